Context: an optimization exercise on an open-source flow, tuned for small area, a short achievable clock period and few clock cycles per item. The choices shown serve that exercise and are no tape-out recipe. Where RTL was checked, it was by simulation tests only, not by an equivalence proof against the original. Runs are listed by start time; runs that overlapped did not see each other's results, and the first one shown may already differ from the original design. Not every run is shown, and edits may drop behaviour that the tests do not exercise. No functional check of the RTL was part of runs 2, 3 and 6. No activity file was given, so power comes from the tool's default toggle rates.

**flow/run.sh**
```bash
#!/bin/bash
# synth_recipe.tcl (not shown) runs the flow's synth.tcl, then flattens the netlist and writes it again
# the make line also repeats each setting of config.mk as NAME=value (left out here)
make -C /OpenROAD-flow-scripts/flow DESIGN_CONFIG=/design/flow/config.mk WORK_HOME=/design/flow/orfs CLKGATE_MAP_FILE= SYNTH_SCRIPT=/design/flow/synth_recipe.tcl finish
```
**flow/config.mk**
```make
export PLATFORM = sky130hd
export DESIGN_NAME = sample_scope_position_stepper
export DESIGN_NICKNAME = sample_scope_position_stepper
export VERILOG_FILES = /design/flow/design.v
export SDC_FILE = /design/flow/constraint.sdc
export NUM_CORES = 4
export LEC_CHECK = 0
export CAP_MARGIN = 20
export CORE_MARGIN = 2
export CORE_UTILIZATION = 40
export SLEW_MARGIN = 20
```
**flow/constraint.sdc**
```tcl
create_clock -name core_clock -period 7.0 [get_ports {clk_i}]
set_input_delay 1.4000 -clock core_clock [delete_from_list [all_inputs] [get_ports {clk_i}]]
set_output_delay 1.4000 -clock core_clock [all_outputs]
set_load 0.01 [all_outputs]
```
**flow/design.v**
```verilog
`default_nettype none
package ssps_pkg;
  localparam int ADDR_BITS = 24;
  localparam int FRAC_BITS = 16;
  localparam int POS_W   = ADDR_BITS + 1;
  localparam int DELTA_W = 32;
  localparam int ACC_W   = DELTA_W + 1;
  localparam int STEPS_W = ACC_W - FRAC_BITS;
  localparam int MAX_W   = (POS_W > STEPS_W) ? POS_W : STEPS_W;
  localparam int P_W     = MAX_W + 2;
  localparam int DVD_W   = MAX_W + 1;
  localparam int CNT_W   = $clog2(DVD_W);
  localparam int SMP_W   = 16;
  localparam int VOL_W   = 9;
  localparam int PROD_W  = SMP_W + VOL_W + 1;
  localparam int VAL_W   = 8;
  localparam int ROW_W   = 12;
  localparam int BASE_W  = 10;
  localparam int CFG_W   = 32;
  localparam int IDX_W   = 3;
  localparam int IN_BITS  = ADDR_BITS + 2 + SMP_W;
  localparam int IN_W     = ((IN_BITS + 7) / 8) * 8;
  localparam int OUT_BITS = VAL_W + ROW_W + ADDR_BITS + 2;
  localparam int OUT_W    = ((OUT_BITS + 7) / 8) * 8;
  typedef enum logic [IDX_W-1:0] {
    CFG_LOOP_MODE    = 3'd0,
    CFG_WIDE_SAMPLES = 3'd1,
    CFG_VOLUME       = 3'd2,
    CFG_SAMPLE_END   = 3'd3,
    CFG_LOOP_BEGIN   = 3'd4,
    CFG_LOOP_SPAN    = 3'd5,
    CFG_STEP_DELTA   = 3'd6,
    CFG_BASELINE_ROW = 3'd7
  } cfg_idx_e;
  typedef enum logic [1:0] {
    LOOP_NONE     = 2'd0,
    LOOP_FWD      = 2'd1,
    LOOP_PINGPONG = 2'd2
  } loop_mode_e;
  localparam logic OP_START  = 1'b0;
  localparam logic OP_COLUMN = 1'b1;
  typedef enum logic [5:0] {
    ST_IDLE  = 6'b000001,
    ST_STEP  = 6'b000010,
    ST_WRAP  = 6'b000100,
    ST_DIV   = 6'b001000,
    ST_APPLY = 6'b010000,
    ST_FIN   = 6'b100000
  } state_e;
endpackage
`default_nettype wire
`default_nettype none
import ssps_pkg::*;
module sample_scope_position_stepper (
  input  wire logic                        clk_i,
  input  wire logic                        rst_ni,
  input  wire logic                        cfg_valid_i,
  output logic                             cfg_ready_o,
  input  wire logic [ssps_pkg::IDX_W-1:0]  cfg_index_i,
  input  wire logic [ssps_pkg::CFG_W-1:0]  cfg_data_i,
  input  wire logic                        s_axis_tvalid_i,
  output logic                             s_axis_tready_o,
  input  wire logic [ssps_pkg::IN_W-1:0]   s_axis_tdata_i,
  input  wire logic                        s_axis_tuser_i,
  output logic                             m_axis_tvalid_o,
  input  wire logic                        m_axis_tready_i,
  output logic [ssps_pkg::OUT_W-1:0]       m_axis_tdata_o
);
  logic [1:0]           mode_q;
  logic                 wide_q;
  logic [VOL_W-1:0]     vol_q;
  logic [POS_W-1:0]     end_q;
  logic [ADDR_BITS-1:0] beg_q;
  logic [POS_W-1:0]     span_q;
  logic [DELTA_W-1:0]   delta_q;
  logic [BASE_W-1:0]    base_row_q;
  logic [POS_W-1:0]     pos_q, pos_d;
  logic [FRAC_BITS-1:0] frac_q, frac_d;
  logic                 back_q, back_d;
  logic                 act_q, act_d;
  ssps_pkg::state_e     state_q;
  ssps_pkg::state_e     state_d;
  logic                 out_valid_q, out_valid_d;
  logic [OUT_W-1:0]     out_q, out_d;
  logic signed [VAL_W-1:0] val_q, val_d;
  logic signed [P_W-1:0]   p_q, p_d;
  logic signed [P_W-1:0]   wbase_q, wbase_d;
  logic                 sub_q, sub_d;
  logic [POS_W-1:0]     rem_q, rem_d;
  logic [DVD_W-1:0]     dvd_q, dvd_d;
  logic [CNT_W-1:0]     cnt_q, cnt_d;
  logic [ADDR_BITS-1:0]    in_pos;
  logic                    in_back;
  logic                    in_act;
  logic signed [SMP_W-1:0] in_smp;
  assign in_pos  = s_axis_tdata_i[ADDR_BITS-1:0];
  assign in_back = s_axis_tdata_i[ADDR_BITS];
  assign in_act  = s_axis_tdata_i[ADDR_BITS+1];
  assign in_smp  = s_axis_tdata_i[ADDR_BITS+2 +: SMP_W];
  logic in_acc;
  logic commit;
  assign cfg_ready_o     = 1'b1;
  assign s_axis_tready_o = (state_q == ST_IDLE);
  assign in_acc          = s_axis_tvalid_i && s_axis_tready_o;
  assign commit          = (state_q == ST_FIN) && (!out_valid_q || m_axis_tready_i);
  assign m_axis_tvalid_o = out_valid_q;
  assign m_axis_tdata_o  = out_q;
  logic signed [PROD_W-1:0] prod;
  logic signed [VAL_W-1:0]  scaled;
  assign prod   = in_smp * $signed({1'b0, vol_q});
  assign scaled = wide_q ? prod[23:16] : prod[15:8];
  logic [ACC_W-1:0]   acc;
  logic [STEPS_W-1:0] steps;
  assign acc   = ACC_W'(frac_q) + ACC_W'(delta_q);
  assign steps = acc[ACC_W-1:FRAC_BITS];
  logic signed [P_W-1:0] end_s, beg_s;
  logic                  span_ok, ge_end, lt_beg;
  assign end_s   = $signed(P_W'(end_q));
  assign beg_s   = $signed(P_W'(beg_q));
  assign span_ok = span_q >= POS_W'(2);
  assign ge_end  = p_q >= end_s;
  assign lt_beg  = p_q < beg_s;
  logic [POS_W:0] trial;
  logic           fits;
  assign trial = {rem_q, dvd_q[DVD_W-1]};
  assign fits  = trial >= {1'b0, span_q};
  logic [POS_W-1:0]     clamped;
  logic [ADDR_BITS-1:0] fetch;
  logic signed [ROW_W-1:0] row;
  always_comb begin
    if (p_q[P_W-1]) begin
      clamped = '0;
    end else if (|p_q[P_W-2:POS_W]) begin
      clamped = '1;
    end else begin
      clamped = p_q[POS_W-1:0];
    end
    fetch = clamped[ADDR_BITS] ? '1 : clamped[ADDR_BITS-1:0];
    row   = $signed(ROW_W'(base_row_q)) - ROW_W'(val_q);
  end
  always_comb begin
    state_d     = state_q;
    pos_d       = pos_q;
    frac_d      = frac_q;
    back_d      = back_q;
    act_d       = act_q;
    val_d       = val_q;
    p_d         = p_q;
    wbase_d     = wbase_q;
    sub_d       = sub_q;
    rem_d       = rem_q;
    dvd_d       = dvd_q;
    cnt_d       = cnt_q;
    out_d       = out_q;
    out_valid_d = out_valid_q && !m_axis_tready_i;
    case (state_q)
      ST_IDLE: begin
        if (in_acc) begin
          if (s_axis_tuser_i == OP_START) begin
            p_d     = $signed(P_W'(in_pos));
            frac_d  = '0;
            back_d  = in_back;
            act_d   = in_act;
            val_d   = '0;
            state_d = ST_FIN;
          end else begin
            val_d   = act_q ? scaled : '0;
            state_d = ST_STEP;
          end
        end
      end
      ST_STEP: begin
        frac_d = acc[FRAC_BITS-1:0];
        if (mode_q != LOOP_NONE && mode_q != LOOP_FWD && back_q) begin
          p_d = $signed(P_W'(pos_q)) - $signed(P_W'(steps));
        end else begin
          p_d = $signed(P_W'(pos_q)) + $signed(P_W'(steps));
        end
        state_d = ST_WRAP;
      end
      ST_WRAP: begin
        state_d = ST_FIN;
        rem_d   = '0;
        cnt_d   = CNT_W'(DVD_W - 1);
        case (mode_q)
          LOOP_NONE: begin
            if (ge_end) act_d = 1'b0;
          end
          LOOP_FWD: begin
            if (ge_end) begin
              if (span_ok) begin
                dvd_d   = DVD_W'(p_q - end_s);
                wbase_d = beg_s;
                sub_d   = 1'b0;
                state_d = ST_DIV;
              end else begin
                p_d = beg_s;
              end
            end
          end
          default: begin
            if (back_q && lt_beg) begin
              back_d = 1'b0;
              if (span_ok) begin
                dvd_d   = DVD_W'(beg_s - p_q - P_W'(1));
                wbase_d = beg_s;
                sub_d   = 1'b0;
                state_d = ST_DIV;
              end else begin
                p_d = beg_s;
              end
            end else if (ge_end) begin
              back_d = 1'b1;
              if (span_ok) begin
                dvd_d   = DVD_W'(p_q - end_s);
                wbase_d = end_s - P_W'(1);
                sub_d   = 1'b1;
                state_d = ST_DIV;
              end else begin
                p_d = end_s - P_W'(1);
              end
            end
          end
        endcase
      end
      ST_DIV: begin
        rem_d = fits ? POS_W'(trial - {1'b0, span_q}) : trial[POS_W-1:0];
        dvd_d = {dvd_q[DVD_W-2:0], 1'b0};
        cnt_d = cnt_q - CNT_W'(1);
        if (cnt_q == '0) state_d = ST_APPLY;
      end
      ST_APPLY: begin
        p_d     = sub_q ? wbase_q - $signed(P_W'(rem_q)) : wbase_q + $signed(P_W'(rem_q));
        state_d = ST_FIN;
      end
      ST_FIN: begin
        if (commit) begin
          pos_d       = clamped;
          out_d       = OUT_W'({back_q, act_q, fetch, row, val_q});
          out_valid_d = 1'b1;
          state_d     = ST_IDLE;
        end
      end
      default: begin
        state_d = ST_IDLE;
      end
    endcase
  end
  always_ff @(posedge clk_i or negedge rst_ni) begin
    if (!rst_ni) begin
      state_q     <= ST_IDLE;
      out_valid_q <= 1'b0;
      pos_q       <= '0;
      frac_q      <= '0;
      back_q      <= 1'b0;
      act_q       <= 1'b0;
      mode_q      <= '0;
      wide_q      <= 1'b0;
      vol_q       <= '0;
      end_q       <= '0;
      beg_q       <= '0;
      span_q      <= '0;
      delta_q     <= '0;
      base_row_q  <= '0;
    end else begin
      state_q     <= state_d;
      out_valid_q <= out_valid_d;
      pos_q       <= pos_d;
      frac_q      <= frac_d;
      back_q      <= back_d;
      act_q       <= act_d;
      if (cfg_valid_i && cfg_ready_o) begin
        case (cfg_index_i)
          CFG_LOOP_MODE:    mode_q     <= cfg_data_i[1:0];
          CFG_WIDE_SAMPLES: wide_q     <= cfg_data_i[0];
          CFG_VOLUME:       vol_q      <= cfg_data_i[VOL_W-1:0];
          CFG_SAMPLE_END:   end_q      <= cfg_data_i[POS_W-1:0];
          CFG_LOOP_BEGIN:   beg_q      <= cfg_data_i[ADDR_BITS-1:0];
          CFG_LOOP_SPAN:    span_q     <= cfg_data_i[POS_W-1:0];
          CFG_STEP_DELTA:   delta_q    <= cfg_data_i[DELTA_W-1:0];
          CFG_BASELINE_ROW: base_row_q <= cfg_data_i[BASE_W-1:0];
          default: ;
        endcase
      end
    end
  end
  always_ff @(posedge clk_i) begin
    val_q   <= val_d;
    p_q     <= p_d;
    wbase_q <= wbase_d;
    sub_q   <= sub_d;
    rem_q   <= rem_d;
    dvd_q   <= dvd_d;
    cnt_q   <= cnt_d;
    out_q   <= out_d;
  end
endmodule
`default_nettype wire
```
==> results of run 1 <==
## registers in the layout (all words and copies together), names as in the netlist, 2 cells and up
name and flops:
dvd_q 26, m_axis_tdata_o 46, vol_q 9, state_q 6, cnt_q 5, mode_q 2, delta_q 32, base_row_q 10
beg_q 24, val_q 8, frac_q 16, end_q 25, rem_q 25, p_q 27, span_q 25, pos_q 25
wbase_q 27
## placed cells by master (no fill, tap or decap), types with 54 or more instances in the layout
| cell type | synthesis | final |
|---|---|---|
| inv_1 | 295 | 294 |
| nand2_1 | 323 | 323 |
| ha_1 | 240 | 240 |
| nor2_1 | 234 | 232 |
| nor3_1 | 56 | 54 |
| a21o_1 | 61 | 61 |
| buf_4 | 3 | 78 |
| fa_1 | 122 | 122 |
| a21oi_1 | 217 | 216 |
| edfxtp_1 | 165 | 165 |
| o21ai_0 | 173 | 173 |
| xnor2_1 | 148 | 148 |
| mux2_2 | 107 | 107 |
| and2_1 | 92 | 92 |
| clkdlybuf4s50_1 | 0 | 129 |
| xor2_1 | 65 | 65 |
| dfrtp_1 | 177 | 177 |
## power groups by stage
stage	Combinational [uW]	Sequential, uW	Clock, uW
4_1_cts	10200	3320	2450
5_1_grt	11500	3370	2530
3_3_place_gp	10100	3340	0
6_report	10200	3320	2410
2_1_floorplan	7340	3070	0
3_5_place_dp	10200	3350	0
## worst max-delay path: cells and delay by family
family          cells  cell delay (ns)
compound gates      9             1.87
fa+ha+maj           6             2.68
buf+inv             3             0.87
simple gates        2             0.14
## worst paths after layout
check	end	slack, ns	cells after the start
max in group asynchronous	span_q[12]$_DFFE_PN0P_	4.89	2
min in group asynchronous	pos_q[7]$_DFFE_PN0P_	0.79	1
setup / recovery	val_q[6]$_SDFFCE_PN0P_	0.37	20
hold reg to reg	m_axis_tdata_o[4]$_DFFE_PP_	0.48	0
hold / removal	m_axis_tdata_o[4]$_DFFE_PP_	0.48	0
setup reg to reg	p_q[14]$_DFFE_PP_	0.83	22
## cell families after synthesis
family                     Yosys count  share of synthesized area
AOI/OAI and AO/OA                  785                      0.169
xor gates and xnor gates           213                     0.0633
adders and majority gates          362                      0.185
buffers and inverters              425                     0.0550
DFF                                343                      0.319
muxes                              126                     0.0473
other                                2                   0.000255
and+or+nand+nor                    975                      0.161
## metrics by stage
step / power, uW / instances / cell area [um^2] / hold WS, ns
2_1_floorplan: 10400 / 3232 / 29500 / 0.426
3_3_place_gp: 13400 / 4269 / 32100 / 0.470
6_report: 15900 / 4354 / 33700 / 0.479
5_1_grt: 17400 / 4352 / 33700 / 0.503
4_1_cts: 16000 / 4352 / 33700 / 0.487
3_5_place_dp: 13500 / 4270 / 32100 / 0.473
## layout make-up
class,instances,area share
multi-input combinational,2464,0.550
sequential,343,0.279
timing repair buffer,209,0.0566
clock buffer,59,0.0383
tap,959,0.0356
inverter,295,0.0329
clock inverter,23,0.00721
antenna,2,0.000149
## layer usage
| layer | share of wire | track usage | vias up |
|---|---|---|---|
| li1 | - | - | 11599 |
| met1 | 0.43 | 0.330 | 11738 |
| met2 | 0.47 | 0.406 | 771 |
| met3 | 0.068 | 0.0370 | 145 |
| met4 | 0.035 | 0.0826 | 12 |
| met5 | 0.00074 | 0 | - |
==> impl_metrics.toml, run 1 <==
[logic_synthesis]
synthDominantCellAreaShare = 0.168
avgSynthCellArea_um2 = 9.13
synth_largest_area_cell = "edfxtp_1"
synth-edff-count = 165
synthFlopType = "dfrtp_1"
syn_area_mm2 = 0.0295
ys_async_sr_fraction = 0.519
synth_warnings = 1
yosysUniqueCellTypes = 86
synth.ff_latch_count = 343
yosysMostFrequentCell = "nand2_1"
seq_area_frac_synth = 0.319
syn_inst = 3231
synth.top_cells.by_count = "nand2_1, inv_1, ha_1"
synthTopCellsByArea = "edfxtp_1, dfrtp_1, ha_1"

[cts]
cts_max_level = 2
post_cts_buffers = 0
cts_hold_buf = 0
cts-buffers-inserted = 44
ctsResizeCount = 0
insertion_delay_ns = 0.59
root_buffer = "clkbuf_16"
cts_tree = "done"
cts_num_sinks = 343
cts.path.max_buffers = 3
path_clk_slew_ns = 0.06

[floorplan]
fp.dieW_um = 276
die_h_um = 276
io_pins = 140
die_area_mm2 = 0.0759
rows = 99
core_mm2 = 0.0730
initial_core_util = 0.404

[critical_path]
crit_chain = "clkdlybuf4s50_1, buf_4, nand2_1, fa_1, inv_1, fa_1, ha_1, fa_1, fa_1, ha_1, a21o_1, a21o_1, a22o_1, a32oi_1, o21ai_1, a21oi_1, o21bai_1, a21oi_1, nor4b_1, a211o_1"
path_class = "in2reg"
slowest_delay_ns = 0.64
critPathRequiredTime_ns = 7.34
critPathArrivalTime_ns = 6.96
cp-startpoint = "s_axis_tdata_i[31]"
endpoint_kind = "flip-flop"
cp_slowest_cell = "clkdlybuf4s50_1"
start_kind = "input port"
path_common_cell = "fa_1"
reg2reg_from = "delta_q[1]$_DFFE_PN0P_"
crit_fanout = 7

[timing]
setup_viol = 0
worstMarginPinSlew_ns = 1.11
slew_violations = 0
rsz0062_at_grt = "false"
setup_slack_ns = 0.375
slew_headroom = 0.260
period_share = 0.946
fin_setup_tns_ns = 0
timing.fmax_ghz = 0.151
period_needed_ns = 6.63
finClkSkew_ns = 0.0214
hold_viol_final = 0

[pwr]
ir_worst_vdd_uv = 304
switching_share = 0.457
powerDensity_mw_per_mm2 = 473
intPower_uw = 8640
clockPowerShare = 0.151
power_frac_comb = 0.640
pwr-share-seq = 0.209
power.leakage_uw = 0.0146
p_sw_uw = 7280

[global_routing]
grt-ovfl-total = 0
grt_max_degree = 67
grt_pass1_wl_um = 142000
track_usage = 0.246
antenna_found_initial = 15
grt_pass1_vias = 23644

[layout]
nFillCells = 7067
area_delta_synth_final_pct = 14.2
nNetsFinal = 3808
multiInputGateArea_mm2 = 0.0185
layout-drive-gt1-share = 0.0925
final_util = 0.462
seq_area_mm2 = 0.00941

[detailed_routing]
drt-total-wl_um = 93200
drc = 0
vias_per_cell = 5.57
routedWlPerCell_um = 21.4
first_pass_iters = 6
drt_iter0_drc = 1911
ant_nets = 0
via_count = 24265

[run_status]
outcome = "finished clean"

[placement]
dpl_worst_slack_ns = -0.269
hpwl_um = 72200
gp_congestion = 0.956
port_buffers = 130

[min_path]
hold_start = "val_q[4]$_SDFFCE_PN0P_"
hold_class = "reg2reg"

[run]
cap_violations = 0
Testbench counts, summed over its fixed seeds: cycles 33,160, items 3,802.
==> inputs of run 2 (changes only) <==
==> flow/design.v (replaced) <==
`default_nettype none
package ssps_pkg;
  localparam int ADDR_BITS = 24;
  localparam int FRAC_BITS = 16;
  localparam int POS_W     = ADDR_BITS + 1;
  localparam int DELTA_W   = 32;
  localparam int Y_W       = 28;    
  localparam int DV_W      = 26;    
  localparam int SMP_W     = 16;
  localparam int VOL_W     = 9;
  localparam int VAL_W     = 8;
  localparam int ROW_W     = 12;
  localparam int BASE_W    = 10;
  localparam int CFG_W     = 32;
  localparam int IDX_W     = 3;
  localparam int IN_W      = 48;
  localparam int OUT_W     = 48;
  localparam int WD_W      = 26;    
  typedef enum logic [IDX_W-1:0] {
    CFG_LOOP_MODE    = 3'd0,
    CFG_WIDE_SAMPLES = 3'd1,
    CFG_VOLUME       = 3'd2,
    CFG_SAMPLE_END   = 3'd3,
    CFG_LOOP_BEGIN   = 3'd4,
    CFG_LOOP_SPAN    = 3'd5,
    CFG_STEP_DELTA   = 3'd6,
    CFG_BASELINE_ROW = 3'd7
  } cfg_idx_e;
  typedef enum logic [1:0] {
    PR_IDLE = 2'd0,
    PR_R    = 2'd1,
    PR_DIV  = 2'd2,
    PR_G    = 2'd3
  } prep_e;
  typedef enum logic [2:0] {
    SL_IDLE  = 3'd0,
    SL_P     = 3'd1,
    SL_DEC   = 3'd2,
    SL_DIV   = 3'd3,
    SL_APPLY = 3'd4,
    SL_CONV  = 3'd5
  } slow_e;
endpackage
`default_nettype wire
`default_nettype none
import ssps_pkg::*;
module sample_scope_position_stepper (
  input  wire logic                        clk_i,
  input  wire logic                        rst_ni,
  input  wire logic                        cfg_valid_i,
  output logic                             cfg_ready_o,
  input  wire logic [ssps_pkg::IDX_W-1:0]  cfg_index_i,
  input  wire logic [ssps_pkg::CFG_W-1:0]  cfg_data_i,
  input  wire logic                        s_axis_tvalid_i,
  output logic                             s_axis_tready_o,
  input  wire logic [ssps_pkg::IN_W-1:0]   s_axis_tdata_i,
  input  wire logic                        s_axis_tuser_i,
  output logic                             m_axis_tvalid_o,
  input  wire logic                        m_axis_tready_i,
  output logic [ssps_pkg::OUT_W-1:0]       m_axis_tdata_o
);
  localparam logic signed [Y_W-1:0] P_MAX = Y_W'((1 << POS_W) - 1);
  logic [1:0]           mode_q;
  logic                 wide_q;
  logic [VOL_W-1:0]     vol_q;
  logic [POS_W-1:0]     end_q;
  logic [ADDR_BITS-1:0] beg_q;
  logic [POS_W-1:0]     span_q;
  logic [DELTA_W-1:0]   delta_q;
  logic [BASE_W-1:0]    base_row_q;
  logic cfg_we, cfg_rel;
  assign cfg_ready_o = 1'b1;
  assign cfg_we      = cfg_valid_i;
  assign cfg_rel     = cfg_we && (cfg_index_i == CFG_LOOP_MODE || cfg_index_i == CFG_SAMPLE_END ||
                                  cfg_index_i == CFG_LOOP_BEGIN || cfg_index_i == CFG_LOOP_SPAN ||
                                  cfg_index_i == CFG_STEP_DELTA);
  logic signed [Y_W-1:0] e_s, b_s, s_s, d_s;
  logic [FRAC_BITS-1:0]  dfrac;
  assign e_s   = Y_W'(end_q);
  assign b_s   = Y_W'(beg_q);
  assign s_s   = Y_W'(span_q);
  assign d_s   = Y_W'(delta_q[DELTA_W-1:FRAC_BITS]);
  assign dfrac = delta_q[FRAC_BITS-1:0];
  logic [POS_W-1:0]      r0_q;         
  logic signed [Y_W-1:0] g0_q, h0_q;   
  logic                  sge2_q, ord_q, csf_q, csb_q;
  logic            a_v_q, a_user_q;
  logic [WD_W-1:0] a_dat_q;
  logic            k_v_q, k_user_q;
  logic [WD_W-1:0] k_dat_q;
  logic [WD_W-1:0] in_dat;
  logic            in_acc, a_pop;
  assign s_axis_tready_o = !k_v_q;
  assign in_acc = s_axis_tvalid_i && !k_v_q;
  assign in_dat = s_axis_tuser_i ? WD_W'(s_axis_tdata_i[ADDR_BITS+2 +: SMP_W])
                                 : s_axis_tdata_i[WD_W-1:0];
  logic signed [Y_W-1:0] y_q, y_d;
  logic                  back_q, back_d;
  logic                  act_q, act_d;
  logic [FRAC_BITS-1:0]  frac_q, frac_d;
  logic                  cy_q, cy_d;      
  logic                  b_v_q, b_v_d;
  logic [VAL_W-1:0]      vraw_q;
  logic                  vact_q;
  logic                  o_v_q;
  logic [POS_W-1:0]      pos_q;
  logic [VAL_W-1:0]      oval_q;
  logic [ROW_W-1:0]      orow_q;
  logic                  oback_q, oact_q;
  logic                  c_free, c_load;
  assign c_free = !o_v_q || m_axis_tready_i;
  assign c_load = b_v_q && c_free;
  ssps_pkg::prep_e pr_q;
  ssps_pkg::prep_e pr_d;
  ssps_pkg::slow_e sl_q;
  ssps_pkg::slow_e sl_d;
  logic signed [Y_W-1:0] ps_q, ps_d;
  logic                  fwdres_q, fwdres_d;
  logic [POS_W-1:0]      rem_q, rem_d;
  logic [DV_W-1:0]       dv_q, dv_d;
  logic [4:0]            cnt_q, cnt_d;
  logic [POS_W-1:0]      r0_d;
  logic b_free, can_proc, proc_start, proc_col;
  assign b_free   = !b_v_q || c_free;
  assign can_proc = a_v_q && b_free && (sl_q == SL_IDLE) && (pr_q == PR_IDLE);
  assign proc_start = can_proc && !a_user_q;
  assign proc_col   = can_proc && a_user_q;
  assign a_pop      = can_proc;
  logic dir;
  assign dir = back_q && mode_q[1];
  logic signed [Y_W-1:0] x, ys, yr, yg, yh, wr;
  logic bnc, win, rge, sat, fast;
  assign x   = y_q + d_s + Y_W'(cy_q);
  assign ys  = y_q + s_s;
  assign yr  = y_q + $signed(Y_W'(r0_q)) + Y_W'(cy_q);
  assign yg  = y_q + g0_q + Y_W'(cy_q);
  assign yh  = y_q + h0_q + Y_W'(cy_q);
  assign bnc = !x[Y_W-1];
  assign win = !ys[Y_W-1] && y_q[Y_W-1];
  assign rge = !yr[Y_W-1];
  assign sat = y_q[Y_W-2] && !y_q[Y_W-1];
  assign wr  = rge ? yg : yh;
  always_comb begin
    case (mode_q)
      2'd0:    fast = 1'b1;
      2'd1:    fast = !bnc || (win && sge2_q && csf_q);
      default: begin
        if (!back_q) fast = !bnc || (win && sge2_q && csb_q);
        else         fast = bnc ? (win && sge2_q && csf_q) : (win && ord_q);
      end
    endcase
  end
  logic signed [Y_W-1:0] pc_raw;
  logic [POS_W-1:0]      pc_cl;
  assign pc_raw = dir ? (b_s + ~y_q) : (y_q + e_s);
  always_comb begin
    if (pc_raw[Y_W-1])           pc_cl = '0;
    else if (pc_raw > P_MAX)     pc_cl = '1;
    else                         pc_cl = pc_raw[POS_W-1:0];
  end
  logic [POS_W-1:0]      cv_p;
  logic                  cv_dir;
  logic signed [Y_W-1:0] cv_y;
  logic [POS_W-1:0]      ps_cl;
  always_comb begin
    if (ps_q[Y_W-1])       ps_cl = '0;
    else if (ps_q > P_MAX) ps_cl = '1;
    else                   ps_cl = ps_q[POS_W-1:0];
  end
  always_comb begin
    if (sl_q == SL_CONV) begin
      cv_p   = ps_cl;
      cv_dir = dir;
    end else if (pr_q != PR_IDLE) begin
      cv_p   = pos_q;
      cv_dir = dir;
    end else begin
      cv_p   = POS_W'(a_dat_q[ADDR_BITS-1:0]);
      cv_dir = a_dat_q[ADDR_BITS] && mode_q[1];
    end
  end
  assign cv_y = cv_dir ? (b_s + ~(Y_W'(cv_p))) : (Y_W'(cv_p) - e_s);
  logic signed [SMP_W+VOL_W:0] prod;
  logic [VAL_W-1:0]            scaled;
  assign prod   = $signed(a_dat_q[SMP_W-1:0]) * $signed({1'b0, vol_q});
  assign scaled = wide_q ? prod[23:16] : prod[15:8];
  logic [POS_W:0] trial;
  logic           fits;
  assign trial = {rem_q, dv_q[DV_W-1]};
  assign fits  = trial >= {1'b0, span_q};
  logic [FRAC_BITS:0] fsum;
  always_comb begin
    y_d      = y_q;
    back_d   = back_q;
    act_d    = act_q;
    frac_d   = frac_q;
    b_v_d    = b_v_q && !c_free;
    pr_d     = pr_q;
    sl_d     = sl_q;
    ps_d     = ps_q;
    fwdres_d = fwdres_q;
    rem_d    = rem_q;
    dv_d     = dv_q;
    cnt_d    = cnt_q;
    r0_d     = r0_q;
    if (proc_start) begin
      y_d    = cv_y;
      back_d = a_dat_q[ADDR_BITS];
      act_d  = a_dat_q[ADDR_BITS+1];
      frac_d = '0;
      b_v_d  = 1'b1;
    end else if (proc_col) begin
      frac_d = frac_q + dfrac;
      if (fast) begin
        b_v_d = 1'b1;
        if (mode_q == 2'd0) begin
          y_d = sat ? y_q : x;
          if (bnc) act_d = 1'b0;
        end else begin
          y_d = bnc ? wr : x;
          if (bnc && mode_q[1]) back_d = !back_q;
        end
      end else begin
        y_d  = x;
        sl_d = SL_P;
      end
    end
    case (sl_q)
      SL_P: begin
        ps_d = pc_raw;
        sl_d = SL_DEC;
      end
      SL_DEC: begin
        rem_d = '0;
        cnt_d = 5'(DV_W - 1);
        sl_d  = SL_CONV;
        if (mode_q == 2'd1) begin
          if (ps_q >= e_s) begin
            fwdres_d = 1'b1;
            ps_d     = ps_q - e_s;
            sl_d     = sge2_q ? SL_DIV : SL_APPLY;
          end
        end else if (back_q && ps_q < b_s) begin
          back_d   = 1'b0;
          fwdres_d = 1'b1;
          ps_d     = b_s - ps_q - Y_W'(1);
          sl_d     = sge2_q ? SL_DIV : SL_APPLY;
        end else if (ps_q >= e_s) begin
          back_d   = 1'b1;
          fwdres_d = 1'b0;
          ps_d     = ps_q - e_s;
          sl_d     = sge2_q ? SL_DIV : SL_APPLY;
        end
        dv_d = ps_d[DV_W-1:0];
      end
      SL_DIV: begin
        rem_d = fits ? POS_W'(trial - {1'b0, span_q}) : trial[POS_W-1:0];
        dv_d  = {dv_q[DV_W-2:0], 1'b0};
        cnt_d = cnt_q - 5'd1;
        if (cnt_q == '0) sl_d = SL_APPLY;
      end
      SL_APPLY: begin
        ps_d = fwdres_q ? (b_s + Y_W'(rem_q)) : (e_s - Y_W'(1) - Y_W'(rem_q));
        sl_d = SL_CONV;
      end
      SL_CONV: begin
        y_d   = cv_y;
        b_v_d = 1'b1;
        sl_d  = SL_IDLE;
      end
      default: ;
    endcase
    if (pr_q != PR_IDLE) y_d = cv_y;
    case (pr_q)
      PR_R: begin
        rem_d = '0;
        dv_d  = {delta_q[DELTA_W-1:FRAC_BITS], 10'd0};
        cnt_d = 5'd15;
        if (sge2_q && POS_W'(delta_q[DELTA_W-1:FRAC_BITS]) >= span_q) begin
          pr_d = PR_DIV;
        end else begin
          r0_d = POS_W'(delta_q[DELTA_W-1:FRAC_BITS]);
          pr_d = PR_G;
        end
      end
      PR_DIV: begin
        rem_d = fits ? POS_W'(trial - {1'b0, span_q}) : trial[POS_W-1:0];
        dv_d  = {dv_q[DV_W-2:0], 1'b0};
        cnt_d = cnt_q - 5'd1;
        if (cnt_q == '0) pr_d = PR_G;
        r0_d  = rem_d;
      end
      PR_G:    pr_d = PR_IDLE;
      default: ;
    endcase
    if (cfg_rel) pr_d = PR_R;
    fsum = {1'b0, frac_d} + {1'b0, dfrac};
    cy_d = fsum[FRAC_BITS];
  end
  always_ff @(posedge clk_i or negedge rst_ni) begin
    if (!rst_ni) begin
      mode_q     <= '0;
      wide_q     <= 1'b0;
      vol_q      <= '0;
      end_q      <= '0;
      beg_q      <= '0;
      span_q     <= '0;
      delta_q    <= '0;
      base_row_q <= '0;
      a_v_q      <= 1'b0;
      k_v_q      <= 1'b0;
      y_q        <= '0;
      back_q     <= 1'b0;
      act_q      <= 1'b0;
      frac_q     <= '0;
      cy_q       <= 1'b0;
      b_v_q      <= 1'b0;
      o_v_q      <= 1'b0;
      pos_q      <= '0;
      pr_q       <= PR_R;
      sl_q       <= SL_IDLE;
    end else begin
      if (cfg_we) begin
        case (cfg_index_i)
          CFG_LOOP_MODE:    mode_q     <= cfg_data_i[1:0];
          CFG_WIDE_SAMPLES: wide_q     <= cfg_data_i[0];
          CFG_VOLUME:       vol_q      <= cfg_data_i[VOL_W-1:0];
          CFG_SAMPLE_END:   end_q      <= cfg_data_i[POS_W-1:0];
          CFG_LOOP_BEGIN:   beg_q      <= cfg_data_i[ADDR_BITS-1:0];
          CFG_LOOP_SPAN:    span_q     <= cfg_data_i[POS_W-1:0];
          CFG_STEP_DELTA:   delta_q    <= cfg_data_i[DELTA_W-1:0];
          CFG_BASELINE_ROW: base_row_q <= cfg_data_i[BASE_W-1:0];
          default: ;
        endcase
      end
      if (!a_v_q || a_pop) begin
        a_v_q <= k_v_q || in_acc;
        k_v_q <= 1'b0;
      end else if (in_acc) begin
        k_v_q <= 1'b1;
      end
      y_q    <= y_d;
      back_q <= back_d;
      act_q  <= act_d;
      frac_q <= frac_d;
      cy_q   <= cy_d;
      b_v_q  <= b_v_d;
      pr_q   <= pr_d;
      sl_q   <= sl_d;
      if (c_load) begin
        o_v_q <= 1'b1;
        pos_q <= pc_cl;
      end else if (m_axis_tready_i) begin
        o_v_q <= 1'b0;
      end
    end
  end
  always_ff @(posedge clk_i) begin
    if (!a_v_q || a_pop) begin
      a_user_q <= k_v_q ? k_user_q : s_axis_tuser_i;
      a_dat_q  <= k_v_q ? k_dat_q : in_dat;
    end
    if (in_acc) begin
      k_user_q <= s_axis_tuser_i;
      k_dat_q  <= in_dat;
    end
    if (can_proc) begin
      vraw_q <= scaled;
      vact_q <= a_user_q && act_q;
    end
    if (c_load) begin
      oval_q  <= vact_q ? vraw_q : '0;
      orow_q  <= ROW_W'(base_row_q) - ROW_W'($signed(vact_q ? vraw_q : '0));
      oback_q <= back_q;
      oact_q  <= act_q;
    end
    ps_q     <= ps_d;
    fwdres_q <= fwdres_d;
    rem_q    <= rem_d;
    dv_q     <= dv_d;
    cnt_q    <= cnt_d;
    r0_q     <= r0_d;
    g0_q     <= b_s - e_s + $signed(Y_W'(r0_q));
    h0_q     <= b_s - e_s + s_s + $signed(Y_W'(r0_q));
    sge2_q   <= span_q >= POS_W'(2);
    ord_q    <= (b_s + s_s) <= e_s;
    csf_q    <= (b_s + s_s) <= Y_W'(1 << POS_W);
    csb_q    <= e_s >= s_s;
  end
  assign m_axis_tvalid_o = o_v_q;
  assign m_axis_tdata_o  = {2'b00, oback_q, oact_q,
                            pos_q[ADDR_BITS] ? {ADDR_BITS{1'b1}} : pos_q[ADDR_BITS-1:0],
                            orow_q, oval_q};
endmodule
`default_nettype wire
==> impl_metrics.toml, run 2 <==
[run_status]
outcome = "finished clean"

[layout]
final_cell_mix = "ha_1, inv_1, nand2_1"
area_delta_synth_final_pct = 11.6
largest_reg_flops = 32
final_common_cell = "ha_1"
nNetsFinal = 6535
layout-drive-gt1-share = 0.0752

[cts]
post_cts_buffers = 0
cts_num_sinks = 463
cts_max_level = 2
cts_tree = "done"
insertion_delay_ns = 0.71
path_clk_slew_ns = 0.06
cts.path.max_buffers = 3
ctsResizeCount = 0
cts_hold_buf = 0
cts-buffers-inserted = 61
root_buffer = "clkbuf_16"

[critical_path]
path_class = "reg2reg"
cp_slowest_cell = "dfrtp_1"
crit_buf_inv = 4
slowest_delay_ns = 0.48
endpoint_kind = "flip-flop"
path_delay_family = "compound AO/OA/AOI/OAI gates"
critPathArrivalTime_ns = 7.16
critPathRequiredTime_ns = 7.62
start_kind = "flip-flop"
crit_fanout = 6

[placement]
hpwl_um = 150000
port_buffers = 130
gp_congestion = 1.00

[logic_synthesis]
synthTopCellsByArea = "ha_1, edfxtp_1, dfrtp_1"
seq_area_frac_synth = 0.253
synthFlopType = "dfrtp_1"
synth-edff-count = 195
yosysMostFrequentCell = "ha_1"
synth_largest_area_cell = "ha_1"
ys_async_sr_fraction = 0.451
syn_inst = 5542
syn_area_mm2 = 0.0484
synth.top_cells.by_count = "ha_1, inv_1, nand2_1"
synth_warnings = 1
synthDominantCellAreaShare = 0.161
avgSynthCellArea_um2 = 8.73
synth.ff_latch_count = 463
yosysUniqueCellTypes = 82

[detailed_routing]
ant_nets = 0
drt-total-wl_um = 186000
first_pass_iters = 5
vias_per_cell = 5.88
drc = 0
routedWlPerCell_um = 25.4
drt_iter0_drc = 4654
via_count = 43100

[timing]
worstMarginPinSlew_ns = 1.15
timing.fmax_ghz = 0.153
hold_slack_ns = 0.506
period_share = 0.934
finClkSkew_ns = 0.0489
slew_headroom = 0.227
period_needed_ns = 6.54
rsz0062_at_grt = "false"
slew_violations = 0
fin_setup_tns_ns = 0
setup_viol = 0
hold_viol_final = 0

[global_routing]
antenna_found_initial = 10
grt-ovfl-total = 0
grt_pass1_vias = 40169
track_usage = 0.297
grt_max_degree = 95
grt_pass1_wl_um = 270000

[floorplan]
core_mm2 = 0.120
io_pins = 140
initial_core_util = 0.403
die_area_mm2 = 0.124
fp.dieW_um = 352
die_h_um = 352
rows = 127

[min_path]
hold_class = "reg2reg"

[run]
cap_violations = 0
==> run 2: changes by cell type after synthesis, sizes merged, moves of 59 or more <==
cell / before / now
a21oi: 217 / 412
xor2: 65 / 132
o21a: 25 / 103
a21o: 61 / 188
xnor2: 148 / 273
nand2: 323 / 449
nor2: 234 / 426
inv: 295 / 473
o21ai: 177 / 337
ha: 240 / 622
dfxtp: 0 / 59
==> run 2: area by class of cell <==
class	count	area [um^2]
Inverter	474	1780
Tap cell	1612	2020
Timing Repair Buffer	225	2050
Multi-Input combinational cell	4439	33800
Fill cell	11815	65900
Clock inverter	37	423
Antenna cell	1	2.50
Sequential cell	463	12300
Clock buffer	79	1720
==> run 2: tightest hold or removal path, cell delays in order (launching register included) <==
cell	delay, ns
edfxtp_1	0.36
nand2_1	0.05
nand2_1	0.06
==> run 2: worst paths after layout <==
check / startpoint / end / slack (ns) / cells past startpoint
max reg2reg: beg_q[0]$_DFFE_PN0P_ / h0_q[26]$_DFF_P_ / 0.46 / 26
min reg2reg: a_dat_q[25]$_DFFE_PN_ / act_q$_DFFE_PN0P_ / 0.51 / 2
min: a_dat_q[25]$_DFFE_PN_ / act_q$_DFFE_PN0P_ / 0.51 / 2
max in group asynchronous: rst_ni / pos_q[1]$_DFFE_PN0P_ / 4.70 / 2
max: beg_q[0]$_DFFE_PN0P_ / h0_q[26]$_DFF_P_ / 0.46 / 26
min in group asynchronous: rst_ni / delta_q[23]$_DFFE_PN0P_ / 0.74 / 1
==> run 2: cells by family after synthesis <==
family,Yosys count,synth area share
multiplexers,186,0.0423
XOR/XNOR,405,0.0733
other,2,0.000155
AND/OR/NAND/NOR,1533,0.150
adder cells (fa/ha/maj),782,0.227
buffers and inverters,641,0.0501
flip-flops,463,0.253
AO/OA/AOI/OAI,1530,0.204
==> run 2: layer usage <==
layer | vias to the layer above | GRT usage | wire length (um)
met5 | - | 0 | 22
met1 | 20824 | 0.410 | 81100
met2 | 1881 | 0.446 | 78700
li1 | 20023 | - | -
met4 | 4 | 0.152 | 10800
met3 | 368 | 0.0467 | 15500
==> run 2: metrics by stage <==
| step | setup WS [ns] | util | std cells | cell area, um^2 |
|---|---|---|---|---|
| final | 0.463 | 0.450 | 7330 | 54000 |
| after global routing | 0.0649 | 0.450 | 7330 | 54000 |
| after CTS | 0.588 | 0.450 | 7328 | 54000 |
| after detailed placement | 0.621 | 0.432 | 7212 | 51900 |
| after global placement | 0.637 | 0.432 | 7212 | 51900 |
| after floorplan | 1.36 | - | 5543 | 48400 |
Power of run 2 is not shown: the default activity estimate is doubtful for this run.
==> inputs of run 3 (changes only) <==
==> flow/design.v (replaced) <==
`default_nettype none
package ssps_pkg;
  localparam int ADDR_BITS = 24;
  localparam int FRAC_BITS = 16;
  localparam int POS_W     = ADDR_BITS + 1;
  localparam int DELTA_W   = 32;
  localparam int Y_W       = 28;    
  localparam int SMP_W     = 16;
  localparam int VOL_W     = 9;
  localparam int VAL_W     = 8;
  localparam int ROW_W     = 12;
  localparam int BASE_W    = 10;
  localparam int CFG_W     = 32;
  localparam int IDX_W     = 3;
  localparam int IN_W      = 48;
  localparam int OUT_W     = 48;
  localparam int WD_W      = 26;    
  typedef enum logic [IDX_W-1:0] {
    CFG_LOOP_MODE    = 3'd0,
    CFG_WIDE_SAMPLES = 3'd1,
    CFG_VOLUME       = 3'd2,
    CFG_SAMPLE_END   = 3'd3,
    CFG_LOOP_BEGIN   = 3'd4,
    CFG_LOOP_SPAN    = 3'd5,
    CFG_STEP_DELTA   = 3'd6,
    CFG_BASELINE_ROW = 3'd7
  } cfg_idx_e;
  typedef enum logic [1:0] {
    PR_IDLE = 2'd0,
    PR_A    = 2'd1,
    PR_DIV  = 2'd2,
    PR_RS   = 2'd3
  } prep_e;
  typedef enum logic [2:0] {
    SL_IDLE = 3'd0,
    SL_P    = 3'd1,
    SL_B    = 3'd2,
    SL_E    = 3'd3,
    SL_DIV  = 3'd4,
    SL_AP   = 3'd5,
    SL_CV   = 3'd6
  } slow_e;
endpackage
`default_nettype wire
`default_nettype none
import ssps_pkg::*;
module sample_scope_position_stepper (
  input  wire logic                        clk_i,
  input  wire logic                        rst_ni,
  input  wire logic                        cfg_valid_i,
  output logic                             cfg_ready_o,
  input  wire logic [ssps_pkg::IDX_W-1:0]  cfg_index_i,
  input  wire logic [ssps_pkg::CFG_W-1:0]  cfg_data_i,
  input  wire logic                        s_axis_tvalid_i,
  output logic                             s_axis_tready_o,
  input  wire logic [ssps_pkg::IN_W-1:0]   s_axis_tdata_i,
  input  wire logic                        s_axis_tuser_i,
  output logic                             m_axis_tvalid_o,
  input  wire logic                        m_axis_tready_i,
  output logic [ssps_pkg::OUT_W-1:0]       m_axis_tdata_o
);
  logic [1:0]           mode_q;
  logic                 wide_q;
  logic [VOL_W-1:0]     vol_q;
  logic [POS_W-1:0]     end_q;
  logic [ADDR_BITS-1:0] beg_q;
  logic [POS_W-1:0]     span_q;
  logic [DELTA_W-1:0]   delta_q;
  logic [BASE_W-1:0]    base_row_q;
  logic wr_mode, wr_end, wr_beg, wr_span, wr_delta;
  assign cfg_ready_o = 1'b1;
  assign wr_mode  = cfg_valid_i && cfg_index_i == CFG_LOOP_MODE;
  assign wr_end   = cfg_valid_i && cfg_index_i == CFG_SAMPLE_END;
  assign wr_beg   = cfg_valid_i && cfg_index_i == CFG_LOOP_BEGIN;
  assign wr_span  = cfg_valid_i && cfg_index_i == CFG_LOOP_SPAN;
  assign wr_delta = cfg_valid_i && cfg_index_i == CFG_STEP_DELTA;
  logic signed [Y_W-1:0] e_s, b_s, s_s, d_s;
  logic [FRAC_BITS-1:0]  dfrac;
  logic                  sge2;
  assign e_s   = Y_W'(end_q);
  assign b_s   = Y_W'(beg_q);
  assign s_s   = Y_W'(span_q);
  assign d_s   = Y_W'(delta_q[DELTA_W-1:FRAC_BITS]);
  assign dfrac = delta_q[FRAC_BITS-1:0];
  assign sge2  = |span_q[POS_W-1:1];
  logic [POS_W-1:0]      r0_q;      
  logic signed [Y_W-1:0] rs_q;      
  logic                  exact_q;   
  logic                  nr_q, nex_q, ncv_q;    
  logic            a_v_q, a_user_q;
  logic [WD_W-1:0] a_dat_q;
  logic            in_acc;
  logic signed [Y_W-1:0] y_q, y_d;
  logic                  raw_q, raw_d;    
  logic                  back_q, back_d;
  logic                  act_q, act_d;
  logic [FRAC_BITS-1:0]  frac_q, frac_d;
  logic                  cy_q, cy_d;      
  logic                  b_v_q, b_v_d;
  logic [VAL_W-1:0]      vraw_q;
  logic                  vact_q;
  logic                  o_v_q;
  logic [POS_W-1:0]      pos_q;
  logic [VAL_W-1:0]      oval_q;
  logic [ROW_W-1:0]      orow_q;
  logic                  oback_q, oact_q;
  logic                  c_free, c_load;
  assign c_free = !o_v_q || m_axis_tready_i;
  assign c_load = b_v_q && c_free;
  ssps_pkg::prep_e pr_q;
  ssps_pkg::prep_e pr_d;
  ssps_pkg::slow_e sl_q;
  ssps_pkg::slow_e sl_d;
  logic signed [Y_W-1:0] ps_q, ps_d;
  logic                  fwdres_q, fwdres_d;
  logic [POS_W-1:0]      rem_q, rem_d;
  logic [4:0]            cnt_q, cnt_d;
  logic [POS_W-1:0]      r0_d;
  logic signed [Y_W-1:0] rs_d;
  logic                  exact_d, nr_d, nex_d, ncv_d;
  logic b_free, prep_busy, can_proc, proc_start, proc_col;
  assign prep_busy  = nr_q || nex_q || ncv_q;
  assign b_free     = !b_v_q || c_free;
  assign can_proc   = a_v_q && b_free && (sl_q == SL_IDLE) && (!a_user_q || !prep_busy);
  assign proc_start = can_proc && !a_user_q;
  assign proc_col   = can_proc && a_user_q;
  assign s_axis_tready_o = !a_v_q || can_proc;
  assign in_acc          = s_axis_tvalid_i && s_axis_tready_o;
  logic dir;
  assign dir = back_q && mode_q[1];
  logic signed [Y_W-1:0] x, ys, yr, yg, wsel;
  logic bnc, win, sat, fast, wrap_ok;
  assign x    = y_q + d_s + Y_W'(cy_q);
  assign ys   = y_q + s_s;
  assign yr   = y_q + $signed(Y_W'(r0_q)) + Y_W'(cy_q);
  assign yg   = y_q + rs_q + Y_W'(cy_q);
  assign bnc  = !x[Y_W-1];
  assign win  = !ys[Y_W-1] && y_q[Y_W-1];
  assign sat  = y_q[Y_W-2] && !y_q[Y_W-1];
  assign wsel = yr[Y_W-1] ? yr : yg;
  assign wrap_ok = win && exact_q;
  always_comb begin
    if (mode_q == 2'd0)  fast = 1'b1;
    else if (!dir)       fast = !bnc || (wrap_ok && sge2);
    else                 fast = wrap_ok && (sge2 || !bnc);
  end
  localparam logic [2:0] GS_Y = 3'd0, GS_POS = 3'd1, GS_PS = 3'd2, GS_REM = 3'd3,
                         GS_TRIAL = 3'd4, GS_D = 3'd5, GS_R0 = 3'd6, GS_E = 3'd7;
  localparam logic [1:0] GB_B = 2'd0, GB_E = 2'd1, GB_NE = 2'd2, GB_NS = 2'd3;
  logic [2:0]            ga_sel;
  logic [1:0]            ga_bsel;
  logic                  ga_inv, ga_ci;
  logic signed [Y_W-1:0] ga_a, ga_b, ga_s;
  logic [POS_W-1:0]      ga_cl;
  logic [POS_W:0]        trial;
  assign trial = {rem_q, ps_q[Y_W-1]};
  always_comb begin
    case (ga_sel)
      GS_Y:     ga_a = y_q;
      GS_POS:   ga_a = Y_W'(pos_q);
      GS_PS:    ga_a = ps_q;
      GS_REM:   ga_a = Y_W'(rem_q);
      GS_TRIAL: ga_a = Y_W'(trial);
      GS_D:     ga_a = d_s;
      GS_R0:    ga_a = Y_W'(r0_q);
      default:  ga_a = e_s;
    endcase
    case (ga_bsel)
      GB_B:    ga_b = b_s;
      GB_E:    ga_b = e_s;
      GB_NE:   ga_b = ~e_s;
      default: ga_b = ~s_s;
    endcase
  end
  assign ga_s = (ga_a ^ {Y_W{ga_inv}}) + ga_b + Y_W'(ga_ci);
  always_comb begin
    if (ga_s[Y_W-1])          ga_cl = '0;
    else if (|ga_s[Y_W-2:POS_W]) ga_cl = '1;
    else                      ga_cl = ga_s[POS_W-1:0];
  end
  logic signed [SMP_W+VOL_W:0] prod;
  logic [VAL_W-1:0]            scaled;
  assign prod   = $signed(a_dat_q[SMP_W-1:0]) * $signed({1'b0, vol_q});
  assign scaled = wide_q ? prod[23:16] : prod[15:8];
  logic [FRAC_BITS:0] fsum;
  logic               ga_c_op;
  logic               fits;
  logic [POS_W-1:0]   rem_step;
  logic               skip;
  assign ga_c_op  = b_v_q && !raw_q;    
  assign fits     = !ga_s[Y_W-1];
  assign rem_step = fits ? ga_s[POS_W-1:0] : trial[POS_W-1:0];
  assign skip     = (rem_q == '0) && (ps_q[Y_W-1 -: 4] == 4'd0) && (cnt_q >= 5'd4);
  always_comb begin
    y_d      = y_q;
    raw_d    = raw_q;
    back_d   = back_q;
    act_d    = act_q;
    frac_d   = frac_q;
    b_v_d    = b_v_q && !c_free;
    pr_d     = pr_q;
    sl_d     = sl_q;
    ps_d     = ps_q;
    fwdres_d = fwdres_q;
    rem_d    = rem_q;
    cnt_d    = cnt_q;
    r0_d     = r0_q;
    rs_d     = rs_q;
    exact_d  = exact_q;
    nr_d     = nr_q;
    nex_d    = nex_q;
    ncv_d    = ncv_q;
    ga_sel  = GS_Y;
    ga_inv  = dir;
    ga_bsel = dir ? GB_B : GB_E;
    ga_ci   = 1'b0;
    if (ga_c_op) begin
    end else if (sl_q != SL_IDLE) begin
      case (sl_q)
        SL_P: begin
          ps_d = ga_s;
          sl_d = dir ? SL_B : SL_E;
        end
        SL_B: begin
          ga_sel  = GS_PS;
          ga_inv  = 1'b1;
          ga_bsel = GB_B;
          if (!ga_s[Y_W-1]) begin
            back_d   = 1'b0;
            fwdres_d = 1'b1;
            ps_d     = {ga_s[Y_W-3:0], 2'b00};
            rem_d    = '0;
            cnt_d    = 5'd26;
            sl_d     = sge2 ? SL_DIV : SL_AP;
          end else begin
            sl_d = SL_E;
          end
        end
        SL_E: begin
          ga_sel  = GS_PS;
          ga_inv  = 1'b0;
          ga_bsel = GB_NE;
          ga_ci   = 1'b1;
          if (!ga_s[Y_W-1]) begin
            if (mode_q[1]) back_d = 1'b1;
            fwdres_d = !mode_q[1];
            ps_d     = {ga_s[Y_W-3:0], 2'b00};
            rem_d    = '0;
            cnt_d    = 5'd26;
            sl_d     = sge2 ? SL_DIV : SL_AP;
          end else begin
            sl_d = SL_CV;
          end
        end
        SL_DIV: begin
          ga_sel  = GS_TRIAL;
          ga_inv  = 1'b0;
          ga_bsel = GB_NS;
          ga_ci   = 1'b1;
          if (skip) begin
            ps_d  = ps_q <<< 4;
            cnt_d = cnt_q - 5'd4;
          end else begin
            rem_d = rem_step;
            ps_d  = ps_q <<< 1;
            cnt_d = cnt_q - 5'd1;
            if (cnt_q == 5'd1) sl_d = SL_AP;
          end
        end
        SL_AP: begin
          ga_sel  = GS_REM;
          ga_inv  = !fwdres_q;
          ga_bsel = fwdres_q ? GB_B : GB_E;
          ps_d    = Y_W'(ga_cl);
          sl_d    = SL_CV;
        end
        default: begin
          ga_sel  = GS_PS;
          ga_inv  = dir;
          ga_bsel = dir ? GB_B : GB_NE;
          ga_ci   = !dir;
          y_d     = ga_s;
          b_v_d   = 1'b1;
          sl_d    = SL_IDLE;
        end
      endcase
    end else if (nr_q) begin
      case (pr_q)
        PR_DIV: begin
          ga_sel  = GS_TRIAL;
          ga_inv  = 1'b0;
          ga_bsel = GB_NS;
          ga_ci   = 1'b1;
          if (skip) begin
            ps_d  = ps_q <<< 4;
            cnt_d = cnt_q - 5'd4;
          end else begin
            rem_d = rem_step;
            ps_d  = ps_q <<< 1;
            cnt_d = cnt_q - 5'd1;
            if (cnt_q == 5'd1) begin
              r0_d = rem_step;
              pr_d = PR_RS;
            end
          end
        end
        PR_RS: begin
          ga_sel  = GS_R0;
          ga_inv  = 1'b0;
          ga_bsel = GB_NS;
          ga_ci   = 1'b1;
          rs_d    = ga_s;
          nr_d    = 1'b0;
          pr_d    = PR_IDLE;
        end
        default: begin
          ga_sel  = GS_D;
          ga_inv  = 1'b0;
          ga_bsel = GB_NS;
          ga_ci   = 1'b1;
          rem_d   = '0;
          ps_d    = {delta_q[DELTA_W-1:FRAC_BITS], 12'd0};
          cnt_d   = 5'd16;
          if (sge2 && !ga_s[Y_W-1]) begin
            pr_d = PR_DIV;
          end else begin
            r0_d = POS_W'(delta_q[DELTA_W-1:FRAC_BITS]);
            pr_d = PR_RS;
          end
        end
      endcase
    end else if (nex_q) begin
      ga_sel  = GS_E;
      ga_inv  = 1'b0;
      ga_bsel = GB_NS;
      ga_ci   = 1'b1;
      exact_d = (ga_s == b_s);
      nex_d   = 1'b0;
    end else if (ncv_q) begin
      ga_sel  = raw_q ? GS_Y : GS_POS;
      ga_inv  = dir;
      ga_bsel = dir ? GB_B : GB_NE;
      ga_ci   = !dir;
      y_d     = ga_s;
      raw_d   = 1'b0;
      ncv_d   = 1'b0;
    end
    if (proc_start) begin
      y_d    = Y_W'(a_dat_q[ADDR_BITS-1:0]);
      raw_d  = 1'b1;
      ncv_d  = 1'b1;
      back_d = a_dat_q[ADDR_BITS];
      act_d  = a_dat_q[ADDR_BITS+1];
      frac_d = '0;
      b_v_d  = 1'b1;
    end else if (proc_col) begin
      frac_d = frac_q + dfrac;
      if (fast) begin
        b_v_d = 1'b1;
        if (mode_q == 2'd0) begin
          y_d = sat ? y_q : x;
          if (bnc) act_d = 1'b0;
        end else begin
          y_d = bnc ? wsel : x;
          if (bnc && mode_q[1]) back_d = !back_q;
        end
      end else begin
        y_d  = x;
        sl_d = SL_P;
      end
    end
    if (wr_span || wr_delta) begin
      nr_d = 1'b1;
      pr_d = PR_A;
    end
    if (wr_span || wr_beg || wr_end) nex_d = 1'b1;
    if (wr_mode || wr_beg || wr_end) ncv_d = 1'b1;
    fsum = {1'b0, frac_d} + {1'b0, dfrac};
    cy_d = fsum[FRAC_BITS];
  end
  always_ff @(posedge clk_i or negedge rst_ni) begin
    if (!rst_ni) begin
      mode_q     <= '0;
      wide_q     <= 1'b0;
      vol_q      <= '0;
      end_q      <= '0;
      beg_q      <= '0;
      span_q     <= '0;
      delta_q    <= '0;
      base_row_q <= '0;
      a_v_q      <= 1'b0;
      y_q        <= '0;
      raw_q      <= 1'b0;
      back_q     <= 1'b0;
      act_q      <= 1'b0;
      frac_q     <= '0;
      cy_q       <= 1'b0;
      b_v_q      <= 1'b0;
      o_v_q      <= 1'b0;
      pos_q      <= '0;
      pr_q       <= PR_A;
      sl_q       <= SL_IDLE;
      nr_q       <= 1'b1;
      nex_q      <= 1'b1;
      ncv_q      <= 1'b0;
    end else begin
      if (cfg_valid_i) begin
        case (cfg_index_i)
          CFG_LOOP_MODE:    mode_q     <= cfg_data_i[1:0];
          CFG_WIDE_SAMPLES: wide_q     <= cfg_data_i[0];
          CFG_VOLUME:       vol_q      <= cfg_data_i[VOL_W-1:0];
          CFG_SAMPLE_END:   end_q      <= cfg_data_i[POS_W-1:0];
          CFG_LOOP_BEGIN:   beg_q      <= cfg_data_i[ADDR_BITS-1:0];
          CFG_LOOP_SPAN:    span_q     <= cfg_data_i[POS_W-1:0];
          CFG_STEP_DELTA:   delta_q    <= cfg_data_i[DELTA_W-1:0];
          CFG_BASELINE_ROW: base_row_q <= cfg_data_i[BASE_W-1:0];
          default: ;
        endcase
      end
      if (in_acc)        a_v_q <= 1'b1;
      else if (can_proc) a_v_q <= 1'b0;
      y_q    <= y_d;
      raw_q  <= raw_d;
      back_q <= back_d;
      act_q  <= act_d;
      frac_q <= frac_d;
      cy_q   <= cy_d;
      b_v_q  <= b_v_d;
      pr_q   <= pr_d;
      sl_q   <= sl_d;
      nr_q   <= nr_d;
      nex_q  <= nex_d;
      ncv_q  <= ncv_d;
      if (c_load) begin
        o_v_q <= 1'b1;
        pos_q <= raw_q ? y_q[POS_W-1:0] : ga_cl;
      end else if (m_axis_tready_i) begin
        o_v_q <= 1'b0;
      end
    end
  end
  always_ff @(posedge clk_i) begin
    if (in_acc) begin
      a_user_q <= s_axis_tuser_i;
      a_dat_q  <= s_axis_tuser_i ? WD_W'(s_axis_tdata_i[ADDR_BITS+2 +: SMP_W])
                                 : s_axis_tdata_i[WD_W-1:0];
    end
    if (can_proc) begin
      vraw_q <= scaled;
      vact_q <= a_user_q && act_q;
    end
    if (c_load) begin
      oval_q  <= vact_q ? vraw_q : '0;
      orow_q  <= ROW_W'(base_row_q) - ROW_W'($signed(vact_q ? vraw_q : '0));
      oback_q <= back_q;
      oact_q  <= act_q;
    end
    ps_q     <= ps_d;
    fwdres_q <= fwdres_d;
    rem_q    <= rem_d;
    cnt_q    <= cnt_d;
    r0_q     <= r0_d;
    rs_q     <= rs_d;
    exact_q  <= exact_d;
  end
  assign m_axis_tvalid_o = o_v_q;
  assign m_axis_tdata_o  = {2'b00, oback_q, oact_q,
                            pos_q[ADDR_BITS] ? {ADDR_BITS{1'b1}} : pos_q[ADDR_BITS-1:0],
                            orow_q, oval_q};
endmodule
`default_nettype wire
==> impl_metrics.toml, run 3 <==
[logic_synthesis]
seq_area_frac_synth = 0.323
synth-edff-count = 171
synthTopCellsByArea = "dfrtp_1, edfxtp_1, ha_1"
synth_warnings = 1
ys_async_sr_fraction = 0.554
yosysUniqueCellTypes = 93
syn_area_mm2 = 0.0324
syn_inst = 3508
avgSynthCellArea_um2 = 9.23
synthDominantCellAreaShare = 0.162
yosysMostFrequentCell = "a21oi_1"
synth.ff_latch_count = 383
synth_largest_area_cell = "dfrtp_1"
synth.top_cells.by_count = "a21oi_1, nand2_1, nor2_1"
synthFlopType = "dfrtp_1"

[timing]
finClkSkew_ns = 0.0286
setup_viol = 0
timing.fmax_ghz = 0.151
period_share = 0.945
worstMarginPinSlew_ns = 1.34
rsz0062_at_grt = "false"
slew_violations = 0
slew_headroom = 0.101
hold_viol_final = 0
period_needed_ns = 6.62

[run]
cap_violations = 0

[detailed_routing]
drt-total-wl_um = 123000
first_pass_iters = 9
vias_per_cell = 6.07
via_count = 28771
ant_nets = 0
drc = 0
routedWlPerCell_um = 25.9
drt_iter0_drc = 3178

[cts]
cts_tree = "done"
cts.path.max_buffers = 3
insertion_delay_ns = 0.62
root_buffer = "clkbuf_16"
path_clk_slew_ns = 0.06
cts_hold_buf = 0
cts_num_sinks = 383
cts-buffers-inserted = 47
cts_max_level = 2

[global_routing]
grt_pass1_wl_um = 182000
track_usage = 0.294
antenna_found_initial = 15
grt_max_degree = 77
grt_pass1_vias = 27175
grt-ovfl-total = 0

[layout]
largest_reg_flops = 32
nNetsFinal = 4065
final_util = 0.463
nFillCells = 7815
final_common_cell = "a21oi_1"
final_cell_mix = "a21oi_1, nand2_1, nor2_1"
layout-drive-gt1-share = 0.126
instances_no_fill = 4739
area_delta_synth_final_pct = 14.9

[critical_path]
path_class = "reg2reg"
critPathRequiredTime_ns = 7.48
crit_fanout = 11
endpoint_kind = "flip-flop"
start_kind = "flip-flop"
critPathArrivalTime_ns = 7.09

[floorplan]
initial_core_util = 0.403
die_area_mm2 = 0.0832
rows = 104
core_mm2 = 0.0803
io_pins = 140
fp.dieW_um = 288
die_h_um = 288

[min_path]
hold_class = "reg2reg"

[placement]
hpwl_um = 93500
dp.cells = 4652
gp_congestion = 1.03
port_buffers = 130

[run_status]
outcome = "finished clean"
-- run 3: through the flow --
step / setup TNS [ns] / hold WS, ns / cell area, um^2 / setup slack, ns
6_report: 0 / 0.518 / 37200 / 0.384
5_1_grt: 0 / 0.544 / 37200 / 0.00855
4_1_cts: 0 / 0.524 / 37200 / 0.381
3_5_place_dp: 0 / 0.511 / 35500 / 0.434
3_3_place_gp: 0 / 0.491 / 35500 / 0.448
2_1_floorplan: -0.625 / 0.426 / 32400 / -0.0208
-- run 3: worst paths after layout --
path,endpoint,cells past startpoint,slack (ns),startpoint
max in group asynchronous,cy_q$_DFF_PN0_,2,4.69,rst_ni
worst max register to register,exact_q$_DFFE_PP_,22,0.38,nr_q$_DFFE_PN1P_
worst min register to register,frac_q[15]$_DFF_PN0_,1,0.52,frac_q[15]$_DFF_PN0_
worst max-delay path,exact_q$_DFFE_PP_,22,0.38,nr_q$_DFFE_PN1P_
min in group asynchronous,delta_q[29]$_DFFE_PN0P_,1,0.82,rst_ni
worst min-delay path,frac_q[15]$_DFF_PN0_,1,0.52,frac_q[15]$_DFF_PN0_
-- run 3: area by class of cell --
type	count	area, um^2	share of cell area
diodes	1	2.50	0.0000673
clock buffers	69	1380	0.0372
clock inverters	17	240	0.00646
inverters	196	736	0.0198
multi-input cells	2736	20500	0.552
flip-flops and latches	383	10400	0.281
well taps	1060	1330	0.0357
repair buffers	277	2500	0.0673
-- run 3: cells by family (layout without fill, tap and decap cells) --
group	count (synthesis)	count (layout)	synth area share
compound gates	983	983	0.197
flops	383	383	0.323
xor+xnor	175	175	0.0493
fa+ha+maj	335	335	0.158
simple gates	1025	1025	0.153
other cells	2	4	0.000232
buf+inv	390	559	0.0468
mux	215	215	0.0721
-- run 3: worst max-delay path, cell delays in order, from the launching register on --
cell       delay (ns)
dfstp_2          0.65
nor2_1           0.16
o22a_1           0.22
o221a_2          0.27
nor2_1           0.29
and2_1           0.22
a21oi_1          0.07
o21ai_0          0.33
o21ai_0          0.19
xnor2_1          0.17
fa_1             0.48
fa_1             0.51
a21o_1           0.19
a21oi_1          0.29
xnor3_1          0.27
a2111oi_1        0.46
nand4_1          0.14
or4_1            0.57
nor4_1           0.33
nand4_1          0.13
nor4_1           0.18
buf_4            0.17
and4_1           0.20
-- run 3: per-layer routing --
metal	share of wire	routed length [um]	global-route usage	vias to the layer above
li1	-	-	-	13015
met1	0.43	53000	0.411	14109
met2	0.42	51800	0.432	1313
met3	0.084	10300	0.0539	316
met4	0.060	7400	0.153	18
met5	0.00081	99	0	-
-- run 3: timing repair --
action / CTS / global route
setup buffers: 0 / 0
setup endpoints to repair: 0 / 30
resized for setup: 0 / 4
Power of run 3 is left out: the tool's default activity adds up to more than one toggle a clock period on the data nets, which glitch-free logic cannot reach.
==> inputs of run 4 (changes only) <==
--- a/flow/design.v
+++ b/flow/design.v
@@ -132,6 +132,10 @@
   logic bnc, win, sat, fast, wrap_ok;
-  assign x    = y_q + d_s + Y_W'(cy_q);
+  logic [Y_W:0] x_w, yr_w, yg_w;
+  assign x_w  = {y_q, 1'b1} + {d_s, cy_q};
+  assign yr_w = {y_q, 1'b1} + {Y_W'(r0_q), cy_q};
+  assign yg_w = {y_q, 1'b1} + {rs_q, cy_q};
+  assign x    = x_w[Y_W:1];
   assign ys   = y_q + s_s;
-  assign yr   = y_q + $signed(Y_W'(r0_q)) + Y_W'(cy_q);
-  assign yg   = y_q + rs_q + Y_W'(cy_q);
+  assign yr   = yr_w[Y_W:1];
+  assign yg   = yg_w[Y_W:1];
   assign bnc  = !x[Y_W-1];
@@ -146,42 +150,74 @@
   end
-  localparam logic [2:0] GS_Y = 3'd0, GS_POS = 3'd1, GS_PS = 3'd2, GS_REM = 3'd3,
-                         GS_TRIAL = 3'd4, GS_D = 3'd5, GS_R0 = 3'd6, GS_E = 3'd7;
-  localparam logic [1:0] GB_B = 2'd0, GB_E = 2'd1, GB_NE = 2'd2, GB_NS = 2'd3;
-  logic [2:0]            ga_sel;
-  logic [1:0]            ga_bsel;
-  logic                  ga_inv, ga_ci;
+  localparam int NSRC = 8;
+  localparam int S_Y = 0, S_POS = 1, S_PS = 2, S_REM = 3, S_TRIAL = 4, S_D = 5, S_R0 = 6, S_E = 7;
+  localparam int G_CONV = NSRC, G_SUBS = NSRC + 1, G_DDIR = NSRC + 2, G_DONE = NSRC + 3,
+                 G_AP = NSRC + 4, G_W = NSRC + 5;
+  logic [G_W-1:0] gop_q, gop_d, gop;
   logic signed [Y_W-1:0] ga_a, ga_b, ga_s;
+  logic [Y_W:0]          ga_w;
+  logic                  ga_d, ga_ci;
   logic [POS_W-1:0]      ga_cl;
   logic [POS_W:0]        trial;
-  assign trial = {rem_q, ps_q[Y_W-1]};
+  logic                  ga_c_op;
+  assign trial   = {rem_q, ps_q[Y_W-1]};
+  assign ga_c_op = b_v_q && !raw_q;    
   always_comb begin
-    case (ga_sel)
-      GS_Y:     ga_a = y_q;
-      GS_POS:   ga_a = Y_W'(pos_q);
-      GS_PS:    ga_a = ps_q;
-      GS_REM:   ga_a = Y_W'(rem_q);
-      GS_TRIAL: ga_a = Y_W'(trial);
-      GS_D:     ga_a = d_s;
-      GS_R0:    ga_a = Y_W'(r0_q);
-      default:  ga_a = e_s;
-    endcase
-    case (ga_bsel)
-      GB_B:    ga_b = b_s;
-      GB_E:    ga_b = e_s;
-      GB_NE:   ga_b = ~e_s;
-      default: ga_b = ~s_s;
-    endcase
+    gop = gop_q;
+    if (ga_c_op) begin
+      gop = '0;
+      gop[S_Y] = 1'b1;
+      gop[G_DDIR]    = 1'b1;
+    end
+  end
+  always_comb begin
+    ga_a = '0;
+    if (gop[S_Y])     ga_a = ga_a | y_q;
+    if (gop[S_POS])   ga_a = ga_a | Y_W'(pos_q);
+    if (gop[S_PS])    ga_a = ga_a | ps_q;
+    if (gop[S_REM])   ga_a = ga_a | Y_W'(rem_q);
+    if (gop[S_TRIAL]) ga_a = ga_a | Y_W'(trial);
+    if (gop[S_D])     ga_a = ga_a | d_s;
+    if (gop[S_R0])    ga_a = ga_a | Y_W'(r0_q);
+    if (gop[S_E])     ga_a = ga_a | e_s;
+    ga_d  = (gop[G_DDIR] && dir) || gop[G_DONE] || (gop[G_AP] && !fwdres_q);
+    if (gop[G_SUBS])      ga_b = ~s_s;
+    else if (gop[G_AP])   ga_b = fwdres_q ? b_s : e_s;
+    else if (ga_d)        ga_b = b_s;
+    else if (gop[G_CONV]) ga_b = ~e_s;
+    else                  ga_b = e_s;
+    ga_ci = gop[G_SUBS] || (gop[G_CONV] && !ga_d);
   end
-  assign ga_s = (ga_a ^ {Y_W{ga_inv}}) + ga_b + Y_W'(ga_ci);
+  assign ga_w = {ga_a ^ {Y_W{ga_d && !gop[G_SUBS]}}, 1'b1} + {ga_b, ga_ci};
+  assign ga_s = ga_w[Y_W:1];
   always_comb begin
-    if (ga_s[Y_W-1])          ga_cl = '0;
+    if (ga_s[Y_W-1])             ga_cl = '0;
     else if (|ga_s[Y_W-2:POS_W]) ga_cl = '1;
-    else                      ga_cl = ga_s[POS_W-1:0];
+    else                         ga_cl = ga_s[POS_W-1:0];
   end
-  logic signed [SMP_W+VOL_W:0] prod;
-  logic [VAL_W-1:0]            scaled;
-  assign prod   = $signed(a_dat_q[SMP_W-1:0]) * $signed({1'b0, vol_q});
+  localparam int PW = 24;
+  logic [SMP_W-1:0] smp;
+  logic [PW-1:0]    pp [VOL_W];
+  logic [PW-1:0]    prod;
+  logic [VAL_W-1:0] scaled;
+  assign smp = a_dat_q[SMP_W-1:0];
+  assign pp[0] = PW'({~(vol_q[0] & smp[SMP_W-1]), vol_q[0] & smp[SMP_W-1],
+                      {(SMP_W-1){vol_q[0]}} & smp[SMP_W-2:0]});
+  for (genvar i = 1; i < VOL_W; i++) begin : g_pp
+    assign pp[i] = PW'({~(vol_q[i] & smp[SMP_W-1]), {(SMP_W-1){vol_q[i]}} & smp[SMP_W-2:0]}) << i;
+  end
+  function automatic logic [2*PW-1:0] csa(input logic [PW-1:0] a, input logic [PW-1:0] b,
+                                          input logic [PW-1:0] c);
+    csa = {((a & b) | (a & c) | (b & c)) << 1, a ^ b ^ c};
+  endfunction
+  logic [2*PW-1:0] t1, t2, t3, t4, t5, t6, t7;
+  assign t1 = csa(pp[0], pp[1], pp[2]);
+  assign t2 = csa(pp[3], pp[4], pp[5]);
+  assign t3 = csa(pp[6], pp[7], pp[8]);
+  assign t4 = csa(t1[PW-1:0], t1[2*PW-1:PW], t2[PW-1:0]);
+  assign t5 = csa(t2[2*PW-1:PW], t3[PW-1:0], t3[2*PW-1:PW]);
+  assign t6 = csa(t4[PW-1:0], t4[2*PW-1:PW], t5[PW-1:0]);
+  assign t7 = csa(t6[PW-1:0], t6[2*PW-1:PW], t5[2*PW-1:PW]);
+  assign prod   = t7[PW-1:0] + t7[2*PW-1:PW];
   assign scaled = wide_q ? prod[23:16] : prod[15:8];
   logic [FRAC_BITS:0] fsum;
-  logic               ga_c_op;
   logic               fits;
@@ -189,3 +225,3 @@
   logic               skip;
-  assign ga_c_op  = b_v_q && !raw_q;    
+  ssps_pkg::slow_e    sl_n;    
   assign fits     = !ga_s[Y_W-1];
@@ -201,3 +237,3 @@
     pr_d     = pr_q;
-    sl_d     = sl_q;
+    sl_n     = sl_q;
     ps_d     = ps_q;
@@ -212,6 +248,2 @@
     ncv_d    = ncv_q;
-    ga_sel  = GS_Y;
-    ga_inv  = dir;
-    ga_bsel = dir ? GB_B : GB_E;
-    ga_ci   = 1'b0;
     if (ga_c_op) begin
@@ -221,8 +253,5 @@
           ps_d = ga_s;
-          sl_d = dir ? SL_B : SL_E;
+          sl_n = dir ? SL_B : SL_E;
         end
         SL_B: begin
-          ga_sel  = GS_PS;
-          ga_inv  = 1'b1;
-          ga_bsel = GB_B;
           if (!ga_s[Y_W-1]) begin
@@ -233,5 +262,5 @@
             cnt_d    = 5'd26;
-            sl_d     = sge2 ? SL_DIV : SL_AP;
+            sl_n     = sge2 ? SL_DIV : SL_AP;
           end else begin
-            sl_d = SL_E;
+            sl_n = SL_E;
           end
@@ -239,6 +268,2 @@
         SL_E: begin
-          ga_sel  = GS_PS;
-          ga_inv  = 1'b0;
-          ga_bsel = GB_NE;
-          ga_ci   = 1'b1;
           if (!ga_s[Y_W-1]) begin
@@ -249,5 +274,5 @@
             cnt_d    = 5'd26;
-            sl_d     = sge2 ? SL_DIV : SL_AP;
+            sl_n     = sge2 ? SL_DIV : SL_AP;
           end else begin
-            sl_d = SL_CV;
+            sl_n = SL_CV;
           end
@@ -255,6 +280,2 @@
         SL_DIV: begin
-          ga_sel  = GS_TRIAL;
-          ga_inv  = 1'b0;
-          ga_bsel = GB_NS;
-          ga_ci   = 1'b1;
           if (skip) begin
@@ -266,3 +287,3 @@
             cnt_d = cnt_q - 5'd1;
-            if (cnt_q == 5'd1) sl_d = SL_AP;
+            if (cnt_q == 5'd1) sl_n = SL_AP;
           end
@@ -270,16 +291,9 @@
         SL_AP: begin
-          ga_sel  = GS_REM;
-          ga_inv  = !fwdres_q;
-          ga_bsel = fwdres_q ? GB_B : GB_E;
-          ps_d    = Y_W'(ga_cl);
-          sl_d    = SL_CV;
+          ps_d = Y_W'(ga_cl);
+          sl_n = SL_CV;
         end
         default: begin
-          ga_sel  = GS_PS;
-          ga_inv  = dir;
-          ga_bsel = dir ? GB_B : GB_NE;
-          ga_ci   = !dir;
-          y_d     = ga_s;
-          b_v_d   = 1'b1;
-          sl_d    = SL_IDLE;
+          y_d   = ga_s;
+          b_v_d = 1'b1;
+          sl_n  = SL_IDLE;
         end
@@ -289,6 +303,2 @@
         PR_DIV: begin
-          ga_sel  = GS_TRIAL;
-          ga_inv  = 1'b0;
-          ga_bsel = GB_NS;
-          ga_ci   = 1'b1;
           if (skip) begin
@@ -307,18 +317,10 @@
         PR_RS: begin
-          ga_sel  = GS_R0;
-          ga_inv  = 1'b0;
-          ga_bsel = GB_NS;
-          ga_ci   = 1'b1;
-          rs_d    = ga_s;
-          nr_d    = 1'b0;
-          pr_d    = PR_IDLE;
+          rs_d = ga_s;
+          nr_d = 1'b0;
+          pr_d = PR_IDLE;
         end
         default: begin
-          ga_sel  = GS_D;
-          ga_inv  = 1'b0;
-          ga_bsel = GB_NS;
-          ga_ci   = 1'b1;
-          rem_d   = '0;
-          ps_d    = {delta_q[DELTA_W-1:FRAC_BITS], 12'd0};
-          cnt_d   = 5'd16;
+          rem_d = '0;
+          ps_d  = {delta_q[DELTA_W-1:FRAC_BITS], 12'd0};
+          cnt_d = 5'd16;
           if (sge2 && !ga_s[Y_W-1]) begin
@@ -332,6 +334,2 @@
     end else if (nex_q) begin
-      ga_sel  = GS_E;
-      ga_inv  = 1'b0;
-      ga_bsel = GB_NS;
-      ga_ci   = 1'b1;
       exact_d = (ga_s == b_s);
@@ -339,10 +337,7 @@
     end else if (ncv_q) begin
-      ga_sel  = raw_q ? GS_Y : GS_POS;
-      ga_inv  = dir;
-      ga_bsel = dir ? GB_B : GB_NE;
-      ga_ci   = !dir;
-      y_d     = ga_s;
-      raw_d   = 1'b0;
-      ncv_d   = 1'b0;
+      y_d   = ga_s;
+      raw_d = 1'b0;
+      ncv_d = 1'b0;
     end
+    sl_d = sl_n;
     if (proc_start) begin
@@ -379,2 +374,31 @@
     cy_d = fsum[FRAC_BITS];
+    gop_d = '0;
+    case (sl_n)
+      SL_B:   begin gop_d[S_PS] = 1'b1;    gop_d[G_CONV] = 1'b1; gop_d[G_DONE] = 1'b1; end
+      SL_E:   begin gop_d[S_PS] = 1'b1;    gop_d[G_CONV] = 1'b1; end
+      SL_DIV: begin gop_d[S_TRIAL] = 1'b1; gop_d[G_SUBS] = 1'b1; end
+      SL_AP:  begin gop_d[S_REM] = 1'b1;   gop_d[G_AP] = 1'b1; end
+      SL_CV:  begin gop_d[S_PS] = 1'b1;    gop_d[G_CONV] = 1'b1; gop_d[G_DDIR] = 1'b1; end
+      default: begin
+        if (nr_d) begin
+          gop_d[G_SUBS] = 1'b1;
+          case (pr_d)
+            PR_DIV:  gop_d[S_TRIAL] = 1'b1;
+            PR_RS:   gop_d[S_R0] = 1'b1;
+            default: gop_d[S_D] = 1'b1;
+          endcase
+        end else if (nex_d) begin
+          gop_d[G_SUBS] = 1'b1;
+          gop_d[S_E] = 1'b1;
+        end else if (ncv_d) begin
+          gop_d[G_CONV]  = 1'b1;
+          gop_d[G_DDIR] = 1'b1;
+          if (raw_d) gop_d[S_Y] = 1'b1;
+          else       gop_d[S_POS] = 1'b1;
+        end else begin
+          gop_d[S_Y] = 1'b1;
+          gop_d[G_DDIR]    = 1'b1;
+        end
+      end
+    endcase
   end
@@ -405,2 +429,3 @@
       ncv_q      <= 1'b0;
+      gop_q      <= G_W'((1 << S_D) | (1 << G_SUBS));
     end else begin
@@ -433,2 +458,3 @@
       ncv_q  <= ncv_d;
+      gop_q  <= gop_d;
       if (c_load) begin
--- a/flow/config.mk
+++ b/flow/config.mk
@@ -10,2 +10,3 @@
 export CORE_UTILIZATION = 40
+export SETUP_SLACK_MARGIN = 3
 export SLEW_MARGIN = 20
==> impl_metrics.toml, run 4 <==
[run_status]
outcome = "finished clean"

[run]
cap_violations = 0

[timing]
finClkSkew_ns = 0.0380
worstMarginPinSlew_ns = 1.11
setup_viol = 0
hold_viol_final = 0
rsz0062_at_grt = "true"
slew_headroom = 0.257
timing.fmax_ghz = 0.185
period_needed_ns = 5.42
fin_setup_tns_ns = 0
period_share = 0.774
slew_violations = 0

[detailed_routing]
drt-total-wl_um = 145000
vias_per_cell = 6.35
first_pass_iters = 7
drt_iter0_drc = 3997
drc = 0
via_count = 31414
ant_nets = 0
routedWlPerCell_um = 29.3

[floorplan]
io_pins = 140
die_area_mm2 = 0.0818
fp.dieW_um = 286
core_mm2 = 0.0789
initial_core_util = 0.403
rows = 103
die_h_um = 286

[global_routing]
grt_pass1_vias = 29217
grt-ovfl-total = 0
top_usage_layer = "met2"
grt_use_met2 = 0.484
grtUsageMet3 = 0.0983
grt_max_degree = 85
antenna_found_initial = 9
grt_pass1_wl_um = 202000
use_met1 = 0.437
track_usage = 0.337

[placement]
hpwl_um = 98500
port_buffers = 130
dp.cells = 4493
gp_congestion = 1.06

[logic_synthesis]
synth_warnings = 2
syn_inst = 3391
synthDominantCellAreaShare = 0.172
yosysUniqueCellTypes = 105
syn_area_mm2 = 0.0318
synth-edff-count = 171
yosysMostFrequentCell = "a21oi_1"
synthTopCellsByArea = "dfrtp_1, edfxtp_1, ha_1"
avgSynthCellArea_um2 = 9.38
ys_async_sr_fraction = 0.567
synth.top_cells.by_count = "a21oi_1, nor2_1, nand2_1"
seq_area_frac_synth = 0.338
synth_largest_area_cell = "dfrtp_1"
synthFlopType = "dfrtp_1"
synth.ff_latch_count = 395

[critical_path]
path_class = "reg2reg"
regToRegEndpoint = "exact_q$_DFFE_PP_"
slowest_delay_ns = 0.45
crit_chain = "buf_12, nand2b_4, buf_6, nand2b_4, buf_4, a222oi_1, nand3_1, xor2_1, ha_1, and3_4, a211o_1, nor3_2, o211ai_1, nand2_1, xor2_1, buf_4, xnor2_2, nor4b_4, nand4_1, nor4b_2"
reg2reg_setup_slack_ns = 1.58
crit_fanout = 5
endpoint = "exact_q$_DFFE_PP_"
critPathRequiredTime_ns = 7.42
reg2reg_from = "b_v_q$_DFF_PN0_"
cp_slowest_cell = "dfrtp_2"
endpoint_kind = "flip-flop"
critPathArrivalTime_ns = 5.84
start_kind = "flip-flop"
cp-startpoint = "b_v_q$_DFF_PN0_"
reg2reg_depth = 20

[layout]
final_cell_mix = "buf_4, nor2_1, nand2_1, dfrtp_1, a21oi_1"
seq_area_mm2 = 0.0108
multiInputGateArea_mm2 = 0.0226
nFillCells = 6907
layout-drive-gt1-share = 0.306
final_common_cell = "buf_4"
instances_no_fill = 4947
nNetsFinal = 4241
largest_reg_flops = 32
area_delta_synth_final_pct = 35.7

[cts]
cts.path.max_buffers = 3
cts_max_level = 2
cts_num_sinks = 395
cts_hold_buf = 0
path_clk_slew_ns = 0.07
cts_tree = "done"
cts-buffers-inserted = 49
insertion_delay_ns = 0.64
root_buffer = "clkbuf_16"

[min_path]
hold_class = "reg2reg"
[run 4: cell types whose count changed after synthesis, sizes merged, moves of 17 or more]
cell | previous run | this run
nand2 | 277 | 224
o221a | 22 | 2
o21ai | 214 | 196
a21oi | 317 | 274
a221o | 21 | 4
a221oi | 31 | 13
inv | 195 | 177
fa | 124 | 106
xnor2 | 115 | 88
a22oi | 11 | 101
xor2 | 57 | 88
[run 4: layer usage]
| layer | wire length (um) | vias up |
|---|---|---|
| met2 | 59100 | 2192 |
| met4 | 13100 | 8 |
| met5 | 58 | - |
| met1 | 54400 | 15233 |
| li1 | - | 13309 |
| met3 | 18100 | 672 |
[run 4: worst min-delay path by stage]
stage                              startpoint          endpoint  slack [ns]  cells after the start
floorplan           a_dat_q[24]$_SDFFCE_PP0P_  back_q$_DFF_PN0_        0.42                      2
global placement            act_q$_DFFE_PN0P_  oact_q$_DFFE_PP_        0.45                      0
detailed placement          act_q$_DFFE_PN0P_  oact_q$_DFFE_PP_        0.45                      0
CTS                         act_q$_DFFE_PN0P_  oact_q$_DFFE_PP_        0.46                      0
global route                act_q$_DFFE_PN0P_  oact_q$_DFFE_PP_        0.49                      0
finish                      act_q$_DFFE_PN0P_  oact_q$_DFFE_PP_        0.47                      0
[run 4: cells by family (layout without fill, tap and decap cells)]
group | count (synthesis) | after routing | share of synthesized area
XOR/XNOR | 177 | 177 | 0.0492
flip-flops | 395 | 395 | 0.338
other | 2 | 9 | 0.000236
multiplexers | 203 | 203 | 0.0697
AND/OR/NAND/NOR | 982 | 987 | 0.155
adder cells (fa/ha/maj) | 302 | 302 | 0.144
buffers and inverters | 364 | 858 | 0.0449
AO/OA/AOI/OAI | 966 | 966 | 0.199
[run 4: timing repair]
item | 4_1_cts | 5_1_grt
pin swaps | 118 | 173
cloned | 13 | 7
setup buffers | 218 | 118
setup endpoints to repair | 270 | 266
resized for setup | 370 | 405
[run 4: stage by stage]
stage          utilization  hold slack [ns]  setup slack [ns]  area, um^2
5_1_grt              0.547            0.490              1.58       43100
3_3_place_gp         0.444            0.448             0.867       35000
2_1_floorplan            -            0.419              1.65       32500
3_5_place_dp         0.444            0.448             0.947       35000
4_1_cts              0.511            0.465              1.92       40300
6_report             0.547            0.466              1.58       43200
[run 4: critical path: cells and delay by family (launching register included)]
kind / cells / cell delay (ns)
buffers and inverters: 4 / 0.65
adders and majority gates: 1 / 0.42
and+or+nand+nor: 9 / 2.20
AOI/OAI and AO/OA: 3 / 0.90
xor gates and xnor gates: 3 / 0.56
DFF: 1 / 0.45
[run 4: cell type report]
cell class	count	share of cell area
multi-input cells	2638	0.524
flip-flops and latches	395	0.250
repair buffers	588	0.144
clock buffers	76	0.0334
well taps	1050	0.0304
inverters	178	0.0164
clock inverters	16	0.00264
diodes	6	0.000348
Testbench counts for the RTL of run 4, summed over its fixed seeds: cycles 4,945, items 3,802.
Power of run 4 is left out for the same reason.
==> inputs of run 5 (changes only) <==
--- a/flow/config.mk
+++ b/flow/config.mk
@@ -10,3 +10,3 @@
 export CORE_UTILIZATION = 40
-export SETUP_SLACK_MARGIN = 3
+export SETUP_SLACK_MARGIN = 2
 export SLEW_MARGIN = 20
==> impl_metrics.toml, run 5 <==
[run_status]
outcome = "finished clean"

[layout]
largest_reg_flops = 32
layout-drive-gt1-share = 0.197
final_cell_mix = "nor2_1, a21oi_1, nand2_1"
nFillCells = 7434
area_delta_synth_final_pct = 21.5
nNetsFinal = 4028
final_common_cell = "nor2_1"

[detailed_routing]
drt_iter0_drc = 3901
top_layer_used = "met5"
routedWlPerCell_um = 28.1
wl_met2_um = 56200
via_count = 29402
first_pass_iters = 9
met1Wirelength_um = 53000
drt-total-wl_um = 133000
drc = 0
wl_met3_um = 12700
vias_per_cell = 6.22
ant_nets = 0

[logic_synthesis]
seq_area_frac_synth = 0.338
yosysUniqueCellTypes = 105
synth.top_cells.by_count = "a21oi_1, nor2_1, nand2_1"
avgSynthCellArea_um2 = 9.38
yosysMostFrequentCell = "a21oi_1"
synth.ff_latch_count = 395
synthTopCellsByArea = "dfrtp_1, edfxtp_1, ha_1"
synth_warnings = 2
syn_area_mm2 = 0.0318
synth-edff-count = 171
syn_inst = 3391
synth_largest_area_cell = "dfrtp_1"
synthFlopType = "dfrtp_1"
synthDominantCellAreaShare = 0.172
ys_async_sr_fraction = 0.567

[floorplan]
initial_core_util = 0.403
io_pins = 140
fp.dieW_um = 286
core_mm2 = 0.0789
rows = 103
die_h_um = 286
die_area_mm2 = 0.0818

[cts]
cts_num_sinks = 395
cts_max_level = 2
cts-buffers-inserted = 49
insertion_delay_ns = 0.63
cts_tree = "done"
path_clk_slew_ns = 0.06
root_buffer = "clkbuf_16"
cts_hold_buf = 0
cts.path.max_buffers = 3

[timing]
slew_violations = 0
hold_viol_final = 0
finClkSkew_ns = 0.0377
slew_headroom = 0.220
rsz0062_at_grt = "true"
period_share = 0.739
worstMarginPinSlew_ns = 1.16
period_needed_ns = 5.17
fin_setup_tns_ns = 0
timing.fmax_ghz = 0.193
setup_viol = 0

[min_path]
hold_class = "reg2reg"

[critical_path]
crit_chain = "nand2b_4, a21oi_4, buf_4, nor4_4, buf_4, buf_12, a21oi_1, o211ai_1, o21ai_0, ha_2, or4_1, o211ai_1, a21oi_1, a31o_2, nor3_4, xor2_4, buf_6, buf_12, nand2_4, a211oi_4, buf_6, and2_4, clkbuf_16"
cp_slowest_cell = "dfrtp_2"
endpoint_kind = "flip-flop"
crit_buf_inv = 7
critPathArrivalTime_ns = 5.51
slowest_delay_ns = 0.50
start_kind = "flip-flop"
path_class = "reg2reg"
critPathRequiredTime_ns = 7.34
reg2reg_setup_slack_ns = 1.83
crit_fanout = 11
path_delay_family = "simple AND/OR/NAND/NOR gates"

[placement]
hpwl_um = 97700
gp_congestion = 1.04
port_buffers = 130

[run]
cap_violations = 0

[global_routing]
grt_max_degree = 130
grt_pass1_wl_um = 189000
grt_pass1_vias = 27449
grt-ovfl-total = 0
track_usage = 0.313
antenna_found_initial = 8
-- run 5: cell counts after synthesis --
No cell type changed its count.
-- run 5: layer usage --
metal,GRT usage,up-vias
met2,0.467,1691
met1,0.414,14352
met4,0.209,10
met5,0,-
li1,-,12876
met3,0.0599,473
-- run 5: layout make-up --
cell class | count | area [um^2] | share of cell area
antenna | 2 | 5.00 | 0.000130
clock inverter | 14 | 145 | 0.00376
multi-input combinational | 2641 | 20700 | 0.537
tap | 1050 | 1310 | 0.0340
sequential | 395 | 10800 | 0.279
inverter | 178 | 676 | 0.0175
timing repair buffer | 372 | 3510 | 0.0908
clock buffer | 77 | 1480 | 0.0382
-- run 5: what timing repair did --
item                                    in CTS  in global routing
endpoints found under the setup margin     246                179
setup buffers                               83                 60
gates cloned                                 4                 10
gates resized for setup                    105                150
pin swaps                                   34                 52
-- run 5: final timing paths --
path                            cells after the start                     to                       from
worst max register to register                     23     rem_q[5]$_DFFE_PP_            b_v_q$_DFF_PN0_
worst min-delay path                                2      act_q$_DFFE_PN0P_  a_dat_q[25]$_SDFFCE_PP0P_
max in group asynchronous                           2   vol_q[6]$_DFFE_PN0P_                     rst_ni
worst max-delay path                               23     rem_q[5]$_DFFE_PP_            b_v_q$_DFF_PN0_
min in group asynchronous                           1  pos_q[18]$_DFFE_PN0P_                     rst_ni
worst min register to register                      2      act_q$_DFFE_PN0P_  a_dat_q[25]$_SDFFCE_PP0P_
-- run 5: logic make-up after synthesis --
kind of cell | Yosys count | share of synthesized area
other cells | 2 | 0.000236
buf+inv | 364 | 0.0449
fa+ha+maj | 302 | 0.144
compound gates | 966 | 0.199
simple gates | 982 | 0.155
xor+xnor | 177 | 0.0492
mux | 203 | 0.0697
flops | 395 | 0.338
-- run 5: stage by stage --
step | util | instances | hold slack [ns] | setup WS (ns) | instance area, um^2
3_3_place_gp | 0.439 | 4479 | 0.481 | 0.841 | 34600
3_5_place_dp | 0.439 | 4479 | 0.495 | 0.830 | 34600
2_1_floorplan | - | 3392 | 0.419 | 1.65 | 32100
5_1_grt | 0.490 | 4727 | 0.527 | 1.69 | 38600
4_1_cts | 0.474 | 4657 | 0.512 | 1.92 | 37400
6_report | 0.490 | 4729 | 0.506 | 1.83 | 38600
-- run 5: worst min-delay path: stages, from the launching register on --
cell,delay (ns)
edfxtp_1,0.35
nand2_1,0.05
o21ai_0,0.06
Power of run 5 is left out for the same reason.
==> inputs of run 6 (changes only) <==
--- a/flow/design.v
+++ b/flow/design.v
@@ -99,3 +99,4 @@
   logic                  b_v_q, b_v_d;
-  logic [VAL_W-1:0]      vraw_q;
+  logic [15:0]           psum_q, pcar_q;    
+  logic                  pc8_q;             
   logic                  vact_q;
@@ -113,3 +114,2 @@
   ssps_pkg::slow_e sl_d;
-  logic signed [Y_W-1:0] ps_q, ps_d;
   logic                  fwdres_q, fwdres_d;
@@ -161,12 +161,5 @@
   logic                  ga_c_op;
-  assign trial   = {rem_q, ps_q[Y_W-1]};
+  assign trial   = {rem_q, (sl_q == SL_IDLE) ? delta_q[FRAC_BITS + 5'(cnt_q - 5'd1)] : y_q[Y_W-1]};
   assign ga_c_op = b_v_q && !raw_q;    
-  always_comb begin
-    gop = gop_q;
-    if (ga_c_op) begin
-      gop = '0;
-      gop[S_Y] = 1'b1;
-      gop[G_DDIR]    = 1'b1;
-    end
-  end
+  assign gop = gop_q;
   always_comb begin
@@ -175,3 +168,2 @@
     if (gop[S_POS])   ga_a = ga_a | Y_W'(pos_q);
-    if (gop[S_PS])    ga_a = ga_a | ps_q;
     if (gop[S_REM])   ga_a = ga_a | Y_W'(rem_q);
@@ -199,4 +191,2 @@
   logic [PW-1:0]    pp [VOL_W];
-  logic [PW-1:0]    prod;
-  logic [VAL_W-1:0] scaled;
   assign smp = a_dat_q[SMP_W-1:0];
@@ -219,4 +209,8 @@
   assign t7 = csa(t6[PW-1:0], t6[2*PW-1:PW], t5[2*PW-1:PW]);
-  assign prod   = t7[PW-1:0] + t7[2*PW-1:PW];
-  assign scaled = wide_q ? prod[23:16] : prod[15:8];
+  logic [8:0] plo;
+  assign plo = {1'b0, t7[7:0]} + {1'b0, t7[PW+7:PW]};
+  logic [16:0]      phi;
+  logic [VAL_W-1:0] vraw;
+  assign phi  = {psum_q, 1'b1} + {pcar_q, pc8_q};
+  assign vraw = wide_q ? phi[16:9] : phi[8:1];
   logic [FRAC_BITS:0] fsum;
@@ -228,3 +222,3 @@
   assign rem_step = fits ? ga_s[POS_W-1:0] : trial[POS_W-1:0];
-  assign skip     = (rem_q == '0) && (ps_q[Y_W-1 -: 4] == 4'd0) && (cnt_q >= 5'd4);
+  assign skip     = (rem_q == '0) && (y_q[Y_W-1 -: 4] == 4'd0) && (cnt_q >= 5'd4);
   always_comb begin
@@ -238,3 +232,2 @@
     sl_n     = sl_q;
-    ps_d     = ps_q;
     fwdres_d = fwdres_q;
@@ -252,3 +245,3 @@
         SL_P: begin
-          ps_d = ga_s;
+          y_d  = ga_s;
           sl_n = dir ? SL_B : SL_E;
@@ -259,3 +252,3 @@
             fwdres_d = 1'b1;
-            ps_d     = {ga_s[Y_W-3:0], 2'b00};
+            y_d      = {ga_s[Y_W-3:0], 2'b00};
             rem_d    = '0;
@@ -271,3 +264,3 @@
             fwdres_d = !mode_q[1];
-            ps_d     = {ga_s[Y_W-3:0], 2'b00};
+            y_d      = {ga_s[Y_W-3:0], 2'b00};
             rem_d    = '0;
@@ -281,3 +274,3 @@
           if (skip) begin
-            ps_d  = ps_q <<< 4;
+            y_d   = y_q <<< 4;
             cnt_d = cnt_q - 5'd4;
@@ -285,3 +278,3 @@
             rem_d = rem_step;
-            ps_d  = ps_q <<< 1;
+            y_d   = y_q <<< 1;
             cnt_d = cnt_q - 5'd1;
@@ -291,3 +284,3 @@
         SL_AP: begin
-          ps_d = Y_W'(ga_cl);
+          y_d  = Y_W'(ga_cl);
           sl_n = SL_CV;
@@ -303,13 +296,7 @@
         PR_DIV: begin
-          if (skip) begin
-            ps_d  = ps_q <<< 4;
-            cnt_d = cnt_q - 5'd4;
-          end else begin
-            rem_d = rem_step;
-            ps_d  = ps_q <<< 1;
-            cnt_d = cnt_q - 5'd1;
-            if (cnt_q == 5'd1) begin
-              r0_d = rem_step;
-              pr_d = PR_RS;
-            end
+          rem_d = rem_step;
+          cnt_d = cnt_q - 5'd1;
+          if (cnt_q == 5'd1) begin
+            r0_d = rem_step;
+            pr_d = PR_RS;
           end
@@ -323,3 +310,2 @@
           rem_d = '0;
-          ps_d  = {delta_q[DELTA_W-1:FRAC_BITS], 12'd0};
           cnt_d = 5'd16;
@@ -375,8 +361,11 @@
     gop_d = '0;
-    case (sl_n)
-      SL_B:   begin gop_d[S_PS] = 1'b1;    gop_d[G_CONV] = 1'b1; gop_d[G_DONE] = 1'b1; end
-      SL_E:   begin gop_d[S_PS] = 1'b1;    gop_d[G_CONV] = 1'b1; end
+    if (proc_col || (!raw_d && ((b_v_q && !c_free) || (sl_q == SL_CV && !ga_c_op)))) begin
+      gop_d[S_Y]    = 1'b1;
+      gop_d[G_DDIR] = 1'b1;
+    end else case (sl_n)
+      SL_B:   begin gop_d[S_Y] = 1'b1;    gop_d[G_CONV] = 1'b1; gop_d[G_DONE] = 1'b1; end
+      SL_E:   begin gop_d[S_Y] = 1'b1;    gop_d[G_CONV] = 1'b1; end
       SL_DIV: begin gop_d[S_TRIAL] = 1'b1; gop_d[G_SUBS] = 1'b1; end
       SL_AP:  begin gop_d[S_REM] = 1'b1;   gop_d[G_AP] = 1'b1; end
-      SL_CV:  begin gop_d[S_PS] = 1'b1;    gop_d[G_CONV] = 1'b1; gop_d[G_DDIR] = 1'b1; end
+      SL_CV:  begin gop_d[S_Y] = 1'b1;    gop_d[G_CONV] = 1'b1; gop_d[G_DDIR] = 1'b1; end
       default: begin
@@ -474,3 +463,5 @@
     if (can_proc) begin
-      vraw_q <= scaled;
+      psum_q <= t7[PW-1:8];
+      pcar_q <= t7[2*PW-1:PW+8];
+      pc8_q  <= plo[8];
       vact_q <= a_user_q && act_q;
@@ -478,4 +469,4 @@
     if (c_load) begin
-      oval_q  <= vact_q ? vraw_q : '0;
-      orow_q  <= ROW_W'(base_row_q) - ROW_W'($signed(vact_q ? vraw_q : '0));
+      oval_q  <= vact_q ? vraw : '0;
+      orow_q  <= ROW_W'(base_row_q) - ROW_W'($signed(vact_q ? vraw : '0));
       oback_q <= back_q;
@@ -483,3 +474,2 @@
     end
-    ps_q     <= ps_d;
     fwdres_q <= fwdres_d;
==> impl_metrics.toml, run 6 <==
[run_status]
outcome = "finished clean"

[logic_synthesis]
synthDominantCellAreaShare = 0.173
ys_async_sr_fraction = 0.570
yosysUniqueCellTypes = 95
seq_area_frac_synth = 0.337
synth.top_cells.by_count = "nand2_1, dfrtp_1, a21oi_1"
yosysMostFrequentCell = "nand2_1"
synth-edff-count = 168
syn_inst = 3306
synth_warnings = 2
synth.ff_latch_count = 391
synth_largest_area_cell = "dfrtp_1"
avgSynthCellArea_um2 = 9.53
syn_area_mm2 = 0.0315
synthTopCellsByArea = "dfrtp_1, edfxtp_1, ha_1"
synthFlopType = "dfrtp_1"

[timing]
fin_setup_tns_ns = 0
setup_viol = 0
slew_headroom = 0.203
finClkSkew_ns = 0.0336
rsz0062_at_grt = "true"
worstMarginPinSlew_ns = 1.20
period_share = 0.730
slew_violations = 0
timing.fmax_ghz = 0.196
period_needed_ns = 5.11
hold_viol_final = 0

[critical_path]
endpoint_kind = "flip-flop"
critPathRequiredTime_ns = 7.34
crit_fanout = 7
path_class = "reg2reg"
start_kind = "flip-flop"
critPathArrivalTime_ns = 5.45

[floorplan]
die_area_mm2 = 0.0810
fp.dieW_um = 285
io_pins = 140
die_h_um = 285
core_mm2 = 0.0777
initial_core_util = 0.405
rows = 102

[layout]
instances_no_fill = 4601
largest_reg_flops = 32
multiInputGateArea_mm2 = 0.0207
layout-drive-gt1-share = 0.196
final_cell_mix = "nand2_1, dfrtp_1, ha_1"
nFillCells = 7156
final_common_cell = "nand2_1"
seq_area_mm2 = 0.0106
final_util = 0.494
nNetsFinal = 3913
area_delta_synth_final_pct = 21.8

[cts]
cts_max_level = 2
cts.path.max_buffers = 3
insertion_delay_ns = 0.63
cts-buffers-inserted = 48
cts_tree = "done"
root_buffer = "clkbuf_16"
path_clk_slew_ns = 0.06
cts_num_sinks = 391

[min_path]
hold_class = "reg2reg"

[global_routing]
grt_pass1_wl_um = 170000
grt_pass1_vias = 26292
antenna_found_initial = 6
grt-ovfl-total = 0
track_usage = 0.276
grt_max_degree = 86

[placement]
gp_congestion = 0.983
dp.cells = 4408
port_buffers = 130
hpwl_um = 83600

[run]
cap_violations = 0

[detailed_routing]
vias_per_cell = 6.01
routedWlPerCell_um = 25.0
ant_nets = 0
drt_iter0_drc = 3134
drt-total-wl_um = 115000
drc = 0
via_count = 27649
first_pass_iters = 6
run 6: final timing paths:
path                                      startpoint                         to  depth (start not counted)  slack [ns]
max in group asynchronous                     rst_ni       end_q[4]$_DFFE_PN0P_                          2        4.85
setup / recovery                  cnt_q[0]$_DFFE_PP_         rem_q[1]$_DFFE_PP_                         26        1.89
setup reg to reg                  cnt_q[0]$_DFFE_PP_         rem_q[1]$_DFFE_PP_                         26        1.89
min in group asynchronous                     rst_ni      pos_q[22]$_DFFE_PN0P_                          1        0.81
hold / removal             base_row_q[0]$_DFFE_PN0P_  base_row_q[0]$_DFFE_PN0P_                          1        0.51
hold reg to reg            base_row_q[0]$_DFFE_PN0P_  base_row_q[0]$_DFFE_PN0P_                          1        0.51
run 6: worst max-delay path, cell delays in order, from the launching register on:
cell       delay, ns
edfxtp_1        0.46
inv_2           0.07
ha_4            0.29
mux4_2          0.29
mux2_4          0.29
o2111ai_4       0.22
o21ai_4         0.11
a21oi_2         0.17
xnor2_1         0.11
inv_1           0.08
fa_2            0.23
nor2b_4         0.05
o31a_1          0.31
o211ai_2        0.26
a21oi_2         0.14
o311ai_4        0.24
buf_6           0.18
nand2_8         0.07
xnor2_4         0.19
buf_12          0.16
inv_16          0.05
o32ai_2         0.08
nand2_1         0.15
a31oi_4         0.20
buf_6           0.16
buf_12          0.11
buf_16          0.11
run 6: cells by family (layout without fill, tap and decap cells):
| family | Yosys count | after routing | synth area share |
|---|---|---|---|
| adder cells (fa/ha/maj) | 303 | 303 | 0.146 |
| AO/OA/AOI/OAI | 905 | 905 | 0.188 |
| flip-flops | 391 | 391 | 0.337 |
| buffers and inverters | 354 | 607 | 0.0443 |
| XOR/XNOR | 202 | 202 | 0.0567 |
| other | 2 | 4 | 0.000238 |
| AND/OR/NAND/NOR | 915 | 915 | 0.144 |
| multiplexers | 234 | 234 | 0.0828 |
run 6: metal layers:
layer	track usage	wire length [um]	share of wire
met5	0	0	0
met4	0.106	5120	0.045
met3	0.0571	11700	0.10
met2	0.409	48700	0.42
met1	0.393	49400	0.43
run 6: through the flow:
| step | area [um^2] | setup slack (ns) | hold slack (ns) |
|---|---|---|---|
| global route | 38400 | 1.74 | 0.528 |
| CTS | 37200 | 1.89 | 0.514 |
| floorplan | 31600 | 2.01 | 0.415 |
| detailed placement | 34300 | 0.758 | 0.501 |
| finish | 38400 | 1.89 | 0.513 |
| global placement | 34300 | 0.779 | 0.502 |
run 6: area by class of cell:
cell class              count  area share
multi-input cells        2562       0.539
flip-flops and latches    391       0.277
repair buffers            335      0.0881
clock buffers              71      0.0356
well taps                1040      0.0339
inverters                 181      0.0185
clock inverters            18     0.00681
repair inverters            2    0.000587
diodes                      1   0.0000652
run 6: repair_timing:
item	in CTS	in global routing
pin swaps	44	67
hold buffers	0	0
setup buffers	67	25
gates cloned	8	3
resized for setup	121	222
setup endpoints to repair	184	175
Power of run 6 is left out for the same reason.
==> inputs of run 7 (changes only) <==
--- a/flow/design.v
+++ b/flow/design.v
@@ -114,2 +114,3 @@
   ssps_pkg::slow_e sl_d;
+  logic signed [Y_W-1:0] ps_q, ps_d;
   logic                  fwdres_q, fwdres_d;
@@ -161,3 +162,3 @@
   logic                  ga_c_op;
-  assign trial   = {rem_q, (sl_q == SL_IDLE) ? delta_q[FRAC_BITS + 5'(cnt_q - 5'd1)] : y_q[Y_W-1]};
+  assign trial   = {rem_q, ps_q[Y_W-1]};
   assign ga_c_op = b_v_q && !raw_q;    
@@ -168,2 +169,3 @@
     if (gop[S_POS])   ga_a = ga_a | Y_W'(pos_q);
+    if (gop[S_PS])    ga_a = ga_a | ps_q;
     if (gop[S_REM])   ga_a = ga_a | Y_W'(rem_q);
@@ -222,3 +224,3 @@
   assign rem_step = fits ? ga_s[POS_W-1:0] : trial[POS_W-1:0];
-  assign skip     = (rem_q == '0) && (y_q[Y_W-1 -: 4] == 4'd0) && (cnt_q >= 5'd4);
+  assign skip     = (rem_q == '0) && (ps_q[Y_W-1 -: 4] == 4'd0) && (cnt_q >= 5'd4);
   always_comb begin
@@ -232,2 +234,3 @@
     sl_n     = sl_q;
+    ps_d     = ps_q;
     fwdres_d = fwdres_q;
@@ -245,3 +248,3 @@
         SL_P: begin
-          y_d  = ga_s;
+          ps_d = ga_s;
           sl_n = dir ? SL_B : SL_E;
@@ -252,3 +255,3 @@
             fwdres_d = 1'b1;
-            y_d      = {ga_s[Y_W-3:0], 2'b00};
+            ps_d     = {ga_s[Y_W-3:0], 2'b00};
             rem_d    = '0;
@@ -264,3 +267,3 @@
             fwdres_d = !mode_q[1];
-            y_d      = {ga_s[Y_W-3:0], 2'b00};
+            ps_d     = {ga_s[Y_W-3:0], 2'b00};
             rem_d    = '0;
@@ -274,3 +277,3 @@
           if (skip) begin
-            y_d   = y_q <<< 4;
+            ps_d  = ps_q <<< 4;
             cnt_d = cnt_q - 5'd4;
@@ -278,3 +281,3 @@
             rem_d = rem_step;
-            y_d   = y_q <<< 1;
+            ps_d  = ps_q <<< 1;
             cnt_d = cnt_q - 5'd1;
@@ -284,3 +287,3 @@
         SL_AP: begin
-          y_d  = Y_W'(ga_cl);
+          ps_d = Y_W'(ga_cl);
           sl_n = SL_CV;
@@ -296,7 +299,13 @@
         PR_DIV: begin
-          rem_d = rem_step;
-          cnt_d = cnt_q - 5'd1;
-          if (cnt_q == 5'd1) begin
-            r0_d = rem_step;
-            pr_d = PR_RS;
+          if (skip) begin
+            ps_d  = ps_q <<< 4;
+            cnt_d = cnt_q - 5'd4;
+          end else begin
+            rem_d = rem_step;
+            ps_d  = ps_q <<< 1;
+            cnt_d = cnt_q - 5'd1;
+            if (cnt_q == 5'd1) begin
+              r0_d = rem_step;
+              pr_d = PR_RS;
+            end
           end
@@ -310,2 +319,3 @@
           rem_d = '0;
+          ps_d  = {delta_q[DELTA_W-1:FRAC_BITS], 12'd0};
           cnt_d = 5'd16;
@@ -365,7 +375,7 @@
     end else case (sl_n)
-      SL_B:   begin gop_d[S_Y] = 1'b1;    gop_d[G_CONV] = 1'b1; gop_d[G_DONE] = 1'b1; end
-      SL_E:   begin gop_d[S_Y] = 1'b1;    gop_d[G_CONV] = 1'b1; end
+      SL_B:   begin gop_d[S_PS] = 1'b1;    gop_d[G_CONV] = 1'b1; gop_d[G_DONE] = 1'b1; end
+      SL_E:   begin gop_d[S_PS] = 1'b1;    gop_d[G_CONV] = 1'b1; end
       SL_DIV: begin gop_d[S_TRIAL] = 1'b1; gop_d[G_SUBS] = 1'b1; end
       SL_AP:  begin gop_d[S_REM] = 1'b1;   gop_d[G_AP] = 1'b1; end
-      SL_CV:  begin gop_d[S_Y] = 1'b1;    gop_d[G_CONV] = 1'b1; gop_d[G_DDIR] = 1'b1; end
+      SL_CV:  begin gop_d[S_PS] = 1'b1;    gop_d[G_CONV] = 1'b1; gop_d[G_DDIR] = 1'b1; end
       default: begin
@@ -474,2 +484,3 @@
     end
+    ps_q     <= ps_d;
     fwdres_q <= fwdres_d;
==> impl_metrics.toml, run 7 <==
[logic_synthesis]
yosysUniqueCellTypes = 99
synth-edff-count = 196
avgSynthCellArea_um2 = 9.55
syn_area_mm2 = 0.0327
seq_area_frac_synth = 0.352
synthFlopType = "dfrtp_1"
synth.ff_latch_count = 420
synthDominantCellAreaShare = 0.180
synth_largest_area_cell = "edfxtp_1"
ys_async_sr_fraction = 0.533
synth.top_cells.by_count = "nor2_1, a21oi_1, dfrtp_1"
synth_warnings = 2
yosysMostFrequentCell = "nor2_1"
synthTopCellsByArea = "edfxtp_1, dfrtp_1, ha_1"
syn_inst = 3423

[layout]
nFillCells = 7654
nNetsFinal = 3944
layout-drive-gt1-share = 0.143
area_delta_synth_final_pct = 15.8
final_common_cell = "nor2_1"
final_cell_mix = "nor2_1, a21oi_1, nand2_1, dfrtp_1, edfxtp_1"
largest_reg_flops = 32

[timing]
slew_headroom = 0.245
period_share = 0.700
slew_violations = 0
fin_setup_tns_ns = 0
worstMarginPinSlew_ns = 1.13
period_needed_ns = 4.90
finClkSkew_ns = 0.0256
hold_viol_final = 0
setup_viol = 0
timing.fmax_ghz = 0.204
rsz0062_at_grt = "true"

[detailed_routing]
ant_nets = 0
drt-total-wl_um = 119000
vias_per_cell = 6.08
drc = 0
routedWlPerCell_um = 25.6
first_pass_iters = 6
drt_iter0_drc = 3113
via_count = 28333

[cts]
cts_max_level = 2
insertion_delay_ns = 0.63
cts_num_sinks = 420
cts_tree = "done"
root_buffer = "clkbuf_16"
cts-buffers-inserted = 52
path_clk_slew_ns = 0.06
cts_hold_buf = 0
cts.path.max_buffers = 3

[global_routing]
grt_pass1_vias = 27168
grt_pass1_wl_um = 177000
grt_max_degree = 91
track_usage = 0.277
top_usage_layer = "met2"
grt_use_met2 = 0.421
antenna_found_initial = 7
grt-ovfl-total = 0
use_met1 = 0.380
grtUsageMet3 = 0.0485

[run]
cap_violations = 0

[critical_path]
endpoint_kind = "flip-flop"
start_kind = "flip-flop"
reg2reg_from = "gop_q[6]$_DFF_PN0_"
reg2reg_setup_slack_ns = 2.10
reg2reg_depth = 16
crit_chain = "buf_4, a22oi_1, nand4_1, xor2_1, ha_1, nor2b_1, o31a_1, o31ai_4, a2111oi_2, o21ba_2, o41ai_4, xnor2_4, or2_4, nor3b_4, buf_6, a221oi_1"
cp_slowest_cell = "dfrtp_2"
slowest_delay_ns = 0.61
path_class = "reg2reg"
regToRegEndpoint = "pos_q[7]$_DFFE_PN0P_"
crit_buf_inv = 2
path_delay_family = "compound AO/OA/AOI/OAI gates"
critPathRequiredTime_ns = 7.44
crit_fanout = 17
critPathArrivalTime_ns = 5.35

[placement]
port_buffers = 130
hpwl_um = 86700
gp_congestion = 1.02

[floorplan]
rows = 104
initial_core_util = 0.405
io_pins = 140
die_area_mm2 = 0.0840
fp.dieW_um = 290
core_mm2 = 0.0807
die_h_um = 290

[min_path]
hold_start = "act_q$_DFFE_PN0P_"
hold_depth = 0
hold_class = "reg2reg"
hold_end = "oact_q$_DFFE_PP_"

[run_status]
outcome = "finished clean"
[run 7: cell count changes in the layout (fill, tap and decap cells not counted), moves of 24 or more]
cell	before	now
o22ai_1	12	36
buf_4	147	103
nor2_1	186	275
edfxtp_1	168	196
o21ai_1	45	14
a21oi_1	188	260
[run 7: through the flow]
stage / std cells / worst slack (ns) / hold slack, ns / util / cell area, um^2
after floorplan: 3424 / 1.99 / 0.425 / - / 32900
after global placement: 4517 / 1.29 / 0.432 / 0.438 / 35400
after detailed placement: 4517 / 1.23 / 0.436 / 0.438 / 35400
after CTS: 4635 / 2.02 / 0.451 / 0.464 / 37400
after global routing: 4656 / 1.94 / 0.461 / 0.469 / 37900
final: 4657 / 2.10 / 0.450 / 0.469 / 37900
[run 7: metal layers]
layer  wire [um]  part of all wire
met4        6830             0.057
met5           0                 0
met1       50100              0.42
met2       51500              0.43
met3       10500             0.088
[run 7: how the worst max path moves through the flow]
stage / slack [ns] / endpoint / start / cells after the start
floorplan: 1.99 / cnt_q[0]$_DFFE_PP_ / fwdres_q$_SDFFCE_PN1P_ / 18
global placement: 1.29 / pos_q[3]$_DFFE_PN0P_ / gop_q[8]$_DFF_PN0_ / 16
detailed placement: 1.23 / pos_q[6]$_DFFE_PN0P_ / gop_q[8]$_DFF_PN0_ / 16
CTS: 2.02 / exact_q$_DFFE_PP_ / back_q$_DFF_PN0_ / 19
global route: 1.94 / ps_q[20]$_DFFE_PP_ / back_q$_DFF_PN0_ / 18
finish: 2.10 / pos_q[7]$_DFFE_PN0P_ / gop_q[6]$_DFF_PN0_ / 16
[run 7: repair_timing]
item	CTS	global route
cloned	2	1
gates resized for setup	23	61
pin swaps	9	18
endpoints found under the setup margin	218	154
setup buffers	18	20
[run 7: final cells by class]
type,instances,area (um^2),area share
multi-input combinational,2634,20200,0.533
timing repair buffer,251,2360,0.0624
inverter,193,724,0.0191
clock inverter,30,280,0.00740
clock buffer,68,1480,0.0390
tap,1060,1330,0.0350
sequential,420,11500,0.304
antenna,1,2.50,0.0000661
[run 7: cell families after synthesis]
logic type | after synthesis | share of synthesized area
fa+ha+maj | 303 | 0.141
compound gates | 940 | 0.190
buf+inv | 372 | 0.0446
other cells | 2 | 0.000230
simple gates | 980 | 0.148
xor+xnor | 194 | 0.0527
flops | 420 | 0.352
mux | 212 | 0.0714
Testbench counts for the RTL of run 7, summed over its fixed seeds: cycles 4,945, items 3,802.
Power of run 7 is left out for the same reason.
==> inputs of run 8 (changes only) <==
--- a/flow/design.v
+++ b/flow/design.v
@@ -142,3 +142,3 @@
   assign bnc  = !x[Y_W-1];
-  assign win  = !ys[Y_W-1] && y_q[Y_W-1];
+  assign win  = (!ys[Y_W-1] && y_q[Y_W-1]) || (y_q == '0 && yg[Y_W-1]);
   assign sat  = y_q[Y_W-2] && !y_q[Y_W-1];
--- a/flow/config.mk
+++ b/flow/config.mk
@@ -10,3 +10,3 @@
 export CORE_UTILIZATION = 40
-export SETUP_SLACK_MARGIN = 2
+export SETUP_SLACK_MARGIN = 2.5
 export SLEW_MARGIN = 20
==> impl_metrics.toml, run 8 <==
[run_status]
outcome = "finished clean"

[critical_path]
path_delay_family = "compound AO/OA/AOI/OAI gates"
start_kind = "flip-flop"
slowest_delay_ns = 0.55
endpoint_kind = "flip-flop"
path_class = "reg2reg"
crit_buf_inv = 3
crit_fanout = 6
crit_chain = "a222oi_1, nand3_1, xor2_1, ha_1, a21o_1, a21o_1, a221o_1, buf_4, or3b_4, o211a_1, o22a_2, xnor2_4, buf_12, and2_4, buf_6, a21oi_2, o21ai_1, o21ai_1"
cp_slowest_cell = "dfrtp_4"
critPathRequiredTime_ns = 7.37
critPathArrivalTime_ns = 5.10
reg2reg_setup_slack_ns = 2.28

[logic_synthesis]
synth_largest_area_cell = "edfxtp_1"
seq_area_frac_synth = 0.352
syn_area_mm2 = 0.0327
avgSynthCellArea_um2 = 9.59
synthFlopType = "dfrtp_1"
yosysUniqueCellTypes = 99
synth.top_cells.by_count = "nor2_1, a21oi_1, dfrtp_1"
ys_async_sr_fraction = 0.533
synth-edff-count = 196
synth.ff_latch_count = 420
syn_inst = 3408
synth_warnings = 2
synthDominantCellAreaShare = 0.180
yosysMostFrequentCell = "nor2_1"
synthTopCellsByArea = "edfxtp_1, dfrtp_1, ha_1"

[floorplan]
fp.dieW_um = 290
io_pins = 140
die_h_um = 290
die_area_mm2 = 0.0840
core_mm2 = 0.0807
rows = 104
initial_core_util = 0.405

[detailed_routing]
drc = 0
routedWlPerCell_um = 26.5
ant_nets = 0
drt-total-wl_um = 126000
drt_iter0_drc = 3524
via_count = 29016
vias_per_cell = 6.10
first_pass_iters = 8

[layout]
area_delta_synth_final_pct = 22.7
final_common_cell = "nor2_1"
nNetsFinal = 4042
n_antenna_cell = 0
final_cell_mix = "nor2_1, a21oi_1, dfrtp_1"
layout-drive-gt1-share = 0.202
largest_reg_flops = 32
nFillCells = 7539

[cts]
cts_hold_buf = 0
cts_tree = "done"
insertion_delay_ns = 0.63
cts-buffers-inserted = 52
path_clk_slew_ns = 0.07
cts_num_sinks = 420
root_buffer = "clkbuf_16"
cts_max_level = 2
cts.path.max_buffers = 3

[timing]
slew_headroom = 0.152
setup_viol = 0
worstMarginPinSlew_ns = 1.27
fin_setup_tns_ns = 0
slew_violations = 0
finClkSkew_ns = 0.0243
period_needed_ns = 4.72
timing.fmax_ghz = 0.212
rsz0062_at_grt = "true"
hold_viol_final = 0
period_share = 0.675

[global_routing]
antenna_found_initial = 11
grt_use_met2 = 0.459
grt_pass1_vias = 27509
grt_pass1_wl_um = 182000
grt-ovfl-total = 0
grt_max_degree = 130
track_usage = 0.288
top_usage_layer = "met2"
grtUsageMet3 = 0.0583
use_met1 = 0.383

[placement]
gp_congestion = 1.01
hpwl_um = 91700
port_buffers = 130

[min_path]
hold_class = "reg2reg"

[run]
cap_violations = 0
run 8: changes by cell type in the layout (fill, tap and decap cells not counted), moves of 18 or more:
cell,change
inv_1,-23
buf_4,+57
o22ai_1,-24
mux2_2,-21
a21oi_1,-40
o21ai_2,+20
mux2i_1,+26
a211oi_1,-21
o21ai_0,-19
o21ai_1,+18
run 8: per-stage QoR:
step | utilization | instances | area [um^2] | setup slack (ns) | hold slack (ns)
final | 0.497 | 4754 | 40100 | 2.28 | 0.465
after global routing | 0.497 | 4754 | 40100 | 2.16 | 0.488
after floorplan | - | 3409 | 32800 | 2.03 | 0.426
after global placement | 0.439 | 4513 | 35400 | 1.38 | 0.446
after detailed placement | 0.439 | 4513 | 35400 | 1.33 | 0.456
after CTS | 0.478 | 4695 | 38600 | 2.46 | 0.469
run 8: cell families (layout without fill, tap and decap cells):
group / Yosys count / in the layout / share of synthesized area
buffers and inverters: 344 / 625 / 0.0413
flip-flops: 420 / 420 / 0.352
other: 2 / 3 / 0.000230
multiplexers: 239 / 239 / 0.0789
adder cells (fa/ha/maj): 303 / 303 / 0.141
AND/OR/NAND/NOR: 989 / 991 / 0.150
AO/OA/AOI/OAI: 906 / 908 / 0.181
XOR/XNOR: 205 / 205 / 0.0554
run 8: path summary, 6_finish.rpt:
| check | from | to | cells after the start |
|---|---|---|---|
| max in group asynchronous | rst_ni | y_q[16]$_DFFE_PN0P_ | 2 |
| setup / recovery | gop_q[1]$_DFF_PN0_ | ps_q[18]$_DFFE_PP_ | 18 |
| hold / removal | a_dat_q[25]$_SDFFCE_PP0P_ | act_q$_DFFE_PN0P_ | 2 |
| min in group asynchronous | rst_ni | delta_q[9]$_DFFE_PN0P_ | 1 |
| hold reg to reg | a_dat_q[25]$_SDFFCE_PP0P_ | act_q$_DFFE_PN0P_ | 2 |
| setup reg to reg | gop_q[1]$_DFF_PN0_ | ps_q[18]$_DFFE_PP_ | 18 |
run 8: final cells by class:
class | count | area (um^2) | area share
clock buffer | 71 | 1500 | 0.0373
clock inverter | 27 | 255 | 0.00637
inverter | 174 | 671 | 0.0167
multi-input combinational | 2649 | 21200 | 0.529
sequential | 420 | 11500 | 0.288
tap | 1060 | 1330 | 0.0331
timing repair buffer | 351 | 3570 | 0.0891
timing repair inverter | 2 | 27.5 | 0.000686
run 8: per-layer routing:
metal	part of all wire	wire length, um
met1	0.40	50200
met2	0.45	57000
met3	0.10	12600
met4	0.050	6280
met5	0	0
run 8: timing repair:
action / 4_1_cts / 5_1_grt
endpoints found under the setup margin: 245 / 216
gates resized for setup: 144 / 227
pin swaps: 74 / 111
setup buffers: 75 / 51
gates cloned: 9 / 8
run 8: worst min-delay path, delay by kind of cell, from the launching register on:
kind,cells,cell delay (ns)
AND/OR/NAND/NOR,1,0.04
flip-flops,1,0.33
AO/OA/AOI/OAI,1,0.06
Testbench counts for the RTL of run 8, summed over its fixed seeds: cycles 4,885, items 3,802.
Power of run 8 is left out for the same reason.
==> inputs of run 9 (changes only) <==
--- a/flow/config.mk
+++ b/flow/config.mk
@@ -10,3 +10,3 @@
 export CORE_UTILIZATION = 40
-export SETUP_SLACK_MARGIN = 2.5
+export SETUP_SLACK_MARGIN = 2
 export SLEW_MARGIN = 20
==> impl_metrics.toml, run 9 <==
[run_status]
outcome = "finished clean"

[min_path]
hold_class = "reg2reg"

[timing]
timing.fmax_ghz = 0.199
period_needed_ns = 5.02
rsz0062_at_grt = "true"
slew_headroom = 0.250
fin_setup_tns_ns = 0
period_share = 0.718
setup_viol = 0
slew_violations = 0
hold_slack_ns = 0.476
hold_viol_final = 0
finClkSkew_ns = 0.0456
worstMarginPinSlew_ns = 1.12

[logic_synthesis]
synth_xor_area_frac = 0.0554
avgSynthCellArea_um2 = 9.59
syn_inst = 3408
synthTopCellsByArea = "edfxtp_1, dfrtp_1, ha_1"
synthSimpleGateAreaFrac = 0.150
seq_area_frac_synth = 0.352
synth_fa_ha_area_frac = 0.141
synthFlopType = "dfrtp_1"
synthDominantCellAreaShare = 0.180
synth_largest_area_cell = "edfxtp_1"
yosysUniqueCellTypes = 99
synth-compound-area-share = 0.181
synthMuxAreaShare = 0.0789
yosysMostFrequentCell = "nor2_1"
synth.top_cells.by_count = "nor2_1, a21oi_1, dfrtp_1"
synth-edff-count = 196
synth.ff_latch_count = 420
synth_comb_area_leader = "compound AO/OA/AOI/OAI gates"
syn_area_mm2 = 0.0327
synth_warnings = 2
ys_async_sr_fraction = 0.533

[critical_path]
path_class = "reg2reg"
start_kind = "flip-flop"
crit_fanout = 20
endpoint_kind = "flip-flop"
critPathArrivalTime_ns = 5.39
critPathRequiredTime_ns = 7.37

[layout]
nNetsFinal = 3931
area_delta_synth_final_pct = 15.6
final_cell_mix = "nor2_1, a21oi_1, dfrtp_1"
layout-drive-gt1-share = 0.134
largest_reg_flops = 32
final_common_cell = "nor2_1"

[floorplan]
die_h_um = 290
initial_core_util = 0.405
rows = 104
core_mm2 = 0.0807
io_pins = 140
die_area_mm2 = 0.0840
fp.dieW_um = 290

[cts]
root_buffer = "clkbuf_16"
cts.path.max_buffers = 3
path_clk_slew_ns = 0.07
cts_max_level = 2
cts-buffers-inserted = 51
cts_hold_buf = 0
cts_tree = "done"
cts_num_sinks = 420
insertion_delay_ns = 0.64

[detailed_routing]
vias_per_cell = 6.09
first_pass_iters = 8
drt-total-wl_um = 121000
drc = 0
ant_nets = 0
via_count = 28251
routedWlPerCell_um = 26.1
drt_iter0_drc = 3131

[placement]
gp_congestion = 0.987
port_buffers = 130
hpwl_um = 91400

[run]
cap_violations = 0

[global_routing]
grt_pass1_vias = 26971
track_usage = 0.279
grt_max_degree = 140
grt_pass1_wl_um = 177000
antenna_found_initial = 14
grt-ovfl-total = 0
[run 9: metrics by stage]
step                worst slack (ns)  std cells   util  cell area (um^2)
finish                          1.98       4642  0.469             37800
global route                    1.90       4641  0.468             37800
CTS                             1.98       4615  0.463             37300
detailed placement              1.33       4513  0.439             35400
global placement                1.36       4513  0.439             35400
floorplan                       2.01       3409      -             32800
[run 9: what timing repair did]
item,4_1_cts,5_1_grt
pin swaps,4,11
gates cloned,0,4
gates resized for setup,30,51
setup endpoints to repair,210,130
setup buffers,7,22
[run 9: layer usage]
layer  track usage  wire (um)  vias up
met1         0.381      50200    13874
met3        0.0468      10700      289
met5             0         20        -
li1              -          -    12662
met4         0.124       6210        2
met2         0.434      54100     1424
[run 9: cell type report]
cell class | instances | area, um^2
clock buffers | 67 | 1430
clock inverters | 28 | 323
inverters | 174 | 671
diodes | 1 | 2.50
repair buffers | 246 | 2320
well taps | 1060 | 1330
fillers | 7705 | 42900
multi-input cells | 2646 | 20200
flip-flops and latches | 420 | 11500
[run 9: worst max-delay path: stages, from the launching register on]
cell	delay [ns]
dfrtp_4	0.55
clkbuf_4	0.23
a222oi_1	0.43
nand3_1	0.25
xor2_1	0.22
ha_1	0.33
and2_4	0.18
a21o_1	0.18
a221o_1	0.34
a21o_1	0.21
nor3_4	0.27
a211oi_2	0.12
or3_4	0.51
buf_12	0.17
clkinv_8	0.12
nor2_4	0.05
nor2_4	0.13
nor4_4	0.06
buf_4	0.21
clkbuf_16	0.20
[run 9: kinds of logic (layout without fill, tap and decap cells)]
family | after synthesis | in the layout
mux | 239 | 239
simple gates | 989 | 989
compound gates | 906 | 906
flops | 420 | 420
other cells | 2 | 4
fa+ha+maj | 303 | 303
xor+xnor | 205 | 206
buf+inv | 344 | 515
[run 9: worst paths after layout]
path / slack (ns) / start / endpoint / depth (start not counted)
worst min register to register: 0.48 / act_q$_DFFE_PN0P_ / oact_q$_DFFE_PP_ / 0
worst max register to register: 1.98 / gop_q[6]$_DFF_PN0_ / cnt_q[0]$_DFFE_PP_ / 19
min in group asynchronous: 0.76 / rst_ni / delta_q[9]$_DFFE_PN0P_ / 1
worst min-delay path: 0.48 / act_q$_DFFE_PN0P_ / oact_q$_DFFE_PP_ / 0
worst max-delay path: 1.98 / gop_q[6]$_DFF_PN0_ / cnt_q[0]$_DFFE_PP_ / 19
max in group asynchronous: 4.92 / rst_ni / gop_q[6]$_DFF_PN0_ / 2
Power of run 9 is left out for the same reason.
==> inputs of run 10 (changes only) <==
--- a/flow/design.v
+++ b/flow/design.v
@@ -89,5 +89,6 @@
   logic                  nr_q, nex_q, ncv_q;    
-  logic            a_v_q, a_user_q;
-  logic [WD_W-1:0] a_dat_q;
-  logic            in_acc;
+  logic            in_user;
+  logic [WD_W-1:0] in_start;
+  assign in_user  = s_axis_tuser_i;
+  assign in_start = s_axis_tdata_i[WD_W-1:0];
   logic signed [Y_W-1:0] y_q, y_d;
@@ -103,3 +104,3 @@
   logic                  o_v_q;
-  logic [POS_W-1:0]      pos_q;
+  logic [POS_W+1:0]      pos_q;    
   logic [VAL_W-1:0]      oval_q;
@@ -124,7 +125,6 @@
   assign b_free     = !b_v_q || c_free;
-  assign can_proc   = a_v_q && b_free && (sl_q == SL_IDLE) && (!a_user_q || !prep_busy);
-  assign proc_start = can_proc && !a_user_q;
-  assign proc_col   = can_proc && a_user_q;
-  assign s_axis_tready_o = !a_v_q || can_proc;
-  assign in_acc          = s_axis_tvalid_i && s_axis_tready_o;
+  assign s_axis_tready_o = b_free && (sl_q == SL_IDLE) && (!in_user || !prep_busy);
+  assign can_proc   = s_axis_tvalid_i && s_axis_tready_o;
+  assign proc_start = can_proc && !in_user;
+  assign proc_col   = can_proc && in_user;
   logic dir;
@@ -151,4 +151,5 @@
   end
-  localparam int NSRC = 8;
-  localparam int S_Y = 0, S_POS = 1, S_PS = 2, S_REM = 3, S_TRIAL = 4, S_D = 5, S_R0 = 6, S_E = 7;
+  localparam int NSRC = 9;
+  localparam int S_Y = 0, S_POS = 1, S_PS = 2, S_REM = 3, S_TRIAL = 4, S_D = 5, S_R0 = 6, S_E = 7,
+                 S_PSC = 8;
   localparam int G_CONV = NSRC, G_SUBS = NSRC + 1, G_DDIR = NSRC + 2, G_DONE = NSRC + 3,
@@ -159,3 +160,3 @@
   logic                  ga_d, ga_ci;
-  logic [POS_W-1:0]      ga_cl;
+  logic [POS_W-1:0]      pos_cl, ps_cl;
   logic [POS_W:0]        trial;
@@ -168,4 +169,5 @@
     if (gop[S_Y])     ga_a = ga_a | y_q;
-    if (gop[S_POS])   ga_a = ga_a | Y_W'(pos_q);
+    if (gop[S_POS])   ga_a = ga_a | Y_W'(pos_cl);
     if (gop[S_PS])    ga_a = ga_a | ps_q;
+    if (gop[S_PSC])   ga_a = ga_a | Y_W'(ps_cl);
     if (gop[S_REM])   ga_a = ga_a | Y_W'(rem_q);
@@ -186,5 +188,6 @@
   always_comb begin
-    if (ga_s[Y_W-1])             ga_cl = '0;
-    else if (|ga_s[Y_W-2:POS_W]) ga_cl = '1;
-    else                         ga_cl = ga_s[POS_W-1:0];
+    pos_cl = (|pos_q[POS_W+1:POS_W]) ? '1 : pos_q[POS_W-1:0];
+    if (ps_q[Y_W-1])             ps_cl = '0;
+    else if (|ps_q[Y_W-2:POS_W]) ps_cl = '1;
+    else                         ps_cl = ps_q[POS_W-1:0];
   end
@@ -193,3 +196,3 @@
   logic [PW-1:0]    pp [VOL_W];
-  assign smp = a_dat_q[SMP_W-1:0];
+  assign smp = s_axis_tdata_i[ADDR_BITS+2 +: SMP_W];
   assign pp[0] = PW'({~(vol_q[0] & smp[SMP_W-1]), vol_q[0] & smp[SMP_W-1],
@@ -287,3 +290,3 @@
         SL_AP: begin
-          ps_d = Y_W'(ga_cl);
+          ps_d = ga_s;
           sl_n = SL_CV;
@@ -339,7 +342,7 @@
     if (proc_start) begin
-      y_d    = Y_W'(a_dat_q[ADDR_BITS-1:0]);
+      y_d    = Y_W'(in_start[ADDR_BITS-1:0]);
       raw_d  = 1'b1;
       ncv_d  = 1'b1;
-      back_d = a_dat_q[ADDR_BITS];
-      act_d  = a_dat_q[ADDR_BITS+1];
+      back_d = in_start[ADDR_BITS];
+      act_d  = in_start[ADDR_BITS+1];
       frac_d = '0;
@@ -379,3 +382,3 @@
       SL_AP:  begin gop_d[S_REM] = 1'b1;   gop_d[G_AP] = 1'b1; end
-      SL_CV:  begin gop_d[S_PS] = 1'b1;    gop_d[G_CONV] = 1'b1; gop_d[G_DDIR] = 1'b1; end
+      SL_CV:  begin gop_d[S_PSC] = 1'b1;   gop_d[G_CONV] = 1'b1; gop_d[G_DDIR] = 1'b1; end
       default: begin
@@ -413,3 +416,2 @@
       base_row_q <= '0;
-      a_v_q      <= 1'b0;
       y_q        <= '0;
@@ -443,4 +445,2 @@
       end
-      if (in_acc)        a_v_q <= 1'b1;
-      else if (can_proc) a_v_q <= 1'b0;
       y_q    <= y_d;
@@ -460,3 +460,3 @@
         o_v_q <= 1'b1;
-        pos_q <= raw_q ? y_q[POS_W-1:0] : ga_cl;
+        pos_q <= raw_q ? (POS_W+2)'(y_q[POS_W-1:0]) : ga_s[POS_W+1:0];
       end else if (m_axis_tready_i) begin
@@ -467,7 +467,2 @@
   always_ff @(posedge clk_i) begin
-    if (in_acc) begin
-      a_user_q <= s_axis_tuser_i;
-      a_dat_q  <= s_axis_tuser_i ? WD_W'(s_axis_tdata_i[ADDR_BITS+2 +: SMP_W])
-                                 : s_axis_tdata_i[WD_W-1:0];
-    end
     if (can_proc) begin
@@ -476,3 +471,3 @@
       pc8_q  <= plo[8];
-      vact_q <= a_user_q && act_q;
+      vact_q <= in_user && act_q;
     end
@@ -494,3 +489,3 @@
   assign m_axis_tdata_o  = {2'b00, oback_q, oact_q,
-                            pos_q[ADDR_BITS] ? {ADDR_BITS{1'b1}} : pos_q[ADDR_BITS-1:0],
+                            (|pos_q[POS_W+1:ADDR_BITS]) ? {ADDR_BITS{1'b1}} : pos_q[ADDR_BITS-1:0],
                             orow_q, oval_q};
==> impl_metrics.toml, run 10 <==
[detailed_routing]
via_count = 27244
routedWlPerCell_um = 24.0
wl_met3_um = 8370
drt_iter0_drc = 3016
vias_per_cell = 5.98
met1Wirelength_um = 46900
drc = 0
ant_nets = 0
first_pass_iters = 6
top_layer_used = "met5"
drt-total-wl_um = 110000
wl_met2_um = 49100

[logic_synthesis]
seq_area_frac_synth = 0.337
yosysMostFrequentCell = "nor2_1"
synth.ff_latch_count = 395
synth-edff-count = 169
synthTopCellsByArea = "dfrtp_1, edfxtp_1, ha_1"
synth_largest_area_cell = "dfrtp_1"
synth_warnings = 2
synthFlopType = "dfrtp_1"
synthDominantCellAreaShare = 0.174
yosysUniqueCellTypes = 87
synth.top_cells.by_count = "nor2_1, nand2_1, a21oi_1, dfrtp_1, o21ai_0"
syn_area_mm2 = 0.0318
avgSynthCellArea_um2 = 9.45
syn_inst = 3370
ys_async_sr_fraction = 0.572

[global_routing]
grt_pass1_wl_um = 165000
antenna_found_initial = 4
grt-ovfl-total = 0
grt_max_degree = 121
grt_pass1_vias = 26225
track_usage = 0.263

[cts]
root_buffer = "clkbuf_16"
cts.path.max_buffers = 3
cts_num_sinks = 395
cts-buffers-inserted = 49
cts_max_level = 2
insertion_delay_ns = 0.63
path_clk_slew_ns = 0.06
cts_tree = "done"

[layout]
area_delta_synth_final_pct = 15.5
final_common_cell = "nor2_1"
final_cell_mix = "nor2_1, nand2_1, a21oi_1, dfrtp_1, o21ai_0"
largest_reg_flops = 32
nNetsFinal = 3855
layout-drive-gt1-share = 0.124

[timing]
worstMarginPinSlew_ns = 1.15
slew_violations = 0
fin_setup_tns_ns = 0
hold_viol_final = 0
setup_viol = 0
finClkSkew_ns = 0.0280
period_share = 0.698
rsz0062_at_grt = "true"
period_needed_ns = 4.88
slew_headroom = 0.226
timing.fmax_ghz = 0.205

[critical_path]
slowest_delay_ns = 0.54
reg2reg_setup_slack_ns = 2.12
crit_fanout = 13
reg2reg_from = "gop_q[3]$_DFF_PN0_"
regToRegEndpoint = "gop_q[4]$_DFF_PN0_"
path_class = "reg2reg"
reg2reg_depth = 20
critPathRequiredTime_ns = 7.52
crit_chain = "buf_12, a222oi_1, and3_1, nand3_1, xor2_1, ha_1, o21a_1, o31a_1, o31ai_4, buf_4, a21oi_4, buf_4, a211oi_2, a211oi_4, buf_12, buf_12, o311a_1, a21oi_2, nand3_1, o32ai_1"
path_common_cell = "buf_12"
start_kind = "flip-flop"
endpoint_kind = "flip-flop"
critPathArrivalTime_ns = 5.40
cp_slowest_cell = "dfrtp_4"

[floorplan]
io_pins = 140
fp.dieW_um = 286
die_area_mm2 = 0.0819
initial_core_util = 0.404
rows = 103
die_h_um = 286
core_mm2 = 0.0789

[run]
cap_violations = 0

[placement]
port_buffers = 130
gp_congestion = 0.948
hpwl_um = 81500

[run_status]
outcome = "finished clean"

[min_path]
hold_class = "reg2reg"
hold_depth = 0
hold_end = "oact_q$_DFFE_PP_"
hold_start = "act_q$_DFFE_PN0P_"
-- run 10: cell types whose count changed in the layout (fill, tap and decap cells not counted), moves of 17 or more --
| cell | delta |
|---|---|
| nor3_1 | -20 |
| a22o_1 | +17 |
| or2_2 | -19 |
| nor2_1 | -51 |
| xor2_1 | -17 |
| or3_1 | +21 |
| o21ai_1 | -19 |
| a211oi_1 | +25 |
| a22oi_1 | -42 |
| buf_4 | -18 |
| nand2_1 | +20 |
| edfxtp_1 | -27 |
| o21ai_0 | +46 |
| a21oi_1 | -30 |
-- run 10: layout make-up --
type / instances / area [um^2]
Multi-Input combinational cell: 2602 / 20000
Clock inverter: 31 / 423
Sequential cell: 395 / 10800
Timing Repair Buffer: 232 / 2250
Clock buffer: 61 / 1340
Fill cell: 7542 / 42100
Inverter: 183 / 687
Tap cell: 1050 / 1310
Antenna cell: 3 / 7.51
-- run 10: routing by layer --
metal | vias up | global-route usage
met5 | - | 0
li1 | 12464 | -
met3 | 280 | 0.0407
met4 | 2 | 0.105
met1 | 13282 | 0.363
met2 | 1216 | 0.415
-- run 10: per-stage QoR --
step / hold WS, ns / utilization / worst slack, ns / area [um^2] / std cells
6_report: 0.478 / 0.466 / 2.12 / 36800 / 4557
5_1_grt: 0.526 / 0.466 / 1.93 / 36800 / 4554
4_1_cts: 0.491 / 0.460 / 2.00 / 36300 / 4529
3_5_place_dp: 0.478 / 0.435 / 1.22 / 34300 / 4430
3_3_place_gp: 0.470 / 0.435 / 1.31 / 34300 / 4430
2_1_floorplan: 0.440 / - / 2.00 / 32000 / 3371
-- run 10: how the worst max path moves through the flow --
| stage | to | start | slack (ns) |
|---|---|---|---|
| after floorplan | cnt_q[0]$_DFFE_PP_ | fwdres_q$_SDFFCE_PN1P_ | 2.00 |
| after global placement | exact_q$_DFFE_PP_ | gop_q[3]$_DFF_PN0_ | 1.31 |
| after detailed placement | exact_q$_DFFE_PP_ | gop_q[3]$_DFF_PN0_ | 1.22 |
| after CTS | exact_q$_DFFE_PP_ | gop_q[3]$_DFF_PN0_ | 2.00 |
| after global routing | exact_q$_DFFE_PP_ | gop_q[3]$_DFF_PN0_ | 1.93 |
| final | gop_q[4]$_DFF_PN0_ | gop_q[3]$_DFF_PN0_ | 2.12 |
-- run 10: worst max-delay path: cells and delay by family (launching register included) --
family | cells | cell delay (ns)
flip-flops | 1 | 0.54
buffers and inverters | 5 | 0.83
adder cells (fa/ha/maj) | 1 | 0.32
XOR/XNOR | 1 | 0.18
AO/OA/AOI/OAI | 10 | 2.40
AND/OR/NAND/NOR | 3 | 0.51
-- run 10: what timing repair did --
item	CTS	global route
endpoints found under the hold margin	0	0
endpoints found under the setup margin	164	151
cloned	1	3
gates resized for setup	23	58
setup buffers	6	22
hold buffers	0	0
pin swaps	5	21
-- run 10: cell families after synthesis --
kind of cell,Yosys count,share of synthesized area
mux,231,0.0787
compound gates,926,0.191
simple gates,941,0.147
flops,395,0.337
fa+ha+maj,303,0.144
xor+xnor,198,0.0566
buf+inv,374,0.0455
other cells,2,0.000236
Testbench counts for the RTL of run 10, summed over its fixed seeds: cycles 4,885, items 3,802.
Power of run 10 is left out for the same reason.
==> inputs of run 11 (changes only) <==
--- a/flow/design.v
+++ b/flow/design.v
@@ -93,2 +93,4 @@
   assign in_start = s_axis_tdata_i[WD_W-1:0];
+  logic start_here;
+  assign start_here = s_axis_tvalid_i && !s_axis_tuser_i;
   logic signed [Y_W-1:0] y_q, y_d;
@@ -151,7 +153,6 @@
   end
-  localparam int NSRC = 9;
-  localparam int S_Y = 0, S_POS = 1, S_PS = 2, S_REM = 3, S_TRIAL = 4, S_D = 5, S_R0 = 6, S_E = 7,
-                 S_PSC = 8;
+  localparam int NSRC = 8;
+  localparam int S_Y = 0, S_POS = 1, S_PS = 2, S_REM = 3, S_TRIAL = 4, S_E = 5, S_PSC = 6, S_IN = 7;
   localparam int G_CONV = NSRC, G_SUBS = NSRC + 1, G_DDIR = NSRC + 2, G_DONE = NSRC + 3,
-                 G_AP = NSRC + 4, G_W = NSRC + 5;
+                 G_AP = NSRC + 4, G_DIN = NSRC + 5, G_W = NSRC + 6;
   logic [G_W-1:0] gop_q, gop_d, gop;
@@ -172,8 +173,8 @@
     if (gop[S_PSC])   ga_a = ga_a | Y_W'(ps_cl);
+    if (gop[S_IN])    ga_a = ga_a | (start_here ? Y_W'(in_start[ADDR_BITS-1:0]) : Y_W'(pos_cl));
     if (gop[S_REM])   ga_a = ga_a | Y_W'(rem_q);
     if (gop[S_TRIAL]) ga_a = ga_a | Y_W'(trial);
-    if (gop[S_D])     ga_a = ga_a | d_s;
-    if (gop[S_R0])    ga_a = ga_a | Y_W'(r0_q);
     if (gop[S_E])     ga_a = ga_a | e_s;
-    ga_d  = (gop[G_DDIR] && dir) || gop[G_DONE] || (gop[G_AP] && !fwdres_q);
+    ga_d  = (gop[G_DDIR] && dir) || gop[G_DONE] || (gop[G_AP] && !fwdres_q) ||
+            (gop[G_DIN] && (start_here ? in_start[ADDR_BITS] && mode_q[1] : dir));
     if (gop[G_SUBS])      ga_b = ~s_s;
@@ -299,2 +300,5 @@
       endcase
+    end else if (nex_q) begin
+      exact_d = (ga_s == b_s);
+      nex_d   = 1'b0;
     end else if (nr_q) begin
@@ -321,3 +325,2 @@
         default: begin
-          rem_d = '0;
           ps_d  = {delta_q[DELTA_W-1:FRAC_BITS], 12'd0};
@@ -325,6 +328,9 @@
           if (sge2 && !ga_s[Y_W-1]) begin
-            pr_d = PR_DIV;
+            rem_d = '0;
+            pr_d  = PR_DIV;
           end else begin
-            r0_d = POS_W'(delta_q[DELTA_W-1:FRAC_BITS]);
-            pr_d = PR_RS;
+            r0_d = rem_q;
+            rs_d = ga_s;
+            nr_d = 1'b0;
+            pr_d = PR_IDLE;
           end
@@ -332,6 +338,3 @@
       endcase
-    end else if (nex_q) begin
-      exact_d = (ga_s == b_s);
-      nex_d   = 1'b0;
-    end else if (ncv_q) begin
+    end else if (ncv_q && (raw_q || !start_here)) begin
       y_d   = ga_s;
@@ -342,5 +345,11 @@
     if (proc_start) begin
-      y_d    = Y_W'(in_start[ADDR_BITS-1:0]);
-      raw_d  = 1'b1;
-      ncv_d  = 1'b1;
+      if (gop_q[S_IN]) begin
+        y_d   = ga_s;
+        raw_d = 1'b0;
+        ncv_d = 1'b0;
+      end else begin
+        y_d   = Y_W'(in_start[ADDR_BITS-1:0]);
+        raw_d = 1'b1;
+        ncv_d = 1'b1;
+      end
       back_d = in_start[ADDR_BITS];
@@ -366,4 +375,5 @@
     if (wr_span || wr_delta) begin
-      nr_d = 1'b1;
-      pr_d = PR_A;
+      nr_d  = 1'b1;
+      pr_d  = PR_A;
+      rem_d = POS_W'(wr_delta ? cfg_data_i[DELTA_W-1:FRAC_BITS] : delta_q[DELTA_W-1:FRAC_BITS]);
     end
@@ -374,3 +384,4 @@
     gop_d = '0;
-    if (proc_col || (!raw_d && ((b_v_q && !c_free) || (sl_q == SL_CV && !ga_c_op)))) begin
+    if (proc_col || (proc_start && gop_q[S_IN]) ||
+        (!raw_d && ((b_v_q && !c_free) || (sl_q == SL_CV && !ga_c_op)))) begin
       gop_d[S_Y]    = 1'b1;
@@ -384,3 +395,6 @@
       default: begin
-        if (nr_d) begin
+        if (nex_d) begin
+          gop_d[G_SUBS] = 1'b1;
+          gop_d[S_E] = 1'b1;
+        end else if (nr_d) begin
           gop_d[G_SUBS] = 1'b1;
@@ -388,16 +402,12 @@
             PR_DIV:  gop_d[S_TRIAL] = 1'b1;
-            PR_RS:   gop_d[S_R0] = 1'b1;
-            default: gop_d[S_D] = 1'b1;
+            default: gop_d[S_REM] = 1'b1;    
           endcase
-        end else if (nex_d) begin
-          gop_d[G_SUBS] = 1'b1;
-          gop_d[S_E] = 1'b1;
-        end else if (ncv_d) begin
-          gop_d[G_CONV]  = 1'b1;
+        end else if (ncv_d && raw_d) begin
+          gop_d[S_Y]    = 1'b1;
+          gop_d[G_CONV] = 1'b1;
           gop_d[G_DDIR] = 1'b1;
-          if (raw_d) gop_d[S_Y] = 1'b1;
-          else       gop_d[S_POS] = 1'b1;
         end else begin
-          gop_d[S_Y] = 1'b1;
-          gop_d[G_DDIR]    = 1'b1;
+          gop_d[S_IN]   = 1'b1;
+          gop_d[G_CONV] = 1'b1;
+          gop_d[G_DIN]  = 1'b1;
         end
@@ -416,3 +426,2 @@
       base_row_q <= '0;
-      y_q        <= '0;
       raw_q      <= 1'b0;
@@ -429,4 +438,5 @@
       nex_q      <= 1'b1;
-      ncv_q      <= 1'b0;
-      gop_q      <= G_W'((1 << S_D) | (1 << G_SUBS));
+      ncv_q      <= 1'b1;    
+      rem_q      <= '0;
+      gop_q      <= G_W'((1 << S_E) | (1 << G_SUBS));
     end else begin
@@ -445,3 +455,2 @@
       end
-      y_q    <= y_d;
       raw_q  <= raw_d;
@@ -457,2 +466,3 @@
       ncv_q  <= ncv_d;
+      rem_q  <= rem_d;
       gop_q  <= gop_d;
@@ -481,5 +491,5 @@
     fwdres_q <= fwdres_d;
-    rem_q    <= rem_d;
     cnt_q    <= cnt_d;
     r0_q     <= r0_d;
+    y_q      <= y_d;
     rs_q     <= rs_d;
==> impl_metrics.toml, run 11 <==
[run_status]
outcome = "finished clean"

[critical_path]
critPathArrivalTime_ns = 6.36
path_common_cell = "buf_6"
start_kind = "input port"
regToRegEndpoint = "y_q[23]$_DFFE_PP_"
path_class = "in2reg"
reg2reg_setup_slack_ns = 1.39
critPathRequiredTime_ns = 7.34
cp-startpoint = "s_axis_tuser_i"
reg2reg_from = "pos_q[26]$_DFFE_PN0P_"
endpoint_kind = "flip-flop"
reg2reg_depth = 28
slowest_delay_ns = 0.41
crit_fanout = 6
cp_slowest_cell = "a222oi_1"

[timing]
period_share = 0.860
hold_viol_final = 0
timing.fmax_ghz = 0.166
setup_slack_ns = 0.978
setup_viol = 0
worstMarginPinSlew_ns = 1.12
finClkSkew_ns = 0.0310
slew_violations = 0
rsz0062_at_grt = "true"
period_needed_ns = 6.02
slew_headroom = 0.256

[layout]
area_delta_synth_final_pct = 25.3
seq_area_mm2 = 0.0107
nNetsFinal = 4078
final_util = 0.508
final_common_cell = "nand2_1"
nFillCells = 7174
multiInputGateArea_mm2 = 0.0208
final_cell_mix = "nand2_1, buf_4, dfrtp_1"
largest_reg_flops = 32
layout-drive-gt1-share = 0.203

[detailed_routing]
via_count = 28099
drt_iter0_drc = 2873
ant_nets = 0
first_pass_iters = 12
drt-total-wl_um = 115000
routedWlPerCell_um = 24.1
vias_per_cell = 5.90
drc = 0

[floorplan]
die_h_um = 284
initial_core_util = 0.405
fp.dieW_um = 284
die_area_mm2 = 0.0809
io_pins = 140
core_mm2 = 0.0776
rows = 102

[min_path]
hold_start = "pos_q[9]$_DFFE_PN0P_"
hold_depth = 2
hold_end = "pos_q[9]$_DFFE_PN0P_"
hold_class = "reg2reg"

[cts]
cts-buffers-inserted = 46
cts_num_sinks = 394
cts_hold_buf = 0
cts_max_level = 2
root_buffer = "clkbuf_16"
path_clk_slew_ns = 0.07
cts.path.max_buffers = 3
cts_tree = "done"
insertion_delay_ns = 0.60

[logic_synthesis]
synth-edff-count = 172
synth_largest_area_cell = "dfrtp_1"
synth.ff_latch_count = 394
yosysUniqueCellTypes = 89
seq_area_frac_synth = 0.341
yosysMostFrequentCell = "nand2_1"
synthTopCellsByArea = "dfrtp_1, edfxtp_1, ha_1"
syn_inst = 3366
synth.top_cells.by_count = "nand2_1, nor2_1, dfrtp_1, o21ai_0, a21oi_1"
synthFlopType = "dfrtp_1"
ys_async_sr_fraction = 0.563
avgSynthCellArea_um2 = 9.34
synth_warnings = 2
synthDominantCellAreaShare = 0.172
syn_area_mm2 = 0.0314

[global_routing]
antenna_found_initial = 7
grt-ovfl-total = 0
grt_pass1_wl_um = 172000
track_usage = 0.278
grt_pass1_vias = 27501
grt_max_degree = 68

[placement]
gp_congestion = 0.993
dpl_worst_slack_ns = -0.0296
port_buffers = 130
hpwl_um = 86400

[run]
cap_violations = 0
run 11: cell types whose count changed after synthesis, sizes merged, moves of 19 or more:
cell    before  now
nand2      227  343
mux2       155  110
nand2b      28   67
nor3        45   83
a211oi      85   53
a22oi       55   25
and3        46   16
o221ai       4   31
or3         36   11
xor2        72   96
a21oi      222  203
clkbuf     163  144
run 11: how the worst max path moves through the flow:
stage	endpoint	slack, ns	depth (start not counted)
finish	y_q[23]$_DFFE_PP_	0.98	34
global placement	exact_q$_DFFE_PP_	0.04	23
global route	y_q[23]$_DFFE_PP_	0.83	34
detailed placement	exact_q$_DFFE_PP_	-0.03	22
CTS	exact_q$_DFFE_PP_	1.0	24
floorplan	cnt_q[0]$_DFFE_PP_	0.89	22
run 11: per-stage QoR:
| step | TNS, ns | cells | instance area (um^2) | hold WS (ns) |
|---|---|---|---|---|
| detailed placement | -0.0296 | 4549 | 35200 | 0.493 |
| floorplan | 0 | 3367 | 31900 | 0.440 |
| global route | 0 | 4763 | 39400 | 0.540 |
| CTS | 0 | 4732 | 38700 | 0.506 |
| global placement | 0 | 4549 | 35200 | 0.483 |
| finish | 0 | 4764 | 39400 | 0.500 |
run 11: cell type report:
class / instances / share of cell area
multi-input cells: 2627 / 0.528
clock buffers: 64 / 0.0356
diodes: 1 / 0.0000635
flip-flops and latches: 394 / 0.272
clock inverters: 21 / 0.00502
inverters: 170 / 0.0163
repair buffers: 447 / 0.109
well taps: 1040 / 0.0330
run 11: layer usage:
| layer | routed length, um | vias up | track usage |
|---|---|---|---|
| met2 | 50100 | 1235 | 0.428 |
| met5 | 58 | - | 0 |
| li1 | - | 12833 | - |
| met1 | 47600 | 13731 | 0.374 |
| met4 | 6930 | 8 | 0.138 |
| met3 | 9940 | 292 | 0.0534 |
run 11: kinds of logic (layout without fill, tap and decap cells):
logic type	count (synthesis)	after routing	share of synthesized area
xor+xnor	211	211	0.0590
buf+inv	346	702	0.0423
mux	200	200	0.0682
simple gates	1061	1061	0.164
other cells	2	4	0.000239
flops	394	394	0.341
fa+ha+maj	303	303	0.146
compound gates	849	849	0.179
run 11: critical path: cells and delay by family:
kind	cells	cell delay, ns
AND/OR/NAND/NOR	7	0.66
AO/OA/AOI/OAI	9	1.70
adder cells (fa/ha/maj)	1	0.30
buffers and inverters	15	1.70
XOR/XNOR	1	0.19
multiplexers	1	0.35
run 11: repair_timing:
action | 4_1_cts | 5_1_grt
endpoints found under the setup margin | 224 | 228
resized for setup | 282 | 79
cloned | 7 | 2
setup buffers | 91 | 29
pin swaps | 79 | 90
Testbench counts for the RTL of run 11, summed over its fixed seeds: cycles 4,761, items 3,802.
Power of run 11 is left out for the same reason.
==> inputs of run 12 (changes only) <==
--- a/flow/design.v
+++ b/flow/design.v
@@ -93,4 +93,2 @@
   assign in_start = s_axis_tdata_i[WD_W-1:0];
-  logic start_here;
-  assign start_here = s_axis_tvalid_i && !s_axis_tuser_i;
   logic signed [Y_W-1:0] y_q, y_d;
@@ -153,6 +151,6 @@
   end
-  localparam int NSRC = 8;
-  localparam int S_Y = 0, S_POS = 1, S_PS = 2, S_REM = 3, S_TRIAL = 4, S_E = 5, S_PSC = 6, S_IN = 7;
+  localparam int NSRC = 7;
+  localparam int S_Y = 0, S_POS = 1, S_PS = 2, S_REM = 3, S_TRIAL = 4, S_E = 5, S_PSC = 6;
   localparam int G_CONV = NSRC, G_SUBS = NSRC + 1, G_DDIR = NSRC + 2, G_DONE = NSRC + 3,
-                 G_AP = NSRC + 4, G_DIN = NSRC + 5, G_W = NSRC + 6;
+                 G_AP = NSRC + 4, G_W = NSRC + 5;
   logic [G_W-1:0] gop_q, gop_d, gop;
@@ -173,3 +171,2 @@
     if (gop[S_PSC])   ga_a = ga_a | Y_W'(ps_cl);
-    if (gop[S_IN])    ga_a = ga_a | (start_here ? Y_W'(in_start[ADDR_BITS-1:0]) : Y_W'(pos_cl));
     if (gop[S_REM])   ga_a = ga_a | Y_W'(rem_q);
@@ -177,4 +174,3 @@
     if (gop[S_E])     ga_a = ga_a | e_s;
-    ga_d  = (gop[G_DDIR] && dir) || gop[G_DONE] || (gop[G_AP] && !fwdres_q) ||
-            (gop[G_DIN] && (start_here ? in_start[ADDR_BITS] && mode_q[1] : dir));
+    ga_d  = (gop[G_DDIR] && dir) || gop[G_DONE] || (gop[G_AP] && !fwdres_q);
     if (gop[G_SUBS])      ga_b = ~s_s;
@@ -338,3 +334,3 @@
       endcase
-    end else if (ncv_q && (raw_q || !start_here)) begin
+    end else if (ncv_q) begin
       y_d   = ga_s;
@@ -345,11 +341,5 @@
     if (proc_start) begin
-      if (gop_q[S_IN]) begin
-        y_d   = ga_s;
-        raw_d = 1'b0;
-        ncv_d = 1'b0;
-      end else begin
-        y_d   = Y_W'(in_start[ADDR_BITS-1:0]);
-        raw_d = 1'b1;
-        ncv_d = 1'b1;
-      end
+      y_d    = Y_W'(in_start[ADDR_BITS-1:0]);
+      raw_d  = 1'b1;
+      ncv_d  = 1'b1;
       back_d = in_start[ADDR_BITS];
@@ -384,4 +374,3 @@
     gop_d = '0;
-    if (proc_col || (proc_start && gop_q[S_IN]) ||
-        (!raw_d && ((b_v_q && !c_free) || (sl_q == SL_CV && !ga_c_op)))) begin
+    if (proc_col || (!raw_d && ((b_v_q && !c_free) || (sl_q == SL_CV && !ga_c_op)))) begin
       gop_d[S_Y]    = 1'b1;
@@ -404,10 +393,10 @@
           endcase
-        end else if (ncv_d && raw_d) begin
-          gop_d[S_Y]    = 1'b1;
-          gop_d[G_CONV] = 1'b1;
+        end else if (ncv_d) begin
+          gop_d[G_CONV]  = 1'b1;
           gop_d[G_DDIR] = 1'b1;
+          if (raw_d) gop_d[S_Y] = 1'b1;
+          else       gop_d[S_POS] = 1'b1;
         end else begin
-          gop_d[S_IN]   = 1'b1;
-          gop_d[G_CONV] = 1'b1;
-          gop_d[G_DIN]  = 1'b1;
+          gop_d[S_Y] = 1'b1;
+          gop_d[G_DDIR]    = 1'b1;
         end
==> impl_metrics.toml, run 12 <==
[critical_path]
path_class = "reg2reg"
critPathRequiredTime_ns = 7.47
cp_slowest_cell = "dfrtp_2"
slowest_delay_ns = 0.47
crit_chain = "buf_4, a222oi_1, inv_1, a221oi_2, nand3_1, xor2_2, ha_4, nand4_1, buf_4, o21ba_2, a211oi_2, buf_4, nor3_4, buf_12, or3_4, a31oi_2, nand2_1, nor2_1, o21ai_1, nor3b_1"
critPathArrivalTime_ns = 5.36
crit_fanout = 7
start_kind = "flip-flop"
path_common_cell = "buf_4"
endpoint_kind = "flip-flop"

[logic_synthesis]
synth_warnings = 2
yosysUniqueCellTypes = 95
ys_async_sr_fraction = 0.563
seq_area_frac_synth = 0.340
avgSynthCellArea_um2 = 9.47
synthDominantCellAreaShare = 0.172
synth-edff-count = 168
synth.ff_latch_count = 394
syn_inst = 3320
synthTopCellsByArea = "dfrtp_1, edfxtp_1, ha_1"
synthFlopType = "dfrtp_1"
synth.top_cells.by_count = "nand2_1, o21ai_0, dfrtp_1"
syn_area_mm2 = 0.0315
synth_largest_area_cell = "dfrtp_1"
yosysMostFrequentCell = "nand2_1"

[run_status]
outcome = "finished clean"

[detailed_routing]
drt-total-wl_um = 112000
drt_iter0_drc = 2989
drc = 0
vias_per_cell = 5.94
ant_nets = 0
first_pass_iters = 7
via_count = 26963
routedWlPerCell_um = 24.6

[timing]
period_share = 0.697
hold_viol_final = 0
setup_viol = 0
fin_setup_tns_ns = 0
finClkSkew_ns = 0.0374
slew_headroom = 0.231
rsz0062_at_grt = "true"
setup_slack_ns = 2.12
period_needed_ns = 4.88
worstMarginPinSlew_ns = 1.15
timing.fmax_ghz = 0.205
slew_violations = 0

[floorplan]
die_h_um = 284
fp.dieW_um = 284
initial_core_util = 0.405
core_mm2 = 0.0776
rows = 102
die_area_mm2 = 0.0809
io_pins = 140

[global_routing]
antenna_found_initial = 8
grt_pass1_vias = 25766
track_usage = 0.270
grt-ovfl-total = 0
grt_max_degree = 128
grt_pass1_wl_um = 166000

[cts]
cts.path.max_buffers = 3
path_clk_slew_ns = 0.06
cts_hold_buf = 0
cts_tree = "done"
root_buffer = "clkbuf_16"
insertion_delay_ns = 0.63
cts_max_level = 2
cts-buffers-inserted = 48
cts_num_sinks = 394

[placement]
dpl_worst_slack_ns = 1.25
hpwl_um = 81300
port_buffers = 130
gp_congestion = 0.980

[run]
cap_violations = 0

[layout]
area_delta_synth_final_pct = 15.9
final_util = 0.470
largest_reg_flops = 32
nNetsFinal = 3848
layout-drive-gt1-share = 0.132
final_common_cell = "nand2_1"
final_cell_mix = "nand2_1, o21ai_0, dfrtp_1"

[min_path]
hold_class = "reg2reg"
-- run 12: final timing paths --
check / startpoint / to / slack [ns] / depth (start not counted)
max in group asynchronous: rst_ni / back_q$_DFF_PN0_ / 4.92 / 2
max reg2reg: gop_q[2]$_DFF_PN0_ / gop_q[1]$_DFF_PN0_ / 2.12 / 20
max: gop_q[2]$_DFF_PN0_ / gop_q[1]$_DFF_PN0_ / 2.12 / 20
min in group asynchronous: rst_ni / end_q[21]$_DFFE_PN0P_ / 0.81 / 1
min: act_q$_DFFE_PN0P_ / oact_q$_DFFE_PP_ / 0.50 / 0
min reg2reg: act_q$_DFFE_PN0P_ / oact_q$_DFFE_PP_ / 0.50 / 0
-- run 12: critical path, delay by kind of cell, from the launching register on --
family | cells | cell delay (ns)
DFF | 1 | 0.47
xor gates and xnor gates | 1 | 0.20
adders and majority gates | 1 | 0.30
and+or+nand+nor | 7 | 1.46
buffers and inverters | 5 | 0.80
AOI/OAI and AO/OA | 6 | 1.51
-- run 12: cell type report --
cell class / count / area (um^2)
Fill cell: 7411 / 41200
Multi-Input combinational cell: 2563 / 19700
Sequential cell: 394 / 10700
Timing Repair Buffer: 253 / 2370
Clock buffer: 67 / 1320
Tap cell: 1040 / 1300
Inverter: 196 / 743
Clock inverter: 23 / 251
Antenna cell: 3 / 7.51
-- run 12: timing repair --
action,CTS,global route
endpoints found under the setup margin,154,130
pin swaps,5,27
gates resized for setup,22,71
gates cloned,1,3
setup buffers,11,22
-- run 12: metrics by stage --
step           hold slack (ns)  area (um^2)  std cells
4_1_cts                  0.513        35900       4511
2_1_floorplan            0.420        31500       3321
3_5_place_dp             0.484        34100       4409
3_3_place_gp             0.481        34100       4409
5_1_grt                  0.527        36400       4536
6_report                 0.503        36400       4539
-- run 12: routing by layer --
| layer | global-route usage | vias to the layer above | share of wire |
|---|---|---|---|
| met2 | 0.399 | 1252 | 0.42 |
| met1 | 0.378 | 13171 | 0.43 |
| met4 | 0.111 | 2 | 0.046 |
| li1 | - | 12257 | - |
| met3 | 0.0634 | 281 | 0.099 |
| met5 | 0 | - | 0.000098 |
-- run 12: cell families (layout without fill, tap and decap cells) --
kind of cell	count (synthesis)	after routing	synth area share
xor gates and xnor gates	213	213	0.0600
and+or+nand+nor	925	925	0.145
other	2	6	0.000239
buffers and inverters	365	539	0.0457
AOI/OAI and AO/OA	876	877	0.180
adders and majority gates	303	303	0.146
DFF	394	394	0.340
muxes	242	242	0.0831
Testbench counts for the RTL of run 12, summed over its fixed seeds: cycles 4,821, items 3,802.
Power of run 12 is left out for the same reason.
==> inputs of run 13 (changes only) <==
--- a/flow/config.mk
+++ b/flow/config.mk
@@ -7,6 +7,6 @@
 export LEC_CHECK = 0
-export CAP_MARGIN = 20
+export CAP_MARGIN = 5
 export CORE_MARGIN = 2
-export CORE_UTILIZATION = 40
+export CORE_UTILIZATION = 60
 export SETUP_SLACK_MARGIN = 2
-export SLEW_MARGIN = 20
+export SLEW_MARGIN = 5
==> impl_metrics.toml, run 13 <==
[timing]
period_needed_ns = 5.04
slew_headroom = 0.156
setup_viol = 0
setup_slack_ns = 1.96
fin_setup_tns_ns = 0
period_share = 0.720
slew_violations = 0
hold_viol_final = 0
timing.fmax_ghz = 0.198
rsz0062_at_grt = "true"
worstMarginPinSlew_ns = 1.26
finClkSkew_ns = 0.0438

[cts]
root_buffer = "clkbuf_16"
cts.path.max_buffers = 3
path_clk_slew_ns = 0.06
cts_tree = "done"
cts_max_level = 2
cts-buffers-inserted = 46
cts_hold_buf = 0
insertion_delay_ns = 0.62
cts_num_sinks = 394

[placement]
hpwl_um = 82000
port_buffers = 130
dpl_worst_slack_ns = 1.29
placedInstanceArea_mm2 = 0.0336
gp_congestion = 1.02

[critical_path]
crit_fanout = 25
critPathArrivalTime_ns = 5.51
crit_chain = "or2_4, o21ai_0, nand3_1, xor2_1, ha_2, nand4_1, nor3_2, o21ai_4, a211oi_2, buf_4, nor3_4, buf_12, o21ai_4, a21boi_2, o21ai_2, or3b_4, or3b_1, a221oi_2"
path_delay_family = "simple AND/OR/NAND/NOR gates"
reg2reg_depth = 18
critPathRequiredTime_ns = 7.47
reg2reg_from = "pos_q[25]$_DFFE_PN0P_"
endpoint_kind = "flip-flop"
crit_buf_inv = 2
regToRegEndpoint = "gop_q[7]$_DFF_PN0_"
cp_slowest_cell = "dfrtp_1"
path_class = "reg2reg"
start_kind = "flip-flop"
reg2reg_setup_slack_ns = 1.96
slowest_delay_ns = 0.45
path_common_cell = "o21ai_4"

[logic_synthesis]
synth.top_cells.by_count = "nand2_1, o21ai_0, dfrtp_1"
syn_area_mm2 = 0.0315
yosysMostFrequentCell = "nand2_1"
synth.ff_latch_count = 394
synthFlopType = "dfrtp_1"
ys_async_sr_fraction = 0.563
synth_warnings = 2
synth-edff-count = 168
syn_inst = 3320
synthTopCellsByArea = "dfrtp_1, edfxtp_1, ha_1"
synthDominantCellAreaShare = 0.172
synth_largest_area_cell = "dfrtp_1"
seq_area_frac_synth = 0.340
yosysUniqueCellTypes = 95
avgSynthCellArea_um2 = 9.47

[detailed_routing]
wl_met2_um = 47900
wl_met3_um = 15000
first_pass_iters = 10
routedWlPerCell_um = 27.2
vias_per_cell = 6.78
ant_nets = 0
top_layer_used = "met5"
drt-total-wl_um = 113000
drc = 0
met1Wirelength_um = 44500
drt_iter0_drc = 3769
via_count = 28312

[global_routing]
grt_pass1_wl_um = 167000
track_usage = 0.413
antenna_found_initial = 8
grt-ovfl-total = 0
grt_max_degree = 172
grt_pass1_vias = 27213

[floorplan]
die_area_mm2 = 0.0543
fp.dieW_um = 233
io_pins = 140
die_h_um = 233
rows = 83
initial_core_util = 0.609
core_mm2 = 0.0516

[layout]
nNetsFinal = 3843
final_common_cell = "nand2_1"
area_delta_synth_final_pct = 14.0
nFillCells = 3999
largest_reg_flops = 32
multiInputGateArea_mm2 = 0.0197
layout-drive-gt1-share = 0.131
final_area_mm2 = 0.0358
final_cell_mix = "nand2_1, o21ai_0, dfrtp_1"
seq_area_mm2 = 0.0107

[min_path]
hold_start = "pos_q[21]$_DFFE_PN0P_"
hold_end = "pos_q[21]$_DFFE_PN0P_"
hold_depth = 2
hold_class = "reg2reg"

[run]
cap_violations = 0

[run_status]
outcome = "finished clean"
==> run 13: worst max-delay path by stage <==
stage                     slack [ns]  cells after the start                   from              endpoint
after floorplan                 2.16                     17       back_q$_DFF_PN0_     rs_q[0]$_DFFE_PP_
after global placement          1.37                     20  mode_q[1]$_DFFE_PN0P_    gop_q[0]$_DFF_PN0_
after detailed placement        1.29                     18  mode_q[1]$_DFFE_PN0P_    gop_q[7]$_DFF_PN0_
after CTS                       2.01                     22     gop_q[2]$_DFF_PN0_  rem_q[0]$_DFFE_PN0P_
after global routing            1.85                     22     gop_q[2]$_DFF_PN0_  rem_q[8]$_DFFE_PN0P_
final                           1.96                     18  pos_q[25]$_DFFE_PN0P_    gop_q[7]$_DFF_PN0_
==> run 13: worst min-delay path: stages (launching register included) <==
cell	delay, ns
dfrtp_1	0.36
nand2_1	0.05
o21ai_0	0.06
==> run 13: cells by family (layout without fill, tap and decap cells) <==
| family | Yosys count | in the layout | synth area share |
|---|---|---|---|
| and+or+nand+nor | 925 | 927 | 0.145 |
| xor gates and xnor gates | 213 | 213 | 0.0600 |
| muxes | 242 | 242 | 0.0831 |
| other | 2 | 10 | 0.000239 |
| AOI/OAI and AO/OA | 876 | 877 | 0.180 |
| DFF | 394 | 394 | 0.340 |
| adders and majority gates | 303 | 303 | 0.146 |
| buffers and inverters | 365 | 528 | 0.0457 |
==> run 13: final cells by class <==
type                            count  area share
Antenna cell                        7    0.000489
Clock buffer                       64      0.0360
Timing Repair Buffer              248      0.0644
Clock inverter                     20     0.00642
Multi-Input combinational cell   2565       0.550
Tap cell                          680      0.0237
Sequential cell                   394       0.299
Inverter                          196      0.0206
==> run 13: routing by layer <==
metal,up-vias,GRT usage
met5,-,0
met4,2,0.185
met3,401,0.115
met2,1883,0.598
met1,13779,0.577
li1,12247,-
==> run 13: metrics by stage <==
stage	utilization	hold WS, ns	cells
floorplan	-	0.420	3321
global placement	0.651	0.481	4043
detailed placement	0.651	0.496	4043
CTS	0.685	0.510	4146
global route	0.694	0.527	4168
finish	0.695	0.505	4174
==> run 13: what timing repair did <==
item,in CTS,in global routing
setup buffers,18,18
gates resized for setup,29,67
cloned,1,3
pin swaps,7,20
setup endpoints to repair,170,94
hold endpoints to repair,0,0
Power of run 13 is left out for the same reason.
==> inputs of run 14 (changes only) <==
--- a/flow/design.v
+++ b/flow/design.v
@@ -89,2 +89,3 @@
   logic                  nr_q, nex_q, ncv_q;    
+  logic                  ncmp_q, ncmp_d;        
   logic            in_user;
@@ -123,3 +124,3 @@
   logic b_free, prep_busy, can_proc, proc_start, proc_col;
-  assign prep_busy  = nr_q || nex_q || ncv_q;
+  assign prep_busy  = nr_q || nex_q || ncv_q || ncmp_q;
   assign b_free     = !b_v_q || c_free;
@@ -243,2 +244,3 @@
     nex_d    = nex_q;
+    ncmp_d   = 1'b0;
     ncv_d    = ncv_q;
@@ -297,4 +299,8 @@
     end else if (nex_q) begin
-      exact_d = (ga_s == b_s);
+      rs_d    = ga_s;
+      ncmp_d  = 1'b1;
       nex_d   = 1'b0;
+      nr_d    = 1'b1;
+      pr_d    = PR_A;
+      rem_d   = POS_W'(delta_q[DELTA_W-1:FRAC_BITS]);
     end else if (nr_q) begin
@@ -364,2 +370,3 @@
     end
+    if (ncmp_q) exact_d = (rs_q == b_s);
     if (wr_span || wr_delta) begin
@@ -427,2 +434,3 @@
       nex_q      <= 1'b1;
+      ncmp_q     <= 1'b0;
       ncv_q      <= 1'b1;    
@@ -454,2 +462,3 @@
       nex_q  <= nex_d;
+      ncmp_q <= ncmp_d && !nex_d;
       ncv_q  <= ncv_d;
--- a/flow/config.mk
+++ b/flow/config.mk
@@ -7,6 +7,6 @@
 export LEC_CHECK = 0
-export CAP_MARGIN = 5
+export CAP_MARGIN = 20
 export CORE_MARGIN = 2
-export CORE_UTILIZATION = 60
+export CORE_UTILIZATION = 40
 export SETUP_SLACK_MARGIN = 2
-export SLEW_MARGIN = 5
+export SLEW_MARGIN = 20
==> impl_metrics.toml, run 14 <==
[floorplan]
initial_core_util = 0.405
fp.dieW_um = 287
die_area_mm2 = 0.0824
die_h_um = 287
core_mm2 = 0.0791
rows = 103
io_pins = 140

[layout]
final_cell_mix = "o21ai_0, nand2_1, dfrtp_1"
nNetsFinal = 3915
final_common_cell = "o21ai_0"
layout-drive-gt1-share = 0.120
area_delta_synth_final_pct = 15.1
largest_reg_flops = 32

[detailed_routing]
drt-total-wl_um = 122000
via_count = 28288
vias_per_cell = 6.13
ant_nets = 0
wl_met2_um = 52400
drc = 0
top_layer_used = "met5"
wl_met3_um = 11600
drt_iter0_drc = 3052
routedWlPerCell_um = 26.5
first_pass_iters = 11
met1Wirelength_um = 49400

[critical_path]
slowest_delay_ns = 0.63
reg2reg_depth = 18
path_delay_family = "compound AO/OA/AOI/OAI gates"
endpoint_kind = "flip-flop"
crit_chain = "or2_4, o21ai_0, nand3_1, xor2_1, ha_1, a21oi_2, o21ai_0, a21boi_0, o21ai_0, nand2_1, and4_4, nor2_4, clkinvlp_4, nor2_1, o21a_1, nor4b_4, buf_4, buf_12"
crit_buf_inv = 3
reg2reg_from = "pos_q[26]$_DFFE_PN0P_"
cp_slowest_cell = "o21ai_0"
reg2reg_setup_slack_ns = 2.15
regToRegEndpoint = "r0_q[0]$_DFFE_PP_"
critPathRequiredTime_ns = 7.30
critPathArrivalTime_ns = 5.16
crit_fanout = 28
path_class = "reg2reg"
path_common_cell = "o21ai_0"
start_kind = "flip-flop"

[placement]
hpwl_um = 89300
port_buffers = 130
gp_congestion = 1.02

[min_path]
hold_end = "oact_q$_DFFE_PP_"
hold_start = "act_q$_DFFE_PN0P_"
hold_depth = 0
hold_class = "reg2reg"

[global_routing]
grt_pass1_wl_um = 179000
antenna_found_initial = 6
grt_max_degree = 158
track_usage = 0.291
grt-ovfl-total = 0
grt_pass1_vias = 26771

[logic_synthesis]
synthDominantCellAreaShare = 0.169
seq_area_frac_synth = 0.334
ys_async_sr_fraction = 0.565
avgSynthCellArea_um2 = 9.42
synth_fa_ha_area_frac = 0.143
synth_comb_area_leader = "compound AO/OA/AOI/OAI gates"
synth_warnings = 2
syn_inst = 3402
synthTopCellsByArea = "dfrtp_1, edfxtp_1, ha_1"
synth.top_cells.by_count = "o21ai_0, nand2_1, dfrtp_1"
synthMuxAreaShare = 0.0808
yosysUniqueCellTypes = 86
syn_area_mm2 = 0.0320
synth-edff-count = 168
synth_xor_area_frac = 0.0552
synth-compound-area-share = 0.192
yosysMostFrequentCell = "o21ai_0"
synth_largest_area_cell = "dfrtp_1"
synth.ff_latch_count = 395
synthSimpleGateAreaFrac = 0.149
synthFlopType = "dfrtp_1"

[timing]
slew_violations = 0
hold_viol_final = 0
fin_setup_tns_ns = 0
slew_headroom = 0.219
finClkSkew_ns = 0.0209
period_share = 0.694
rsz0062_at_grt = "true"
timing.fmax_ghz = 0.206
period_needed_ns = 4.85
setup_viol = 0
worstMarginPinSlew_ns = 1.16
hold_slack_ns = 0.470

[run_status]
outcome = "finished clean"

[cts]
cts_max_level = 2
cts.path.max_buffers = 3
cts_tree = "done"
cts_num_sinks = 395
insertion_delay_ns = 0.61
root_buffer = "clkbuf_16"
cts-buffers-inserted = 48
path_clk_slew_ns = 0.06

[run]
cap_violations = 0
-- run 14: worst max path at each step --
stage                           startpoint                    end  slack, ns  cells past startpoint
detailed placement        back_q$_DFF_PN0_     cnt_q[4]$_DFFE_PP_       1.43                     15
floorplan           fwdres_q$_SDFFCE_PN1P_     cnt_q[0]$_DFFE_PP_       2.04                     15
global route           psum_q[0]$_DFFE_PP_   orow_q[11]$_DFFE_PP_       1.90                     19
CTS                    psum_q[0]$_DFFE_PP_   orow_q[11]$_DFFE_PP_       2.00                     19
global placement    fwdres_q$_SDFFCE_PN1P_  rem_q[13]$_DFFE_PN0P_       1.50                     17
finish               pos_q[26]$_DFFE_PN0P_      r0_q[0]$_DFFE_PP_       2.15                     18
-- run 14: repair_timing --
item	CTS	global route
cloned	2	1
pin swaps	3	7
endpoints found under the setup margin	148	161
hold buffers	0	0
gates resized for setup	22	31
setup buffers	8	20
-- run 14: kinds of logic after synthesis --
family          count (synthesis)
compound gates                942
simple gates                  947
buf+inv                       372
other cells                     2
fa+ha+maj                     303
xor+xnor                      202
flops                         395
mux                           239
-- run 14: final cells by class --
cell class | count | area, um^2
multi-input cells | 2637 | 20200
fillers | 7698 | 42300
inverters | 200 | 754
clock buffers | 66 | 1410
flip-flops and latches | 395 | 10700
diodes | 4 | 10.0
well taps | 1050 | 1310
repair buffers | 241 | 2260
clock inverters | 23 | 225
-- run 14: per-layer routing --
metal	GRT usage	vias to the layer above
met3	0.0574	372
met4	0.164	4
met2	0.444	1510
met1	0.387	13741
met5	0	-
li1	-	12661
-- run 14: through the flow --
step,area (um^2),std cells,setup slack (ns),utilization
global route,36900,4612,1.90,0.466
floorplan,32100,3403,2.04,-
CTS,36500,4591,2.00,0.462
detailed placement,34700,4492,1.43,0.439
finish,36900,4616,2.15,0.466
global placement,34700,4492,1.50,0.439
Testbench counts for the RTL of run 14, summed over its fixed seeds: cycles 4,821, items 3,802.
Power of run 14 is left out for the same reason.
==> inputs of run 15 (changes only) <==
--- a/flow/config.mk
+++ b/flow/config.mk
@@ -10,3 +10,3 @@
 export CORE_UTILIZATION = 40
-export SETUP_SLACK_MARGIN = 2
+export SETUP_SLACK_MARGIN = 2.5
 export SLEW_MARGIN = 20
==> impl_metrics.toml, run 15 <==
[floorplan]
core_mm2 = 0.0791
initial_core_util = 0.405
fp.dieW_um = 287
io_pins = 140
die_area_mm2 = 0.0824
rows = 103
die_h_um = 287

[timing]
hold_viol_final = 0
rsz0062_at_grt = "true"
slew_headroom = 0.0918
timing.fmax_ghz = 0.218
setup_slack_ns = 2.42
finClkSkew_ns = 0.0242
worstMarginPinSlew_ns = 1.35
period_needed_ns = 4.58
period_share = 0.655
fin_setup_tns_ns = 0
slew_violations = 0
setup_viol = 0

[detailed_routing]
first_pass_iters = 9
wl_met2_um = 53400
top_layer_used = "met5"
vias_per_cell = 6.12
routedWlPerCell_um = 26.4
drt-total-wl_um = 124000
drc = 0
ant_nets = 0
via_count = 28734
wl_met3_um = 12100
drt_iter0_drc = 3604
met1Wirelength_um = 49800

[logic_synthesis]
syn_area_mm2 = 0.0320
synthMuxAreaShare = 0.0808
ys_async_sr_fraction = 0.565
synth.top_cells.by_count = "o21ai_0, nand2_1, dfrtp_1"
synth_fa_ha_area_frac = 0.143
yosysMostFrequentCell = "o21ai_0"
synth.ff_latch_count = 395
synth_warnings = 2
synth_xor_area_frac = 0.0552
synthTopCellsByArea = "dfrtp_1, edfxtp_1, ha_1"
synthSimpleGateAreaFrac = 0.149
avgSynthCellArea_um2 = 9.42
synthFlopType = "dfrtp_1"
synth_comb_area_leader = "compound AO/OA/AOI/OAI gates"
syn_inst = 3402
seq_area_frac_synth = 0.334
synthDominantCellAreaShare = 0.169
synth-edff-count = 168
synth-compound-area-share = 0.192
synth_largest_area_cell = "dfrtp_1"
yosysUniqueCellTypes = 86

[global_routing]
antenna_found_initial = 6
grt_max_degree = 153
grt_pass1_vias = 27253
track_usage = 0.290
grt-ovfl-total = 0
grt_pass1_wl_um = 179000

[cts]
cts-buffers-inserted = 48
cts_max_level = 2
cts_num_sinks = 395
cts_tree = "done"
cts_hold_buf = 0
insertion_delay_ns = 0.63
path_clk_slew_ns = 0.06
root_buffer = "clkbuf_16"
cts.path.max_buffers = 3

[layout]
final_common_cell = "nand2_1"
final_cell_mix = "nand2_1, dfrtp_1, o21ai_0"
nNetsFinal = 3996
largest_reg_flops = 32
area_delta_synth_final_pct = 21.9
layout-drive-gt1-share = 0.183

[critical_path]
start_kind = "flip-flop"
critPathRequiredTime_ns = 7.54
reg2reg_depth = 18
path_class = "reg2reg"
cp-startpoint = "gop_q[0]$_DFF_PN0_"
reg2reg_from = "gop_q[0]$_DFF_PN0_"
crit_fanout = 6
reg2reg_setup_slack_ns = 2.42
critPathArrivalTime_ns = 5.13
endpoint_kind = "flip-flop"

[placement]
gp_congestion = 0.979
dpl_worst_slack_ns = 1.58
port_buffers = 130
hpwl_um = 89400

[min_path]
hold_class = "reg2reg"
hold_depth = 0
hold_start = "act_q$_DFFE_PN0P_"

[run_status]
outcome = "finished clean"

[run]
cap_violations = 0
## run 15: repair_timing
action | in CTS | in global routing
setup buffers | 39 | 52
endpoints found under the setup margin | 215 | 197
hold endpoints to repair | 0 | 0
gates cloned | 3 | 10
pin swaps | 24 | 104
resized for setup | 82 | 266
## run 15: worst paths after layout
check | endpoint
worst min register to register | oact_q$_DFFE_PP_
min in group asynchronous | end_q[20]$_DFFE_PN0P_
worst max-delay path | rem_q[21]$_DFFE_PN0P_
worst min-delay path | oact_q$_DFFE_PP_
worst max register to register | rem_q[21]$_DFFE_PN0P_
max in group asynchronous | frac_q[7]$_DFF_PN0_
## run 15: logic make-up (layout without fill, tap and decap cells)
group,after synthesis,in the layout
AOI/OAI and AO/OA,942,942
buffers and inverters,372,612
DFF,395,395
and+or+nand+nor,947,948
adders and majority gates,303,303
muxes,239,239
xor gates and xnor gates,202,202
other,2,5
## run 15: metal layers
layer,up-vias,global-route usage
li1,12851,-
met1,14007,0.385
met3,359,0.0569
met2,1515,0.440
met4,2,0.171
met5,-,0
## run 15: cell type report
cell class,instances,area (um^2)
clock inverters,31,387
flip-flops and latches,395,10700
repair buffers,322,3250
well taps,1050,1310
multi-input cells,2637,21200
diodes,2,5.00
inverters,200,753
fillers,7434,40100
clock buffers,59,1380
## run 15: worst max-delay path: stages, from the launching register on
cell and delay, ns:
dfrtp_4 0.57, buf_4 0.21, a222oi_1 0.22, inv_1 0.06
a221oi_1 0.24, nand3_1 0.13, xor2_1 0.17, ha_1 0.22
a21o_1 0.18, a21o_1 0.20, a21o_4 0.24, nor3_4 0.25
a211o_1 0.25, a31oi_4 0.14, buf_6 0.15, o31a_1 0.35
o21a_4 0.25, or4_1 0.54, a21oi_1 0.14
## run 15: stage by stage
step / instance area, um^2 / hold slack [ns] / util / instances
after CTS: 37200 / 0.485 / 0.471 / 4632
after detailed placement: 34800 / 0.471 / 0.440 / 4500
final: 39100 / 0.483 / 0.494 / 4696
after global routing: 39000 / 0.504 / 0.493 / 4694
after floorplan: 32300 / 0.440 / - / 3403
after global placement: 34800 / 0.466 / 0.440 / 4500
Power of run 15 is left out for the same reason.

==> re-timing with driven ports <==
The flow's constraints put no driver on any port. The routed layouts listed below were extracted and timed again, unchanged, in two steps. Step 1: set_driving_cell puts a clkbuf_16 on clk_i and a buf_2 on each other input, an assumption about the parent block. Step 2 times the ports against the registers' clock, not the clock port: input delays grow and output delays shrink by t, the midpoint of the rising clock arrivals with the driver on. Three values: ideal, step 1, step 2; two values: the first two.
run	t, ns	setup slack, ns	worst setup path at the end	worst register clock-pin slew, ns	worst slew at a driven data input, ns
run 1	0.637	0.375 / 0.411 / -0.226	input to register	0.07 / 0.07	0.14
run 2	0.755	0.463 / 0.463 / 0.463	register to register	0.07 / 0.07	0.18
run 3	0.665	0.384 / 0.384 / 0.384	register to register	0.07 / 0.07	0.06
run 4	0.690	1.584 / 1.584 / 1.584	register to register	0.07 / 0.07	0.09
run 5	0.674	1.829 / 1.829 / 1.749	input to register	0.07 / 0.07	0.09
run 6	0.678	1.888 / 1.888 / 1.814	input to register	0.06 / 0.06	0.06
run 7	0.679	2.099 / 2.099 / 1.964	input to register	0.07 / 0.07	0.06
run 8	0.689	2.278 / 2.278 / 2.184	input to register	0.07 / 0.07	0.06
run 9	0.685	1.976 / 1.976 / 1.796	input to register	0.07 / 0.07	0.05
run 10	0.677	2.117 / 2.117 / 1.681	input to register	0.07 / 0.07	0.05
run 11	0.651	0.978 / 1.009 / 0.358	input to register	0.07 / 0.07	0.09
run 12	0.672	2.118 / 2.118 / 1.822	input to register	0.06 / 0.06	0.06
run 13	0.663	1.962 / 1.962 / 1.542	input to register	0.07 / 0.07	0.07
run 14	0.655	2.145 / 2.145 / 1.714	input to register	0.07 / 0.07	0.08
run 15	0.683	2.416 / 2.416 / 1.891	input to register	0.07 / 0.07	0.07
With both steps, setup timing fails in run 1, where it was met with ideal ports. For run 11, which loses most, drivers alone change the setup slack by +0.031 ns; drivers and shift together by -0.620 ns.
